Background: an optimization exercise with open tools, aiming at small area, a short achievable clock period and few clock cycles. Do not read the settings as production practice.
At most, simulation tests tie the RTL to the original design; equivalence was not proved.
The runs stand in the order in which they began. Some may have run side by side, so a run need not build on the results above it, and the first need not be the original design.
Some runs may be left out. An edit can pass the tests and still lose a function that they never use.
For runs 5 to 14, 18, 19, 21, 23, 24, 29 and 30, only the layout was checked, not whether the RTL still works.
Power and IR drop assume default switching activity.

### design.v
package vpu_pkg;
    localparam int LANES    = 4;
    localparam int LANE_W   = 16;
    localparam int NUM_REGS = 8;
    localparam int VEC_W    = LANES * LANE_W;
    localparam int REG_AW   = $clog2(NUM_REGS);
    localparam int MEM_AW   = 12;
    localparam int PC_W     = 8;
    localparam int INSTR_W  = 32;
    localparam int IMM_W    = 12;
    localparam int OPC_MSB = 31;
    localparam int OPC_LSB = 28;
    localparam int VD_MSB  = 27;
    localparam int VD_LSB  = 25;
    localparam int VS1_MSB = 24;
    localparam int VS1_LSB = 22;
    localparam int VS2_MSB = 21;
    localparam int VS2_LSB = 19;
    localparam int IMM_MSB = 11;
    localparam int IMM_LSB = 0;
    typedef logic [LANE_W-1:0]  lane_t;
    typedef logic [VEC_W-1:0]   vec_t;
    typedef logic [REG_AW-1:0]  reg_addr_t;
    typedef logic [MEM_AW-1:0]  mem_addr_t;
    typedef logic [PC_W-1:0]    pc_t;
    typedef logic [INSTR_W-1:0] instr_t;
    typedef logic [IMM_W-1:0]   imm_t;
    typedef enum logic [3:0] {
        OP_NOP    = 4'd0,
        OP_VADD   = 4'd1,
        OP_VSUB   = 4'd2,
        OP_VAND   = 4'd3,
        OP_VOR    = 4'd4,
        OP_VXOR   = 4'd5,
        OP_VADDI  = 4'd6,
        OP_VLOAD  = 4'd7,
        OP_VSTORE = 4'd8,
        OP_JUMP   = 4'd9
    } opcode_e;
    typedef enum logic [1:0] {
        WB_NONE = 2'd0,
        WB_ALU  = 2'd1,
        WB_MEM  = 2'd2
    } wb_sel_e;
endpackage
`timescale 1ns/1ps
module fetch_unit (
    input  logic           clk,
    input  logic           rst_n,
    input  logic           advance,
    input  logic           jump,
    input  vpu_pkg::pc_t   jump_target,
    output vpu_pkg::pc_t   pc
);
    vpu_pkg::pc_t pc_next;
    assign pc_next = jump ? jump_target : pc + vpu_pkg::pc_t'(1);
    always_ff @(posedge clk) begin
        if (!rst_n) begin
            pc <= '0;
        end else if (advance) begin
            pc <= pc_next;
        end
    end
endmodule
`timescale 1ns/1ps
module instr_decoder (
    input  vpu_pkg::instr_t    instr,
    input  vpu_pkg::reg_addr_t ex_vd,
    input  logic               ex_is_load,
    output vpu_pkg::opcode_e   opcode,
    output vpu_pkg::reg_addr_t vd,
    output vpu_pkg::reg_addr_t vs1,
    output vpu_pkg::reg_addr_t vs2,
    output vpu_pkg::imm_t      imm,
    output vpu_pkg::wb_sel_e   wb_sel,
    output logic               mem_write,
    output logic               jump,
    output logic               stall
);
    logic [vpu_pkg::OPC_MSB-vpu_pkg::OPC_LSB:0] opc_raw;
    logic                                       use_vs1;
    logic                                       use_vs2;
    assign opc_raw = instr[vpu_pkg::OPC_MSB:vpu_pkg::OPC_LSB];
    assign vd      = instr[vpu_pkg::VD_MSB:vpu_pkg::VD_LSB];
    assign vs1     = instr[vpu_pkg::VS1_MSB:vpu_pkg::VS1_LSB];
    assign vs2     = instr[vpu_pkg::VS2_MSB:vpu_pkg::VS2_LSB];
    assign imm     = instr[vpu_pkg::IMM_MSB:vpu_pkg::IMM_LSB];
    always_comb begin
        opcode    = vpu_pkg::OP_NOP;
        wb_sel    = vpu_pkg::WB_NONE;
        mem_write = 1'b0;
        jump      = 1'b0;
        use_vs1   = 1'b0;
        use_vs2   = 1'b0;
        case (opc_raw)
            vpu_pkg::OP_VADD,
            vpu_pkg::OP_VSUB,
            vpu_pkg::OP_VAND,
            vpu_pkg::OP_VOR,
            vpu_pkg::OP_VXOR: begin
                opcode  = vpu_pkg::opcode_e'(opc_raw);
                wb_sel  = vpu_pkg::WB_ALU;
                use_vs1 = 1'b1;
                use_vs2 = 1'b1;
            end
            vpu_pkg::OP_VADDI: begin
                opcode  = vpu_pkg::OP_VADDI;
                wb_sel  = vpu_pkg::WB_ALU;
                use_vs1 = 1'b1;
            end
            vpu_pkg::OP_VLOAD: begin
                opcode = vpu_pkg::OP_VLOAD;
                wb_sel = vpu_pkg::WB_MEM;
            end
            vpu_pkg::OP_VSTORE: begin
                opcode    = vpu_pkg::OP_VSTORE;
                mem_write = 1'b1;
                use_vs2   = 1'b1;
            end
            vpu_pkg::OP_JUMP: begin
                opcode = vpu_pkg::OP_JUMP;
                jump   = 1'b1;
            end
            default: ;
        endcase
    end
    assign stall = ex_is_load && ((use_vs1 && (vs1 == ex_vd)) ||
                                  (use_vs2 && (vs2 == ex_vd)));
endmodule
`timescale 1ns/1ps
module vector_regfile (
    input  logic               clk,
    input  logic               rst_n,
    input  logic               we,
    input  vpu_pkg::reg_addr_t waddr,
    input  vpu_pkg::vec_t      wdata,
    input  vpu_pkg::reg_addr_t raddr1,
    input  vpu_pkg::reg_addr_t raddr2,
    output vpu_pkg::vec_t      rdata1,
    output vpu_pkg::vec_t      rdata2
);
    vpu_pkg::vec_t regs [vpu_pkg::NUM_REGS];
    always_ff @(posedge clk) begin
        if (!rst_n) begin
            for (int i = 0; i < vpu_pkg::NUM_REGS; i++) begin
                regs[i] <= '0;
            end
        end else if (we) begin
            regs[waddr] <= wdata;
        end
    end
    assign rdata1 = (we && (waddr == raddr1)) ? wdata : regs[raddr1];
    assign rdata2 = (we && (waddr == raddr2)) ? wdata : regs[raddr2];
endmodule
`timescale 1ns/1ps
module vector_alu (
    input  logic             clk,
    input  logic             rst_n,
    input  logic             enable,
    input  vpu_pkg::opcode_e opcode,
    input  vpu_pkg::imm_t    imm,
    input  vpu_pkg::vec_t    vec_a,
    input  vpu_pkg::vec_t    vec_b,
    output vpu_pkg::vec_t    vec_out
);
    vpu_pkg::lane_t imm_lane;
    vpu_pkg::vec_t  result;
    assign imm_lane = {{(vpu_pkg::LANE_W-vpu_pkg::IMM_W){1'b0}}, imm};
    always_comb begin
        vpu_pkg::lane_t a_l;
        vpu_pkg::lane_t b_l;
        vpu_pkg::lane_t r_l;
        result = '0;
        for (int i = 0; i < vpu_pkg::LANES; i++) begin
            a_l = vec_a[i*vpu_pkg::LANE_W +: vpu_pkg::LANE_W];
            b_l = vec_b[i*vpu_pkg::LANE_W +: vpu_pkg::LANE_W];
            case (opcode)
                vpu_pkg::OP_VADD:  r_l = a_l + b_l;
                vpu_pkg::OP_VSUB:  r_l = a_l - b_l;
                vpu_pkg::OP_VAND:  r_l = a_l & b_l;
                vpu_pkg::OP_VOR:   r_l = a_l | b_l;
                vpu_pkg::OP_VXOR:  r_l = a_l ^ b_l;
                vpu_pkg::OP_VADDI: r_l = a_l + imm_lane;
                default:           r_l = '0;
            endcase
            result[i*vpu_pkg::LANE_W +: vpu_pkg::LANE_W] = r_l;
        end
    end
    always_ff @(posedge clk) begin
        if (!rst_n) begin
            vec_out <= '0;
        end else if (enable) begin
            vec_out <= result;
        end
    end
endmodule
`timescale 1ns/1ps
module operand_forward (
    input  vpu_pkg::reg_addr_t src,
    input  vpu_pkg::vec_t      rf_data,
    input  vpu_pkg::reg_addr_t mem_vd,
    input  logic               mem_fwd_ok,
    input  vpu_pkg::vec_t      mem_data,
    input  vpu_pkg::reg_addr_t wb_vd,
    input  logic               wb_we,
    input  vpu_pkg::vec_t      wb_data,
    output vpu_pkg::vec_t      operand
);
    logic hit_mem;
    logic hit_wb;
    assign hit_mem = mem_fwd_ok && (mem_vd == src);
    assign hit_wb  = wb_we && (wb_vd == src);
    always_comb begin
        if (hit_mem) begin
            operand = mem_data;
        end else if (hit_wb) begin
            operand = wb_data;
        end else begin
            operand = rf_data;
        end
    end
endmodule
`timescale 1ns/1ps
module vpu_core (
    input  logic               clk,
    input  logic               rst_n,
    input  logic               en,
    output vpu_pkg::pc_t       pc,
    input  vpu_pkg::instr_t    instr,
    output vpu_pkg::mem_addr_t mem_addr,
    output logic               mem_read,
    output logic               mem_write,
    output vpu_pkg::vec_t      mem_wdata,
    input  vpu_pkg::vec_t      mem_rdata,
    output logic               data_out_vld,
    output vpu_pkg::vec_t      data_out,
    output vpu_pkg::reg_addr_t reg_wb
);
    vpu_pkg::opcode_e   id_opcode;
    vpu_pkg::reg_addr_t id_vd;
    vpu_pkg::reg_addr_t id_vs1;
    vpu_pkg::reg_addr_t id_vs2;
    vpu_pkg::imm_t      id_imm;
    vpu_pkg::wb_sel_e   id_wb_sel;
    logic               id_store;
    logic               id_jump;
    vpu_pkg::vec_t      id_rdata1;
    vpu_pkg::vec_t      id_rdata2;
    logic               stall;
    logic               advance;
    vpu_pkg::pc_t       jump_target;
    vpu_pkg::opcode_e   ex_opcode;
    vpu_pkg::reg_addr_t ex_vd;
    vpu_pkg::reg_addr_t ex_vs1;
    vpu_pkg::reg_addr_t ex_vs2;
    vpu_pkg::imm_t      ex_imm;
    vpu_pkg::wb_sel_e   ex_wb_sel;
    logic               ex_store;
    logic               ex_is_load;
    vpu_pkg::vec_t      ex_rdata1;
    vpu_pkg::vec_t      ex_rdata2;
    vpu_pkg::vec_t      operand_a;
    vpu_pkg::vec_t      operand_b;
    vpu_pkg::vec_t      alu_out;
    vpu_pkg::reg_addr_t mem_vd;
    vpu_pkg::wb_sel_e   mem_wb_sel;
    vpu_pkg::reg_addr_t wb_vd;
    vpu_pkg::wb_sel_e   wb_wb_sel;
    vpu_pkg::vec_t      wb_alu_data;
    vpu_pkg::vec_t      wb_mem_data;
    vpu_pkg::vec_t      wb_data;
    logic               wb_we;
    assign advance     = en && !stall;
    assign jump_target = id_imm[vpu_pkg::PC_W-1:0];
    fetch_unit u_fetch (
        .clk         (clk),
        .rst_n       (rst_n),
        .advance     (advance),
        .jump        (id_jump),
        .jump_target (jump_target),
        .pc          (pc)
    );
    assign ex_is_load = (ex_wb_sel == vpu_pkg::WB_MEM);
    instr_decoder u_decoder (
        .instr      (instr),
        .ex_vd      (ex_vd),
        .ex_is_load (ex_is_load),
        .opcode     (id_opcode),
        .vd         (id_vd),
        .vs1        (id_vs1),
        .vs2        (id_vs2),
        .imm        (id_imm),
        .wb_sel     (id_wb_sel),
        .mem_write  (id_store),
        .jump       (id_jump),
        .stall      (stall)
    );
    vector_regfile u_regfile (
        .clk    (clk),
        .rst_n  (rst_n),
        .we     (en && wb_we),
        .waddr  (wb_vd),
        .wdata  (wb_data),
        .raddr1 (id_vs1),
        .raddr2 (id_vs2),
        .rdata1 (id_rdata1),
        .rdata2 (id_rdata2)
    );
    operand_forward u_fwd_a (
        .src        (ex_vs1),
        .rf_data    (ex_rdata1),
        .mem_vd     (mem_vd),
        .mem_fwd_ok (mem_wb_sel == vpu_pkg::WB_ALU),
        .mem_data   (alu_out),
        .wb_vd      (wb_vd),
        .wb_we      (wb_we),
        .wb_data    (wb_data),
        .operand    (operand_a)
    );
    operand_forward u_fwd_b (
        .src        (ex_vs2),
        .rf_data    (ex_rdata2),
        .mem_vd     (mem_vd),
        .mem_fwd_ok (mem_wb_sel == vpu_pkg::WB_ALU),
        .mem_data   (alu_out),
        .wb_vd      (wb_vd),
        .wb_we      (wb_we),
        .wb_data    (wb_data),
        .operand    (operand_b)
    );
    vector_alu u_alu (
        .clk     (clk),
        .rst_n   (rst_n),
        .enable  (en),
        .opcode  (ex_opcode),
        .imm     (ex_imm),
        .vec_a   (operand_a),
        .vec_b   (operand_b),
        .vec_out (alu_out)
    );
    assign mem_addr  = ex_imm;
    assign mem_wdata = operand_b;
    assign mem_read  = en && ex_is_load;
    assign mem_write = en && ex_store;
    always_comb begin
        case (wb_wb_sel)
            vpu_pkg::WB_ALU: wb_data = wb_alu_data;
            vpu_pkg::WB_MEM: wb_data = wb_mem_data;
            default:         wb_data = '0;
        endcase
    end
    assign wb_we        = (wb_wb_sel != vpu_pkg::WB_NONE);
    assign data_out_vld = en && wb_we;
    assign data_out     = wb_data;
    assign reg_wb       = wb_vd;
    always_ff @(posedge clk) begin
        if (!rst_n) begin
            ex_opcode  <= vpu_pkg::OP_NOP;
            ex_wb_sel  <= vpu_pkg::WB_NONE;
            ex_store   <= 1'b0;
            mem_wb_sel <= vpu_pkg::WB_NONE;
            wb_wb_sel  <= vpu_pkg::WB_NONE;
        end else if (en) begin
            if (stall) begin
                ex_opcode <= vpu_pkg::OP_NOP;
                ex_wb_sel <= vpu_pkg::WB_NONE;
                ex_store  <= 1'b0;
            end else begin
                ex_opcode <= id_opcode;
                ex_wb_sel <= id_wb_sel;
                ex_store  <= id_store;
            end
            mem_wb_sel <= ex_wb_sel;
            wb_wb_sel  <= mem_wb_sel;
        end
    end
    always_ff @(posedge clk) begin
        if (en) begin
            ex_vd       <= id_vd;
            ex_vs1      <= id_vs1;
            ex_vs2      <= id_vs2;
            ex_imm      <= id_imm;
            ex_rdata1   <= id_rdata1;
            ex_rdata2   <= id_rdata2;
            mem_vd      <= ex_vd;
            wb_vd       <= mem_vd;
            wb_alu_data <= alu_out;
            wb_mem_data <= mem_rdata;
        end
    end
endmodule
### constraint.sdc
create_clock -name core_clock -period 5.5 [get_ports {clk}]
set_input_delay 1.1000 -clock core_clock [delete_from_list [all_inputs] [get_ports {clk}]]
set_output_delay 1.1000 -clock core_clock [all_outputs]
set_load 0.01 [all_outputs]
### config.mk
export PLATFORM = sky130hd
export DESIGN_NAME = vpu_core
export DESIGN_NICKNAME = vpu_core
export VERILOG_FILES = /design/flow/design.v
export SDC_FILE = /design/flow/constraint.sdc
export NUM_CORES = 4
export LEC_CHECK = 0
export CAP_MARGIN = 20
export CORE_MARGIN = 2
export CORE_UTILIZATION = 40
export SLEW_MARGIN = 20
### run.sh
#!/bin/bash
# synth_recipe.tcl (not shown) runs the flow's synth.tcl, then flattens the netlist and writes it again
# the make line also repeats each setting of config.mk as NAME=value (left out here)
make -C /OpenROAD-flow-scripts/flow DESIGN_CONFIG=/design/flow/config.mk WORK_HOME=/design/flow/orfs CLKGATE_MAP_FILE= SYNTH_SCRIPT=/design/flow/synth_recipe.tcl finish
==> notes.md, run 1 <==
Final Hold Fails=0; DR iter-0 viols=4868; r2r worst-path depth=20; Seq/Total Area, Yosys=50.70%; final worst slack=266.9 ps; Synth cell types=92; synthesized netlist cell count=4503; worst-path fanout max=5; Max H-tree Level=3; CTS tree=built; CP Capture Type=register; Sw Ratio=26.35%; initial antenna violation count=2; R2R Path Start=ex_vs2[2]$_DFFE_PP_; post-synthesis area per instance=11.18 um2; outcome=finished clean; total leakage power=21.43 nW; Worst Skew=29.28 ps; #FFs+latches synth=878; port bufs=245; Fmax=0.1911 GHz; Setup Slack @ Placement=47.12 ps; Worst Tran Pin Value=1156 ps; Critical Path Start Type=register; Max Cap Viol=0; largest net degree at the start of global routing=145; hold_buf cts=0; Gate power share=14.8%; Synth top area share=47.40%; die span in y=358.8 um; RSZ-0062 raised after global routing=false; root cell of the clock tree=clkbuf_16; I/O pin cnt=253; Site Rows=130; clock power share=38.0%; Reg power frac=47.1%; first-pass GRT wire length=247900 um; Clock Tree Buf Depth=3; storage element area=0.02554 mm2; Syn Nets=4802; setup slack, reg-to-reg=270 ps; Worst Hold Depth=0; vias per cell=5.937; Arr. time, crit path=5850 ps; slew margin rel.=22.95%; WL final=170600 um; multi-input combinational cell area=0.02279 mm2; worst skew pair latency=700 ps; placed cell count=6257; Total GRT Usage=25.89%; VDD IR max=220.8 uV; Post-Route M1 WL=73260 um; drt wl/cell=26.49 um; WHS Endpoint=wb_alu_data[55]$_DFFE_PP_; DIE AREA=0.1288 mm2; Cell Pwr Density=280.1 mW/mm2; Post-synth ARST share=0%; Area Overhead vs Synth=16.86%; R2R Path End=u_alu.vec_out[31]$_SDFFE_PN0P_; Tmin final=5233 ps; Hold/Removal Path Class=register to register; Post-Syn Area=0.05036 mm2; P_int=12.14 mW; routed vias=38220; initial core utilization=40.21%; global route overflow=0; Setup-failing EPs final=0; Core Box Area=0.1252 mm2; clock sink count=878; Pins Over Slew Limit=0; gp weighted congestion=0.8985; hold_ws=484.7 ps; filler cell count=11340; total power=16.48 mW; Worst-path clk slew=60 ps; CTS buffer count=95; max layer used=met5; required time worst endpoint=6120 ps; CP Class=register to register; DP HPWL=113000 um; Synth Warn #=6; WL met2=74890 um; non-filler cells, final=6438; DRC=0; Net Switching=4.343 mW; HP Start=u_alu.vec_out[55]$_SDFFE_PN0P_; Post-synth EDFFs=795; synth top area cells=edfxtp_1 47%, mux4_2 11%, nor2_1 6.1%, ha_1 4.9%, dfxtp_1 3.3%; Fin Setup TNS=0 ps; top_reg_cell synth=edfxtp_1; share of post-route cells with drive strength above 1=15.08%; DIE WIDTH=358.8 um; nets=5007; final worst-path cycle share=95.15%; vias in the first global route=36010; Final ANT Viol Nets=0; Pre-antenna DRT Iters=6; met3 routed WL=17960 um; area leader, netlist=edfxtp_1
==> layer usage <==
layer / up-vias / GRT usage (%)
met5: - / 0
met4: 2 / 7.247
met3: 235 / 5.828
met2: 1972 / 38.65
met1: 19000 / 37.78
li1: 17020 / -
==> cell usage in the layout, fill, tap and decap left out, types with 65 or more instances in the layout <==
master	instances
nand2_1	346
a22o_1	65
a211oi_1	91
ha_1	193
dfxtp_1	82
clkdlybuf4s50_1	237
o21ai_0	140
inv_1	211
mux4_2	256
edfxtp_1	795
clkbuf_16	97
buf_4	202
nor2_1	812
nor2b_1	83
o21a_1	69
mux2i_1	87
a21oi_1	286
==> final cells by class <==
| class | count | area share, % |
|---|---|---|
| diodes | 1 | 0.004252 |
| flip-flops and latches | 878 | 43.39 |
| clock inverters | 54 | 0.7952 |
| repair buffers | 480 | 7.943 |
| clock buffers | 122 | 4.248 |
| well taps | 1650 | 3.508 |
| inverters | 217 | 1.384 |
| multi-input cells | 3036 | 38.73 |
==> sequential cells by signal, indices dropped and copies added (netlist names), 4 cells and up <==
register        cells
ex_imm             12
ex_opcode           4
ex_rdata1          64
ex_rdata2          64
u_alu.vec_out      64
u_fetch.pc          8
u_regfile.regs    512
wb_alu_data        64
wb_mem_data        64
==> per-stage QoR <==
step | util (%) | cell area, um2
floorplan | - | 50390
detailed placement | 44.54 | 55780
global placement | 44.54 | 55780
global route | 46.99 | 58850
finish | 46.99 | 58850
CTS | 46.91 | 58750
==> kinds of logic (layout without fill, tap and decap cells) <==
group	after synthesis	in the layout	synth area share (%)
adder cells (fa/ha/maj)	200	200	5.029
XOR/XNOR	75	75	1.399
other	0	1	0
AO/OA/AOI/OAI	968	968	12.87
flip-flops	878	878	50.70
buffers and inverters	589	873	4.594
AND/OR/NAND/NOR	1446	1446	12.14
multiplexers	347	347	13.27
==> synthesized netlist by cell type, types with 69 or more instances <==
| library cell | instances |
|---|---|
| a211oi_1 | 91 |
| a21oi_1 | 287 |
| clkbuf_1 | 284 |
| dfxtp_1 | 83 |
| edfxtp_1 | 795 |
| ha_1 | 196 |
| inv_1 | 213 |
| mux2i_1 | 87 |
| mux4_2 | 256 |
| nand2_1 | 361 |
| nor2_1 | 813 |
| nor2b_1 | 83 |
| o21a_1 | 69 |
| o21ai_0 | 145 |
==> worst max-delay path, stage by stage (launching register included) <==
cell       delay [ps]
edfxtp_1          480
xor2_4            240
or4_4             600
o211ai_1          280
o21ai_2           120
ha_1              240
or3_1             380
a21oi_1           160
a211oi_1           80
ha_1              340
a21o_1            220
a2111oi_2         430
buf_4             190
o21ai_1           120
o31ai_1           250
buf_4             160
o21ai_0           160
a31oi_1           260
xnor2_1           140
a21oi_1            90
a211oi_2          220
==> worst max-delay path by stage <==
| stage | from | end | cells after the start |
|---|---|---|---|
| finish | ex_vs2[2]$_DFFE_PP_ | u_alu.vec_out[31]$_SDFFE_PN0P_ | 20 |
| detailed placement | ex_vs2[2]$_DFFE_PP_ | u_alu.vec_out[47]$_SDFFE_PN0P_ | 19 |
| floorplan | wb_wb_sel[0]$_SDFFE_PN0P_ | u_alu.vec_out[47]$_SDFFE_PN0P_ | 25 |
| global route | ex_vs2[2]$_DFFE_PP_ | u_alu.vec_out[47]$_SDFFE_PN0P_ | 20 |
| CTS | ex_vs2[2]$_DFFE_PP_ | u_alu.vec_out[47]$_SDFFE_PN0P_ | 22 |
| global placement | ex_vs2[2]$_DFFE_PP_ | u_alu.vec_out[47]$_SDFFE_PN0P_ | 19 |
==> power groups by stage <==
| stage | Sequential (mW) | Combinational [mW] | Clock, mW |
|---|---|---|---|
| floorplan | 7.81 | 1.51 | 0 |
| global placement | 7.89 | 2.37 | 0 |
| detailed placement | 7.90 | 2.39 | 0 |
| CTS | 7.76 | 2.40 | 6.35 |
| global route | 7.79 | 2.64 | 6.60 |
| finish | 7.77 | 2.44 | 6.27 |
==> what timing repair did <==
action,4_1_cts,5_1_grt
endpoints found under the setup margin,1,9
gates resized for setup,1,15
pin swaps,0,8
hold endpoints to repair,0,0
gates cloned,0,1
setup buffers,0,3
Testbench counts, summed over its fixed seeds: cycles 18,413.
==> run 2: changes to the inputs <==
==> design.v (replaced) <==
package vpu_pkg;
    localparam int LANES    = 4;
    localparam int LANE_W   = 16;
    localparam int NUM_REGS = 8;
    localparam int VEC_W    = LANES * LANE_W;
    localparam int REG_AW   = $clog2(NUM_REGS);
    localparam int MEM_AW   = 12;
    localparam int PC_W     = 8;
    localparam int INSTR_W  = 32;
    localparam int IMM_W    = 12;
    localparam int OPC_MSB = 31;
    localparam int OPC_LSB = 28;
    localparam int VD_MSB  = 27;
    localparam int VD_LSB  = 25;
    localparam int VS1_MSB = 24;
    localparam int VS1_LSB = 22;
    localparam int VS2_MSB = 21;
    localparam int VS2_LSB = 19;
    localparam int IMM_MSB = 11;
    localparam int IMM_LSB = 0;
    typedef logic [LANE_W-1:0]  lane_t;
    typedef logic [VEC_W-1:0]   vec_t;
    typedef logic [REG_AW-1:0]  reg_addr_t;
    typedef logic [MEM_AW-1:0]  mem_addr_t;
    typedef logic [PC_W-1:0]    pc_t;
    typedef logic [INSTR_W-1:0] instr_t;
    typedef logic [IMM_W-1:0]   imm_t;
    typedef enum logic [3:0] {
        OP_NOP    = 4'd0,
        OP_VADD   = 4'd1,
        OP_VSUB   = 4'd2,
        OP_VAND   = 4'd3,
        OP_VOR    = 4'd4,
        OP_VXOR   = 4'd5,
        OP_VADDI  = 4'd6,
        OP_VLOAD  = 4'd7,
        OP_VSTORE = 4'd8,
        OP_JUMP   = 4'd9
    } opcode_e;
    typedef enum logic [1:0] {
        WB_NONE = 2'd0,
        WB_ALU  = 2'd1,
        WB_MEM  = 2'd2
    } wb_sel_e;
endpackage
`timescale 1ns/1ps
module fetch_unit (
    input  logic           clk,
    input  logic           rst_n,
    input  logic           advance,
    input  logic           jump,
    input  vpu_pkg::pc_t   jump_target,
    output vpu_pkg::pc_t   pc
);
    vpu_pkg::pc_t pc_next;
    assign pc_next = jump ? jump_target : pc + vpu_pkg::pc_t'(1);
    always_ff @(posedge clk) begin
        if (!rst_n) begin
            pc <= '0;
        end else if (advance) begin
            pc <= pc_next;
        end
    end
endmodule
`timescale 1ns/1ps
module instr_decoder (
    input  vpu_pkg::instr_t    instr,
    input  logic [7:0]         rf_valid,     
    input  logic               ex_store,     
    output logic [7:0]         sel_a,
    output logic [7:0]         sel_b,
    output logic               sel_imm,
    output logic [7:0]         wen,
    output logic               writes,
    output logic               op_arith,
    output logic               op_sub,
    output logic               op_and,
    output logic               op_or,
    output logic               op_xor,
    output logic               op_load,
    output logic               op_store,
    output logic               jump,
    output logic               stall
);
    logic [3:0] opc;
    logic [2:0] vd;
    logic [2:0] vs1;
    logic [2:0] vs2;
    logic       is_rr;
    logic       is_addi;
    logic       is_load;
    logic       is_store;
    assign opc = instr[vpu_pkg::OPC_MSB:vpu_pkg::OPC_LSB];
    assign vd  = instr[vpu_pkg::VD_MSB:vpu_pkg::VD_LSB];
    assign vs1 = instr[vpu_pkg::VS1_MSB:vpu_pkg::VS1_LSB];
    assign vs2 = instr[vpu_pkg::VS2_MSB:vpu_pkg::VS2_LSB];
    assign is_rr    = (opc >= 4'd1) && (opc <= 4'd5);
    assign is_addi  = (opc == 4'd6);
    assign is_load  = (opc == 4'd7);
    assign is_store = (opc == 4'd8);
    assign jump     = (opc == 4'd9);
    assign stall = is_load && ex_store;
    assign writes   = (is_rr || is_addi || is_load) && !stall;
    assign op_arith = (opc == 4'd1) || (opc == 4'd2) || is_addi;
    assign op_sub   = (opc == 4'd2);
    assign op_and   = (opc == 4'd3);
    assign op_or    = (opc == 4'd4);
    assign op_xor   = (opc == 4'd5);
    assign op_load  = is_load;
    assign op_store = is_store && !stall;
    assign sel_imm  = is_addi;
    always_comb begin
        for (int i = 0; i < 8; i++) begin
            sel_a[i] = (is_rr || is_addi) && (vs1 == 3'(i)) && rf_valid[i];
            sel_b[i] = (is_rr || is_store) && (vs2 == 3'(i)) && rf_valid[i];
            wen[i]   = writes && (vd == 3'(i));
        end
    end
endmodule
`timescale 1ns/1ps
module vector_regfile (
    input  logic               clk,
    input  logic [7:0]         wen,
    input  vpu_pkg::vec_t      wdata,
    input  logic [7:0]         sel_a,
    input  logic [7:0]         sel_b,
    input  logic               sel_imm,
    input  vpu_pkg::imm_t      imm,
    output vpu_pkg::vec_t      rdata_a,
    output vpu_pkg::vec_t      rdata_b
);
    vpu_pkg::vec_t regs [vpu_pkg::NUM_REGS];
    vpu_pkg::vec_t imm_vec;
    always_ff @(posedge clk) begin
        for (int i = 0; i < vpu_pkg::NUM_REGS; i++) begin
            if (wen[i]) begin
                regs[i] <= wdata;
            end
        end
    end
    assign imm_vec = {vpu_pkg::LANES{{(vpu_pkg::LANE_W-vpu_pkg::IMM_W){1'b0}}, imm}};
    always_comb begin
        rdata_a = '0;
        rdata_b = sel_imm ? imm_vec : '0;
        for (int i = 0; i < vpu_pkg::NUM_REGS; i++) begin
            rdata_a = rdata_a | (regs[i] & {vpu_pkg::VEC_W{sel_a[i]}});
            rdata_b = rdata_b | (regs[i] & {vpu_pkg::VEC_W{sel_b[i]}});
        end
    end
endmodule
`timescale 1ns/1ps
module vector_alu (
    input  logic             op_arith,
    input  logic             op_sub,
    input  logic             op_and,
    input  logic             op_or,
    input  logic             op_xor,
    input  logic             op_load,
    input  vpu_pkg::vec_t    vec_a,
    input  vpu_pkg::vec_t    vec_b,
    input  vpu_pkg::vec_t    mem_data,
    output vpu_pkg::vec_t    result
);
    always_comb begin
        vpu_pkg::lane_t a_l;
        vpu_pkg::lane_t b_l;
        vpu_pkg::lane_t s_l;
        for (int i = 0; i < vpu_pkg::LANES; i++) begin
            a_l = vec_a[i*vpu_pkg::LANE_W +: vpu_pkg::LANE_W];
            b_l = vec_b[i*vpu_pkg::LANE_W +: vpu_pkg::LANE_W];
            s_l = a_l + (b_l ^ {vpu_pkg::LANE_W{op_sub}}) + vpu_pkg::lane_t'(op_sub);
            result[i*vpu_pkg::LANE_W +: vpu_pkg::LANE_W] =
                  (s_l         & {vpu_pkg::LANE_W{op_arith}})
                | ((a_l & b_l) & {vpu_pkg::LANE_W{op_and}})
                | ((a_l | b_l) & {vpu_pkg::LANE_W{op_or}})
                | ((a_l ^ b_l) & {vpu_pkg::LANE_W{op_xor}})
                | (mem_data[i*vpu_pkg::LANE_W +: vpu_pkg::LANE_W] & {vpu_pkg::LANE_W{op_load}});
        end
    end
endmodule
`timescale 1ns/1ps
module operand_forward (
    input  logic               ex_store,
    input  vpu_pkg::imm_t      ex_imm,
    input  vpu_pkg::imm_t      id_imm,
    output vpu_pkg::mem_addr_t mem_addr
);
    assign mem_addr = ex_store ? ex_imm : id_imm;
endmodule
`timescale 1ns/1ps
module vpu_core (
    input  logic               clk,
    input  logic               rst_n,
    input  logic               en,
    output vpu_pkg::pc_t       pc,
    input  vpu_pkg::instr_t    instr,
    output vpu_pkg::mem_addr_t mem_addr,
    output logic               mem_read,
    output logic               mem_write,
    output vpu_pkg::vec_t      mem_wdata,
    input  vpu_pkg::vec_t      mem_rdata,
    output logic               data_out_vld,
    output vpu_pkg::vec_t      data_out,
    output vpu_pkg::reg_addr_t reg_wb
);
    logic [7:0]         id_sel_a;
    logic [7:0]         id_sel_b;
    logic               id_sel_imm;
    logic [7:0]         id_wen;
    logic               id_writes;
    logic               id_arith;
    logic               id_sub;
    logic               id_and;
    logic               id_or;
    logic               id_xor;
    logic               id_load;
    logic               id_store;
    logic               id_jump;
    logic               stall;
    logic [7:0]         rf_valid;
    logic [7:0]         rf_valid_next;
    logic [7:0]         ex_sel_a;
    logic [7:0]         ex_sel_b;
    logic               ex_sel_imm;
    logic [7:0]         ex_wen;
    logic               ex_writes;
    vpu_pkg::reg_addr_t ex_vd;
    vpu_pkg::imm_t      ex_imm;
    logic               ex_arith;
    logic               ex_sub;
    logic               ex_and;
    logic               ex_or;
    logic               ex_xor;
    logic               ex_load;
    logic               ex_store;
    vpu_pkg::vec_t      ex_a;
    vpu_pkg::vec_t      ex_b;
    vpu_pkg::vec_t      ex_result;
    logic               wb_valid;
    vpu_pkg::reg_addr_t wb_vd;
    vpu_pkg::vec_t      wb_data;
    fetch_unit u_fetch (
        .clk         (clk),
        .rst_n       (rst_n),
        .advance     (en && !stall),
        .jump        (id_jump),
        .jump_target (instr[vpu_pkg::PC_W-1:0]),
        .pc          (pc)
    );
    assign rf_valid_next = rf_valid | ex_wen;
    instr_decoder u_decoder (
        .instr    (instr),
        .rf_valid (rf_valid_next),
        .ex_store (ex_store),
        .sel_a    (id_sel_a),
        .sel_b    (id_sel_b),
        .sel_imm  (id_sel_imm),
        .wen      (id_wen),
        .writes   (id_writes),
        .op_arith (id_arith),
        .op_sub   (id_sub),
        .op_and   (id_and),
        .op_or    (id_or),
        .op_xor   (id_xor),
        .op_load  (id_load),
        .op_store (id_store),
        .jump     (id_jump),
        .stall    (stall)
    );
    always_ff @(posedge clk) begin
        if (!rst_n) begin
            ex_wen    <= '0;
            ex_writes <= 1'b0;
            ex_store  <= 1'b0;
            rf_valid  <= '0;
        end else if (en) begin
            ex_wen    <= id_wen;
            ex_writes <= id_writes;
            ex_store  <= id_store;
            rf_valid  <= rf_valid_next;
        end
    end
    always_ff @(posedge clk) begin
        if (en) begin
            ex_sel_a   <= id_sel_a;
            ex_sel_b   <= id_sel_b;
            ex_sel_imm <= id_sel_imm;
            ex_vd      <= instr[vpu_pkg::VD_MSB:vpu_pkg::VD_LSB];
            ex_imm     <= instr[vpu_pkg::IMM_MSB:vpu_pkg::IMM_LSB];
            ex_arith   <= id_arith;
            ex_sub     <= id_sub;
            ex_and     <= id_and;
            ex_or      <= id_or;
            ex_xor     <= id_xor;
            ex_load    <= id_load;
        end
    end
    operand_forward u_mem_port (
        .ex_store (ex_store),
        .ex_imm   (ex_imm),
        .id_imm   (instr[vpu_pkg::IMM_MSB:vpu_pkg::IMM_LSB]),
        .mem_addr (mem_addr)
    );
    assign mem_read  = en;
    assign mem_write = en && ex_store;
    assign mem_wdata = ex_b;
    vector_regfile u_regfile (
        .clk     (clk),
        .wen     (ex_wen & {8{en}}),
        .wdata   (ex_result),
        .sel_a   (ex_sel_a),
        .sel_b   (ex_sel_b),
        .sel_imm (ex_sel_imm),
        .imm     (ex_imm),
        .rdata_a (ex_a),
        .rdata_b (ex_b)
    );
    vector_alu u_alu (
        .op_arith (ex_arith),
        .op_sub   (ex_sub),
        .op_and   (ex_and),
        .op_or    (ex_or),
        .op_xor   (ex_xor),
        .op_load  (ex_load),
        .vec_a    (ex_a),
        .vec_b    (ex_b),
        .mem_data (mem_rdata),
        .result   (ex_result)
    );
    always_ff @(posedge clk) begin
        if (!rst_n) begin
            wb_valid <= 1'b0;
        end else if (en) begin
            wb_valid <= ex_writes;
        end
    end
    always_ff @(posedge clk) begin
        if (en) begin
            wb_vd   <= ex_vd;
            wb_data <= ex_result;
        end
    end
    assign data_out_vld = en && wb_valid;
    assign data_out     = wb_data;
    assign reg_wb       = wb_vd;
endmodule
==> notes.md, run 2 <==
outcome=finished clean; CTS buffer count=73; Syn Nets=2898; RSZ-0062 raised after global routing=false; Worst Skew=25.66 ps; Fmax=0.2002 GHz; Synth cell types=65; Worst-path clk slew=60 ps; Clock Tree Buf Depth=3; Worst Hold Depth=0; share of post-route cells with drive strength above 1=9.501%; Fin Setup TNS=0 ps; Final ANT Viol Nets=0; Cell Pwr Density=315.2 mW/mm2; DR iter-0 viols=3841; synthesized netlist cell count=2610; Seq/Total Area, Yosys=58.35%; Pins Over Slew Limit=0; DIE WIDTH=289.8 um; Site Rows=104; port bufs=245; die span in y=289.8 um; Synth top area share=56.70%; Arr. time, crit path=5320 ps; Post-synth EDFFs=617; Core Box Area=0.08068 mm2; DIE AREA=0.08400 mm2; slew margin rel.=19.27%; final worst-path cycle share=90.82%; I/O pin cnt=253; postcts setup bufs=0; nets=3179; global route overflow=0; Post-synth ARST share=0%; worst-path fanout max=21; Max Cap Viol=0; area leader, netlist=edfxtp_1; R2R Path End=u_regfile.regs[4][12]$_DFFE_PP_; vias in the first global route=26390; hold_buf cts=0; top_reg_cell synth=edfxtp_1; R2R Path Start=ex_sel_b[4]$_DFFE_PP_; non-filler cells, final=4007; storage element area=0.01907 mm2; worst skew pair latency=620 ps; Total GRT Usage=28.13%; synth top area cells=edfxtp_1 57%, a22oi_1 9.0%, ha_1 7.1%, a221oi_1 2.5%, o21ai_0 2.2%; Tmin final=4995 ps; CP Capture Type=register; total leakage power=13.97 nW; #FFs+latches synth=644; vias per cell=6.583; CP Class=register to register; number of flip-flops in the largest register=512; Area Overhead vs Synth=20.84%; CTS tree=built; post-synthesis area per instance=12.52 um2; Hold/Removal Path Class=register to register; initial antenna violation count=0; Top reg by flops=u_regfile.regs; clock sink count=644; r2r worst-path depth=13; required time worst endpoint=5820 ps; root cell of the clock tree=clkbuf_16; post-CTS sizing=0; most common cell after layout, fill and taps aside=edfxtp_1; Worst Tran Pin Value=1211 ps; first-pass GRT wire length=175700 um; top-count cell post-synth=edfxtp_1; Post-Syn Area=0.03268 mm2; setup slack, reg-to-reg=510 ps; Pre-antenna DRT Iters=7; drt wl/cell=30.58 um; Synth Warn #=6; WHS Endpoint=wb_vd[1]$_DFFE_PP_; routed vias=26380; HP Start=ex_vd[1]$_DFFE_PP_; DP HPWL=76400 um; Final Hold Fails=0; Antenna Diode Count=0; Max H-tree Level=3; DRC=0; gp weighted congestion=0.9085; Setup-failing EPs final=0; filler cell count=6924; initial core utilization=40.51%; VDD IR max=257.5 uV; registers with the most flip-flops=u_regfile.regs: 512 flops, wb_data: 64 flops, ex_imm: 12 flops; most frequent cells in the layout=617 x edfxtp_1, 393 x a22oi_1, 244 x clkdlybuf4s50_1; Critical Path Start Type=register; WL final=122500 um; Post-synth top cells=617 x edfxtp_1, 393 x a22oi_1, 185 x ha_1; largest net degree at the start of global routing=66; placed cell count=3875; multi-input combinational cell area=0.01236 mm2
==> run 2: cell families (layout without fill, tap and decap cells) <==
logic type	count (synthesis)	after routing	synth area share, %
AO/OA/AOI/OAI	870	870	19.64
flip-flops	644	644	58.35
AND/OR/NAND/NOR	444	444	7.198
buffers and inverters	337	674	3.955
adder cells (fa/ha/maj)	189	189	7.328
XOR/XNOR	104	104	2.787
multiplexers	22	22	0.7428
==> run 2: worst max-delay path by stage <==
stage,startpoint,endpoint,cells past startpoint
floorplan,ex_sub$_DFFE_PP_,u_regfile.regs[0][44]$_DFFE_PP_,13
global placement,ex_sel_b[4]$_DFFE_PP_,u_regfile.regs[4][12]$_DFFE_PP_,15
detailed placement,ex_sel_b[4]$_DFFE_PP_,u_regfile.regs[5][12]$_DFFE_PP_,13
CTS,ex_sel_b[4]$_DFFE_PP_,u_regfile.regs[5][12]$_DFFE_PP_,13
global route,ex_sel_imm$_DFFE_PP_,u_regfile.regs[3][28]$_DFFE_PP_,16
finish,ex_sel_b[4]$_DFFE_PP_,u_regfile.regs[4][12]$_DFFE_PP_,13
==> run 2: report_power, final <==
part	switching (mW)	internal [mW]	total, mW
clock network	2.02	2.98	5.00
logic	1.13	0.689	1.82
registers	0.0837	5.55	5.63
==> run 2: through the flow <==
step | util (%) | hold slack, ps | cell area [um2] | worst slack, ps | power [mW]
2_1_floorplan | - | 400.3 | 32680 | 1472 | 6.688
3_3_place_gp | 45.90 | 409.9 | 37030 | 473.8 | 7.466
3_5_place_dp | 45.90 | 409.7 | 37030 | 412.5 | 7.508
4_1_cts | 48.92 | 424.7 | 39470 | 412.7 | 12.47
5_1_grt | 48.95 | 452.5 | 39490 | 250.4 | 12.82
6_report | 48.95 | 428.6 | 39490 | 505.1 | 12.45
==> run 2: worst max-delay path, cell delays in order (launching register included) <==
cell and delay (ps):
edfxtp_1 560, buf_4 340, a22oi_1 240, nand4_2 230, mux2i_2 290, fa_1 510
nor2b_1 130, o21ai_0 100, a21boi_0 330, o21ai_0 240, a211oi_1 800, o31ai_1 260
xnor2_1 180, o21ai_1 490
==> run 2: area by class of cell <==
class,count,area share [%]
flip-flops and latches,644,48.29
multi-input cells,1629,31.30
repair buffers,379,9.325
clock buffers,86,4.965
well taps,1060,3.359
inverters,164,1.565
clock inverters,45,1.198
==> run 2: layer usage <==
layer	part of all wire [%]	global-route usage, %	wire length (um)
met4	4.4	13.54	5381
met5	0	0	0
met2	46	44.87	56110
met3	12	5.836	14360
met1	38	36.68	46680
Testbench counts for the RTL of run 2, summed over its fixed seeds: cycles 17,973.
==> run 3: changes to the inputs <==
--- a/config.mk
+++ b/config.mk
@@ -8,4 +8,5 @@
 export CAP_MARGIN = 20
 export CORE_MARGIN = 2
 export CORE_UTILIZATION = 40
+export SETUP_SLACK_MARGIN = 2.0
 export SLEW_MARGIN = 20
==> notes.md, run 3 <==
Synth Warn #=6; CTS buffer count=73; Hold/Removal Path Class=register to register; #FFs+latches synth=644; RSZ-0062 raised after global routing=true; Clock Tree Buf Depth=3; most used routing layer=met2; port bufs=245; vias in the first global route=28300; Synth cell types=65; die span in y=289.8 um; Pins Over Slew Limit=0; WL final=134400 um; DRC=0; worst skew pair latency=630 ps; clock sink count=644; Top reg by flops=u_regfile.regs; area leader, netlist=edfxtp_1; Critical Path Start Type=register; Worst Tran Pin Value=1133 ps; required time worst endpoint=5870 ps; DIE WIDTH=289.8 um; Syn Nets=2898; total leakage power=16.62 nW; met2 Track Usage GR=47.51%; post-synthesis area per instance=12.52 um2; Core Box Area=0.08068 mm2; Max Cap Viol=0; final worst-path cycle share=75.04%; CTS tree=built; most common cell after layout, fill and taps aside=edfxtp_1; registers with the most flip-flops=u_regfile.regs: 512 flops, wb_data: 64 flops, ex_imm: 12 flops; Fmax=0.2423 GHz; Worst Skew=19.58 ps; synthesized netlist cell count=2610; vias per cell=6.558; GRT met3 Usage=6.641%; outcome=finished clean; Site Rows=104; met1 Track Usage GR=38.52%; Synth top area share=56.70%; drt wl/cell=30.58 um; root cell of the clock tree=clkbuf_16; Post-synth EDFFs=617; DIE AREA=0.08400 mm2; Max H-tree Level=3; synth top area cells=edfxtp_1 57%, a22oi_1 9.0%, ha_1 7.1%, a221oi_1 2.5%, o21ai_0 2.2%; gp weighted congestion=0.9014; largest net degree at the start of global routing=66; Total GRT Usage=30.12%; Pre-antenna DRT Iters=9; Final Hold Fails=0; CP Class=register to register; Worst-path clk slew=60 ps; worst-path fanout max=8; top_reg_cell synth=edfxtp_1; CP Capture Type=register; most frequent cells in the layout=617 x edfxtp_1, 361 x a22oi_1, 319 x buf_4; r2r worst-path depth=19; Post-Syn Area=0.03268 mm2; share of post-route cells with drive strength above 1=30.33%; Area Overhead vs Synth=38.96%; routed vias=28820; global route overflow=0; top-count cell post-synth=edfxtp_1; number of flip-flops in the largest register=512; Fin Setup TNS=0 ps; I/O pin cnt=253; first-pass GRT wire length=188300 um; slew margin rel.=24.47%; total power=13.17 mW; DP HPWL=75340 um; Final ANT Viol Nets=0; Seq/Total Area, Yosys=58.35%; initial antenna violation count=4; VDD IR max=187.2 uV; Post-synth top cells=617 x edfxtp_1, 393 x a22oi_1, 185 x ha_1; Post-synth ARST share=0%; nets=3561; Setup-failing EPs final=0; Cell Pwr Density=290.1 mW/mm2; initial core utilization=40.51%; Worst Hold Depth=0; Arr. time, crit path=4500 ps; DR iter-0 viols=4177; hold_buf cts=0; Tmin final=4127 ps
==> run 3: cell counts after synthesis <==
No cell type changed its count.
==> run 3: final cells by class <==
class | count | area [um2]
inverters | 164 | 675.6
well taps | 1060 | 1326
fillers | 6373 | 35270
multi-input cells | 1639 | 14370
diodes | 1 | 2.502
clock buffers | 92 | 2026
clock inverters | 43 | 382.9
flip-flops and latches | 644 | 19070
repair buffers | 751 | 7565
==> run 3: kinds of logic (layout without fill, tap and decap cells) <==
group,count (synthesis),in the layout,synth area share [%]
flip-flops,644,644,58.35
XOR/XNOR,104,104,2.787
multiplexers,22,22,0.7428
other,0,1,0
adder cells (fa/ha/maj),189,189,7.328
AO/OA/AOI/OAI,870,874,19.64
buffers and inverters,337,1050,3.955
AND/OR/NAND/NOR,444,450,7.198
==> run 3: final timing paths <==
| path | startpoint | end | slack [ps] |
|---|---|---|---|
| hold / removal | ex_vd[0]$_DFFE_PP_ | wb_vd[0]$_DFFE_PP_ | 420 |
| hold reg to reg | ex_vd[0]$_DFFE_PP_ | wb_vd[0]$_DFFE_PP_ | 420 |
| setup reg to reg | ex_sel_b[4]$_DFFE_PP_ | wb_data[61]$_DFFE_PP_ | 1370 |
| setup / recovery | ex_sel_b[4]$_DFFE_PP_ | wb_data[61]$_DFFE_PP_ | 1370 |
==> run 3: layer usage <==
metal  share of wire [%]  vias up
met5               0.024        -
met4                 5.8        4
met3                  12      473
met2                  45     2318
met1                  36    14180
li1                    -    11840
==> run 3: critical path, cell delays in order (launching register included) <==
cell	delay (ps)
edfxtp_1	380
buf_6	150
buf_6	110
buf_6	100
buf_6	110
buf_8	140
buf_16	150
a22o_1	200
a221oi_2	210
and3_4	270
xnor2_4	130
ha_4	250
o21ai_2	60
nand2b_1	100
and4_1	210
a311o_1	420
a21o_4	290
mux2i_1	180
o211ai_1	180
buf_4	210
==> run 3: power by group <==
part | switching (mW) | total, mW | internal, mW
combinational | 1.46 | 2.60 | 1.14
clock | 2.06 | 4.96 | 2.90
sequential | 0.0720 | 5.62 | 5.55
==> run 3: what timing repair did <==
action,CTS,global route
hold endpoints to repair,0,0
resized for setup,609,308
setup buffers,236,114
pin swaps,137,142
cloned,30,7
setup endpoints to repair,560,541
==> run 3: through the flow <==
stage | instance area [um2] | util (%) | hold slack (ps) | setup slack (ps) | instances
floorplan | 32850 | - | 400.3 | 1973 | 2610
global placement | 37070 | 45.95 | 410.1 | 833.1 | 3871
detailed placement | 37070 | 45.95 | 408.9 | 728.0 | 3871
CTS | 43390 | 53.78 | 423.3 | 1516 | 4272
global route | 45410 | 56.28 | 436.3 | 1265 | 4393
finish | 45410 | 56.29 | 421.2 | 1373 | 4394
==> run 4: changes to the inputs <==
--- a/config.mk
+++ b/config.mk
@@ -8,5 +8,5 @@
 export CAP_MARGIN = 20
 export CORE_MARGIN = 2
 export CORE_UTILIZATION = 40
-export SETUP_SLACK_MARGIN = 2.0
+export SETUP_SLACK_MARGIN = 2.8
 export SLEW_MARGIN = 20
==> notes.md, run 4 <==
Tmin final=4027 ps; DRC=0; synth top area cells=edfxtp_1 57%, a22oi_1 9.0%, ha_1 7.1%, a221oi_1 2.5%, o21ai_0 2.2%; Clock Tree Buf Depth=3; Worst Tran Pin Value=1063 ps; total power=13.60 mW; Post-synth ARST share=0%; Final ANT Viol Nets=0; Fin Setup TNS=0 ps; outcome=finished clean; VDD IR max=202.8 uV; RSZ-0062 raised after global routing=true; Top reg by flops=u_regfile.regs; Worst-path clk slew=60 ps; Max H-tree Level=3; post-synthesis area per instance=12.52 um2; Core Box Area=0.08068 mm2; top-count cell post-synth=edfxtp_1; WL final=138000 um; Site Rows=104; Worst Skew=34.57 ps; DIE WIDTH=289.8 um; most frequent cells in the layout=617 x edfxtp_1, 369 x a22oi_1, 303 x buf_4; largest net degree at the start of global routing=66; CTS buffer count=73; I/O pin cnt=253; registers with the most flip-flops=u_regfile.regs: 512 flops, wb_data: 64 flops, ex_imm: 12 flops; Arr. time, crit path=4380 ps; gp weighted congestion=0.9050; DIE AREA=0.08400 mm2; final core occ=58.26%; Placed Area=0.03706 mm2; drt wl/cell=31.25 um; worst-path fanout max=7; area leader, netlist=edfxtp_1; Cell Pwr Density=289.4 mW/mm2; first-pass GRT wire length=193200 um; most common cell after layout, fill and taps aside=edfxtp_1; Post-synth EDFFs=617; filler cell count=6170; Final Hold Fails=0; required time worst endpoint=5850 ps; Max Cap Viol=0; initial core utilization=40.51%; initial antenna violation count=2; post-route cell area=0.04701 mm2; Synth cell types=65; final worst-path cycle share=73.21%; global route overflow=0; Synth top area share=56.70%; vias in the first global route=28640; DR iter-0 viols=4333; Syn Nets=2898; clock sink count=644; root cell of the clock tree=clkbuf_16; Post-Syn Area=0.03268 mm2; Seq/Total Area, Yosys=58.35%; nets=3587; Hold/Removal Path Class=register to register; total leakage power=17.23 nW; slew margin rel.=29.13%; Pins Over Slew Limit=0; Critical Path Start Type=register; DP HPWL=73910 um; Fmax=0.2483 GHz; number of flip-flops in the largest register=512; hold_buf cts=0; Pre-antenna DRT Iters=9; #FFs+latches synth=644; Total GRT Usage=31.11%; top_reg_cell synth=edfxtp_1; synthesized netlist cell count=2610; port bufs=245; die span in y=289.8 um; worst skew pair latency=630 ps; CP Class=register to register; CTS tree=built; Synth Warn #=6; share of post-route cells with drive strength above 1=34.33%; Post-synth top cells=617 x edfxtp_1, 393 x a22oi_1, 185 x ha_1; CP Capture Type=register; routed vias=29060; vias per cell=6.579; Setup-failing EPs final=0; Area Overhead vs Synth=43.84%
==> run 4: worst max-delay path, cell delays in order, from the launching register on <==
cell      delay [ps]
edfxtp_1         430
buf_12           180
buf_8            150
a222oi_1         360
nand3_1          220
a221oi_4         290
xnor2_1          130
ha_1             380
o21ai_1          110
nand2b_1          90
and4_1           200
a311o_1          360
a21o_4           270
nor3b_4          170
or3_4            410
==> run 4: routing by layer <==
layer,up-vias,share of wire (%),global-route usage [%]
li1,11940,-,-
met1,14270,36,40.19
met2,2346,45,48.53
met3,506,14,8.226
met4,0,5.9,15.33
met5,-,0,0
==> run 4: kinds of logic after synthesis <==
logic type	count (synthesis)	share of synthesized area, %
multiplexers	22	0.7428
adder cells (fa/ha/maj)	189	7.328
AO/OA/AOI/OAI	870	19.64
buffers and inverters	337	3.955
flip-flops	644	58.35
XOR/XNOR	104	2.787
AND/OR/NAND/NOR	444	7.198
==> run 4: power by group <==
part | internal (mW) | switching, mW
registers | 5.54 | 0.0486
logic | 1.31 | 1.68
clock network | 2.99 | 2.03
total | 9.84 | 3.76
==> run 4: metrics by stage <==
| step | instances | setup WS [ps] | hold WS (ps) |
|---|---|---|---|
| 2_1_floorplan | 2610 | 2054 | 400.3 |
| 5_1_grt | 4416 | 1401 | 452.3 |
| 4_1_cts | 4301 | 1562 | 433.5 |
| 3_5_place_dp | 3832 | 934.8 | 407.7 |
| 6_report | 4417 | 1473 | 429.0 |
| 3_3_place_gp | 3832 | 999.4 | 415.4 |
==> run 4: path summary, 6_finish.rpt <==
check                   startpoint                         endpoint  slack (ps)  cells past startpoint
min             ex_vd[2]$_DFFE_PP_               wb_vd[2]$_DFFE_PP_         430                      0
max          ex_sel_b[7]$_DFFE_PP_  u_regfile.regs[1][13]$_DFFE_PP_        1470                     14
max reg2reg  ex_sel_b[7]$_DFFE_PP_  u_regfile.regs[1][13]$_DFFE_PP_        1470                     14
min reg2reg     ex_vd[2]$_DFFE_PP_               wb_vd[2]$_DFFE_PP_         430                      0
==> run 4: repair_timing <==
| item | 4_1_cts | 5_1_grt |
|---|---|---|
| pin swaps | 192 | 170 |
| setup endpoints to repair | 905 | 665 |
| cloned | 51 | 11 |
| resized for setup | 781 | 341 |
| setup buffers | 286 | 104 |
==> run 4: cell type report <==
cell class | count | area, um2 | share of cell area [%]
flip-flops and latches | 644 | 19070 | 40.58
clock buffers | 90 | 1986 | 4.224
diodes | 1 | 2.502 | 0.005324
clock inverters | 42 | 452.9 | 0.9636
inverters | 164 | 675.6 | 1.437
well taps | 1060 | 1326 | 2.822
repair buffers | 757 | 7993 | 17.00
multi-input cells | 1659 | 15490 | 32.96
==> run 5: changes to the inputs <==
--- a/design.v
+++ b/design.v
@@ -66,11 +66,11 @@
 module instr_decoder (
     input  vpu_pkg::instr_t    instr,
     input  logic [7:0]         rf_valid,     
-    input  logic               ex_store,     
     output logic [7:0]         sel_a,
     output logic [7:0]         sel_b,
     output logic               sel_imm,
-    output logic [7:0]         wen,
+    output logic               use_a,
+    output logic               use_b,
     output logic               writes,
     output logic               op_arith,
     output logic               op_sub,
@@ -79,41 +79,34 @@
     output logic               op_xor,
     output logic               op_load,
     output logic               op_store,
-    output logic               jump,
-    output logic               stall
+    output logic               jump
 );
     logic [3:0] opc;
-    logic [2:0] vd;
     logic [2:0] vs1;
     logic [2:0] vs2;
     logic       is_rr;
     logic       is_addi;
-    logic       is_load;
-    logic       is_store;
     assign opc = instr[vpu_pkg::OPC_MSB:vpu_pkg::OPC_LSB];
-    assign vd  = instr[vpu_pkg::VD_MSB:vpu_pkg::VD_LSB];
     assign vs1 = instr[vpu_pkg::VS1_MSB:vpu_pkg::VS1_LSB];
     assign vs2 = instr[vpu_pkg::VS2_MSB:vpu_pkg::VS2_LSB];
     assign is_rr    = (opc >= 4'd1) && (opc <= 4'd5);
     assign is_addi  = (opc == 4'd6);
-    assign is_load  = (opc == 4'd7);
-    assign is_store = (opc == 4'd8);
+    assign op_load  = (opc == 4'd7);
+    assign op_store = (opc == 4'd8);
     assign jump     = (opc == 4'd9);
-    assign stall = is_load && ex_store;
-    assign writes   = (is_rr || is_addi || is_load) && !stall;
+    assign writes   = is_rr || is_addi || op_load;
     assign op_arith = (opc == 4'd1) || (opc == 4'd2) || is_addi;
     assign op_sub   = (opc == 4'd2);
     assign op_and   = (opc == 4'd3);
     assign op_or    = (opc == 4'd4);
     assign op_xor   = (opc == 4'd5);
-    assign op_load  = is_load;
-    assign op_store = is_store && !stall;
     assign sel_imm  = is_addi;
+    assign use_a    = is_rr || is_addi;
+    assign use_b    = is_rr || op_store;
     always_comb begin
         for (int i = 0; i < 8; i++) begin
-            sel_a[i] = (is_rr || is_addi) && (vs1 == 3'(i)) && rf_valid[i];
-            sel_b[i] = (is_rr || is_store) && (vs2 == 3'(i)) && rf_valid[i];
-            wen[i]   = writes && (vd == 3'(i));
+            sel_a[i] = use_a && (vs1 == 3'(i)) && rf_valid[i];
+            sel_b[i] = use_b && (vs2 == 3'(i)) && rf_valid[i];
         end
     end
 endmodule
@@ -141,7 +134,7 @@
     assign imm_vec = {vpu_pkg::LANES{{(vpu_pkg::LANE_W-vpu_pkg::IMM_W){1'b0}}, imm}};
     always_comb begin
         rdata_a = '0;
-        rdata_b = sel_imm ? imm_vec : '0;
+        rdata_b = imm_vec & {vpu_pkg::VEC_W{sel_imm}};
         for (int i = 0; i < vpu_pkg::NUM_REGS; i++) begin
             rdata_a = rdata_a | (regs[i] & {vpu_pkg::VEC_W{sel_a[i]}});
             rdata_b = rdata_b | (regs[i] & {vpu_pkg::VEC_W{sel_b[i]}});
@@ -161,31 +154,56 @@
     input  vpu_pkg::vec_t    mem_data,
     output vpu_pkg::vec_t    result
 );
-    always_comb begin
-        vpu_pkg::lane_t a_l;
-        vpu_pkg::lane_t b_l;
-        vpu_pkg::lane_t s_l;
-        for (int i = 0; i < vpu_pkg::LANES; i++) begin
-            a_l = vec_a[i*vpu_pkg::LANE_W +: vpu_pkg::LANE_W];
-            b_l = vec_b[i*vpu_pkg::LANE_W +: vpu_pkg::LANE_W];
-            s_l = a_l + (b_l ^ {vpu_pkg::LANE_W{op_sub}}) + vpu_pkg::lane_t'(op_sub);
-            result[i*vpu_pkg::LANE_W +: vpu_pkg::LANE_W] =
-                  (s_l         & {vpu_pkg::LANE_W{op_arith}})
-                | ((a_l & b_l) & {vpu_pkg::LANE_W{op_and}})
-                | ((a_l | b_l) & {vpu_pkg::LANE_W{op_or}})
-                | ((a_l ^ b_l) & {vpu_pkg::LANE_W{op_xor}})
-                | (mem_data[i*vpu_pkg::LANE_W +: vpu_pkg::LANE_W] & {vpu_pkg::LANE_W{op_load}});
+    localparam int W = vpu_pkg::LANE_W;
+    for (genvar l = 0; l < vpu_pkg::LANES; l++) begin : g_lane
+        logic [W-1:0] a;
+        logic [W-1:0] b;
+        logic [W-1:0] bx;
+        logic [W-1:0] p;
+        logic [W-1:0] g;
+        logic [W-1:0] gl [5];
+        logic [W-1:0] pl [5];
+        logic [W-1:0] carry;
+        logic [W-1:0] sum;
+        assign a  = vec_a[l*W +: W];
+        assign b  = vec_b[l*W +: W];
+        assign bx = b ^ {W{op_sub}};
+        assign p  = a ^ bx;
+        assign g  = a & bx;
+        always_comb begin
+            gl[0]    = g;
+            pl[0]    = p;
+            gl[0][0] = g[0] | (p[0] & op_sub);
+            for (int k = 1; k < 5; k++) begin
+                for (int i = 0; i < W; i++) begin
+                    if (i >= (1 << (k - 1))) begin
+                        gl[k][i] = gl[k-1][i] | (pl[k-1][i] & gl[k-1][i - (1 << (k - 1))]);
+                        pl[k][i] = pl[k-1][i] & pl[k-1][i - (1 << (k - 1))];
+                    end else begin
+                        gl[k][i] = gl[k-1][i];
+                        pl[k][i] = pl[k-1][i];
+                    end
+                end
+            end
         end
+        assign carry = {gl[4][W-2:0], op_sub};
+        assign sum   = p ^ carry;
+        assign result[l*W +: W] =
+              (sum     & {W{op_arith}})
+            | ((a & b) & {W{op_and}})
+            | ((a | b) & {W{op_or}})
+            | ((a ^ b) & {W{op_xor}})
+            | (mem_data[l*W +: W] & {W{op_load}});
     end
 endmodule
 `timescale 1ns/1ps
 module operand_forward (
-    input  logic               ex_store,
-    input  vpu_pkg::imm_t      ex_imm,
-    input  vpu_pkg::imm_t      id_imm,
-    output vpu_pkg::mem_addr_t mem_addr
+    input  logic               fwd,
+    input  vpu_pkg::vec_t      rf_data,
+    input  vpu_pkg::vec_t      prev_result,
+    output vpu_pkg::vec_t      operand
 );
-    assign mem_addr = ex_store ? ex_imm : id_imm;
+    assign operand = fwd ? prev_result : rf_data;
 endmodule
 `timescale 1ns/1ps
 module vpu_core (
@@ -206,7 +224,8 @@
     logic [7:0]         id_sel_a;
     logic [7:0]         id_sel_b;
     logic               id_sel_imm;
-    logic [7:0]         id_wen;
+    logic               id_use_a;
+    logic               id_use_b;
     logic               id_writes;
     logic               id_arith;
     logic               id_sub;
@@ -217,45 +236,67 @@
     logic               id_store;
     logic               id_jump;
     logic               stall;
+    logic               advance;
     logic [7:0]         rf_valid;
-    logic [7:0]         rf_valid_next;
-    logic [7:0]         ex_sel_a;
-    logic [7:0]         ex_sel_b;
-    logic               ex_sel_imm;
+    logic [7:0]         rd_sel_a;
+    logic [7:0]         rd_sel_b;
+    logic               rd_sel_imm;
+    logic               rd_use_a;
+    logic               rd_use_b;
+    logic               rd_writes;
+    logic               rd_arith;
+    logic               rd_sub;
+    logic               rd_and;
+    logic               rd_or;
+    logic               rd_xor;
+    logic               rd_load;
+    logic               rd_store;
+    vpu_pkg::reg_addr_t rd_vd;
+    vpu_pkg::reg_addr_t rd_vs1;
+    vpu_pkg::reg_addr_t rd_vs2;
+    vpu_pkg::imm_t      rd_imm;
+    vpu_pkg::vec_t      rd_a;
+    vpu_pkg::vec_t      rd_b;
+    logic [7:0]         rd_wen;
     logic [7:0]         ex_wen;
     logic               ex_writes;
+    logic               ex_store;
     vpu_pkg::reg_addr_t ex_vd;
     vpu_pkg::imm_t      ex_imm;
+    logic               ex_fwd_a;
+    logic               ex_fwd_b;
     logic               ex_arith;
     logic               ex_sub;
     logic               ex_and;
     logic               ex_or;
     logic               ex_xor;
     logic               ex_load;
-    logic               ex_store;
     vpu_pkg::vec_t      ex_a;
     vpu_pkg::vec_t      ex_b;
+    vpu_pkg::vec_t      op_a;
+    vpu_pkg::vec_t      op_b;
     vpu_pkg::vec_t      ex_result;
     logic               wb_valid;
     vpu_pkg::reg_addr_t wb_vd;
     vpu_pkg::vec_t      wb_data;
+    assign stall   = rd_load && ex_store;
+    assign advance = en && !stall;
     fetch_unit u_fetch (
         .clk         (clk),
         .rst_n       (rst_n),
-        .advance     (en && !stall),
+        .advance     (advance),
         .jump        (id_jump),
         .jump_target (instr[vpu_pkg::PC_W-1:0]),
         .pc          (pc)
     );
-    assign rf_valid_next = rf_valid | ex_wen;
     instr_decoder u_decoder (
         .instr    (instr),
-        .rf_valid (rf_valid_next),
-        .ex_store (ex_store),
+        .rf_valid (rf_valid | ex_wen),
         .sel_a    (id_sel_a),
         .sel_b    (id_sel_b),
         .sel_imm  (id_sel_imm),
-        .wen      (id_wen),
+        .use_a    (id_use_a),
+        .use_b    (id_use_b),
         .writes   (id_writes),
         .op_arith (id_arith),
         .op_sub   (id_sub),
@@ -264,9 +305,53 @@
         .op_xor   (id_xor),
         .op_load  (id_load),
         .op_store (id_store),
-        .jump     (id_jump),
-        .stall    (stall)
+        .jump     (id_jump)
+    );
+    always_ff @(posedge clk) begin
+        if (!rst_n) begin
+            rd_writes <= 1'b0;
+            rd_load   <= 1'b0;
+            rd_store  <= 1'b0;
+        end else if (advance) begin
+            rd_writes <= id_writes;
+            rd_load   <= id_load;
+            rd_store  <= id_store;
+        end
+    end
+    always_ff @(posedge clk) begin
+        if (advance) begin
+            rd_sel_a   <= id_sel_a;
+            rd_sel_b   <= id_sel_b;
+            rd_sel_imm <= id_sel_imm;
+            rd_use_a   <= id_use_a;
+            rd_use_b   <= id_use_b;
+            rd_arith   <= id_arith;
+            rd_sub     <= id_sub;
+            rd_and     <= id_and;
+            rd_or      <= id_or;
+            rd_xor     <= id_xor;
+            rd_vd      <= instr[vpu_pkg::VD_MSB:vpu_pkg::VD_LSB];
+            rd_vs1     <= instr[vpu_pkg::VS1_MSB:vpu_pkg::VS1_LSB];
+            rd_vs2     <= instr[vpu_pkg::VS2_MSB:vpu_pkg::VS2_LSB];
+            rd_imm     <= instr[vpu_pkg::IMM_MSB:vpu_pkg::IMM_LSB];
+        end
+    end
+    vector_regfile u_regfile (
+        .clk     (clk),
+        .wen     (ex_wen & {8{en}}),
+        .wdata   (ex_result),
+        .sel_a   (rd_sel_a),
+        .sel_b   (rd_sel_b),
+        .sel_imm (rd_sel_imm),
+        .imm     (rd_imm),
+        .rdata_a (rd_a),
+        .rdata_b (rd_b)
     );
+    always_comb begin
+        for (int i = 0; i < 8; i++) begin
+            rd_wen[i] = rd_writes && (rd_vd == 3'(i));
+        end
+    end
     always_ff @(posedge clk) begin
         if (!rst_n) begin
             ex_wen    <= '0;
@@ -274,46 +359,43 @@
             ex_store  <= 1'b0;
             rf_valid  <= '0;
         end else if (en) begin
-            ex_wen    <= id_wen;
-            ex_writes <= id_writes;
-            ex_store  <= id_store;
-            rf_valid  <= rf_valid_next;
+            ex_wen    <= stall ? 8'd0 : rd_wen;
+            ex_writes <= rd_writes && !stall;
+            ex_store  <= rd_store && !stall;
+            rf_valid  <= rf_valid | ex_wen;
         end
     end
     always_ff @(posedge clk) begin
         if (en) begin
-            ex_sel_a   <= id_sel_a;
-            ex_sel_b   <= id_sel_b;
-            ex_sel_imm <= id_sel_imm;
-            ex_vd      <= instr[vpu_pkg::VD_MSB:vpu_pkg::VD_LSB];
-            ex_imm     <= instr[vpu_pkg::IMM_MSB:vpu_pkg::IMM_LSB];
-            ex_arith   <= id_arith;
-            ex_sub     <= id_sub;
-            ex_and     <= id_and;
-            ex_or      <= id_or;
-            ex_xor     <= id_xor;
-            ex_load    <= id_load;
+            ex_vd    <= rd_vd;
+            ex_imm   <= rd_imm;
+            ex_fwd_a <= rd_use_a && ex_writes && (rd_vs1 == ex_vd);
+            ex_fwd_b <= rd_use_b && ex_writes && (rd_vs2 == ex_vd);
+            ex_arith <= rd_arith;
+            ex_sub   <= rd_sub;
+            ex_and   <= rd_and;
+            ex_or    <= rd_or;
+            ex_xor   <= rd_xor;
+            ex_load  <= rd_load;
+            ex_a     <= rd_a;
+            ex_b     <= rd_b;
         end
     end
-    operand_forward u_mem_port (
-        .ex_store (ex_store),
-        .ex_imm   (ex_imm),
-        .id_imm   (instr[vpu_pkg::IMM_MSB:vpu_pkg::IMM_LSB]),
-        .mem_addr (mem_addr)
-    );
+    assign mem_addr  = ex_store ? ex_imm : rd_imm;
     assign mem_read  = en;
     assign mem_write = en && ex_store;
-    assign mem_wdata = ex_b;
-    vector_regfile u_regfile (
-        .clk     (clk),
-        .wen     (ex_wen & {8{en}}),
-        .wdata   (ex_result),
-        .sel_a   (ex_sel_a),
-        .sel_b   (ex_sel_b),
-        .sel_imm (ex_sel_imm),
-        .imm     (ex_imm),
-        .rdata_a (ex_a),
-        .rdata_b (ex_b)
+    assign mem_wdata = op_b;
+    operand_forward u_fwd_a (
+        .fwd         (ex_fwd_a),
+        .rf_data     (ex_a),
+        .prev_result (wb_data),
+        .operand     (op_a)
+    );
+    operand_forward u_fwd_b (
+        .fwd         (ex_fwd_b),
+        .rf_data     (ex_b),
+        .prev_result (wb_data),
+        .operand     (op_b)
     );
     vector_alu u_alu (
         .op_arith (ex_arith),
@@ -322,8 +404,8 @@
         .op_or    (ex_or),
         .op_xor   (ex_xor),
         .op_load  (ex_load),
-        .vec_a    (ex_a),
-        .vec_b    (ex_b),
+        .vec_a    (op_a),
+        .vec_b    (op_b),
         .mem_data (mem_rdata),
         .result   (ex_result)
     );
--- a/config.mk
+++ b/config.mk
@@ -5,8 +5,9 @@
 export SDC_FILE = /design/flow/constraint.sdc
 export NUM_CORES = 4
 export LEC_CHECK = 0
+export ABC_CLOCK_PERIOD_IN_PS = 2500
 export CAP_MARGIN = 20
 export CORE_MARGIN = 2
 export CORE_UTILIZATION = 40
-export SETUP_SLACK_MARGIN = 2.8
+export SETUP_SLACK_MARGIN = 2.5
 export SLEW_MARGIN = 20
==> notes.md, run 5 <==
CTS buffer count=89; WL met2=69100 um; Top reg by flops=u_regfile.regs; Critical Path Start Type=register; Reg power frac=43.6%; Post-Syn Area=0.04102 mm2; Fmax=0.2754 GHz; r2r worst-path depth=12; Post-Route M1 WL=62490 um; I/O pin cnt=253; Hold/Removal Path Class=register to register; non-filler cells, final=5219; Net Switching=4.564 mW; Synth Warn #=14; WL final=158200 um; DR iter-0 viols=4814; required time worst endpoint=5890 ps; vias in the first global route=31570; worst skew pair latency=680 ps; global route overflow=0; HP Start=rd_arith$_DFFE_PP_; clock power share=35.9%; Cell Pwr Density=300.5 mW/mm2; RSZ-0062 raised after global routing=true; number of flip-flops in the largest register=512; Area Overhead vs Synth=33.77%; initial antenna violation count=3; largest net degree at the start of global routing=144; Pins Over Slew Limit=0; die span in y=324.2 um; CTS tree=built; final worst-path cycle share=66.01%; area leader, netlist=edfxtp_1; CP Capture Type=register; clock sink count=805; initial core utilization=40.32%; DIE WIDTH=324.2 um; Worst Hold Depth=0; Synth top area share=56.73%; total leakage power=19.44 nW; multi-input combinational cell area=0.01873 mm2; routed vias=33020; DIE AREA=0.1051 mm2; Tmin final=3631 ps; Fin Setup TNS=0 ps; Worst-path clk slew=60 ps; gp weighted congestion=0.8894; Core Box Area=0.1017 mm2; VDD IR max=260.6 uV; R2R Path End=u_regfile.regs[1][31]$_DFFE_PP_; Seq/Total Area, Yosys=58.20%; met3 routed WL=19900 um; WHS Endpoint=ex_arith$_DFFE_PP_; hold_buf cts=0; top_reg_cell synth=edfxtp_1; top-count cell post-synth=edfxtp_1; Crit-path slowest cell=o41ai_4; CP peak stage delay=540 ps; placed cell count=4679; first-pass GRT wire length=219800 um; worst-path fanout max=8; filler cell count=8304; Final Hold Fails=0; total power=16.49 mW; Synth cell types=85; post-synthesis area per instance=12.89 um2; Post-synth ARST share=0%; Worst Skew=29.53 ps; Setup-failing EPs final=0; DRC=0; P_int=11.93 mW; Setup Slack @ Placement=1060 ps; Site Rows=117; final worst slack=1869 ps; R2R Path Start=ex_fwd_b$_DFFE_PP_; synth top area cells=edfxtp_1 57%, a22oi_1 7.6%, ha_1 5.6%, mux2i_1 3.5%, xnor2_1 3.3%; most frequent cells in the layout=775 x edfxtp_1, 413 x a22oi_1, 282 x buf_4; Post-synth EDFFs=775; nets=4062; Final ANT Viol Nets=0; most common cell after layout, fill and taps aside=edfxtp_1; Arr. time, crit path=4020 ps; root cell of the clock tree=clkbuf_16; share of post-route cells with drive strength above 1=29.28%; Pre-antenna DRT Iters=8; final core occ=53.93%; Worst Tran Pin Value=1253 ps; Syn Nets=3470; #FFs+latches synth=805; port bufs=245; vias per cell=6.327; outcome=finished clean; slew margin rel.=16.45%; drt wl/cell=30.32 um; max layer used=met4; Clock Tree Buf Depth=3; Gate power share=20.5%; Max Cap Viol=0; Post-synth top cells=775 x edfxtp_1, 413 x a22oi_1, 185 x ha_1; synthesized netlist cell count=3182; storage element area=0.02388 mm2; CP Class=register to register; critical path cell sequence=buf_12, buf_6, buf_16, nor2b_1, buf_4, mux2i_1, nand4_1, nor2_2, nand2_1, o41ai_4, xnor2_2, a211o_2; Max H-tree Level=3; DP HPWL=89050 um; Sw Ratio=27.68%; setup slack, reg-to-reg=1870 ps; Total GRT Usage=29.08%
[run 5: cell count changes in the layout (fill, tap and decap cells not counted), sizes merged, moves of 33 or more]
cell | previous run | this run
nand4 | 87 | 126
and3 | 41 | 8
edfxtp | 617 | 775
a222oi | 48 | 12
buf | 580 | 490
mux2i | 10 | 150
mux2 | 12 | 58
o21ai | 163 | 130
xnor2 | 76 | 155
[run 5: kinds of logic (layout without fill, tap and decap cells)]
group | after synthesis | in the layout | share of synthesized area [%]
AO/OA/AOI/OAI | 921 | 937 | 16.67
XOR/XNOR | 189 | 189 | 4.035
adder cells (fa/ha/maj) | 189 | 189 | 5.838
buffers and inverters | 352 | 997 | 3.367
flip-flops | 805 | 805 | 58.20
multiplexers | 208 | 208 | 5.298
other | 0 | 2 | 0
AND/OR/NAND/NOR | 518 | 524 | 6.598
[run 5: power groups by stage]
stage | combinational [mW] | sequential (mW) | clock [mW]
floorplan | 1.36 | 7.24 | 0
global placement | 2.21 | 7.30 | 0
detailed placement | 2.23 | 7.31 | 0
CTS | 2.88 | 7.19 | 5.98
global route | 3.56 | 7.20 | 6.25
finish | 3.38 | 7.19 | 5.92
[run 5: cell type report]
cell class | instances | area share, %
inverters | 146 | 1.158
flip-flops and latches | 805 | 43.51
clock buffers | 104 | 4.293
well taps | 1368 | 3.119
diodes | 2 | 0.009121
clock inverters | 62 | 0.9645
repair buffers | 685 | 12.81
multi-input cells | 2047 | 34.14
[run 5: timing repair]
| action | CTS | global route |
|---|---|---|
| setup buffers | 215 | 121 |
| endpoints found under the setup margin | 655 | 559 |
| gates cloned | 30 | 6 |
| pin swaps | 67 | 68 |
| resized for setup | 633 | 333 |
[run 5: worst max path at each step]
| stage | to | start | slack (ps) | cells past startpoint |
|---|---|---|---|---|
| 2_1_floorplan | u_regfile.regs[0][10]$_DFFE_PP_ | ex_fwd_b$_DFFE_PP_ | 2020 | 15 |
| 3_3_place_gp | u_regfile.regs[5][31]$_DFFE_PP_ | ex_fwd_b$_DFFE_PP_ | 1080 | 11 |
| 3_5_place_dp | u_regfile.regs[1][31]$_DFFE_PP_ | ex_fwd_b$_DFFE_PP_ | 1060 | 11 |
| 4_1_cts | u_regfile.regs[7][47]$_DFFE_PP_ | ex_fwd_b$_DFFE_PP_ | 1920 | 15 |
| 5_1_grt | u_regfile.regs[1][15]$_DFFE_PP_ | ex_fwd_b$_DFFE_PP_ | 1800 | 14 |
| 6_report | u_regfile.regs[1][31]$_DFFE_PP_ | ex_fwd_b$_DFFE_PP_ | 1870 | 12 |
[run 5: stage by stage]
| stage | area (um2) | hold WS, ps |
|---|---|---|
| after detailed placement | 45680 | 408.9 |
| after floorplan | 41780 | 400.3 |
| after CTS | 52750 | 424.5 |
| final | 54870 | 423.1 |
| after global routing | 54870 | 425.7 |
| after global placement | 45680 | 401.4 |
[run 5: layer usage]
layer  global-route usage, %  vias to the layer above
li1                        -                    13880
met1                   40.42                    16340
met2                   44.34                     2366
met3                   6.388                      433
met4                   11.49                        0
met5                       0                        -
[run 5: worst max-delay path, delay by kind of cell (launching register included)]
kind | cells | cell delay (ps)
AND/OR/NAND/NOR | 4 | 1020
AO/OA/AOI/OAI | 2 | 910
buffers and inverters | 4 | 670
flip-flops | 1 | 440
multiplexers | 1 | 140
XOR/XNOR | 1 | 130
==> run 6: changes to the inputs <==
--- a/config.mk
+++ b/config.mk
@@ -5,9 +5,9 @@
 export SDC_FILE = /design/flow/constraint.sdc
 export NUM_CORES = 4
 export LEC_CHECK = 0
-export ABC_CLOCK_PERIOD_IN_PS = 2500
+export ABC_CLOCK_PERIOD_IN_PS = 2000
 export CAP_MARGIN = 20
 export CORE_MARGIN = 2
 export CORE_UTILIZATION = 40
-export SETUP_SLACK_MARGIN = 2.5
+export SETUP_SLACK_MARGIN = 3.0
 export SLEW_MARGIN = 20
==> notes.md, run 6 <==
WL final=161200 um; Synth cell types=85; Placed Area=0.04590 mm2; post-synthesis area per instance=12.89 um2; gp weighted congestion=0.8938; Post-synth top cells=775 x edfxtp_1, 413 x a22oi_1, 185 x ha_1; HP Start=rd_and$_DFFE_PP_; global route overflow=0; most common cell after layout, fill and taps aside=edfxtp_1; r2r worst-path depth=13; Synth top area share=56.73%; Worst Hold Depth=0; Post-synth EDFFs=775; DIE WIDTH=324.2 um; final core occ=54.40%; Cell Pwr Density=300.1 mW/mm2; routed vias=33070; share of post-route cells with drive strength above 1=30.82%; CTS tree=built; Clock Tree Buf Depth=3; most frequent cells in the layout=775 x edfxtp_1, 413 x a22oi_1, 274 x buf_4; Max Cap Viol=0; CP Class=register to register; initial core utilization=40.32%; Tmin final=3631 ps; DP HPWL=90580 um; Area Overhead vs Synth=34.94%; VDD IR max=236.4 uV; setup slack, reg-to-reg=1870 ps; hold_buf cts=0; Worst Skew=40.53 ps; number of flip-flops in the largest register=512; total leakage power=19.91 nW; synth top area cells=edfxtp_1 57%, a22oi_1 7.6%, ha_1 5.6%, mux2i_1 3.5%, xnor2_1 3.3%; largest net degree at the start of global routing=140; nets=4107; Post-synth ARST share=0%; worst-path fanout max=8; vias in the first global route=30970; CTS buffer count=90; top_reg_cell synth=edfxtp_1; root cell of the clock tree=clkbuf_16; first-pass GRT wire length=216400 um; DRC=0; initial antenna violation count=6; area leader, netlist=edfxtp_1; total power=16.61 mW; Hold/Removal Path Class=register to register; R2R Path Start=ex_fwd_a$_DFFE_PP_; Pre-antenna DRT Iters=7; Seq/Total Area, Yosys=58.20%; DIE AREA=0.1051 mm2; Final ANT Viol Nets=0; Core Box Area=0.1017 mm2; Setup Slack @ Placement=1189 ps; synthesized netlist cell count=3182; Total GRT Usage=28.56%; CP Capture Type=register; outcome=finished clean; Syn Nets=3470; DR iter-0 viols=4407; required time worst endpoint=5870 ps; die span in y=324.2 um; top-count cell post-synth=edfxtp_1; vias per cell=6.284; Critical Path Start Type=register; Top reg by flops=u_regfile.regs; Setup-failing EPs final=0; WHS Endpoint=ex_and$_DFFE_PP_; Final Hold Fails=0; Max H-tree Level=3; clock sink count=805; #FFs+latches synth=805; Fmax=0.2754 GHz; Synth Warn #=14; Worst Tran Pin Value=1041 ps; Post-Syn Area=0.04102 mm2; RSZ-0062 raised after global routing=true; Arr. time, crit path=4010 ps; final worst slack=1869 ps; Fin Setup TNS=0 ps; final worst-path cycle share=66.01%; post-route cell area=0.05535 mm2; drt wl/cell=30.63 um; filler cell count=8301; port bufs=245; slew margin rel.=30.58%; worst skew pair latency=680 ps; Worst-path clk slew=60 ps; Pins Over Slew Limit=0; Site Rows=117; I/O pin cnt=253; R2R Path End=u_regfile.regs[5][10]$_DFFE_PP_
==> run 6: cell type report <==
type | count | area (um2) | area share (%)
Timing Repair Buffer | 726 | 7492 | 13.54
Sequential cell | 805 | 23880 | 43.14
Clock buffer | 116 | 2465 | 4.453
Clock inverter | 47 | 461.7 | 0.8341
Antenna cell | 4 | 10.01 | 0.01808
Tap cell | 1368 | 1712 | 3.092
Multi-Input combinational cell | 2050 | 18720 | 33.82
Inverter | 146 | 611.8 | 1.105
==> run 6: critical path, cell delays in order (launching register included) <==
cell	delay (ps)
edfxtp_1	370
buf_12	180
mux2i_4	240
inv_1	80
a211o_1	310
nand2_2	100
fa_2	290
and4b_1	240
mux2i_4	200
a21oi_4	90
buf_12	160
nand2b_4	170
and4b_2	290
or4_4	610
==> run 6: stage by stage <==
step,std cells,hold slack [ps]
5_1_grt,5259,422.0
3_3_place_gp,4677,408.8
6_report,5262,419.1
2_1_floorplan,3182,400.3
4_1_cts,5050,418.7
3_5_place_dp,4677,404.5
==> run 6: power breakdown <==
| part | switching (mW) | leakage, nW | internal, mW |
|---|---|---|---|
| combinational | 1.88 | 11.2 | 1.56 |
| sequential | 0.140 | 7.31 | 7.00 |
| clock | 2.49 | 1.42 | 3.53 |
| total | 4.51 | 19.9 | 12.1 |
==> run 6: kinds of logic (layout without fill, tap and decap cells) <==
kind of cell | Yosys count | after routing | synth area share, %
xor gates and xnor gates | 189 | 189 | 4.035
muxes | 208 | 208 | 5.298
AOI/OAI and AO/OA | 921 | 936 | 16.67
and+or+nand+nor | 518 | 528 | 6.598
other | 0 | 4 | 0
buffers and inverters | 352 | 1035 | 3.367
DFF | 805 | 805 | 58.20
adders and majority gates | 189 | 189 | 5.838
==> run 6: worst max-delay path by stage <==
stage / start / slack (ps) / to / cells past startpoint
2_1_floorplan: ex_fwd_b$_DFFE_PP_ / 2020 / u_regfile.regs[0][10]$_DFFE_PP_ / 15
3_3_place_gp: ex_fwd_b$_DFFE_PP_ / 1200 / u_regfile.regs[1][61]$_DFFE_PP_ / 12
3_5_place_dp: ex_fwd_b$_DFFE_PP_ / 1190 / u_regfile.regs[0][31]$_DFFE_PP_ / 11
4_1_cts: ex_fwd_b$_DFFE_PP_ / 1870 / mem_wdata[3] / 6
5_1_grt: ex_fwd_b$_DFFE_PP_ / 1800 / u_regfile.regs[6][31]$_DFFE_PP_ / 14
6_report: ex_fwd_a$_DFFE_PP_ / 1870 / u_regfile.regs[5][10]$_DFFE_PP_ / 13
==> run 6: repair_timing <==
item | CTS | global route
hold endpoints to repair | 0 | 0
pin swaps | 33 | 99
setup buffers | 199 | 182
gates resized for setup | 625 | 592
cloned | 11 | 26
endpoints found under the setup margin | 848 | 796
==> run 6: routing by layer <==
layer / vias up / wire, um / global-route usage (%) / part of all wire (%)
li1: 13940 / - / - / -
met1: 16420 / 63790 / 39.10 / 40
met2: 2288 / 70250 / 43.58 / 44
met3: 418 / 20480 / 7.241 / 13
met4: 6 / 6649 / 11.08 / 4.1
met5: - / 34 / 0 / 0.021
==> run 7: changes to the inputs <==
--- a/design.v
+++ b/design.v
@@ -200,10 +200,10 @@
 module operand_forward (
     input  logic               fwd,
     input  vpu_pkg::vec_t      rf_data,
-    input  vpu_pkg::vec_t      prev_result,
+    input  vpu_pkg::vec_t      ex_result,
     output vpu_pkg::vec_t      operand
 );
-    assign operand = fwd ? prev_result : rf_data;
+    assign operand = fwd ? ex_result : rf_data;
 endmodule
 `timescale 1ns/1ps
 module vpu_core (
@@ -262,9 +262,11 @@
     logic               ex_writes;
     logic               ex_store;
     vpu_pkg::reg_addr_t ex_vd;
-    vpu_pkg::imm_t      ex_imm;
-    logic               ex_fwd_a;
-    logic               ex_fwd_b;
+    vpu_pkg::mem_addr_t mem_addr_q;
+    logic               fwd_a;
+    logic               fwd_b;
+    vpu_pkg::vec_t      rd_op_a;
+    vpu_pkg::vec_t      rd_op_b;
     logic               ex_arith;
     logic               ex_sub;
     logic               ex_and;
@@ -273,8 +275,6 @@
     logic               ex_load;
     vpu_pkg::vec_t      ex_a;
     vpu_pkg::vec_t      ex_b;
-    vpu_pkg::vec_t      op_a;
-    vpu_pkg::vec_t      op_b;
     vpu_pkg::vec_t      ex_result;
     logic               wb_valid;
     vpu_pkg::reg_addr_t wb_vd;
@@ -365,38 +365,42 @@
             rf_valid  <= rf_valid | ex_wen;
         end
     end
+    assign fwd_a = rd_use_a && ex_writes && (rd_vs1 == ex_vd);
+    assign fwd_b = rd_use_b && ex_writes && (rd_vs2 == ex_vd);
+    operand_forward u_fwd_a (
+        .fwd       (fwd_a),
+        .rf_data   (rd_a),
+        .ex_result (ex_result),
+        .operand   (rd_op_a)
+    );
+    operand_forward u_fwd_b (
+        .fwd       (fwd_b),
+        .rf_data   (rd_b),
+        .ex_result (ex_result),
+        .operand   (rd_op_b)
+    );
     always_ff @(posedge clk) begin
         if (en) begin
             ex_vd    <= rd_vd;
-            ex_imm   <= rd_imm;
-            ex_fwd_a <= rd_use_a && ex_writes && (rd_vs1 == ex_vd);
-            ex_fwd_b <= rd_use_b && ex_writes && (rd_vs2 == ex_vd);
             ex_arith <= rd_arith;
             ex_sub   <= rd_sub;
             ex_and   <= rd_and;
             ex_or    <= rd_or;
             ex_xor   <= rd_xor;
             ex_load  <= rd_load;
-            ex_a     <= rd_a;
-            ex_b     <= rd_b;
+            ex_a     <= rd_op_a;
+            ex_b     <= rd_op_b;
+        end
+    end
+    always_ff @(posedge clk) begin
+        if (en) begin
+            mem_addr_q <= (rd_store || stall) ? rd_imm : instr[vpu_pkg::IMM_MSB:vpu_pkg::IMM_LSB];
         end
     end
-    assign mem_addr  = ex_store ? ex_imm : rd_imm;
+    assign mem_addr  = mem_addr_q;
     assign mem_read  = en;
     assign mem_write = en && ex_store;
-    assign mem_wdata = op_b;
-    operand_forward u_fwd_a (
-        .fwd         (ex_fwd_a),
-        .rf_data     (ex_a),
-        .prev_result (wb_data),
-        .operand     (op_a)
-    );
-    operand_forward u_fwd_b (
-        .fwd         (ex_fwd_b),
-        .rf_data     (ex_b),
-        .prev_result (wb_data),
-        .operand     (op_b)
-    );
+    assign mem_wdata = ex_b;
     vector_alu u_alu (
         .op_arith (ex_arith),
         .op_sub   (ex_sub),
@@ -404,8 +408,8 @@
         .op_or    (ex_or),
         .op_xor   (ex_xor),
         .op_load  (ex_load),
-        .vec_a    (op_a),
-        .vec_b    (op_b),
+        .vec_a    (ex_a),
+        .vec_b    (ex_b),
         .mem_data (mem_rdata),
         .result   (ex_result)
     );
--- a/config.mk
+++ b/config.mk
@@ -5,9 +5,7 @@
 export SDC_FILE = /design/flow/constraint.sdc
 export NUM_CORES = 4
 export LEC_CHECK = 0
-export ABC_CLOCK_PERIOD_IN_PS = 2000
 export CAP_MARGIN = 20
 export CORE_MARGIN = 2
 export CORE_UTILIZATION = 40
-export SETUP_SLACK_MARGIN = 3.0
 export SLEW_MARGIN = 20
==> notes.md, run 7 <==
DIE WIDTH=316.8 um; Worst Skew=25.02 ps; Syn Nets=3435; vias per cell=6.247; Critical Path Start Type=register; cell family with most CP delay=compound AO/OA/AOI/OAI gates; total leakage power=16.57 nW; Crit path top cell by count=o21ai_0; Fmax=0.2189 GHz; Pins Over Slew Limit=0; global route overflow=0; RSZ-0062 raised after global routing=false; Total GRT Usage=26.47%; CTS tree=built; DRC=0; Worst Hold Depth=0; critical path depth in cells=9; R2R Path End=u_regfile.regs[6][14]$_DFFE_PP_; CP peak stage delay=790 ps; CTS buffer count=86; post-synthesis area per instance=12.47 um2; non-filler cells, final=4687; Worst-path clk slew=60 ps; Synth top area share=59.29%; Arr. time, crit path=4880 ps; postcts setup bufs=0; vias in the first global route=28310; DR iter-0 viols=4130; Post-synth EDFFs=773; Pre-antenna DRT Iters=6; I/O pin cnt=253; clock sink count=803; Tmin final=4568 ps; die span in y=316.8 um; required time worst endpoint=5810 ps; largest net degree at the start of global routing=105; worst-path fanout max=12; routed vias=29280; Post-Syn Area=0.03915 mm2; most frequent cells in the layout=773 x edfxtp_1, 409 x a22oi_1, 244 x clkdlybuf4s50_1; first-pass GRT wire length=193700 um; worst skew pair latency=650 ps; final worst-path cycle share=83.06%; Max H-tree Level=3; Clock Tree Buf Depth=3; outcome=finished clean; slew margin rel.=23.88%; Post-synth top cells=773 x edfxtp_1, 409 x a22oi_1, 204 x inv_1; Hold/Removal Path Class=register to register; nets=3635; Cell Pwr Density=310.1 mW/mm2; initial antenna violation count=4; DP HPWL=83530 um; Worst Tran Pin Value=1142 ps; CP bufs+invs=0; CP Capture Type=register; Setup-failing EPs final=0; setup slack, reg-to-reg=930 ps; root cell of the clock tree=clkbuf_16; Synth cell types=71; CP Class=register to register; hold_buf cts=0; Final Hold Fails=0; most common cell after layout, fill and taps aside=edfxtp_1; Top reg by flops=u_regfile.regs; placed cell count=4527; Final ANT Viol Nets=0; R2R Path Start=ex_sub$_DFFE_PP_; synthesized netlist cell count=3139; VDD IR max=195.1 uV; Site Rows=114; #FFs+latches synth=803; area leader, netlist=edfxtp_1; Synth Warn #=14; top-count cell post-synth=edfxtp_1; Crit-path slowest cell=o21ai_0; synth top area cells=edfxtp_1 59%, a22oi_1 7.8%, ha_1 6.2%, a21oi_1 2.4%, nand4_1 2.0%; Area Overhead vs Synth=17.39%; gp weighted congestion=0.8797; Fin Setup TNS=0 ps; DIE AREA=0.1004 mm2; Worst setup startpoint=ex_sub$_DFFE_PP_; total power=14.25 mW; r2r worst-path depth=9; number of flip-flops in the largest register=512; Core Box Area=0.09685 mm2; Post-synth ARST share=0%; drt wl/cell=28.93 um; top_reg_cell synth=edfxtp_1; Max Cap Viol=0; post-CTS sizing=0; share of post-route cells with drive strength above 1=6.784%; Seq/Total Area, Yosys=60.83%; worst setup path end=u_regfile.regs[6][14]$_DFFE_PP_; WL final=135600 um; initial core utilization=40.42%; critical path cell sequence=mux2_2, fa_1, a21o_1, nand4_1, a21oi_1, o41ai_1, o21ai_0, xnor2_1, o21ai_0; port bufs=245; filler cell count=8513
==> run 7: changes by cell type in the layout (fill, tap and decap cells not counted), sizes merged, moves of 30 or more <==
cell	before	now
clkbuf	134	104
clkdlybuf4s50	89	244
mux2	58	18
a21oi	57	184
xor2	34	81
mux2i	150	4
buf	580	69
xnor2	155	34
nor2	64	173
o21ai	131	82
inv	147	207
==> run 7: routing by layer <==
metal	vias up	share of wire, %	GRT usage, %
met5	-	0.097	0.9470
met2	1854	44	40.49
met1	14430	41	36.91
li1	12690	-	-
met3	304	11	5.974
met4	2	3.3	9.455
==> run 7: cells by family (layout without fill, tap and decap cells) <==
family | after synthesis | after routing | share of synthesized area [%]
AND/OR/NAND/NOR | 583 | 583 | 7.134
other | 0 | 6 | 0
XOR/XNOR | 115 | 115 | 2.573
buffers and inverters | 406 | 672 | 3.921
flip-flops | 803 | 803 | 60.83
adder cells (fa/ha/maj) | 197 | 197 | 6.373
AO/OA/AOI/OAI | 1013 | 1013 | 18.54
multiplexers | 22 | 22 | 0.6296
==> run 7: how the worst min path moves through the flow <==
stage | slack, ps | from | endpoint
6_report | 420 | rd_and$_DFFE_PP_ | ex_and$_DFFE_PP_
5_1_grt | 430 | rd_or$_DFFE_PP_ | ex_or$_DFFE_PP_
4_1_cts | 420 | rd_and$_DFFE_PP_ | ex_and$_DFFE_PP_
3_5_place_dp | 400 | rd_and$_DFFE_PP_ | ex_and$_DFFE_PP_
3_3_place_gp | 410 | rd_or$_DFFE_PP_ | ex_or$_DFFE_PP_
2_1_floorplan | 400 | rd_and$_DFFE_PP_ | ex_and$_DFFE_PP_
==> run 7: power breakdown <==
part | internal [mW] | leakage (nW) | switching (mW)
Sequential | 6.91 | 7.28 | 0.124
Clock | 3.38 | 1.36 | 2.41
Combinational | 0.529 | 7.93 | 0.897
Total | 10.8 | 16.6 | 3.43
==> run 7: layout make-up <==
cell class | count | area, um2 | share of cell area [%]
antenna | 6 | 15.01 | 0.03267
inverter | 205 | 769.5 | 1.674
tap | 1276 | 1597 | 3.474
timing repair buffer | 313 | 3131 | 6.812
multi-input combinational | 1930 | 13830 | 30.10
sequential | 803 | 23810 | 51.82
clock inverter | 50 | 513.0 | 1.116
clock buffer | 104 | 2283 | 4.969
==> run 7: through the flow <==
step	setup WS, ps	util [%]	cell area (um2)	hold slack (ps)
after floorplan	946.0	-	39150	400.3
after global placement	1130	44.54	43140	405.1
after detailed placement	1143	44.54	43140	404.5
after CTS	1076	47.43	45940	418.8
after global routing	823.9	47.44	45940	434.3
final	931.6	47.45	45960	417.2
==> run 7: worst reg2reg max path, delay by kind of cell (launching register included) <==
family | cells | cell delay (ps)
XOR/XNOR | 1 | 240
AO/OA/AOI/OAI | 5 | 2230
multiplexers | 1 | 450
AND/OR/NAND/NOR | 1 | 140
adder cells (fa/ha/maj) | 1 | 450
flip-flops | 1 | 720
==> run 8: changes to the inputs <==
--- a/config.mk
+++ b/config.mk
@@ -5,7 +5,9 @@
 export SDC_FILE = /design/flow/constraint.sdc
 export NUM_CORES = 4
 export LEC_CHECK = 0
+export ABC_CLOCK_PERIOD_IN_PS = 3000
 export CAP_MARGIN = 20
 export CORE_MARGIN = 2
 export CORE_UTILIZATION = 40
+export SETUP_SLACK_MARGIN = 2.6
 export SLEW_MARGIN = 20
==> notes.md, run 8 <==
Core Box Area=0.09685 mm2; routed vias=30700; Post-Syn Area=0.03915 mm2; Synth top area share=59.29%; synth top area cells=edfxtp_1 59%, a22oi_1 7.8%, ha_1 6.2%, a21oi_1 2.4%, nand4_1 2.0%; Arr. time, crit path=3680 ps; I/O pin cnt=253; clock sink count=803; Pre-antenna DRT Iters=8; Synth Warn #=14; Hold/Removal Path Class=register to register; nets=3788; worst skew pair latency=670 ps; most common cell after layout, fill and taps aside=edfxtp_1; Syn Nets=3435; total leakage power=17.53 nW; slew margin rel.=19.83%; Setup-failing EPs final=0; area leader, netlist=edfxtp_1; Clock Tree Buf Depth=3; Area Overhead vs Synth=24.34%; gp weighted congestion=0.8869; Seq/Total Area, Yosys=60.83%; hold_buf cts=0; non-filler cells, final=4838; required time worst endpoint=5900 ps; vias in the first global route=29270; Synth cell types=71; Post-synth ARST share=0%; CTS tree=built; Final Hold Fails=0; first-pass GRT wire length=202600 um; global route overflow=0; #FFs+latches synth=803; Cell Pwr Density=300.6 mW/mm2; Pins Over Slew Limit=0; post-synthesis area per instance=12.47 um2; WL final=144300 um; most frequent cells in the layout=773 x edfxtp_1, 409 x a22oi_1, 219 x clkdlybuf4s50_1; Post-synth top cells=773 x edfxtp_1, 409 x a22oi_1, 204 x inv_1; post-route cell area=0.04868 mm2; Placed Area=0.04326 mm2; CP Capture Type=register; Worst Tran Pin Value=1203 ps; top_reg_cell synth=edfxtp_1; initial core utilization=40.42%; outcome=finished clean; Critical Path Start Type=register; Max H-tree Level=3; Max Cap Viol=0; CTS buffer count=87; Worst Skew=49.96 ps; top-count cell post-synth=edfxtp_1; port bufs=245; initial antenna violation count=5; Total GRT Usage=27.85%; DR iter-0 viols=4237; CP Class=register to register; final core occ=50.26%; Tmin final=3280 ps; filler cell count=8300; RSZ-0062 raised after global routing=true; Fmax=0.3049 GHz; final worst-path cycle share=59.63%; DRC=0; Top reg by flops=u_regfile.regs; Site Rows=114; vias per cell=6.346; DIE WIDTH=316.8 um; share of post-route cells with drive strength above 1=16.77%; root cell of the clock tree=clkbuf_16; DIE AREA=0.1004 mm2; die span in y=316.8 um; largest net degree at the start of global routing=67; synthesized netlist cell count=3139; total power=14.63 mW; worst-path fanout max=7; placed cell count=4531; drt wl/cell=29.84 um; Worst-path clk slew=60 ps; DP HPWL=85610 um; Fin Setup TNS=0 ps; Post-synth EDFFs=773; number of flip-flops in the largest register=512; VDD IR max=205.7 uV; Final ANT Viol Nets=0
[run 8: timing repair]
item | CTS | global route
gates resized for setup | 208 | 154
cloned | 16 | 6
setup buffers | 80 | 45
endpoints found under the setup margin | 688 | 548
pin swaps | 58 | 63
[run 8: through the flow]
| stage | setup WS (ps) | hold WS (ps) |
|---|---|---|
| floorplan | 2472 | 400.3 |
| global placement | 1346 | 405.0 |
| detailed placement | 1319 | 410.2 |
| CTS | 2260 | 426.3 |
| global route | 2140 | 428.9 |
| finish | 2220 | 432.5 |
[run 8: final timing paths]
kind	start	end	slack (ps)	depth (start not counted)
min	rd_arith$_DFFE_PP_	ex_arith$_DFFE_PP_	430	0
max	ex_sub$_DFFE_PP_	u_regfile.regs[3][42]$_DFFE_PP_	2220	15
max reg2reg	ex_sub$_DFFE_PP_	u_regfile.regs[3][42]$_DFFE_PP_	2220	15
min reg2reg	rd_arith$_DFFE_PP_	ex_arith$_DFFE_PP_	430	0
[run 8: cell type report]
cell class	instances	area (um2)	share of cell area (%)
Clock buffer	113	2316	4.758
Timing Repair inverter	15	110.1	0.2262
Sequential cell	803	23810	48.92
Multi-Input combinational cell	1932	15120	31.07
Inverter	205	825.8	1.696
Clock inverter	43	473.0	0.9716
Timing Repair Buffer	448	4412	9.063
Antenna cell	3	7.507	0.01542
Tap cell	1276	1597	3.280
[run 8: kinds of logic (layout without fill, tap and decap cells)]
family                   count (synthesis)  after routing  synth area share (%)
AO/OA/AOI/OAI                         1013           1015                 18.54
flip-flops                             803            803                 60.83
AND/OR/NAND/NOR                        583            583                 7.134
buffers and inverters                  406            824                 3.921
adder cells (fa/ha/maj)                197            197                 6.373
XOR/XNOR                               115            115                 2.573
multiplexers                            22             22                0.6296
other                                    0              3                     0
[run 8: critical path: stages (launching register included)]
cell	delay, ps
edfxtp_1	410
buf_12	180
buf_12	140
buf_16	150
mux2i_4	160
inv_2	70
fa_2	390
a211oi_4	250
o211ai_1	180
buf_4	190
a21oi_2	160
o21bai_1	110
xor2_1	180
a21oi_4	170
buf_12	150
clkinvlp_4	110
[run 8: report_power, final]
part           internal [mW]  total (mW)  switching, mW
Clock                   3.32        5.80           2.48
Combinational          0.730        1.81           1.08
Sequential              6.91        7.03          0.123
Total                   11.0        14.6           3.68
[run 8: metal layers]
layer	vias to the layer above	share of wire [%]	global-route usage, %
li1	13000	-	-
met1	15280	40	37.90
met2	2042	44	42.39
met3	375	12	7.017
met4	8	4.2	11.81
met5	-	0.038	0
==> run 9: changes to the inputs <==
--- a/design.v
+++ b/design.v
@@ -158,7 +158,6 @@
     for (genvar l = 0; l < vpu_pkg::LANES; l++) begin : g_lane
         logic [W-1:0] a;
         logic [W-1:0] b;
-        logic [W-1:0] bx;
         logic [W-1:0] p;
         logic [W-1:0] g;
         logic [W-1:0] gl [5];
@@ -167,9 +166,8 @@
         logic [W-1:0] sum;
         assign a  = vec_a[l*W +: W];
         assign b  = vec_b[l*W +: W];
-        assign bx = b ^ {W{op_sub}};
-        assign p  = a ^ bx;
-        assign g  = a & bx;
+        assign p  = a ^ b;
+        assign g  = a & b;
         always_comb begin
             gl[0]    = g;
             pl[0]    = p;
@@ -389,7 +387,7 @@
             ex_xor   <= rd_xor;
             ex_load  <= rd_load;
             ex_a     <= rd_op_a;
-            ex_b     <= rd_op_b;
+            ex_b     <= rd_op_b ^ {vpu_pkg::VEC_W{rd_sub}};
         end
     end
     always_ff @(posedge clk) begin
--- a/config.mk
+++ b/config.mk
@@ -5,9 +5,9 @@
 export SDC_FILE = /design/flow/constraint.sdc
 export NUM_CORES = 4
 export LEC_CHECK = 0
-export ABC_CLOCK_PERIOD_IN_PS = 3000
+export ABC_CLOCK_PERIOD_IN_PS = 2800
 export CAP_MARGIN = 20
 export CORE_MARGIN = 2
 export CORE_UTILIZATION = 40
-export SETUP_SLACK_MARGIN = 2.6
+export SETUP_SLACK_MARGIN = 2.7
 export SLEW_MARGIN = 20
==> notes.md, run 9 <==
P_int=10.86 mW; RSZ-0062 raised after global routing=true; top-count cell post-synth=edfxtp_1; Seq/Total Area, Yosys=61.52%; #FFs+latches synth=803; nets=3595; outcome=finished clean; CP bufs+invs=3; non-filler cells, final=4704; VDD IR max=217.8 uV; first-pass GRT wire length=205100 um; top_reg_cell synth=edfxtp_1; Post-synth EDFFs=773; Worst Hold Depth=0; R2R Path Start=ex_sub$_DFFE_PP_; die span in y=315.1 um; post-synthesis area per instance=12.69 um2; global route overflow=0; vias in the first global route=29080; CP Capture Type=register; Cell Pwr Density=304.4 mW/mm2; gp weighted congestion=0.9379; Synth cell types=80; R2R Path End=ex_a[44]$_DFFE_PP_; Max H-tree Level=3; root cell of the clock tree=clkbuf_16; slew margin rel.=24.20%; CP peak stage delay=420 ps; Tmin final=3115 ps; vias per cell=6.428; Final ANT Viol Nets=0; total leakage power=16.95 nW; hold_ws=419.6 ps; Post-synth ARST share=0%; initial core utilization=40.20%; Arr. time, crit path=3530 ps; DP HPWL=86770 um; WL final=147000 um; most frequent cells in the layout=773 x edfxtp_1, 404 x a22oi_1, 189 x clkdlybuf4s50_1; Net Switching=3.720 mW; cell family with most CP delay=adder cells; HP Start=rd_and$_DFFE_PP_; Post-Syn Area=0.03870 mm2; Crit-path slowest cell=edfxtp_1; clock sink count=803; DR iter-0 viols=4578; Fmax=0.3210 GHz; routed vias=30240; CTS tree=built; worst skew pair latency=680 ps; clock power share=39.4%; Site Rows=114; Synth top area share=59.97%; Gate power share=12.4%; most common cell after layout, fill and taps aside=edfxtp_1; drt wl/cell=31.25 um; Setup-failing EPs final=0; Fin Setup TNS=0 ps; multi-input combinational cell area=0.01471 mm2; Worst Tran Pin Value=1137 ps; Final Hold Fails=0; Pins Over Slew Limit=0; Area Overhead vs Synth=23.77%; Critical Path Start Type=register; synth top area cells=edfxtp_1 60%, a22oi_1 7.8%, ha_1 4.2%, xnor2_1 1.9%, a21oi_1 1.9%; CP Class=register to register; WHS Endpoint=ex_and$_DFFE_PP_; CTS buffer count=88; Hold/Removal Path Class=register to register; Top reg by flops=u_regfile.regs; area leader, netlist=edfxtp_1; largest net degree at the start of global routing=99; Total GRT Usage=28.74%; Max Cap Viol=0; DIE WIDTH=315.1 um; Worst-path clk slew=60 ps; final worst-path cycle share=56.64%; port bufs=245; critical path cell sequence=buf_6, fa_2, inv_2, fa_2, nand2b_4, a21oi_4, a211oi_4, buf_6, o21ai_4, mux2i_4, or2_4, mux2_4; DIE AREA=0.09927 mm2; Sw Ratio=25.51%; DRC=0; filler cell count=8329; Syn Nets=3287; Pre-antenna DRT Iters=12; Core Box Area=0.09628 mm2; Worst Skew=29.05 ps; I/O pin cnt=253; initial antenna violation count=6; required time worst endpoint=5910 ps; placed cell count=4425; share of post-route cells with drive strength above 1=17.40%; Reg power frac=48.2%; number of flip-flops in the largest register=512; Post-synth top cells=773 x edfxtp_1, 404 x a22oi_1, 178 x inv_1; Synth Warn #=14; setup slack, reg-to-reg=2380 ps; Clock Tree Buf Depth=3; worst-path fanout max=4; storage element area=0.02382 mm2; r2r worst-path depth=12; synthesized netlist cell count=3051
==> run 9: cells by family (layout without fill, tap and decap cells) <==
logic type / count (synthesis) / count (layout) / share of synthesized area [%]
multiplexers: 53 / 53 / 1.513
XOR/XNOR: 103 / 103 / 2.331
buffers and inverters: 399 / 771 / 4.031
adder cells (fa/ha/maj): 137 / 137 / 4.584
AND/OR/NAND/NOR: 538 / 541 / 6.879
AO/OA/AOI/OAI: 1018 / 1018 / 19.14
other: 0 / 2 / 0
flip-flops: 803 / 803 / 61.52
==> run 9: worst max path at each step <==
stage | endpoint | depth (start not counted) | start
2_1_floorplan | ex_b[8]$_DFFE_PP_ | 10 | ex_sub$_DFFE_PP_
3_3_place_gp | ex_a[30]$_DFFE_PP_ | 10 | ex_sub$_DFFE_PP_
3_5_place_dp | ex_a[30]$_DFFE_PP_ | 10 | ex_sub$_DFFE_PP_
4_1_cts | ex_a[10]$_DFFE_PP_ | 10 | ex_sub$_DFFE_PP_
5_1_grt | ex_a[44]$_DFFE_PP_ | 12 | ex_sub$_DFFE_PP_
6_report | ex_a[44]$_DFFE_PP_ | 12 | ex_sub$_DFFE_PP_
==> run 9: area by class of cell <==
class	instances	area share (%)
Antenna cell	2	0.01045
Clock buffer	100	4.691
Clock inverter	57	1.105
Inverter	181	1.468
Multi-Input combinational cell	1852	30.70
Sequential cell	803	49.71
Tap cell	1276	3.333
Timing Repair Buffer	430	8.935
Timing Repair inverter	3	0.04440
==> run 9: through the flow <==
step / util (%) / worst slack (ps) / power [mW] / cell area (um2)
after floorplan: - / 2717 / 7.876 / 38740
after global placement: 44.24 / 1545 / 8.587 / 42590
after detailed placement: 44.24 / 1513 / 8.596 / 42590
after CTS: 48.77 / 2383 / 14.50 / 46950
after global routing: 49.75 / 2392 / 15.01 / 47900
final: 49.76 / 2385 / 14.58 / 47900
==> run 9: what timing repair did <==
action / CTS / global route
hold buffers: 0 / 0
cloned: 7 / 4
pin swaps: 73 / 81
setup buffers: 79 / 30
setup endpoints to repair: 562 / 493
gates resized for setup: 256 / 153
==> run 9: power groups by stage <==
stage,combinational [mW],sequential [mW],clock (mW)
3_3_place_gp,1.42,7.16,0
5_1_grt,1.90,7.03,6.08
6_report,1.81,7.03,5.74
3_5_place_dp,1.43,7.16,0
2_1_floorplan,0.743,7.13,0
4_1_cts,1.65,7.03,5.82
==> run 9: routing by layer <==
metal / global-route usage [%] / vias up / wire length, um
li1: - / 12670 / -
met2: 44.57 / 2169 / 65610
met5: 0 / - / 26
met1: 38.29 / 14950 / 56550
met3: 6.525 / 453 / 17270
met4: 13.54 / 4 / 7534
==> run 10: changes to the inputs <==
==> flow/run.sh (new file) <==
#!/bin/bash
set -euo pipefail
cd "$(dirname "$0")/.."
export BUFFER_PORTS_ARGS="-buffer_cell sky130_fd_sc_hd__buf_4"
bash standard.sh finish > standard_flow.log 2>&1
==> standard.sh (new file) <==
#!/bin/bash
# synth_recipe.tcl (not shown) runs the flow's synth.tcl, then flattens the netlist and writes it again
# the make line also repeats each setting of config.mk as NAME=value (left out here)
make -C /OpenROAD-flow-scripts/flow DESIGN_CONFIG=/design/flow/config.mk WORK_HOME=/design/flow/orfs CLKGATE_MAP_FILE= SYNTH_SCRIPT=/design/flow/synth_recipe.tcl "${@:-finish}"
--- a/config.mk
+++ b/config.mk
@@ -5,9 +5,9 @@
 export SDC_FILE = /design/flow/constraint.sdc
 export NUM_CORES = 4
 export LEC_CHECK = 0
-export ABC_CLOCK_PERIOD_IN_PS = 2800
+export ABC_CLOCK_PERIOD_IN_PS = 2600
 export CAP_MARGIN = 20
 export CORE_MARGIN = 2
 export CORE_UTILIZATION = 40
-export SETUP_SLACK_MARGIN = 2.7
+export SETUP_SLACK_MARGIN = 2.9
 export SLEW_MARGIN = 20
removed: run.sh
==> notes.md, run 10 <==
outcome=finished clean; Pre-antenna DRT Iters=10; drt wl/cell=31.05 um; final worst-path cycle share=57.54%; I/O pin cnt=253; Arr. time, crit path=3580 ps; synth top area cells=edfxtp_1 60%, a22oi_1 7.8%, ha_1 4.2%, xnor2_1 1.9%, a21oi_1 1.9%; Worst setup startpoint=ex_sub$_DFFE_PP_; Total GRT Usage=28.86%; WL final=148000 um; Worst-path clk slew=60 ps; routed vias=30640; post-synthesis area per instance=12.69 um2; largest net degree at the start of global routing=99; hold_ws=420.0 ps; Post-Syn Area=0.03870 mm2; clock sink count=803; required time worst endpoint=5910 ps; Clock Tree Buf Depth=3; Max H-tree Level=3; Synth cell types=80; global route overflow=0; DP HPWL=87120 um; Fmax=0.3160 GHz; Hold/Removal Path Class=register to register; Seq/Total Area, Yosys=61.52%; CP Capture Type=register; DIE AREA=0.09927 mm2; storage element area=0.02381 mm2; Post-synth ARST share=0%; CP Class=register to register; Worst Tran Pin Value=1067 ps; total power=14.69 mW; CTS tree=built; DR iter-0 viols=4411; Antenna Diode Count=0; slew margin rel.=28.86%; DIE WIDTH=315.1 um; initial antenna violation count=4; multi-input combinational cell area=0.01501 mm2; #FFs+latches synth=803; Fin Setup TNS=0 ps; Synth top area share=59.97%; Syn Nets=3287; Crit path top cell by count=buf_6; Tmin final=3165 ps; critical path depth in cells=13; vias per cell=6.428; cell family with most CP delay=adder cells; Cell Pwr Density=304.3 mW/mm2; Crit-path slowest cell=edfxtp_1; initial core utilization=40.20%; worst skew pair latency=680 ps; first-pass GRT wire length=206100 um; synthesized netlist cell count=3051; CP bufs+invs=4; Synth Warn #=14; most common cell after layout, fill and taps aside=edfxtp_1; area leader, netlist=edfxtp_1; gp weighted congestion=0.9285; critical path cell sequence=buf_6, fa_2, inv_2, fa_2, nand2b_4, a21oi_4, a211oi_4, buf_6, buf_6, o31ai_4, xor2_2, a21o_2, mux2_4; Final ANT Viol Nets=0; Final Hold Fails=0; DRC=0; setup slack, reg-to-reg=2340 ps; Top reg by flops=u_regfile.regs; top-count cell post-synth=edfxtp_1; Post-synth top cells=773 x edfxtp_1, 404 x a22oi_1, 178 x inv_1; Area Overhead vs Synth=24.72%; port bufs=245; Worst Skew=33.07 ps; R2R Path Start=ex_sub$_DFFE_PP_; top_reg_cell synth=edfxtp_1; worst-path fanout max=3; share of post-route cells with drive strength above 1=27.48%; worst setup path end=ex_a[26]$_DFFE_PP_; Setup-failing EPs final=0; r2r worst-path depth=13; Critical Path Start Type=register; hold_buf cts=0; CP peak stage delay=440 ps; Max Cap Viol=0; final worst slack=2335 ps; total leakage power=17.41 nW; nets=3658; VDD IR max=239.0 uV; RSZ-0062 raised after global routing=true; number of flip-flops in the largest register=512; most frequent cells in the layout=773 x edfxtp_1, 404 x a22oi_1, 365 x buf_4; Post-synth EDFFs=773; Pins Over Slew Limit=0; die span in y=315.1 um; CTS buffer count=87; Site Rows=114; Setup Slack @ Placement=1901 ps; root cell of the clock tree=clkbuf_16; R2R Path End=ex_a[26]$_DFFE_PP_; Core Box Area=0.09628 mm2; vias in the first global route=29280; filler cell count=8411
## run 10: cell counts after synthesis
Identical to the previous run, type by type.
## run 10: cells by family after synthesis
family	Yosys count	share of synthesized area [%]
AO/OA/AOI/OAI	1018	19.14
XOR/XNOR	103	2.331
adder cells (fa/ha/maj)	137	4.584
buffers and inverters	399	4.031
flip-flops	803	61.52
multiplexers	53	1.513
AND/OR/NAND/NOR	538	6.879
## run 10: through the flow
stage               instance area [um2]  cells  utilization [%]
finish                            48270   4766            50.14
global route                      48270   4766            50.14
CTS                               47180   4711            49.01
detailed placement                42110   4427            43.74
global placement                  42100   4426            43.72
floorplan                         38840   3051                -
## run 10: timing repair
action | 4_1_cts | 5_1_grt
setup endpoints to repair | 611 | 556
setup buffers | 115 | 44
gates cloned | 12 | 10
resized for setup | 322 | 150
pin swaps | 115 | 68
## run 10: worst min path at each step
stage / depth (start not counted) / slack, ps / from / to
2_1_floorplan: 0 / 400 / rd_and$_DFFE_PP_ / ex_and$_DFFE_PP_
3_3_place_gp: 0 / 400 / rd_arith$_DFFE_PP_ / ex_arith$_DFFE_PP_
3_5_place_dp: 0 / 410 / rd_or$_DFFE_PP_ / ex_or$_DFFE_PP_
4_1_cts: 0 / 420 / rd_or$_DFFE_PP_ / ex_or$_DFFE_PP_
5_1_grt: 0 / 440 / rd_or$_DFFE_PP_ / ex_or$_DFFE_PP_
6_report: 0 / 420 / rd_or$_DFFE_PP_ / ex_or$_DFFE_PP_
## run 10: per-layer routing
metal  global-route usage [%]  wire length [um]
met2                    43.79             65340
met3                    7.795             19080
met4                    12.27              6796
met1                    38.97             56730
met5                        0                60
## run 10: cell type report
type,instances,share of cell area [%]
sequential,803,49.33
multi-input combinational,1853,31.09
timing repair buffer,487,8.885
clock buffer,105,4.650
tap,1276,3.307
inverter,181,1.576
clock inverter,52,1.021
timing repair inverter,9,0.1400
## run 10: where the power goes
group / internal [mW] / total [mW] / switching, mW
clock network: 3.25 / 5.74 / 2.49
registers: 6.92 / 7.03 / 0.114
logic: 0.765 / 1.92 / 1.15
total: 10.9 / 14.7 / 3.76
==> run 11: changes to the inputs <==
--- a/design.v
+++ b/design.v
@@ -171,7 +171,6 @@
         always_comb begin
             gl[0]    = g;
             pl[0]    = p;
-            gl[0][0] = g[0] | (p[0] & op_sub);
             for (int k = 1; k < 5; k++) begin
                 for (int i = 0; i < W; i++) begin
                     if (i >= (1 << (k - 1))) begin
@@ -184,8 +183,8 @@
                 end
             end
         end
-        assign carry = {gl[4][W-2:0], op_sub};
-        assign sum   = p ^ carry;
+        assign carry = {gl[4][W-2:0], 1'b0};
+        assign sum   = p ^ {W{op_sub}} ^ carry;
         assign result[l*W +: W] =
               (sum     & {W{op_arith}})
             | ((a & b) & {W{op_and}})
@@ -386,8 +385,8 @@
             ex_or    <= rd_or;
             ex_xor   <= rd_xor;
             ex_load  <= rd_load;
-            ex_a     <= rd_op_a;
-            ex_b     <= rd_op_b ^ {vpu_pkg::VEC_W{rd_sub}};
+            ex_a     <= rd_op_a ^ {vpu_pkg::VEC_W{rd_sub}};
+            ex_b     <= rd_op_b;
         end
     end
     always_ff @(posedge clk) begin
--- a/config.mk
+++ b/config.mk
@@ -9,5 +9,5 @@
 export CAP_MARGIN = 20
 export CORE_MARGIN = 2
 export CORE_UTILIZATION = 40
-export SETUP_SLACK_MARGIN = 2.9
+export SETUP_SLACK_MARGIN = 3.0
 export SLEW_MARGIN = 20
==> notes.md, run 11 <==
outcome=finished clean; final worst-path cycle share=55.39%; Post-synth EDFFs=773; root cell of the clock tree=clkbuf_16; Post-Syn Area=0.03844 mm2; Post-synth top cells=773 x edfxtp_1, 410 x a22oi_1, 195 x inv_1; largest net degree at the start of global routing=65; P_int=11.12 mW; xor-xnor portion of the synthesized cell area=4.215%; DRC=0; Syn Nets=3287; I/O pin cnt=253; Worst-path clk slew=60 ps; most common cell after layout, fill and taps aside=edfxtp_1; worst-path fanout max=5; Clock Tree Buf Depth=3; area share of fa/ha/maj cells after synthesis=4.199%; global route overflow=0; CTS tree=built; filler cell count=8214; Max H-tree Level=3; clock power share=40.2%; Sw Ratio=25.01%; Synth cell types=65; drt wl/cell=29.60 um; most frequent cells in the layout=773 x edfxtp_1, 410 x a22oi_1, 354 x buf_4; Site Rows=113; DP HPWL=80490 um; Max Cap Viol=0; post-route cell area=0.04776 mm2; worst skew pair latency=680 ps; top_reg_cell synth=edfxtp_1; initial antenna violation count=2; Cell Pwr Density=310.5 mW/mm2; Total GRT Usage=27.14%; #FFs+latches synth=803; mux share of post-synthesis cell area=0.7030%; share of post-route cells with drive strength above 1=25.68%; storage element area=0.02381 mm2; Reg power frac=47.3%; nets=3628; slew margin rel.=21.53%; vias in the first global route=28100; Net Switching=3.708 mW; Post-synth ARST share=0%; CP Capture Type=register; Placed Area=0.04190 mm2; port bufs=245; area leader, netlist=edfxtp_1; synth top area cells=edfxtp_1 60%, a22oi_1 8.0%, ha_1 4.2%, a21oi_1 2.5%, xnor2_1 2.2%; Worst Skew=35.46 ps; largest family of logic cells by synthesized area=compound AO/OA/AOI/OAI gates; gp weighted congestion=0.8823; vias per cell=6.246; first-pass GRT wire length=195400 um; routed vias=29580; RSZ-0062 raised after global routing=true; Top reg by flops=u_regfile.regs; Hold/Removal Path Class=register to register; hold_buf cts=0; Pins Over Slew Limit=0; Worst Tran Pin Value=1177 ps; total leakage power=17.30 nW; number of flip-flops in the largest register=512; clock sink count=803; Final Hold Fails=0; Seq/Total Area, Yosys=61.94%; Fmax=0.3282 GHz; Gate power share=12.5%; Setup-failing EPs final=0; Tmin final=3047 ps; VDD IR max=204.9 uV; Area Overhead vs Synth=24.23%; Fin Setup TNS=0 ps; DIE WIDTH=314.0 um; initial core utilization=40.40%; Critical Path Start Type=register; DIE AREA=0.09860 mm2; multi-input combinational cell area=0.01461 mm2; Arr. time, crit path=3470 ps; CTS buffer count=86; synthesized netlist cell count=3059; top-count cell post-synth=edfxtp_1; simple-gate portion of the synthesized area=6.535%; Synth top area share=60.38%; Final ANT Viol Nets=0; CP Class=register to register; required time worst endpoint=5930 ps; DR iter-0 viols=4045; post-synthesis area per instance=12.57 um2; die span in y=314.0 um; WL final=140200 um; Synth Warn #=14; Core Box Area=0.09515 mm2; Compound-Gate Fraction of Synth Area=18.40%; Pre-antenna DRT Iters=6
## run 11: layout make-up
type / count / area share [%]
Clock buffer: 103 / 4.726
Timing Repair inverter: 10 / 0.1467
Inverter: 198 / 1.732
Multi-Input combinational cell: 1850 / 30.60
Tap cell: 1265 / 3.314
Timing Repair Buffer: 451 / 8.337
Clock inverter: 55 / 1.276
Antenna cell: 1 / 0.005240
Sequential cell: 803 / 49.86
## run 11: metrics by stage
step / power [mW] / setup WS, ps / utilization [%] / instances / hold slack [ps]
2_1_floorplan: 7.933 / 2584 / - / 3059 / 400.3
3_3_place_gp: 8.554 / 1509 / 44.03 / 4423 / 401.8
3_5_place_dp: 8.562 / 1454 / 44.03 / 4423 / 405.4
4_1_cts: 14.65 / 2508 / 48.68 / 4662 / 416.6
5_1_grt: 15.23 / 2376 / 50.19 / 4735 / 426.4
6_report: 14.83 / 2453 / 50.19 / 4736 / 415.7
## run 11: worst max-delay path: stages (launching register included)
cell and delay, ps:
edfxtp_1 380, inv_1 60, ha_1 380, a21o_1 220
a211oi_1 330, o21ai_0 150, a221o_2 450, a21oi_4 260
xnor2_2 130, a21o_2 210, mux2_4 250
## run 11: power by group through the flow
stage / logic (mW) / clock network [mW] / registers [mW]
global placement: 1.41 / 0 / 7.15
detailed placement: 1.42 / 0 / 7.15
floorplan: 0.800 / 0 / 7.13
CTS: 1.62 / 6.02 / 7.01
global route: 1.96 / 6.25 / 7.02
finish: 1.86 / 5.96 / 7.01
## run 11: cells by family after synthesis
family / after synthesis
simple gates: 518
flops: 803
xor+xnor: 185
mux: 24
fa+ha+maj: 129
compound gates: 992
buf+inv: 408
## run 11: final timing paths
check / start / endpoint / slack [ps] / depth (start not counted)
worst max-delay path: ex_b[40]$_DFFE_PP_ / ex_b[47]$_DFFE_PP_ / 2450 / 10
worst min-delay path: rd_or$_DFFE_PP_ / ex_or$_DFFE_PP_ / 420 / 0
worst max register to register: ex_b[40]$_DFFE_PP_ / ex_b[47]$_DFFE_PP_ / 2450 / 10
worst min register to register: rd_or$_DFFE_PP_ / ex_or$_DFFE_PP_ / 420 / 0
## run 11: what timing repair did
action                      CTS  global route
setup endpoints to repair  1085           602
cloned                        8            14
pin swaps                    67           109
gates resized for setup     212           203
setup buffers                73            59
## run 11: layer usage
layer / GRT usage [%] / wire length (um) / share of wire, %
met1: 38.02 / 55860 / 40
met2: 41.23 / 61740 / 44
met3: 5.975 / 16780 / 12
met4: 10.47 / 5706 / 4.1
met5: 0 / 118 / 0.084
==> run 12: changes to the inputs <==
==> run.sh (new file) <==
#!/bin/bash
# synth_recipe.tcl (not shown) runs the flow's synth.tcl, then flattens the netlist and writes it again
# the make line also repeats each setting of config.mk as NAME=value (left out here)
make -C /OpenROAD-flow-scripts/flow DESIGN_CONFIG=/design/flow/config.mk WORK_HOME=/design/flow/orfs CLKGATE_MAP_FILE= SYNTH_SCRIPT=/design/flow/synth_recipe.tcl finish
--- a/config.mk
+++ b/config.mk
@@ -9,5 +9,5 @@
 export CAP_MARGIN = 20
 export CORE_MARGIN = 2
 export CORE_UTILIZATION = 40
-export SETUP_SLACK_MARGIN = 3.0
+export SETUP_SLACK_MARGIN = 2.8
 export SLEW_MARGIN = 20
removed: flow/run.sh
removed: standard.sh
==> notes.md, run 12 <==
Clock Tree Buf Depth=3; total leakage power=16.68 nW; worst setup path end=ex_b[47]$_DFFE_PP_; Seq/Total Area, Yosys=61.94%; clock sink count=803; Setup-failing EPs final=0; Worst Tran Pin Value=1163 ps; routed vias=29180; DP HPWL=81100 um; area share of fa/ha/maj cells after synthesis=4.199%; Synth top area share=60.38%; DIE AREA=0.09860 mm2; vias in the first global route=27880; Syn Nets=3287; most common cell after layout, fill and taps aside=edfxtp_1; Tmin final=3038 ps; DRC=0; largest family of logic cells by synthesized area=compound AO/OA/AOI/OAI gates; DR iter-0 viols=4014; DIE WIDTH=314.0 um; critical path cell sequence=inv_2, ha_4, and3_4, a2111oi_4, buf_6, o21ai_4, a221o_2, a21oi_4, xnor2_2, a21o_2, mux2_4; outcome=finished clean; Cell Pwr Density=307.0 mW/mm2; Max H-tree Level=3; Worst-path clk slew=60 ps; Final ANT Viol Nets=0; first-pass GRT wire length=194300 um; total power=14.36 mW; Synth cell types=65; RSZ-0062 raised after global routing=true; CTS tree=built; required time worst endpoint=5920 ps; Post-synth EDFFs=773; xor-xnor portion of the synthesized cell area=4.215%; Compound-Gate Fraction of Synth Area=18.40%; post-synthesis area per instance=12.57 um2; setup slack, reg-to-reg=2460 ps; global route overflow=0; final worst-path cycle share=55.23%; Worst setup startpoint=ex_b[36]$_DFFE_PP_; synthesized netlist cell count=3059; Post-synth top cells=773 x edfxtp_1, 410 x a22oi_1, 195 x inv_1; Fin Setup TNS=0 ps; r2r worst-path depth=11; Net Switching=3.593 mW; Total GRT Usage=27.02%; clock power share=39.6%; post-route cell area=0.04678 mm2; root cell of the clock tree=clkbuf_16; nets=3579; Top reg by flops=u_regfile.regs; Pre-antenna DRT Iters=6; Max Cap Viol=0; top_reg_cell synth=edfxtp_1; area leader, netlist=edfxtp_1; Synth Warn #=14; Site Rows=113; synth top area cells=edfxtp_1 60%, a22oi_1 8.0%, ha_1 4.2%, a21oi_1 2.5%, xnor2_1 2.2%; P_int=10.77 mW; Crit-path slowest cell=edfxtp_1; worst skew pair latency=660 ps; most frequent cells in the layout=773 x edfxtp_1, 410 x a22oi_1, 174 x inv_1; Post-synth ARST share=0%; WL final=137300 um; Worst Skew=30.92 ps; I/O pin cnt=253; initial antenna violation count=7; share of post-route cells with drive strength above 1=14.93%; Critical Path Start Type=register; Fmax=0.3292 GHz; gp weighted congestion=0.8614; simple-gate portion of the synthesized area=6.535%; drt wl/cell=29.28 um; Post-Syn Area=0.03844 mm2; Hold/Removal Path Class=register to register; Reg power frac=48.8%; port bufs=245; Area Overhead vs Synth=21.70%; R2R Path Start=ex_b[36]$_DFFE_PP_; number of flip-flops in the largest register=512; die span in y=314.0 um; mux share of post-synthesis cell area=0.7030%; CP Capture Type=register; Core Box Area=0.09515 mm2; VDD IR max=205.6 uV; worst-path fanout max=6; Pins Over Slew Limit=0; Gate power share=11.5%; largest net degree at the start of global routing=121; Final Hold Fails=0; CP peak stage delay=450 ps; #FFs+latches synth=803; top-count cell post-synth=edfxtp_1; Placed Area=0.04237 mm2; CP Class=register to register; vias per cell=6.222; filler cell count=8281; CTS buffer count=87; initial core utilization=40.40%; R2R Path End=ex_b[47]$_DFFE_PP_; Sw Ratio=25.02%; Arr. time, crit path=3450 ps; slew margin rel.=22.46%
## run 12: cell counts after synthesis
No cell type changed its count.
## run 12: kinds of logic (layout without fill, tap and decap cells)
logic type               after synthesis  count (layout)
AO/OA/AOI/OAI                        992             992
flip-flops                           803             803
AND/OR/NAND/NOR                      518             519
buffers and inverters                408             770
XOR/XNOR                             185             185
adder cells (fa/ha/maj)              129             129
multiplexers                          24              24
other                                  0               3
## run 12: final cells by class
| class | instances | area (um2) | area share [%] |
|---|---|---|---|
| diodes | 3 | 7.507 | 0.01605 |
| clock inverters | 54 | 480.5 | 1.027 |
| multi-input cells | 1849 | 14100 | 30.14 |
| repair buffers | 410 | 3769 | 8.055 |
| flip-flops and latches | 803 | 23820 | 50.90 |
| clock buffers | 106 | 2248 | 4.806 |
| inverters | 198 | 765.7 | 1.637 |
| repair inverters | 2 | 13.76 | 0.02942 |
| well taps | 1265 | 1583 | 3.383 |
## run 12: through the flow
stage          cells  setup slack [ps]  hold WS (ps)  utilization (%)
3_3_place_gp    4427              1919         405.1            44.52
5_1_grt         4687              2391         430.0            49.16
6_report        4690              2462         420.3            49.17
3_5_place_dp    4427              1905         407.1            44.52
2_1_floorplan   3059              2584         400.3                -
4_1_cts         4647              2504         421.9            48.34
## run 12: worst min path at each step
stage	depth (start not counted)	start	endpoint	slack, ps
after detailed placement	0	rd_arith$_DFFE_PP_	ex_arith$_DFFE_PP_	410
after CTS	0	rd_arith$_DFFE_PP_	ex_arith$_DFFE_PP_	420
after floorplan	0	rd_and$_DFFE_PP_	ex_and$_DFFE_PP_	400
after global routing	0	rd_arith$_DFFE_PP_	ex_arith$_DFFE_PP_	430
final	0	rd_arith$_DFFE_PP_	ex_arith$_DFFE_PP_	420
after global placement	0	rd_xor$_DFFE_PP_	ex_xor$_DFFE_PP_	410
## run 12: routing by layer
metal | global-route usage (%) | up-vias | wire length [um]
met4 | 10.97 | 4 | 5417
met2 | 41.64 | 1888 | 61010
met1 | 36.58 | 14480 | 54840
met3 | 6.733 | 303 | 16020
met5 | 0 | - | 28
li1 | - | 12500 | -
## run 12: critical path, delay by kind of cell, from the launching register on
kind,cells,cell delay [ps]
flip-flops,1,450
XOR/XNOR,1,120
AO/OA/AOI/OAI,5,1340
multiplexers,1,250
AND/OR/NAND/NOR,1,160
adder cells (fa/ha/maj),1,210
buffers and inverters,2,280
## run 12: what timing repair did
action	CTS	global route
gates cloned	3	1
hold endpoints to repair	0	0
setup buffers	57	38
hold buffers	0	0
gates resized for setup	253	106
setup endpoints to repair	675	486
pin swaps	40	51
## run 12: power by group through the flow
stage	Combinational [mW]	Clock, mW	Sequential (mW)
finish	1.66	5.69	7.01
global route	1.76	6.00	7.02
CTS	1.54	5.76	7.02
detailed placement	1.44	0	7.15
global placement	1.43	0	7.15
floorplan	0.776	0	7.13
==> run 13: changes to the inputs <==
--- a/design.v
+++ b/design.v
@@ -152,7 +152,9 @@
     input  vpu_pkg::vec_t    vec_a,
     input  vpu_pkg::vec_t    vec_b,
     input  vpu_pkg::vec_t    mem_data,
-    output vpu_pkg::vec_t    result
+    output vpu_pkg::vec_t    carry,
+    output vpu_pkg::vec_t    result_c0,
+    output vpu_pkg::vec_t    result_c1
 );
     localparam int W = vpu_pkg::LANE_W;
     for (genvar l = 0; l < vpu_pkg::LANES; l++) begin : g_lane
@@ -162,15 +164,15 @@
         logic [W-1:0] g;
         logic [W-1:0] gl [5];
         logic [W-1:0] pl [5];
-        logic [W-1:0] carry;
-        logic [W-1:0] sum;
-        assign a  = vec_a[l*W +: W];
-        assign b  = vec_b[l*W +: W];
-        assign p  = a ^ b;
-        assign g  = a & b;
+        logic [W-1:0] q;
+        logic [W-1:0] other;
+        assign a = vec_a[l*W +: W];
+        assign b = vec_b[l*W +: W];
+        assign p = a ^ b;
+        assign g = a & b;
         always_comb begin
-            gl[0]    = g;
-            pl[0]    = p;
+            gl[0] = g;
+            pl[0] = p;
             for (int k = 1; k < 5; k++) begin
                 for (int i = 0; i < W; i++) begin
                     if (i >= (1 << (k - 1))) begin
@@ -183,14 +185,14 @@
                 end
             end
         end
-        assign carry = {gl[4][W-2:0], 1'b0};
-        assign sum   = p ^ {W{op_sub}} ^ carry;
-        assign result[l*W +: W] =
-              (sum     & {W{op_arith}})
-            | ((a & b) & {W{op_and}})
-            | ((a | b) & {W{op_or}})
-            | ((a ^ b) & {W{op_xor}})
-            | (mem_data[l*W +: W] & {W{op_load}});
+        assign carry[l*W +: W] = {gl[4][W-2:0], 1'b0};
+        assign q     = p ^ {W{op_sub}};
+        assign other = ((a & b) & {W{op_and}})
+                     | ((a | b) & {W{op_or}})
+                     | ((a ^ b) & {W{op_xor}})
+                     | (mem_data[l*W +: W] & {W{op_load}});
+        assign result_c0[l*W +: W] = ( q & {W{op_arith}}) | other;
+        assign result_c1[l*W +: W] = (~q & {W{op_arith}}) | other;
     end
 endmodule
 `timescale 1ns/1ps
@@ -273,6 +275,13 @@
     vpu_pkg::vec_t      ex_a;
     vpu_pkg::vec_t      ex_b;
     vpu_pkg::vec_t      ex_result;
+    vpu_pkg::vec_t      ex_carry;
+    vpu_pkg::vec_t      ex_result_c0;
+    vpu_pkg::vec_t      ex_result_c1;
+    vpu_pkg::vec_t      rd_op_a_c0;
+    vpu_pkg::vec_t      rd_op_a_c1;
+    vpu_pkg::vec_t      rd_op_b_c0;
+    vpu_pkg::vec_t      rd_op_b_c1;
     logic               wb_valid;
     vpu_pkg::reg_addr_t wb_vd;
     vpu_pkg::vec_t      wb_data;
@@ -364,18 +373,33 @@
     end
     assign fwd_a = rd_use_a && ex_writes && (rd_vs1 == ex_vd);
     assign fwd_b = rd_use_b && ex_writes && (rd_vs2 == ex_vd);
-    operand_forward u_fwd_a (
+    operand_forward u_fwd_a0 (
         .fwd       (fwd_a),
         .rf_data   (rd_a),
-        .ex_result (ex_result),
-        .operand   (rd_op_a)
+        .ex_result (ex_result_c0),
+        .operand   (rd_op_a_c0)
     );
-    operand_forward u_fwd_b (
+    operand_forward u_fwd_a1 (
+        .fwd       (fwd_a),
+        .rf_data   (rd_a),
+        .ex_result (ex_result_c1),
+        .operand   (rd_op_a_c1)
+    );
+    operand_forward u_fwd_b0 (
+        .fwd       (fwd_b),
+        .rf_data   (rd_b),
+        .ex_result (ex_result_c0),
+        .operand   (rd_op_b_c0)
+    );
+    operand_forward u_fwd_b1 (
         .fwd       (fwd_b),
         .rf_data   (rd_b),
-        .ex_result (ex_result),
-        .operand   (rd_op_b)
+        .ex_result (ex_result_c1),
+        .operand   (rd_op_b_c1)
     );
+    assign rd_op_a = ex_carry & (rd_op_a_c1 ^ {vpu_pkg::VEC_W{rd_sub}})
+                   | ~ex_carry & (rd_op_a_c0 ^ {vpu_pkg::VEC_W{rd_sub}});
+    assign rd_op_b = ex_carry & rd_op_b_c1 | ~ex_carry & rd_op_b_c0;
     always_ff @(posedge clk) begin
         if (en) begin
             ex_vd    <= rd_vd;
@@ -385,7 +409,7 @@
             ex_or    <= rd_or;
             ex_xor   <= rd_xor;
             ex_load  <= rd_load;
-            ex_a     <= rd_op_a ^ {vpu_pkg::VEC_W{rd_sub}};
+            ex_a     <= rd_op_a;
             ex_b     <= rd_op_b;
         end
     end
@@ -407,9 +431,12 @@
         .op_load  (ex_load),
         .vec_a    (ex_a),
         .vec_b    (ex_b),
-        .mem_data (mem_rdata),
-        .result   (ex_result)
+        .mem_data  (mem_rdata),
+        .carry     (ex_carry),
+        .result_c0 (ex_result_c0),
+        .result_c1 (ex_result_c1)
     );
+    assign ex_result = ex_carry & ex_result_c1 | ~ex_carry & ex_result_c0;
     always_ff @(posedge clk) begin
         if (!rst_n) begin
             wb_valid <= 1'b0;
--- a/config.mk
+++ b/config.mk
@@ -5,9 +5,8 @@
 export SDC_FILE = /design/flow/constraint.sdc
 export NUM_CORES = 4
 export LEC_CHECK = 0
-export ABC_CLOCK_PERIOD_IN_PS = 2600
 export CAP_MARGIN = 20
 export CORE_MARGIN = 2
 export CORE_UTILIZATION = 40
-export SETUP_SLACK_MARGIN = 2.8
+export SETUP_SLACK_MARGIN = 2.9
 export SLEW_MARGIN = 20
==> notes.md, run 13 <==
CP bufs+invs=3; port bufs=245; CTS tree=built; clock sink count=803; Fmax=0.3295 GHz; DRC=0; I/O pin cnt=253; vias per cell=6.299; Final Hold Fails=0; drt wl/cell=30.09 um; nets=3644; Hold/Removal Path Class=register to register; critical path depth in cells=12; DIE AREA=0.09878 mm2; Pre-antenna DRT Iters=6; DIE WIDTH=314.3 um; Synth Warn #=14; Post-synth top cells=773 x edfxtp_1, 413 x a22oi_1, 187 x inv_1; post-synthesis area per instance=12.64 um2; routed vias=29950; post-route cell area=0.04840 mm2; Worst Hold Depth=0; CTS buffer count=86; largest net degree at the start of global routing=119; initial antenna violation count=5; outcome=finished clean; Clock Tree Buf Depth=3; number of flip-flops in the largest register=512; worst skew pair latency=660 ps; Max Cap Viol=0; global route overflow=0; area leader, netlist=edfxtp_1; Synth cell types=77; r2r worst-path depth=12; WL final=143100 um; root cell of the clock tree=clkbuf_16; RSZ-0062 raised after global routing=true; Final ANT Viol Nets=0; synth top area cells=edfxtp_1 60%, a22oi_1 8.1%, ha_1 4.2%, xnor2_1 3.3%, a21oi_1 2.2%; Core Box Area=0.09515 mm2; VDD IR max=215.2 uV; most common cell after layout, fill and taps aside=edfxtp_1; DR iter-0 viols=4424; DP HPWL=82790 um; Post-synth EDFFs=773; Arr. time, crit path=3420 ps; final worst-path cycle share=55.17%; Seq/Total Area, Yosys=61.83%; Synth top area share=60.27%; Critical Path Start Type=register; Post-Syn Area=0.03851 mm2; total power=14.69 mW; critical path cell sequence=buf_6, ha_2, a21o_1, a311oi_4, o2111ai_4, buf_12, a31oi_4, buf_6, xnor2_2, nand2_2, a31oi_1, xnor2_1; Max H-tree Level=3; R2R Path Start=ex_b[42]$_DFFE_PP_; Pins Over Slew Limit=0; gp weighted congestion=0.8957; total leakage power=17.22 nW; initial core utilization=40.47%; Worst setup startpoint=ex_b[42]$_DFFE_PP_; share of post-route cells with drive strength above 1=20.03%; Cell Pwr Density=303.4 mW/mm2; CP peak stage delay=510 ps; Crit path top cell by count=buf_6; Crit-path slowest cell=a311oi_4; Top reg by flops=u_regfile.regs; synthesized netlist cell count=3046; top_reg_cell synth=edfxtp_1; Setup-failing EPs final=0; CP Class=register to register; Worst Tran Pin Value=1169 ps; hold_buf cts=0; Syn Nets=3274; Tmin final=3034 ps; first-pass GRT wire length=200600 um; vias in the first global route=28350; CP Capture Type=register; Site Rows=113; #FFs+latches synth=803; Post-synth ARST share=0%; Worst Skew=27.39 ps; Placed Area=0.04254 mm2; top-count cell post-synth=edfxtp_1; Worst-path clk slew=60 ps; required time worst endpoint=5890 ps; worst-path fanout max=4; Area Overhead vs Synth=25.68%; die span in y=314.3 um; Total GRT Usage=27.99%; cell family with most CP delay=compound AO/OA/AOI/OAI gates; most frequent cells in the layout=773 x edfxtp_1, 413 x a22oi_1, 147 x buf_4; HP Start=rd_and$_DFFE_PP_; final core occ=50.87%; Fin Setup TNS=0 ps; slew margin rel.=22.08%
## run 13: cell types whose count changed after synthesis, sizes merged, moves of 6 or more
cell	previous run	this run
clkbuf	155	142
buf	55	66
a31oi	15	31
mux2i	3	10
nor2	139	133
nand3	16	23
a221oi	64	50
inv	196	187
o211ai	24	14
xnor2	97	145
a221o	29	35
a21oi	190	174
xor2	88	34
## run 13: final cells by class
cell class                      count  area, um2
Fill cell                        8091      46750
Tap cell                         1265       1583
Timing Repair Buffer              480       4597
Sequential cell                   803      23820
Clock buffer                      109       2321
Clock inverter                     48      473.0
Antenna cell                        5      12.51
Multi-Input combinational cell   1851      14800
Timing Repair inverter              4      28.78
Inverter                          190      774.5
## run 13: per-stage QoR
stage | std cells | setup WS [ps] | hold slack (ps)
3_3_place_gp | 4413 | 1640 | 403.1
2_1_floorplan | 3046 | 2844 | 400.3
5_1_grt | 4751 | 2403 | 428.9
6_report | 4755 | 2466 | 416.0
4_1_cts | 4691 | 2502 | 417.2
3_5_place_dp | 4413 | 1641 | 404.5
## run 13: worst register-to-register path: cells and delay by family (launching register included)
| family | cells | cell delay, ps |
|---|---|---|
| adders and majority gates | 1 | 190 |
| AOI/OAI and AO/OA | 5 | 1350 |
| DFF | 1 | 420 |
| buffers and inverters | 3 | 460 |
| and+or+nand+nor | 1 | 120 |
| xor gates and xnor gates | 2 | 210 |
## run 13: path summary, 6_finish.rpt
check,end,slack (ps)
setup reg to reg,ex_a[46]$_DFFE_PP_,2470
setup / recovery,ex_a[46]$_DFFE_PP_,2470
hold reg to reg,ex_and$_DFFE_PP_,420
hold / removal,ex_and$_DFFE_PP_,420
## run 13: kinds of logic (layout without fill, tap and decap cells)
family,count (synthesis),in the layout,synth area share [%]
adder cells (fa/ha/maj),129,129,4.191
buffers and inverters,398,831,3.947
XOR/XNOR,179,179,4.071
other,0,5,0
AO/OA/AOI/OAI,974,974,18.24
multiplexers,32,32,0.9032
flip-flops,803,803,61.83
AND/OR/NAND/NOR,531,537,6.819
## run 13: repair_timing
item	CTS	global route
cloned	9	6
endpoints found under the setup margin	831	495
pin swaps	80	123
setup buffers	112	52
gates resized for setup	418	232
## run 13: where the power goes
part	internal (mW)	leakage [nW]	switching, mW
Clock	3.33	1.37	2.50
Sequential	6.93	7.30	0.0895
Combinational	0.731	8.55	1.11
## run 13: routing by layer
layer / vias to the layer above / global-route usage, % / part of all wire, % / routed length, um
li1: 12650 / - / - / -
met4: 6 / 11.99 / 4.7 / 6711
met2: 2068 / 42.45 / 44 / 62580
met1: 14860 / 38.51 / 39 / 56020
met5: - / 0 / 0.031 / 44
met3: 366 / 6.509 / 12 / 17720
==> run 14: changes to the inputs <==
--- a/design.v
+++ b/design.v
@@ -118,6 +118,8 @@
     input  logic [7:0]         sel_a,
     input  logic [7:0]         sel_b,
     input  logic               sel_imm,
+    input  logic               sel_wr_a,
+    input  logic               sel_wr_b,
     input  vpu_pkg::imm_t      imm,
     output vpu_pkg::vec_t      rdata_a,
     output vpu_pkg::vec_t      rdata_b
@@ -133,8 +135,8 @@
     end
     assign imm_vec = {vpu_pkg::LANES{{(vpu_pkg::LANE_W-vpu_pkg::IMM_W){1'b0}}, imm}};
     always_comb begin
-        rdata_a = '0;
-        rdata_b = imm_vec & {vpu_pkg::VEC_W{sel_imm}};
+        rdata_a = wdata & {vpu_pkg::VEC_W{sel_wr_a}};
+        rdata_b = (imm_vec & {vpu_pkg::VEC_W{sel_imm}}) | (wdata & {vpu_pkg::VEC_W{sel_wr_b}});
         for (int i = 0; i < vpu_pkg::NUM_REGS; i++) begin
             rdata_a = rdata_a | (regs[i] & {vpu_pkg::VEC_W{sel_a[i]}});
             rdata_b = rdata_b | (regs[i] & {vpu_pkg::VEC_W{sel_b[i]}});
@@ -149,8 +151,8 @@
     input  logic             op_or,
     input  logic             op_xor,
     input  logic             op_load,
-    input  vpu_pkg::vec_t    vec_a,
-    input  vpu_pkg::vec_t    vec_b,
+    input  vpu_pkg::vec_t    vec_p,
+    input  vpu_pkg::vec_t    vec_g,
     input  vpu_pkg::vec_t    mem_data,
     output vpu_pkg::vec_t    carry,
     output vpu_pkg::vec_t    result_c0,
@@ -158,18 +160,14 @@
 );
     localparam int W = vpu_pkg::LANE_W;
     for (genvar l = 0; l < vpu_pkg::LANES; l++) begin : g_lane
-        logic [W-1:0] a;
-        logic [W-1:0] b;
         logic [W-1:0] p;
         logic [W-1:0] g;
         logic [W-1:0] gl [5];
         logic [W-1:0] pl [5];
         logic [W-1:0] q;
         logic [W-1:0] other;
-        assign a = vec_a[l*W +: W];
-        assign b = vec_b[l*W +: W];
-        assign p = a ^ b;
-        assign g = a & b;
+        assign p = vec_p[l*W +: W];
+        assign g = vec_g[l*W +: W];
         always_comb begin
             gl[0] = g;
             pl[0] = p;
@@ -187,9 +185,9 @@
         end
         assign carry[l*W +: W] = {gl[4][W-2:0], 1'b0};
         assign q     = p ^ {W{op_sub}};
-        assign other = ((a & b) & {W{op_and}})
-                     | ((a | b) & {W{op_or}})
-                     | ((a ^ b) & {W{op_xor}})
+        assign other = (g & {W{op_and}})
+                     | ((p | g) & {W{op_or}})
+                     | (p & {W{op_xor}})
                      | (mem_data[l*W +: W] & {W{op_load}});
         assign result_c0[l*W +: W] = ( q & {W{op_arith}}) | other;
         assign result_c1[l*W +: W] = (~q & {W{op_arith}}) | other;
@@ -237,9 +235,13 @@
     logic               stall;
     logic               advance;
     logic [7:0]         rf_valid;
+    logic               id_wr_a;
+    logic               id_wr_b;
     logic [7:0]         rd_sel_a;
     logic [7:0]         rd_sel_b;
     logic               rd_sel_imm;
+    logic               rd_wr_a;
+    logic               rd_wr_b;
     logic               rd_use_a;
     logic               rd_use_b;
     logic               rd_writes;
@@ -264,16 +266,20 @@
     vpu_pkg::mem_addr_t mem_addr_q;
     logic               fwd_a;
     logic               fwd_b;
-    vpu_pkg::vec_t      rd_op_a;
-    vpu_pkg::vec_t      rd_op_b;
     logic               ex_arith;
     logic               ex_sub;
     logic               ex_and;
     logic               ex_or;
     logic               ex_xor;
     logic               ex_load;
-    vpu_pkg::vec_t      ex_a;
-    vpu_pkg::vec_t      ex_b;
+    vpu_pkg::vec_t      ex_p;
+    vpu_pkg::vec_t      ex_g;
+    vpu_pkg::vec_t      rd_p_c0;
+    vpu_pkg::vec_t      rd_p_c1;
+    vpu_pkg::vec_t      rd_g_c0;
+    vpu_pkg::vec_t      rd_g_c1;
+    vpu_pkg::vec_t      rd_p;
+    vpu_pkg::vec_t      rd_g;
     vpu_pkg::vec_t      ex_result;
     vpu_pkg::vec_t      ex_carry;
     vpu_pkg::vec_t      ex_result_c0;
@@ -283,6 +289,7 @@
     vpu_pkg::vec_t      rd_op_b_c0;
     vpu_pkg::vec_t      rd_op_b_c1;
     logic               wb_valid;
+    logic [7:0]         wb_wen;
     vpu_pkg::reg_addr_t wb_vd;
     vpu_pkg::vec_t      wb_data;
     assign stall   = rd_load && ex_store;
@@ -297,7 +304,7 @@
     );
     instr_decoder u_decoder (
         .instr    (instr),
-        .rf_valid (rf_valid | ex_wen),
+        .rf_valid (rf_valid | wb_wen),
         .sel_a    (id_sel_a),
         .sel_b    (id_sel_b),
         .sel_imm  (id_sel_imm),
@@ -324,10 +331,14 @@
             rd_store  <= id_store;
         end
     end
+    assign id_wr_a = id_use_a && ex_writes && (instr[vpu_pkg::VS1_MSB:vpu_pkg::VS1_LSB] == ex_vd);
+    assign id_wr_b = id_use_b && ex_writes && (instr[vpu_pkg::VS2_MSB:vpu_pkg::VS2_LSB] == ex_vd);
     always_ff @(posedge clk) begin
         if (advance) begin
-            rd_sel_a   <= id_sel_a;
-            rd_sel_b   <= id_sel_b;
+            rd_sel_a   <= id_wr_a ? 8'd0 : id_sel_a;
+            rd_sel_b   <= id_wr_b ? 8'd0 : id_sel_b;
+            rd_wr_a    <= id_wr_a;
+            rd_wr_b    <= id_wr_b;
             rd_sel_imm <= id_sel_imm;
             rd_use_a   <= id_use_a;
             rd_use_b   <= id_use_b;
@@ -344,11 +355,13 @@
     end
     vector_regfile u_regfile (
         .clk     (clk),
-        .wen     (ex_wen & {8{en}}),
-        .wdata   (ex_result),
-        .sel_a   (rd_sel_a),
-        .sel_b   (rd_sel_b),
-        .sel_imm (rd_sel_imm),
+        .wen      (wb_wen & {8{en}}),
+        .wdata    (wb_data),
+        .sel_a    (rd_sel_a),
+        .sel_b    (rd_sel_b),
+        .sel_imm  (rd_sel_imm),
+        .sel_wr_a (rd_wr_a),
+        .sel_wr_b (rd_wr_b),
         .imm     (rd_imm),
         .rdata_a (rd_a),
         .rdata_b (rd_b)
@@ -363,12 +376,10 @@
             ex_wen    <= '0;
             ex_writes <= 1'b0;
             ex_store  <= 1'b0;
-            rf_valid  <= '0;
         end else if (en) begin
             ex_wen    <= stall ? 8'd0 : rd_wen;
             ex_writes <= rd_writes && !stall;
             ex_store  <= rd_store && !stall;
-            rf_valid  <= rf_valid | ex_wen;
         end
     end
     assign fwd_a = rd_use_a && ex_writes && (rd_vs1 == ex_vd);
@@ -397,9 +408,12 @@
         .ex_result (ex_result_c1),
         .operand   (rd_op_b_c1)
     );
-    assign rd_op_a = ex_carry & (rd_op_a_c1 ^ {vpu_pkg::VEC_W{rd_sub}})
-                   | ~ex_carry & (rd_op_a_c0 ^ {vpu_pkg::VEC_W{rd_sub}});
-    assign rd_op_b = ex_carry & rd_op_b_c1 | ~ex_carry & rd_op_b_c0;
+    assign rd_p_c0 = rd_op_a_c0 ^ {vpu_pkg::VEC_W{rd_sub}} ^ rd_op_b_c0;
+    assign rd_p_c1 = rd_op_a_c1 ^ {vpu_pkg::VEC_W{rd_sub}} ^ rd_op_b_c1;
+    assign rd_g_c0 = (rd_op_a_c0 ^ {vpu_pkg::VEC_W{rd_sub}}) & rd_op_b_c0;
+    assign rd_g_c1 = (rd_op_a_c1 ^ {vpu_pkg::VEC_W{rd_sub}}) & rd_op_b_c1;
+    assign rd_p    = ex_carry & rd_p_c1 | ~ex_carry & rd_p_c0;
+    assign rd_g    = ex_carry & rd_g_c1 | ~ex_carry & rd_g_c0;
     always_ff @(posedge clk) begin
         if (en) begin
             ex_vd    <= rd_vd;
@@ -409,8 +423,8 @@
             ex_or    <= rd_or;
             ex_xor   <= rd_xor;
             ex_load  <= rd_load;
-            ex_a     <= rd_op_a;
-            ex_b     <= rd_op_b;
+            ex_p     <= rd_p;
+            ex_g     <= rd_g;
         end
     end
     always_ff @(posedge clk) begin
@@ -421,7 +435,7 @@
     assign mem_addr  = mem_addr_q;
     assign mem_read  = en;
     assign mem_write = en && ex_store;
-    assign mem_wdata = ex_b;
+    assign mem_wdata = ex_p;
     vector_alu u_alu (
         .op_arith (ex_arith),
         .op_sub   (ex_sub),
@@ -429,8 +443,8 @@
         .op_or    (ex_or),
         .op_xor   (ex_xor),
         .op_load  (ex_load),
-        .vec_a    (ex_a),
-        .vec_b    (ex_b),
+        .vec_p    (ex_p),
+        .vec_g    (ex_g),
         .mem_data  (mem_rdata),
         .carry     (ex_carry),
         .result_c0 (ex_result_c0),
@@ -440,8 +454,12 @@
     always_ff @(posedge clk) begin
         if (!rst_n) begin
             wb_valid <= 1'b0;
+            wb_wen   <= '0;
+            rf_valid <= '0;
         end else if (en) begin
             wb_valid <= ex_writes;
+            wb_wen   <= ex_wen;
+            rf_valid <= rf_valid | wb_wen;
         end
     end
     always_ff @(posedge clk) begin
==> notes.md, run 14 <==
outcome=finished clean; most frequent cells in the layout=775 x edfxtp_1, 238 x buf_4, 203 x a21oi_1; post-synthesis area per instance=12.28 um2; R2R Path End=ex_p[40]$_DFFE_PP_; r2r worst-path depth=11; VDD IR max=229.5 uV; number of flip-flops in the largest register=512; HP Start=rd_arith$_DFFE_PP_; Synth cell types=67; vias per cell=6.328; Total GRT Usage=28.03%; vias in the first global route=32440; R2R Path Start=ex_vd[1]$_DFFE_PP_; DIE AREA=0.1065 mm2; Pre-antenna DRT Iters=11; most common cell after layout, fill and taps aside=edfxtp_1; CTS tree=built; Synth top area share=55.98%; DIE WIDTH=326.4 um; Post-Syn Area=0.04158 mm2; initial core utilization=40.23%; Cell Pwr Density=293.5 mW/mm2; Area Overhead vs Synth=30.73%; required time worst endpoint=5920 ps; post-route cell area=0.05435 mm2; WL final=158100 um; clock sink count=813; Seq/Total Area, Yosys=57.80%; synthesized netlist cell count=3387; Final ANT Viol Nets=0; total leakage power=19.18 nW; root cell of the clock tree=clkbuf_16; Core Box Area=0.1033 mm2; Post-synth ARST share=0%; Post-synth top cells=775 x edfxtp_1, 368 x a21oi_1, 217 x a22oi_1; Clock Tree Buf Depth=3; I/O pin cnt=253; slew margin rel.=23.38%; Final Hold Fails=0; Max Cap Viol=0; Worst Hold Depth=0; top_reg_cell synth=edfxtp_1; Worst Skew=37.57 ps; Worst Tran Pin Value=1149 ps; gp weighted congestion=0.8183; Synth Warn #=14; final worst-path cycle share=50.71%; initial antenna violation count=7; WHS Endpoint=ex_arith$_DFFE_PP_; CP Class=register to register; Top reg by flops=u_regfile.regs; DRC=0; area leader, netlist=edfxtp_1; routed vias=33560; global route overflow=0; Worst setup startpoint=ex_vd[1]$_DFFE_PP_; first-pass GRT wire length=221600 um; share of post-route cells with drive strength above 1=27.79%; Site Rows=118; largest net degree at the start of global routing=76; Worst-path clk slew=60 ps; CP Capture Type=register; synth top area cells=edfxtp_1 56%, a21oi_1 4.4%, a22oi_1 3.9%, ha_1 3.8%, mux2_2 3.3%; Hold/Removal Path Class=register to register; Fmax=0.3586 GHz; Fin Setup TNS=0 ps; hold_buf cts=0; die span in y=326.4 um; DP HPWL=80540 um; CTS buffer count=91; filler cell count=8853; port bufs=245; DR iter-0 viols=4960; Syn Nets=3611; RSZ-0062 raised after global routing=true; #FFs+latches synth=813; Critical Path Start Type=register; setup slack, reg-to-reg=2710 ps; Setup-failing EPs final=0; Placed Area=0.04555 mm2; drt wl/cell=29.82 um; worst skew pair latency=670 ps; Post-synth EDFFs=775; nets=4073; top-count cell post-synth=edfxtp_1; Tmin final=2789 ps; Arr. time, crit path=3200 ps; Max H-tree Level=3; Pins Over Slew Limit=0; worst-path fanout max=5
## run 14: worst max-delay path, stage by stage (launching register included)
cell      delay, ps
edfxtp_1        420
buf_4           160
buf_4           140
xor2_2          180
nor3_4          230
buf_6           140
buf_4           150
a21o_4          270
nor2_1          150
a21oi_1         150
ha_2            280
mux2_2          250
## run 14: cell type report
class	count	area, um2	share of cell area, %
Clock inverter	54	556.8	1.024
Inverter	19	76.32	0.1404
Timing Repair Buffer	608	6631	12.20
Tap cell	1380	1727	3.177
Antenna cell	1	2.502	0.004604
Clock buffer	112	2399	4.413
Sequential cell	813	24040	44.23
Multi-Input combinational cell	2316	18920	34.81
## run 14: worst max path at each step
stage                                           endpoint  slack (ps)  cells past startpoint
after floorplan           u_regfile.regs[0][0]$_DFFE_PP_        2910                      2
after global placement         rd_sel_a[6]$_SDFFCE_PP0P_        1910                      4
after detailed placement       rd_sel_a[6]$_SDFFCE_PP0P_        1910                      4
after CTS                              ex_p[6]$_DFFE_PP_        2690                     12
after global routing                  ex_p[47]$_DFFE_PP_        2610                     13
final                                 ex_p[40]$_DFFE_PP_        2710                     11
## run 14: what timing repair did
| item | 4_1_cts | 5_1_grt |
|---|---|---|
| gates resized for setup | 532 | 352 |
| pin swaps | 53 | 84 |
| setup endpoints to repair | 404 | 174 |
| gates cloned | 40 | 10 |
| setup buffers | 206 | 42 |
## run 14: logic make-up (layout without fill, tap and decap cells)
logic type      count (synthesis)  after routing  share of synthesized area [%]
simple gates                  737            744                          8.261
compound gates               1055           1055                          18.48
buf+inv                       265            793                          2.465
xor+xnor                      198            198                          4.171
mux                           194            194                          5.056
flops                         813            813                          57.80
fa+ha+maj                     125            125                          3.762
other cells                     0              1                              0
## run 14: layer usage
| layer | part of all wire (%) | GRT usage, % | vias to the layer above | wire length [um] |
|---|---|---|---|---|
| met4 | 5.2 | 13.33 | 8 | 8216 |
| met1 | 38 | 36.19 | 16610 | 60340 |
| met3 | 12 | 7.335 | 405 | 18240 |
| met5 | 0.064 | 0 | - | 101 |
| li1 | - | - | 14430 | - |
| met2 | 45 | 44.01 | 2105 | 71250 |
## run 14: stage by stage
step / hold WS (ps) / util, % / cells / setup WS (ps) / power, mW
CTS: 418.2 / 50.69 / 5250 / 2694 / 15.77
detailed placement: 404.5 / 44.07 / 4838 / 1909 / 9.452
floorplan: 400.3 / - / 3387 / 2913 / 8.595
global placement: 404.4 / 44.07 / 4838 / 1910 / 9.430
global route: 423.4 / 52.59 / 5302 / 2608 / 16.44
finish: 417.7 / 52.59 / 5303 / 2711 / 15.95
## run 14: power by group
group          internal, mW  switching [mW]
Clock                  3.57            2.59
Sequential             7.12           0.155
Combinational          1.06            1.46
Total                  11.8            4.20
==> run 15: changes to the inputs <==
--- a/design.v
+++ b/design.v
@@ -151,8 +151,8 @@
     input  logic             op_or,
     input  logic             op_xor,
     input  logic             op_load,
-    input  vpu_pkg::vec_t    vec_p,
-    input  vpu_pkg::vec_t    vec_g,
+    input  vpu_pkg::vec_t    vec_a,
+    input  vpu_pkg::vec_t    vec_b,
     input  vpu_pkg::vec_t    mem_data,
     output vpu_pkg::vec_t    carry,
     output vpu_pkg::vec_t    result_c0,
@@ -160,14 +160,18 @@
 );
     localparam int W = vpu_pkg::LANE_W;
     for (genvar l = 0; l < vpu_pkg::LANES; l++) begin : g_lane
+        logic [W-1:0] a;
+        logic [W-1:0] b;
         logic [W-1:0] p;
         logic [W-1:0] g;
         logic [W-1:0] gl [5];
         logic [W-1:0] pl [5];
         logic [W-1:0] q;
         logic [W-1:0] other;
-        assign p = vec_p[l*W +: W];
-        assign g = vec_g[l*W +: W];
+        assign a = vec_a[l*W +: W];
+        assign b = vec_b[l*W +: W];
+        assign p = a ^ b;
+        assign g = a & b;
         always_comb begin
             gl[0] = g;
             pl[0] = p;
@@ -185,9 +189,9 @@
         end
         assign carry[l*W +: W] = {gl[4][W-2:0], 1'b0};
         assign q     = p ^ {W{op_sub}};
-        assign other = (g & {W{op_and}})
-                     | ((p | g) & {W{op_or}})
-                     | (p & {W{op_xor}})
+        assign other = ((a & b) & {W{op_and}})
+                     | ((a | b) & {W{op_or}})
+                     | ((a ^ b) & {W{op_xor}})
                      | (mem_data[l*W +: W] & {W{op_load}});
         assign result_c0[l*W +: W] = ( q & {W{op_arith}}) | other;
         assign result_c1[l*W +: W] = (~q & {W{op_arith}}) | other;
@@ -266,20 +270,16 @@
     vpu_pkg::mem_addr_t mem_addr_q;
     logic               fwd_a;
     logic               fwd_b;
+    vpu_pkg::vec_t      rd_op_a;
+    vpu_pkg::vec_t      rd_op_b;
     logic               ex_arith;
     logic               ex_sub;
     logic               ex_and;
     logic               ex_or;
     logic               ex_xor;
     logic               ex_load;
-    vpu_pkg::vec_t      ex_p;
-    vpu_pkg::vec_t      ex_g;
-    vpu_pkg::vec_t      rd_p_c0;
-    vpu_pkg::vec_t      rd_p_c1;
-    vpu_pkg::vec_t      rd_g_c0;
-    vpu_pkg::vec_t      rd_g_c1;
-    vpu_pkg::vec_t      rd_p;
-    vpu_pkg::vec_t      rd_g;
+    vpu_pkg::vec_t      ex_a;
+    vpu_pkg::vec_t      ex_b;
     vpu_pkg::vec_t      ex_result;
     vpu_pkg::vec_t      ex_carry;
     vpu_pkg::vec_t      ex_result_c0;
@@ -408,12 +408,9 @@
         .ex_result (ex_result_c1),
         .operand   (rd_op_b_c1)
     );
-    assign rd_p_c0 = rd_op_a_c0 ^ {vpu_pkg::VEC_W{rd_sub}} ^ rd_op_b_c0;
-    assign rd_p_c1 = rd_op_a_c1 ^ {vpu_pkg::VEC_W{rd_sub}} ^ rd_op_b_c1;
-    assign rd_g_c0 = (rd_op_a_c0 ^ {vpu_pkg::VEC_W{rd_sub}}) & rd_op_b_c0;
-    assign rd_g_c1 = (rd_op_a_c1 ^ {vpu_pkg::VEC_W{rd_sub}}) & rd_op_b_c1;
-    assign rd_p    = ex_carry & rd_p_c1 | ~ex_carry & rd_p_c0;
-    assign rd_g    = ex_carry & rd_g_c1 | ~ex_carry & rd_g_c0;
+    assign rd_op_a = ex_carry & (rd_op_a_c1 ^ {vpu_pkg::VEC_W{rd_sub}})
+                   | ~ex_carry & (rd_op_a_c0 ^ {vpu_pkg::VEC_W{rd_sub}});
+    assign rd_op_b = ex_carry & rd_op_b_c1 | ~ex_carry & rd_op_b_c0;
     always_ff @(posedge clk) begin
         if (en) begin
             ex_vd    <= rd_vd;
@@ -423,8 +420,8 @@
             ex_or    <= rd_or;
             ex_xor   <= rd_xor;
             ex_load  <= rd_load;
-            ex_p     <= rd_p;
-            ex_g     <= rd_g;
+            ex_a     <= rd_op_a;
+            ex_b     <= rd_op_b;
         end
     end
     always_ff @(posedge clk) begin
@@ -435,7 +432,7 @@
     assign mem_addr  = mem_addr_q;
     assign mem_read  = en;
     assign mem_write = en && ex_store;
-    assign mem_wdata = ex_p;
+    assign mem_wdata = ex_b;
     vector_alu u_alu (
         .op_arith (ex_arith),
         .op_sub   (ex_sub),
@@ -443,8 +440,8 @@
         .op_or    (ex_or),
         .op_xor   (ex_xor),
         .op_load  (ex_load),
-        .vec_p    (ex_p),
-        .vec_g    (ex_g),
+        .vec_a    (ex_a),
+        .vec_b    (ex_b),
         .mem_data  (mem_rdata),
         .carry     (ex_carry),
         .result_c0 (ex_result_c0),
==> notes.md, run 15 <==
Syn Nets=3503; worst-path fanout max=4; #FFs+latches synth=813; first-pass GRT wire length=223900 um; nets=3870; gp weighted congestion=0.9303; Core Box Area=0.09971 mm2; area leader, netlist=edfxtp_1; CP Capture Type=register; Post-synth top cells=775 x edfxtp_1, 326 x a22oi_1, 206 x nand2_1; Synth top area share=58.04%; Total GRT Usage=30.08%; Setup Slack @ Placement=2084 ps; Worst setup startpoint=ex_b[1]$_DFFE_PP_; CTS buffer count=90; Final ANT Viol Nets=0; top-count cell post-synth=edfxtp_1; largest net degree at the start of global routing=152; most common cell after layout, fill and taps aside=edfxtp_1; Worst-path clk slew=60 ps; Placed Area=0.04395 mm2; worst skew pair latency=680 ps; Top reg by flops=u_regfile.regs; Post-synth ARST share=0%; vias per cell=6.487; DP HPWL=93680 um; most frequent cells in the layout=775 x edfxtp_1, 326 x a22oi_1, 212 x buf_4; Setup-failing EPs final=0; post-synthesis area per instance=12.24 um2; Tmin final=2785 ps; top_reg_cell synth=edfxtp_1; total leakage power=17.87 nW; Synth cell types=77; Pins Over Slew Limit=0; clock sink count=813; share of post-route cells with drive strength above 1=18.79%; synthesized netlist cell count=3275; die span in y=320.6 um; Critical Path Start Type=register; slew margin rel.=27.62%; Fmax=0.3590 GHz; total power=15.27 mW; number of flip-flops in the largest register=512; I/O pin cnt=253; vias in the first global route=31110; post-route cell area=0.04976 mm2; global route overflow=0; WL final=159300 um; initial core utilization=40.21%; Pre-antenna DRT Iters=9; r2r worst-path depth=10; Seq/Total Area, Yosys=59.94%; worst setup path end=ex_b[15]$_DFFE_PP_; routed vias=32510; CP Class=register to register; Fin Setup TNS=0 ps; port bufs=245; Synth Warn #=14; initial antenna violation count=2; Final Hold Fails=0; Max Cap Viol=0; Clock Tree Buf Depth=3; DIE AREA=0.1028 mm2; DIE WIDTH=320.6 um; drt wl/cell=31.78 um; root cell of the clock tree=clkbuf_16; Post-Syn Area=0.04010 mm2; Arr. time, crit path=3210 ps; outcome=finished clean; setup slack, reg-to-reg=2710 ps; Worst Hold Depth=1; Hold/Removal Path Class=register to register; CTS tree=built; synth top area cells=edfxtp_1 58%, a22oi_1 6.1%, ha_1 4.0%, a21oi_1 2.1%, xnor2_1 2.1%; Area Overhead vs Synth=24.10%; R2R Path End=ex_b[15]$_DFFE_PP_; Max H-tree Level=3; DR iter-0 viols=5551; Post-synth EDFFs=775; Worst Tran Pin Value=1086 ps; Antenna Diode Count=0; required time worst endpoint=5920 ps; final worst-path cycle share=50.64%; R2R Path Start=ex_b[1]$_DFFE_PP_; Worst Skew=38.13 ps; RSZ-0062 raised after global routing=true; Cell Pwr Density=306.8 mW/mm2; DRC=0; final worst slack=2715 ps; VDD IR max=223.8 uV; Site Rows=116
run 15: cell count changes after synthesis, moves of 43 or more:
cell      delta
a21oi_1    -197
a221oi_1    -43
a222oi_1    -46
a22oi_1    +109
inv_1      +161
mux2_2      -86
mux2i_1     -62
nor2_1     -108
nor2b_1     -86
nor3_1      +63
o21ai_0     +70
xor2_1      -46
run 15: how the worst min path moves through the flow:
stage                                  start                  endpoint  slack, ps
floorplan                   rd_and$_DFFE_PP_          ex_and$_DFFE_PP_        400
CTS                 rf_valid[7]$_SDFFE_PN0P_  rf_valid[7]$_SDFFE_PN0P_        470
detailed placement  rf_valid[5]$_SDFFE_PN0P_  rf_valid[5]$_SDFFE_PN0P_        450
global placement    rf_valid[6]$_SDFFE_PN0P_  rf_valid[6]$_SDFFE_PN0P_        450
global route        rf_valid[5]$_SDFFE_PN0P_  rf_valid[5]$_SDFFE_PN0P_        480
finish              rf_valid[7]$_SDFFE_PN0P_  rf_valid[7]$_SDFFE_PN0P_        470
run 15: worst max-delay path, cell delays in order (launching register included):
cell	delay, ps
edfxtp_1	410
inv_2	70
ha_4	290
a21o_1	180
a22oi_2	100
buf_6	130
a211oi_4	480
or3_1	190
a21oi_2	50
or3_1	360
mux2_4	270
run 15: area by class of cell:
type,instances,area [um2]
timing repair buffer,497,4518
sequential,813,24040
tap,1298,1624
inverter,181,690.7
clock inverter,65,728.2
clock buffer,99,2381
multi-input combinational,2059,15780
fill,8641,49950
run 15: cells by family (layout without fill, tap and decap cells):
| kind of cell | count (synthesis) | after routing | share of synthesized area [%] |
|---|---|---|---|
| mux | 44 | 44 | 1.204 |
| simple gates | 666 | 666 | 7.869 |
| compound gates | 1042 | 1042 | 19.10 |
| xor+xnor | 178 | 178 | 3.888 |
| fa+ha+maj | 129 | 129 | 4.025 |
| flops | 813 | 813 | 59.94 |
| buf+inv | 403 | 842 | 3.978 |
run 15: where the power goes:
group	switching [mW]	total, mW	internal, mW	leakage, nW
clock network	2.57	6.40	3.83	1.54
registers	0.102	7.05	6.95	7.36
logic	1.12	1.81	0.696	8.97
run 15: metal layers:
metal  part of all wire (%)  up-vias  global-route usage (%)
li1                       -    13640                       -
met1                     38    16100                   41.09
met2                     44     2329                   45.53
met3                     13      444                   7.786
met4                    4.6        2                   12.33
met5                 0.0075        -                       0
run 15: stage by stage:
stage / hold WS (ps) / instances / util [%]
floorplan: 400.3 / 3275 / -
global placement: 448.4 / 4673 / 44.08
detailed placement: 453.9 / 4673 / 44.08
CTS: 467.9 / 4982 / 49.10
global route: 482.6 / 5012 / 49.90
finish: 466.0 / 5012 / 49.90
run 15: timing repair:
| action | 4_1_cts | 5_1_grt |
|---|---|---|
| cloned | 2 | 0 |
| resized for setup | 441 | 157 |
| pin swaps | 45 | 54 |
| endpoints found under the setup margin | 452 | 110 |
| endpoints found under the hold margin | 0 | 0 |
| hold buffers | 0 | 0 |
| setup buffers | 143 | 30 |
Testbench counts for the RTL of run 15, summed over its fixed seeds: cycles 18,085.
==> run 16: changes to the inputs <==
--- a/config.mk
+++ b/config.mk
@@ -7,6 +7,7 @@
 export LEC_CHECK = 0
 export CAP_MARGIN = 20
 export CORE_MARGIN = 2
-export CORE_UTILIZATION = 40
+export CORE_UTILIZATION = 60
+export PLACE_DENSITY = 0.75
 export SETUP_SLACK_MARGIN = 2.9
 export SLEW_MARGIN = 20
==> notes.md, run 16 <==
Site Rows=94; Synth Warn #=14; Worst-path clk slew=70 ps; P_int=11.08 mW; DRC=0; Net Switching=3.706 mW; CP peak stage delay=410 ps; global route overflow=0; DP HPWL=89380 um; initial core utilization=60.77%; Core Box Area=0.06598 mm2; number of flip-flops in the largest register=512; largest net degree at the start of global routing=108; synthesized netlist cell count=3275; clock sink count=813; worst skew pair latency=650 ps; cell family with most CP delay=compound AO/OA/AOI/OAI gates; share of post-route cells with drive strength above 1=18.98%; CTS buffer count=86; DR iter-0 viols=7123; Pre-antenna DRT Iters=10; #FFs+latches synth=813; Post-synth top cells=775 x edfxtp_1, 326 x a22oi_1, 206 x nand2_1; Post-synth ARST share=0%; RSZ-0062 raised after global routing=true; Total GRT Usage=43.53%; Clock Tree Buf Depth=3; CP Class=register to register; outcome=finished clean; Worst Skew=16.20 ps; clock power share=39.4%; nets=3896; post-route cell area=0.04947 mm2; Synth cell types=77; Crit-path slowest cell=edfxtp_1; Gate power share=12.9%; VDD IR max=233.5 uV; required time worst endpoint=5900 ps; vias per cell=7.495; Seq/Total Area, Yosys=59.94%; Cell Pwr Density=298.9 mW/mm2; area leader, netlist=edfxtp_1; Placed Area=0.04339 mm2; Worst Tran Pin Value=1152 ps; Hold/Removal Path Class=register to register; Tmin final=2767 ps; CP bufs+invs=4; vias in the first global route=33080; Fmax=0.3615 GHz; DIE WIDTH=262.5 um; Max Cap Viol=0; Final Hold Fails=0; Setup-failing EPs final=0; DIE AREA=0.06891 mm2; Pins Over Slew Limit=0; worst-path fanout max=2; drt wl/cell=33.85 um; port bufs=245; post-synthesis area per instance=12.24 um2; slew margin rel.=23.19%; hold_buf cts=0; Top reg by flops=u_regfile.regs; most common cell after layout, fill and taps aside=edfxtp_1; Post-synth EDFFs=775; root cell of the clock tree=clkbuf_16; Sw Ratio=25.06%; Reg power frac=47.7%; initial antenna violation count=8; Area Overhead vs Synth=23.37%; CTS tree=built; most frequent cells in the layout=775 x edfxtp_1, 326 x a22oi_1, 230 x buf_4; final worst-path cycle share=50.30%; critical path cell sequence=buf_6, buf_6, buf_6, ha_4, a21o_1, a31o_4, buf_4, o21ai_2, o21ai_2, xnor2_2, a21o_1, mux2_4; CP Capture Type=register; Critical Path Start Type=register; routed vias=34450; gp weighted congestion=0.9599; hold_ws=415.7 ps; Synth top area share=58.04%; Max H-tree Level=3; first-pass GRT wire length=220000 um; synth top area cells=edfxtp_1 58%, a22oi_1 6.1%, ha_1 4.0%, a21oi_1 2.1%, xnor2_1 2.1%; Syn Nets=3503; Arr. time, crit path=3170 ps; top_reg_cell synth=edfxtp_1; Fin Setup TNS=0 ps; WL final=155600 um; Post-Syn Area=0.04010 mm2; die span in y=262.5 um; total leakage power=17.89 nW; I/O pin cnt=253; top-count cell post-synth=edfxtp_1; Final ANT Viol Nets=0; Crit path top cell by count=buf_6
-- run 16: cell types whose count changed in the layout (fill, tap and decap cells not counted), sizes merged --
cell	change
bufbuf	+2
dlygate4sd2	+39
dlymetal6s2s	+1
clkbuf	+3
diode	+1
clkinvlp	+3
clkinv	-13
bufinv	-6
clkdlybuf4s15	-27
inv	-5
buf	+21
clkdlybuf4s50	-1
-- run 16: repair_timing --
item                       in CTS  in global routing
cloned                          4                  0
gates resized for setup       422                168
setup buffers                 158                 44
setup endpoints to repair     443                131
pin swaps                      65                 82
-- run 16: cell families after synthesis --
logic type | count (synthesis) | share of synthesized area (%)
fa+ha+maj | 129 | 4.025
xor+xnor | 178 | 3.888
compound gates | 1042 | 19.10
simple gates | 666 | 7.869
flops | 813 | 59.94
buf+inv | 403 | 3.978
mux | 44 | 1.204
-- run 16: final timing paths --
path | start | end | slack [ps] | cells after the start
max | ex_b[38]$_DFFE_PP_ | ex_b[45]$_DFFE_PP_ | 2730 | 12
min | rd_and$_DFFE_PP_ | ex_and$_DFFE_PP_ | 420 | 0
max reg2reg | ex_b[38]$_DFFE_PP_ | ex_b[45]$_DFFE_PP_ | 2730 | 12
min reg2reg | rd_and$_DFFE_PP_ | ex_and$_DFFE_PP_ | 420 | 0
-- run 16: metal layers --
metal	routed length, um	track usage [%]	part of all wire [%]
met1	50690	56.44	33
met2	65240	63.20	42
met3	28180	15.13	18
met4	11420	26.48	7.3
met5	28	0	0.018
-- run 16: per-stage QoR --
stage,power (mW),cells,setup slack (ps),utilization [%]
global route,15.07,4595,2679,74.97
CTS,14.55,4551,2735,73.44
floorplan,7.991,3275,2901,-
global placement,8.627,4237,2015,65.73
detailed placement,8.671,4238,1988,65.76
finish,14.79,4596,2733,74.97
-- run 16: worst register-to-register path, cell delays in order (launching register included) --
cell and delay, ps:
edfxtp_1 410, buf_6 140, buf_6 110, buf_6 110, ha_4 170, a21o_1 200
a31o_4 220, buf_4 140, o21ai_2 210, o21ai_2 140, xnor2_2 210, a21o_1 200
mux2_4 250
-- run 16: power by group through the flow --
stage / sequential [mW] / clock (mW) / combinational (mW)
5_1_grt: 7.06 / 6.05 / 1.96
2_1_floorplan: 7.22 / 0 / 0.772
4_1_cts: 7.05 / 5.80 / 1.71
6_report: 7.05 / 5.83 / 1.90
3_3_place_gp: 7.26 / 0 / 1.37
3_5_place_dp: 7.27 / 0 / 1.40
-- run 16: cell type report --
class	instances	area, um2
Clock buffer	107	2316
Antenna cell	1	2.502
Fill cell	4037	16510
Multi-Input combinational cell	2059	16060
Sequential cell	813	24040
Tap cell	864	1081
Timing Repair Buffer	527	4817
Clock inverter	44	454.2
Inverter	181	698.2
==> run 17: changes to the inputs <==
--- a/config.mk
+++ b/config.mk
@@ -7,7 +7,6 @@
 export LEC_CHECK = 0
 export CAP_MARGIN = 20
 export CORE_MARGIN = 2
-export CORE_UTILIZATION = 60
-export PLACE_DENSITY = 0.75
-export SETUP_SLACK_MARGIN = 2.9
+export CORE_UTILIZATION = 40
+export SETUP_SLACK_MARGIN = 2.6
 export SLEW_MARGIN = 20
==> notes.md, run 17 <==
Hold/Removal Path Class=register to register; total power=14.81 mW; Fin Setup TNS=0 ps; root cell of the clock tree=clkbuf_16; DR iter-0 viols=5377; Pre-antenna DRT Iters=10; Gate power share=10.9%; CTS tree=built; Setup-failing EPs final=0; port bufs=245; Top reg by flops=u_regfile.regs; Setup Slack @ Placement=2103 ps; Arr. time, crit path=1800 ps; critical path cell sequence=clkdlybuf4s50_1; Post-Syn Area=0.04010 mm2; Reg power frac=47.9%; Post-synth EDFFs=775; CP bufs+invs=1; Fmax=0.3448 GHz; most frequent cells in the layout=775 x edfxtp_1, 326 x a22oi_1, 206 x nand2_1; initial antenna violation count=6; drt wl/cell=31.77 um; Sw Ratio=25.03%; Post-synth top cells=775 x edfxtp_1, 326 x a22oi_1, 206 x nand2_1; Tmin final=2900 ps; Final ANT Viol Nets=0; Synth cell types=77; clock sink count=813; DIE WIDTH=320.6 um; Cell Pwr Density=309.7 mW/mm2; top-count cell post-synth=edfxtp_1; first-pass GRT wire length=219800 um; Core Box Area=0.09971 mm2; die span in y=320.6 um; CP Class=register to output pin; Max H-tree Level=3; CP Capture Type=output pin; Crit-path slowest cell=clkdlybuf4s50_1; hold_buf cts=0; Total GRT Usage=29.53%; slew margin rel.=27.81%; initial core utilization=40.21%; outcome=finished clean; #FFs+latches synth=813; DIE AREA=0.1028 mm2; gp weighted congestion=0.9021; vias in the first global route=30660; final worst slack=2600 ps; worst-path fanout max=3; Pins Over Slew Limit=0; cell family with most CP delay=buffers and inverters; Worst-path clk slew=60 ps; Clock Tree Buf Depth=3; area leader, netlist=edfxtp_1; clock power share=41.3%; Synth Warn #=14; Final Hold Fails=0; synthesized netlist cell count=3275; Max Cap Viol=0; total leakage power=17.06 nW; RSZ-0062 raised after global routing=true; final worst-path cycle share=52.73%; routed vias=31870; Area Overhead vs Synth=19.23%; Critical Path Start Type=register; WL final=155900 um; final core occ=47.95%; nets=3762; Post-synth ARST share=0%; Net Switching=3.706 mW; Synth top area share=58.04%; vias per cell=6.496; largest net degree at the start of global routing=156; CP peak stage delay=610 ps; VDD IR max=216.8 uV; number of flip-flops in the largest register=512; post-route cell area=0.04781 mm2; share of post-route cells with drive strength above 1=10.84%; CTS buffer count=91; Site Rows=116; I/O pin cnt=253; post-synthesis area per instance=12.24 um2; synth top area cells=edfxtp_1 58%, a22oi_1 6.1%, ha_1 4.0%, a21oi_1 2.1%, xnor2_1 2.1%; Worst Tran Pin Value=1083 ps; worst skew pair latency=680 ps; DP HPWL=92960 um; P_int=11.10 mW; DRC=0; Syn Nets=3503; Placed Area=0.04393 mm2; required time worst endpoint=4400 ps; most common cell after layout, fill and taps aside=edfxtp_1; setup slack, reg-to-reg=2630 ps; global route overflow=0; Worst Skew=32.03 ps; Seq/Total Area, Yosys=59.94%; top_reg_cell synth=edfxtp_1
==> run 17: cell type report <==
type	count	area, um2
timing repair buffer	388	3724
clock buffer	110	2412
fill	8761	51900
antenna	2	5.005
clock inverter	55	521.8
inverter	181	679.4
tap	1298	1624
multi-input combinational	2059	14810
sequential	813	24030
==> run 17: power by group through the flow <==
stage	Sequential [mW]	Combinational, mW	Clock, mW
after floorplan	7.22	0.771	0
after global placement	7.27	1.41	0
after detailed placement	7.28	1.42	0
after CTS	7.09	1.54	6.16
after global routing	7.10	1.70	6.41
final	7.09	1.61	6.11
==> run 17: final timing paths <==
check                       end  cells past startpoint          startpoint
max               mem_wdata[12]                      1  ex_b[12]$_DFFE_PP_
min            ex_and$_DFFE_PP_                      0    rd_and$_DFFE_PP_
max reg2reg  ex_a[19]$_DFFE_PP_                      8  ex_b[18]$_DFFE_PP_
min reg2reg    ex_and$_DFFE_PP_                      0    rd_and$_DFFE_PP_
==> run 17: cells by family (layout without fill, tap and decap cells) <==
| group | after synthesis | count (layout) | share of synthesized area, % |
|---|---|---|---|
| AOI/OAI and AO/OA | 1042 | 1042 | 19.10 |
| DFF | 813 | 813 | 59.94 |
| xor gates and xnor gates | 178 | 178 | 3.888 |
| muxes | 44 | 44 | 1.204 |
| other | 0 | 2 | 0 |
| adders and majority gates | 129 | 129 | 4.025 |
| buffers and inverters | 403 | 734 | 3.978 |
| and+or+nand+nor | 666 | 666 | 7.869 |
==> run 17: layer usage <==
metal	up-vias	track usage [%]	share of wire, %
li1	13420	-	-
met1	15660	39.28	38
met2	2386	45.69	45
met3	407	7.584	13
met4	2	12.63	4.4
met5	-	0	0.0083
==> run 17: what timing repair did <==
item / 4_1_cts / 5_1_grt
gates cloned: 1 / 0
setup endpoints to repair: 144 / 45
hold endpoints to repair: 0 / 0
pin swaps: 3 / 6
setup buffers: 60 / 12
resized for setup: 82 / 56
==> run 17: metrics by stage <==
step | hold WS (ps) | cells
finish | 429.3 | 4906
floorplan | 400.3 | 3275
CTS | 421.6 | 4892
detailed placement | 408.0 | 4666
global route | 433.3 | 4905
global placement | 406.5 | 4666
==> run 18: changes to the inputs <==
--- a/design.v
+++ b/design.v
@@ -246,8 +246,8 @@
     logic               rd_sel_imm;
     logic               rd_wr_a;
     logic               rd_wr_b;
-    logic               rd_use_a;
-    logic               rd_use_b;
+    logic               rd_fwd_a;
+    logic               rd_fwd_b;
     logic               rd_writes;
     logic               rd_arith;
     logic               rd_sub;
@@ -257,13 +257,9 @@
     logic               rd_load;
     logic               rd_store;
     vpu_pkg::reg_addr_t rd_vd;
-    vpu_pkg::reg_addr_t rd_vs1;
-    vpu_pkg::reg_addr_t rd_vs2;
     vpu_pkg::imm_t      rd_imm;
     vpu_pkg::vec_t      rd_a;
     vpu_pkg::vec_t      rd_b;
-    logic [7:0]         rd_wen;
-    logic [7:0]         ex_wen;
     logic               ex_writes;
     logic               ex_store;
     vpu_pkg::reg_addr_t ex_vd;
@@ -290,6 +286,8 @@
     vpu_pkg::vec_t      rd_op_b_c1;
     logic               wb_valid;
     logic [7:0]         wb_wen;
+    logic               id_fwd_a;
+    logic               id_fwd_b;
     vpu_pkg::reg_addr_t wb_vd;
     vpu_pkg::vec_t      wb_data;
     assign stall   = rd_load && ex_store;
@@ -331,6 +329,8 @@
             rd_store  <= id_store;
         end
     end
+    assign id_fwd_a = id_use_a && rd_writes && (instr[vpu_pkg::VS1_MSB:vpu_pkg::VS1_LSB] == rd_vd);
+    assign id_fwd_b = id_use_b && rd_writes && (instr[vpu_pkg::VS2_MSB:vpu_pkg::VS2_LSB] == rd_vd);
     assign id_wr_a = id_use_a && ex_writes && (instr[vpu_pkg::VS1_MSB:vpu_pkg::VS1_LSB] == ex_vd);
     assign id_wr_b = id_use_b && ex_writes && (instr[vpu_pkg::VS2_MSB:vpu_pkg::VS2_LSB] == ex_vd);
     always_ff @(posedge clk) begin
@@ -340,16 +340,14 @@
             rd_wr_a    <= id_wr_a;
             rd_wr_b    <= id_wr_b;
             rd_sel_imm <= id_sel_imm;
-            rd_use_a   <= id_use_a;
-            rd_use_b   <= id_use_b;
+            rd_fwd_a   <= id_fwd_a;
+            rd_fwd_b   <= id_fwd_b;
             rd_arith   <= id_arith;
             rd_sub     <= id_sub;
             rd_and     <= id_and;
             rd_or      <= id_or;
             rd_xor     <= id_xor;
             rd_vd      <= instr[vpu_pkg::VD_MSB:vpu_pkg::VD_LSB];
-            rd_vs1     <= instr[vpu_pkg::VS1_MSB:vpu_pkg::VS1_LSB];
-            rd_vs2     <= instr[vpu_pkg::VS2_MSB:vpu_pkg::VS2_LSB];
             rd_imm     <= instr[vpu_pkg::IMM_MSB:vpu_pkg::IMM_LSB];
         end
     end
@@ -366,24 +364,17 @@
         .rdata_a (rd_a),
         .rdata_b (rd_b)
     );
-    always_comb begin
-        for (int i = 0; i < 8; i++) begin
-            rd_wen[i] = rd_writes && (rd_vd == 3'(i));
-        end
-    end
     always_ff @(posedge clk) begin
         if (!rst_n) begin
-            ex_wen    <= '0;
             ex_writes <= 1'b0;
             ex_store  <= 1'b0;
         end else if (en) begin
-            ex_wen    <= stall ? 8'd0 : rd_wen;
             ex_writes <= rd_writes && !stall;
             ex_store  <= rd_store && !stall;
         end
     end
-    assign fwd_a = rd_use_a && ex_writes && (rd_vs1 == ex_vd);
-    assign fwd_b = rd_use_b && ex_writes && (rd_vs2 == ex_vd);
+    assign fwd_a = rd_fwd_a;
+    assign fwd_b = rd_fwd_b;
     operand_forward u_fwd_a0 (
         .fwd       (fwd_a),
         .rf_data   (rd_a),
@@ -451,11 +442,9 @@
     always_ff @(posedge clk) begin
         if (!rst_n) begin
             wb_valid <= 1'b0;
-            wb_wen   <= '0;
             rf_valid <= '0;
         end else if (en) begin
             wb_valid <= ex_writes;
-            wb_wen   <= ex_wen;
             rf_valid <= rf_valid | wb_wen;
         end
     end
@@ -465,6 +454,11 @@
             wb_data <= ex_result;
         end
     end
+    always_comb begin
+        for (int i = 0; i < 8; i++) begin
+            wb_wen[i] = wb_valid && (wb_vd == 3'(i));
+        end
+    end
     assign data_out_vld = en && wb_valid;
     assign data_out     = wb_data;
     assign reg_wb       = wb_vd;
--- a/config.mk
+++ b/config.mk
@@ -8,5 +8,8 @@
 export CAP_MARGIN = 20
 export CORE_MARGIN = 2
 export CORE_UTILIZATION = 40
-export SETUP_SLACK_MARGIN = 2.6
+export CTS_BUF_LIST = sky130_fd_sc_hd__clkbuf_16
+export CTS_CLUSTER_DIAMETER = 100
+export CTS_CLUSTER_SIZE = 24
+export SETUP_SLACK_MARGIN = 2.9
 export SLEW_MARGIN = 20
==> notes.md, run 18 <==
most frequent cells in the layout=769 x edfxtp_1, 242 x buf_4, 178 x inv_1; gp weighted congestion=0.8884; clock sink count=791; Hold/Removal Path Class=register to register; synthesized netlist cell count=3001; largest net degree at the start of global routing=125; Fmax=0.3375 GHz; Worst Hold Depth=0; total leakage power=16.97 nW; VDD IR max=191.9 uV; Site Rows=113; Clock Tree Buf Depth=3; Setup-failing EPs final=0; vias in the first global route=30750; #FFs+latches synth=791; slew margin rel.=22.40%; r2r worst-path depth=13; initial core utilization=40.53%; CP Class=register to register; DIE AREA=0.09905 mm2; Synth cell types=74; Tmin final=2963 ps; die span in y=314.7 um; Cell Pwr Density=276.5 mW/mm2; CP bufs+invs=4; share of post-route cells with drive strength above 1=19.16%; Worst Tran Pin Value=1164 ps; filler cell count=8188; Pins Over Slew Limit=0; Core Box Area=0.09529 mm2; Placed Area=0.04270 mm2; Syn Nets=3229; drt wl/cell=32.64 um; worst skew pair latency=620 ps; Post-synth EDFFs=769; most common cell after layout, fill and taps aside=edfxtp_1; Top reg by flops=u_regfile.regs; I/O pin cnt=253; Critical Path Start Type=register; Total GRT Usage=29.69%; Synth Warn #=14; DIE WIDTH=314.7 um; outcome=finished clean; Post-synth ARST share=0%; Fin Setup TNS=0 ps; synth top area cells=edfxtp_1 60%, ha_1 4.2%, a221oi_1 3.3%, a22oi_1 3.3%, a22o_1 3.2%; Final Hold Fails=0; area leader, netlist=edfxtp_1; total power=13.07 mW; WL final=152500 um; Crit path top cell by count=xnor2_1; Pre-antenna DRT Iters=11; Worst Skew=26.59 ps; routed vias=31130; critical path cell sequence=inv_2, ha_4, a21o_4, a21oi_4, buf_12, buf_6, o211ai_1, buf_4, a221oi_2, xnor2_1, a21oi_2, a32o_2, xnor2_1; initial antenna violation count=3; cell family with most CP delay=compound AO/OA/AOI/OAI gates; number of flip-flops in the largest register=512; required time worst endpoint=5830 ps; CTS tree=built; top_reg_cell synth=edfxtp_1; first-pass GRT wire length=214900 um; worst-path fanout max=3; DR iter-0 viols=5784; Post-Syn Area=0.03862 mm2; Max H-tree Level=2; post-synthesis area per instance=12.87 um2; RSZ-0062 raised after global routing=true; root cell of the clock tree=clkbuf_16; port bufs=245; Seq/Total Area, Yosys=60.93%; hold_ws=446.5 ps; Arr. time, crit path=3300 ps; global route overflow=0; top-count cell post-synth=edfxtp_1; Post-synth top cells=769 x edfxtp_1, 195 x inv_1, 168 x a22oi_1; Synth top area share=59.79%; CP Capture Type=register; Crit-path slowest cell=edfxtp_1; CTS buffer count=41; critical path depth in cells=13; Area Overhead vs Synth=22.38%; Antenna Diode Count=0; Final ANT Viol Nets=0; nets=3620; final worst-path cycle share=53.87%; Max Cap Viol=0; post-route cell area=0.04726 mm2; DRC=0; Worst-path clk slew=100 ps; DP HPWL=87910 um; vias per cell=6.662; CP peak stage delay=430 ps
==> run 18: cell count changes after synthesis, sizes merged, moves of 34 or more <==
cell | previous run | this run
a22oi | 327 | 168
a221oi | 67 | 146
a222oi | 80 | 114
a22o | 90 | 142
nand3 | 160 | 91
nand2 | 206 | 127
nor2 | 85 | 45
==> run 18: cells by family after synthesis <==
group                      Yosys count  synth area share (%)
adders and majority gates          129                 4.179
DFF                                791                 60.93
and+or+nand+nor                    445                 5.602
AOI/OAI and AO/OA                 1016                 20.23
muxes                               18                0.5151
buffers and inverters              413                 4.251
xor gates and xnor gates           189                 4.286
==> run 18: where the power goes <==
group          total (mW)  switching (mW)  internal [mW]
combinational        2.58            1.51           1.07
sequential           6.98           0.123           6.85
clock                3.51            2.01           1.49
==> run 18: final timing paths <==
kind,from,endpoint,slack (ps)
hold / removal,rd_arith$_DFFE_PP_,ex_arith$_DFFE_PP_,450
setup / recovery,ex_b[17]$_DFFE_PP_,ex_a[26]$_DFFE_PP_,2540
setup reg to reg,ex_b[17]$_DFFE_PP_,ex_a[26]$_DFFE_PP_,2540
hold reg to reg,rd_arith$_DFFE_PP_,ex_arith$_DFFE_PP_,450
==> run 18: routing by layer <==
metal / share of wire, % / vias up / track usage (%)
met5: 0.014 / - / 0
met1: 37 / 15290 / 38.72
li1: - / 12750 / -
met3: 13 / 516 / 7.710
met4: 5.2 / 4 / 13.82
met2: 45 / 2571 / 46.36
==> run 18: cell type report <==
type	instances	area [um2]	area share [%]
flip-flops and latches	791	23540	49.81
multi-input cells	1800	14890	31.51
repair buffers	561	5279	11.17
well taps	1265	1583	3.349
clock buffers	43	1076	2.277
inverters	197	749.5	1.586
clock inverters	16	142.6	0.3018
==> run 18: what timing repair did <==
item,4_1_cts,5_1_grt
endpoints found under the hold margin,0,0
pin swaps,75,97
endpoints found under the setup margin,370,204
hold buffers,0,0
gates cloned,4,1
gates resized for setup,406,177
setup buffers,188,52
==> run 18: stage by stage <==
step | worst slack, ps | utilization [%] | std cells
floorplan | 2783 | - | 3001
global placement | 1928 | 44.75 | 4367
detailed placement | 1935 | 44.81 | 4369
CTS | 2496 | 48.45 | 4620
global route | 2445 | 49.60 | 4673
finish | 2537 | 49.60 | 4673
==> run 19: changes to the inputs <==
==> flow/run.sh (new file) <==
#!/bin/bash
set -euo pipefail
cd "$(dirname "$0")/.."
export BUFFER_PORTS_ARGS="-buffer_cell sky130_fd_sc_hd__buf_4"
bash standard.sh finish > standard_flow.log 2>&1
==> standard.sh (new file) <==
#!/bin/bash
# synth_recipe.tcl (not shown) runs the flow's synth.tcl, then flattens the netlist and writes it again
# the make line also repeats each setting of config.mk as NAME=value (left out here)
make -C /OpenROAD-flow-scripts/flow DESIGN_CONFIG=/design/flow/config.mk WORK_HOME=/design/flow/orfs CLKGATE_MAP_FILE= SYNTH_SCRIPT=/design/flow/synth_recipe.tcl "${@:-finish}"
--- a/config.mk
+++ b/config.mk
@@ -11,5 +11,5 @@
 export CTS_BUF_LIST = sky130_fd_sc_hd__clkbuf_16
 export CTS_CLUSTER_DIAMETER = 100
 export CTS_CLUSTER_SIZE = 24
-export SETUP_SLACK_MARGIN = 2.9
+export SETUP_SLACK_MARGIN = 3.0
 export SLEW_MARGIN = 20
removed: run.sh
==> notes.md, run 19 <==
RSZ-0062 raised after global routing=true; Post-synth top cells=769 x edfxtp_1, 195 x inv_1, 168 x a22oi_1; initial antenna violation count=3; top_reg_cell synth=edfxtp_1; total power=12.91 mW; Max Cap Viol=0; worst skew pair latency=630 ps; r2r worst-path depth=10; Setup Slack @ Placement=2103 ps; DR iter-0 viols=5531; placed cell count=4361; Setup-failing EPs final=0; outcome=finished clean; Area Overhead vs Synth=20.67%; Placed Area=0.04211 mm2; Worst Hold Depth=0; top-count cell post-synth=edfxtp_1; Pre-antenna DRT Iters=10; R2R Path End=ex_a[43]$_DFFE_PP_; clock sink count=791; total leakage power=16.82 nW; first-pass GRT wire length=208400 um; synthesized netlist cell count=3001; Syn Nets=3229; Gate power share=19.9%; P_int=9.303 mW; die span in y=314.7 um; Fin Setup TNS=0 ps; setup slack, reg-to-reg=2580 ps; clock power share=25.9%; VDD IR max=199.5 uV; port bufs=245; Post-synth EDFFs=769; R2R Path Start=ex_b[38]$_DFFE_PP_; Hold/Removal Path Class=register to register; WHS Endpoint=ex_and$_DFFE_PP_; number of flip-flops in the largest register=512; Post-Syn Area=0.03862 mm2; final worst-path cycle share=53.06%; HP Start=rd_and$_DFFE_PP_; post-route cell area=0.04660 mm2; most common cell after layout, fill and taps aside=edfxtp_1; Worst Tran Pin Value=1148 ps; post-synthesis area per instance=12.87 um2; drt wl/cell=32.16 um; hold_ws=432.8 ps; I/O pin cnt=253; DP HPWL=84790 um; WL final=149300 um; synth top area cells=edfxtp_1 60%, ha_1 4.2%, a221oi_1 3.3%, a22oi_1 3.3%, a22o_1 3.2%; CP Capture Type=register; Worst-path clk slew=100 ps; Clock Tree Buf Depth=3; required time worst endpoint=5840 ps; initial core utilization=40.53%; Core Box Area=0.09529 mm2; gp weighted congestion=0.8493; #FFs+latches synth=791; routed vias=30520; Seq/Total Area, Yosys=60.93%; share of post-route cells with drive strength above 1=25.37%; non-filler cells, final=4643; Arr. time, crit path=3260 ps; CP Class=register to register; Net Switching=3.606 mW; DIE AREA=0.09905 mm2; Synth Warn #=14; DRC=0; Worst Skew=32.75 ps; Post-synth ARST share=0%; Final ANT Viol Nets=0; Cell Pwr Density=277.0 mW/mm2; slew margin rel.=23.45%; Sw Ratio=27.93%; vias in the first global route=29240; Antenna Diode Count=0; nets=3592; Pins Over Slew Limit=0; Critical Path Start Type=register; vias per cell=6.574; Synth top area share=59.79%; largest net degree at the start of global routing=122; final core occ=48.90%; most frequent cells in the layout=769 x edfxtp_1, 451 x buf_4, 176 x inv_1; CTS buffer count=40; worst-path fanout max=3; root cell of the clock tree=clkbuf_16; Reg power frac=54.2%; Final Hold Fails=0; global route overflow=0; Top reg by flops=u_regfile.regs; Synth cell types=74; final worst slack=2582 ps; Total GRT Usage=28.99%; DIE WIDTH=314.7 um; Max H-tree Level=2; Tmin final=2918 ps; area leader, netlist=edfxtp_1; CTS tree=built; Fmax=0.3426 GHz; Worst setup startpoint=ex_b[38]$_DFFE_PP_; Site Rows=113
## run 19: how the worst max path moves through the flow
stage / to / slack (ps) / depth (start not counted)
2_1_floorplan: u_regfile.regs[2][0]$_DFFE_PP_ / 2780 / 3
3_3_place_gp: u_regfile.regs[3][44]$_DFFE_PP_ / 2050 / 4
3_5_place_dp: ex_a[43]$_DFFE_PP_ / 2100 / 10
4_1_cts: ex_a[61]$_DFFE_PP_ / 2500 / 11
5_1_grt: ex_a[43]$_DFFE_PP_ / 2550 / 10
6_report: ex_a[43]$_DFFE_PP_ / 2580 / 10
## run 19: layer usage
layer | vias up | wire length (um) | global-route usage [%]
li1 | 12700 | - | -
met1 | 15070 | 57010 | 39.59
met4 | 4 | 5578 | 10.94
met3 | 351 | 21190 | 8.492
met2 | 2402 | 65530 | 43.68
met5 | - | 23 | 0
## run 19: layout make-up
| class | count | area (um2) |
|---|---|---|
| clock buffer | 41 | 1026 |
| sequential | 791 | 23530 |
| multi-input combinational | 1800 | 15020 |
| clock inverter | 15 | 101.3 |
| inverter | 197 | 745.7 |
| timing repair buffer | 534 | 4598 |
| tap | 1265 | 1583 |
| fill | 8373 | 48690 |
## run 19: kinds of logic (layout without fill, tap and decap cells)
group                    after synthesis  after routing  synth area share, %
AO/OA/AOI/OAI                       1016           1016                20.23
flip-flops                           791            791                60.93
AND/OR/NAND/NOR                      445            448                5.602
buffers and inverters                413            787                4.251
XOR/XNOR                             189            189                4.286
adder cells (fa/ha/maj)              129            129                4.179
multiplexers                          18             18               0.5151
## run 19: power by group through the flow
stage	Sequential [mW]	Clock [mW]	Combinational, mW
2_1_floorplan	7.17	0	1.07
3_3_place_gp	7.23	0	1.81
3_5_place_dp	7.24	0	1.82
4_1_cts	7.00	3.37	2.29
5_1_grt	7.01	3.55	2.71
6_report	6.99	3.35	2.57
## run 19: critical path, stage by stage, from the launching register on
cell	delay, ps
edfxtp_1	480
buf_6	170
ha_4	150
a21o_1	170
a221o_1	420
a211oi_4	330
o21ai_2	150
a21o_1	210
a31oi_4	320
a21oi_2	100
xor2_1	160
## run 19: repair_timing
action / in CTS / in global routing
resized for setup: 201 / 136
hold buffers: 0 / 0
cloned: 5 / 0
pin swaps: 114 / 92
setup buffers: 151 / 70
setup endpoints to repair: 426 / 246
==> run 20: changes to the inputs <==
==> design.v: back to that of run 15 <==
==> run.sh (new file) <==
#!/bin/bash
# synth_recipe.tcl (not shown) runs the flow's synth.tcl, then flattens the netlist and writes it again
# the make line also repeats each setting of config.mk as NAME=value (left out here)
make -C /OpenROAD-flow-scripts/flow DESIGN_CONFIG=/design/flow/config.mk WORK_HOME=/design/flow/orfs CLKGATE_MAP_FILE= SYNTH_SCRIPT=/design/flow/synth_recipe.tcl finish
--- a/config.mk
+++ b/config.mk
@@ -11,5 +11,5 @@
 export CTS_BUF_LIST = sky130_fd_sc_hd__clkbuf_16
 export CTS_CLUSTER_DIAMETER = 100
 export CTS_CLUSTER_SIZE = 24
-export SETUP_SLACK_MARGIN = 3.0
+export SETUP_SLACK_MARGIN = 2.9
 export SLEW_MARGIN = 20
removed: flow/run.sh
removed: standard.sh
==> notes.md, run 20 <==
met2 Track Usage GR=45.33%; required time worst endpoint=5890 ps; nets=3856; VDD IR max=205.0 uV; Worst Skew=40.26 ps; synth top area cells=edfxtp_1 58%, a22oi_1 6.1%, ha_1 4.0%, a21oi_1 2.1%, xnor2_1 2.1%; Seq/Total Area, Yosys=59.94%; Tmin final=2789 ps; r2r worst-path depth=10; worst-path fanout max=5; Max Cap Viol=0; Placed Area=0.04395 mm2; Max H-tree Level=2; share of post-route cells with drive strength above 1=17.18%; Synth cell types=77; Net Switching=3.258 mW; top_reg_cell synth=edfxtp_1; Syn Nets=3503; CP Capture Type=register; Pre-antenna DRT Iters=10; Site Rows=116; Worst Hold Depth=1; filler cell count=8772; root cell of the clock tree=clkbuf_16; critical path cell sequence=inv_1, ha_4, and3_1, a22oi_2, buf_6, a211oi_4, or3_1, a21oi_2, or3_1, mux2_4; Total GRT Usage=29.75%; number of flip-flops in the largest register=512; CTS buffer count=41; HP Start=rf_valid[7]$_SDFFE_PN0P_; Arr. time, crit path=3180 ps; DIE WIDTH=320.6 um; Pins Over Slew Limit=0; gp weighted congestion=0.9303; clock power share=28.3%; Synth top area share=58.04%; CTS tree=built; GRT met3 Usage=6.952%; first-pass GRT wire length=221900 um; Setup-failing EPs final=0; worst skew pair latency=640 ps; vias in the first global route=30700; initial core utilization=40.21%; vias per cell=6.526; Clock Tree Buf Depth=3; Post-synth EDFFs=775; Worst Tran Pin Value=1075 ps; Fin Setup TNS=0 ps; Area Overhead vs Synth=20.34%; I/O pin cnt=253; Post-synth ARST share=0%; Post-Syn Area=0.04010 mm2; largest net degree at the start of global routing=152; setup slack, reg-to-reg=2710 ps; CP Class=register to register; slew margin rel.=28.36%; Crit path top cell by count=or3_1; Cell Pwr Density=257.0 mW/mm2; post-synthesis area per instance=12.24 um2; Synth Warn #=14; routed vias=32280; Reg power frac=56.8%; outcome=finished clean; hold_ws=475.0 ps; area leader, netlist=edfxtp_1; die span in y=320.6 um; Worst-path clk slew=100 ps; most used routing layer=met2; most common cell after layout, fill and taps aside=edfxtp_1; Hold/Removal Path Class=register to register; RSZ-0062 raised after global routing=true; Final ANT Viol Nets=0; Final Hold Fails=0; Post-synth top cells=775 x edfxtp_1, 326 x a22oi_1, 206 x nand2_1; Gate power share=14.9%; synthesized netlist cell count=3275; DP HPWL=93680 um; top-count cell post-synth=edfxtp_1; initial antenna violation count=2; DRC=0; P_int=9.144 mW; WHS Endpoint=rf_valid[7]$_SDFFE_PN0P_; total power=12.40 mW; DR iter-0 viols=5470; CP peak stage delay=450 ps; most frequent cells in the layout=775 x edfxtp_1, 326 x a22oi_1, 237 x buf_4; #FFs+latches synth=813; R2R Path Start=ex_b[4]$_DFFE_PP_; port bufs=245; Sw Ratio=26.27%; Top reg by flops=u_regfile.regs; post-route cell area=0.04826 mm2; WL final=158200 um; DIE AREA=0.1028 mm2; final worst-path cycle share=50.71%; met1 Track Usage GR=41.06%; R2R Path End=ex_b[15]$_DFFE_PP_; drt wl/cell=31.99 um; clock sink count=813; Crit-path slowest cell=a211oi_4; total leakage power=17.19 nW; Critical Path Start Type=register; global route overflow=0; Core Box Area=0.09971 mm2; Fmax=0.3585 GHz
run 20: changes by cell type after synthesis, sizes merged, moves of 34 or more:
cell    before  now
nor2        45   85
a222oi     114   80
a22oi      168  327
a221oi     146   67
a22o       142   90
nand3       91  160
nand2      127  206
run 20: cell families (layout without fill, tap and decap cells):
| logic type | after synthesis | count (layout) | share of synthesized area (%) |
|---|---|---|---|
| and+or+nand+nor | 666 | 666 | 7.869 |
| DFF | 813 | 813 | 59.94 |
| xor gates and xnor gates | 178 | 178 | 3.888 |
| adders and majority gates | 129 | 129 | 4.025 |
| buffers and inverters | 403 | 772 | 3.978 |
| other | 0 | 4 | 0 |
| muxes | 44 | 44 | 1.204 |
| AOI/OAI and AO/OA | 1042 | 1042 | 19.10 |
run 20: worst max-delay path by stage:
stage	endpoint	startpoint
floorplan	ex_a[11]$_DFFE_PP_	ex_b[2]$_DFFE_PP_
detailed placement	ex_b[62]$_DFFE_PP_	ex_b[50]$_DFFE_PP_
global placement	ex_b[62]$_DFFE_PP_	ex_b[50]$_DFFE_PP_
global route	ex_b[15]$_DFFE_PP_	ex_b[1]$_DFFE_PP_
finish	ex_b[15]$_DFFE_PP_	ex_b[4]$_DFFE_PP_
CTS	ex_b[62]$_DFFE_PP_	ex_b[50]$_DFFE_PP_
run 20: layer usage:
metal  part of all wire (%)  up-vias
li1                       -    13520
met1                     39    16010
met2                     44     2384
met3                     13      365
met4                    4.3        0
met5                      0        -
run 20: metrics by stage:
step                setup WS [ps]  util, %  instances
CTS                          2724    47.44       4893
global placement             2144    44.08       4673
detailed placement           2084    44.08       4673
floorplan                    2901        -       3275
global route                 2658    48.39       4945
finish                       2711    48.40       4946
run 20: final cells by class:
type	instances	area, um2	share of cell area [%]
timing repair buffer	532	4822	9.993
sequential	813	24040	49.82
clock inverter	16	123.9	0.2567
clock buffer	43	1076	2.230
tap	1298	1624	3.366
inverter	181	693.2	1.436
multi-input combinational	2059	15870	32.88
antenna	4	10.01	0.02074
run 20: what timing repair did:
action,CTS,global route
setup endpoints to repair,463,121
setup buffers,159,49
hold buffers,0,0
cloned,2,0
endpoints found under the hold margin,0,0
gates resized for setup,425,150
pin swaps,57,55
run 20: power by group through the flow:
stage                     Clock [mW]  Sequential (mW)  Combinational [mW]
after global routing            3.75             7.05                1.95
after detailed placement           0             7.28                1.43
after global placement             0             7.27                1.42
after CTS                       3.55             7.04                1.71
after floorplan                    0             7.22               0.772
final                           3.51             7.04                1.85
run 20: worst max-delay path, delay by kind of cell, from the launching register on:
kind / cells / cell delay (ps)
mux: 1 / 270
flops: 1 / 380
simple gates: 3 / 790
buf+inv: 2 / 220
compound gates: 3 / 580
fa+ha+maj: 1 / 320
Testbench counts for the RTL of run 20, summed over its fixed seeds: cycles 18,085.
==> run 21: changes to the inputs <==
==> design.v: back to that of run 18 <==
==> flow/run.sh (new file) <==
#!/bin/bash
set -euo pipefail
cd "$(dirname "$0")/.."
export BUFFER_PORTS_ARGS="-buffer_cell sky130_fd_sc_hd__buf_1"
bash standard.sh finish > standard_flow.log 2>&1
==> standard.sh (new file) <==
#!/bin/bash
# synth_recipe.tcl (not shown) runs the flow's synth.tcl, then flattens the netlist and writes it again
# the make line also repeats each setting of config.mk as NAME=value (left out here)
make -C /OpenROAD-flow-scripts/flow DESIGN_CONFIG=/design/flow/config.mk WORK_HOME=/design/flow/orfs CLKGATE_MAP_FILE= SYNTH_SCRIPT=/design/flow/synth_recipe.tcl "${@:-finish}"
--- a/config.mk
+++ b/config.mk
@@ -11,5 +11,5 @@
 export CTS_BUF_LIST = sky130_fd_sc_hd__clkbuf_16
 export CTS_CLUSTER_DIAMETER = 100
 export CTS_CLUSTER_SIZE = 24
-export SETUP_SLACK_MARGIN = 2.9
+export SETUP_SLACK_MARGIN = 3.0
 export SLEW_MARGIN = 20
removed: run.sh
==> notes.md, run 21 <==
DP HPWL=86560 um; Pre-antenna DRT Iters=9; most common cell after layout, fill and taps aside=edfxtp_1; Worst Skew=26.75 ps; largest net degree at the start of global routing=111; nets=3601; vias per cell=6.569; drt wl/cell=32.23 um; global route overflow=0; Post-synth ARST share=0%; DIE WIDTH=314.7 um; first-pass GRT wire length=209500 um; DRC=0; share of post-route cells with drive strength above 1=19.36%; I/O pin cnt=253; VDD IR max=187.8 uV; total power=12.92 mW; Worst-path clk slew=100 ps; Setup-failing EPs final=0; Synth top area share=59.79%; total leakage power=16.10 nW; Cell Pwr Density=281.8 mW/mm2; Post-synth top cells=769 x edfxtp_1, 195 x inv_1, 168 x a22oi_1; vias in the first global route=29230; number of flip-flops in the largest register=512; port bufs=245; root cell of the clock tree=clkbuf_16; Max H-tree Level=2; Worst Tran Pin Value=1063 ps; slew margin rel.=29.15%; filler cell count=8410; Clock Tree Buf Depth=3; routed vias=30570; Max Cap Viol=0; Final Hold Fails=0; most frequent cells in the layout=769 x edfxtp_1, 227 x buf_4, 209 x buf_1; CP Capture Type=register; die span in y=314.7 um; synth top area cells=edfxtp_1 60%, ha_1 4.2%, a221oi_1 3.3%, a22oi_1 3.3%, a22o_1 3.2%; final core occ=48.11%; worst skew pair latency=620 ps; Hold/Removal Path Class=register to register; final worst slack=2548 ps; R2R Path Start=ex_b[50]$_DFFE_PP_; Site Rows=113; Synth Warn #=14; setup slack, reg-to-reg=2550 ps; R2R Path End=ex_a[60]$_DFFE_PP_; clock sink count=791; Tmin final=2952 ps; Pins Over Slew Limit=0; initial core utilization=40.53%; Arr. time, crit path=3310 ps; Synth cell types=74; hold_ws=453.3 ps; Setup Slack @ Placement=1895 ps; top-count cell post-synth=edfxtp_1; DIE AREA=0.09905 mm2; final worst-path cycle share=53.68%; CTS buffer count=41; Area Overhead vs Synth=18.72%; synthesized netlist cell count=3001; Fin Setup TNS=0 ps; DR iter-0 viols=5627; Final ANT Viol Nets=0; Critical Path Start Type=register; hold_buf cts=0; RSZ-0062 raised after global routing=true; Worst Hold Depth=0; HP Start=rd_xor$_DFFE_PP_; Post-Syn Area=0.03862 mm2; initial antenna violation count=2; Core Box Area=0.09529 mm2; required time worst endpoint=5860 ps; area leader, netlist=edfxtp_1; #FFs+latches synth=791; WHS Endpoint=ex_xor$_DFFE_PP_; r2r worst-path depth=12; WL final=150000 um; CP Class=register to register; Post-synth EDFFs=769; Total GRT Usage=29.13%; Top reg by flops=u_regfile.regs; top_reg_cell synth=edfxtp_1; CTS tree=built; worst-path fanout max=4; Fmax=0.3387 GHz; gp weighted congestion=0.8832; Syn Nets=3229; post-synthesis area per instance=12.87 um2; Seq/Total Area, Yosys=60.93%; outcome=finished clean
[run 21: worst max-delay path by stage]
stage                       startpoint                        endpoint  slack [ps]  cells past startpoint
floorplan                           en  u_regfile.regs[2][0]$_DFFE_PP_        2780                      3
finish              ex_b[50]$_DFFE_PP_              ex_a[60]$_DFFE_PP_        2550                     12
CTS                 ex_b[50]$_DFFE_PP_              ex_a[61]$_DFFE_PP_        2500                     12
global route        ex_b[50]$_DFFE_PP_              ex_a[61]$_DFFE_PP_        2470                     12
global placement                    en      u_fetch.pc[4]$_SDFFE_PN0P_        1890                      7
detailed placement                  en      u_fetch.pc[4]$_SDFFE_PN0P_        1900                      7
[run 21: critical path, cell delays in order, from the launching register on]
cell and delay [ps]:
edfxtp_1 440, inv_2 100, ha_4 230, a21oi_4 250
nand2_2 110, a211o_4 370, a2111oi_4 290, buf_4 200
buf_4 120, nor3_1 50, o21ai_2 230, a31oi_1 140
xor2_1 170
[run 21: metal layers]
metal  routed length [um]  track usage (%)
met1                58110            39.91
met2                65680            44.30
met5                  162                0
met4                 5895            10.34
met3                20130            8.177
[run 21: cell type report]
class	count	area [um2]	area share, %
Antenna cell	1	2.502	0.005458
Clock buffer	43	1076	2.347
Clock inverter	15	127.6	0.2784
Inverter	197	750.7	1.637
Multi-Input combinational cell	1802	14990	32.70
Sequential cell	791	23530	51.33
Tap cell	1265	1583	3.452
Timing Repair Buffer	540	3785	8.255
[run 21: stage by stage]
step                instance area [um2]  cells
finish                            45850   4654
floorplan                         38860   3001
global placement                  41210   4365
CTS                               44570   4577
global route                      45850   4653
detailed placement                41210   4365
[run 21: what timing repair did]
| action | in CTS | in global routing |
|---|---|---|
| cloned | 6 | 0 |
| setup buffers | 148 | 76 |
| pin swaps | 104 | 132 |
| setup endpoints to repair | 660 | 253 |
| resized for setup | 231 | 155 |
[run 21: kinds of logic after synthesis]
group / count (synthesis) / synth area share, %
AO/OA/AOI/OAI: 1016 / 20.23
XOR/XNOR: 189 / 4.286
adder cells (fa/ha/maj): 129 / 4.179
buffers and inverters: 413 / 4.251
flip-flops: 791 / 60.93
multiplexers: 18 / 0.5151
AND/OR/NAND/NOR: 445 / 5.602
[run 21: power by group]
| part | internal [mW] | total, mW | switching, mW |
|---|---|---|---|
| Sequential | 6.85 | 6.99 | 0.135 |
| Combinational | 0.972 | 2.48 | 1.51 |
| Clock | 1.45 | 3.45 | 2.01 |
==> run 22: changes to the inputs <==
==> design.v: back to that of run 15 <==
==> notes.md, run 22 <==
top-count cell post-synth=edfxtp_1; Gate power share=14.8%; Seq/Total Area, Yosys=59.94%; CP Class=register to register; Arr. time, crit path=3150 ps; CP peak stage delay=470 ps; routed vias=32230; Pins Over Slew Limit=0; DR iter-0 viols=5769; Final ANT Viol Nets=0; Tmin final=2774 ps; critical path cell sequence=inv_2, ha_4, a21o_1, a22oi_2, buf_6, a211oi_4, or3_1, a21oi_1, or3_1, mux2_4; Synth top area share=58.04%; synthesized netlist cell count=3275; Fin Setup TNS=0 ps; Max H-tree Level=2; Site Rows=116; clock power share=28.5%; number of flip-flops in the largest register=512; share of post-route cells with drive strength above 1=18.80%; Setup-failing EPs final=0; first-pass GRT wire length=220700 um; root cell of the clock tree=clkbuf_16; Pre-antenna DRT Iters=8; DRC=0; Net Switching=3.283 mW; clock sink count=813; Worst Tran Pin Value=1046 ps; Total GRT Usage=29.70%; Core Box Area=0.09971 mm2; Post-synth ARST share=0%; final worst-path cycle share=50.43%; Sw Ratio=26.47%; CTS buffer count=42; vias in the first global route=30530; total power=12.41 mW; drt wl/cell=32.06 um; worst-path fanout max=5; initial core utilization=40.21%; Final Hold Fails=0; WL final=158100 um; gp weighted congestion=0.8968; RSZ-0062 raised after global routing=true; Hold/Removal Path Class=register to register; DIE AREA=0.1028 mm2; Fmax=0.3605 GHz; Crit-path slowest cell=a211oi_4; VDD IR max=239.1 uV; filler cell count=8830; nets=3845; Top reg by flops=u_regfile.regs; Worst Skew=47.49 ps; initial antenna violation count=2; synth top area cells=edfxtp_1 58%, a22oi_1 6.1%, ha_1 4.0%, a21oi_1 2.1%, xnor2_1 2.1%; vias per cell=6.534; CTS tree=built; Clock Tree Buf Depth=3; #FFs+latches synth=813; die span in y=320.6 um; outcome=finished clean; Reg power frac=56.8%; Synth cell types=77; Post-synth EDFFs=775; Synth Warn #=14; worst skew pair latency=640 ps; port bufs=245; post-route cell area=0.04748 mm2; hold_buf cts=0; top_reg_cell synth=edfxtp_1; I/O pin cnt=253; most frequent cells in the layout=775 x edfxtp_1, 326 x a22oi_1, 208 x buf_4; required time worst endpoint=5880 ps; Worst-path clk slew=100 ps; Critical Path Start Type=register; setup slack, reg-to-reg=2730 ps; global route overflow=0; Crit path top cell by count=or3_1; most common cell after layout, fill and taps aside=edfxtp_1; Placed Area=0.04250 mm2; slew margin rel.=30.27%; area leader, netlist=edfxtp_1; largest net degree at the start of global routing=109; P_int=9.122 mW; Syn Nets=3503; Post-Syn Area=0.04010 mm2; Area Overhead vs Synth=18.41%; DP HPWL=91790 um; Post-synth top cells=775 x edfxtp_1, 326 x a22oi_1, 206 x nand2_1; total leakage power=16.54 nW; Cell Pwr Density=261.3 mW/mm2; Max Cap Viol=0; CP Capture Type=register; post-synthesis area per instance=12.24 um2; DIE WIDTH=320.6 um
==> run 22: changes by cell type in the layout (fill, tap and decap cells not counted), sizes merged, moves of 29 or more <==
cell	previous run	this run
a221oi	146	67
a222oi	114	80
a32oi	32	3
nand2	127	206
a22o	142	90
a22oi	168	327
nand3	91	160
nor2	50	85
==> run 22: worst paths after layout <==
path	endpoint	cells past startpoint	from
hold reg to reg	ex_xor$_DFFE_PP_	0	rd_xor$_DFFE_PP_
setup reg to reg	ex_b[15]$_DFFE_PP_	10	ex_b[1]$_DFFE_PP_
hold / removal	ex_xor$_DFFE_PP_	0	rd_xor$_DFFE_PP_
setup / recovery	ex_b[15]$_DFFE_PP_	10	ex_b[1]$_DFFE_PP_
==> run 22: timing repair <==
action | in CTS | in global routing
setup buffers | 142 | 60
pin swaps | 79 | 77
hold endpoints to repair | 0 | 0
cloned | 5 | 1
setup endpoints to repair | 656 | 163
resized for setup | 274 | 218
==> run 22: cell type report <==
class | instances | area (um2) | share of cell area [%]
Multi-Input combinational cell | 2059 | 16170 | 34.06
Clock inverter | 15 | 112.6 | 0.2372
Clock buffer | 45 | 1126 | 2.372
Timing Repair Buffer | 518 | 3676 | 7.742
Timing Repair inverter | 2 | 16.27 | 0.03426
Inverter | 181 | 718.2 | 1.513
Sequential cell | 813 | 24030 | 50.62
Tap cell | 1298 | 1624 | 3.420
Antenna cell | 1 | 2.502 | 0.005270
==> run 22: metrics by stage <==
step / hold slack, ps / setup slack [ps] / util [%] / cells
floorplan: 400.3 / 2847 / - / 3275
global placement: 434.4 / 1734 / 42.62 / 4663
detailed placement: 434.3 / 1757 / 42.62 / 4663
CTS: 457.4 / 2755 / 46.18 / 4870
global route: 482.5 / 2680 / 47.62 / 4931
finish: 446.6 / 2726 / 47.62 / 4932
==> run 22: cells by family (layout without fill, tap and decap cells) <==
| logic type | count (synthesis) | count (layout) | share of synthesized area [%] |
|---|---|---|---|
| AOI/OAI and AO/OA | 1042 | 1042 | 19.10 |
| xor gates and xnor gates | 178 | 178 | 3.888 |
| adders and majority gates | 129 | 129 | 4.025 |
| buffers and inverters | 403 | 761 | 3.978 |
| DFF | 813 | 813 | 59.94 |
| muxes | 44 | 44 | 1.204 |
| other | 0 | 1 | 0 |
| and+or+nand+nor | 666 | 666 | 7.869 |
==> run 22: worst max-delay path, delay by kind of cell, from the launching register on <==
family                     cells  cell delay [ps]
and+or+nand+nor                2              530
muxes                          1              270
buffers and inverters          2              200
DFF                            1              400
AOI/OAI and AO/OA              4              820
adders and majority gates      1              290
==> run 22: power by group through the flow <==
stage / Combinational (mW) / Sequential (mW) / Clock, mW
floorplan: 0.774 / 7.22 / 0
global placement: 1.31 / 7.26 / 0
detailed placement: 1.32 / 7.26 / 0
CTS: 1.64 / 7.04 / 3.57
global route: 1.94 / 7.06 / 3.77
finish: 1.83 / 7.04 / 3.53
==> run 22: per-layer routing <==
layer / vias up / track usage, % / part of all wire [%]
li1: 13500 / - / -
met1: 15910 / 39.88 / 38
met2: 2423 / 45.79 / 44
met3: 396 / 7.716 / 14
met4: 2 / 12.03 / 4.4
met5: - / 0 / 0.0063
Testbench counts for the RTL of run 22, summed over its fixed seeds: cycles 18,085.
==> run 23: changes to the inputs <==
==> design.v: back to that of run 18 <==
--- a/config.mk
+++ b/config.mk
@@ -11,5 +11,5 @@
 export CTS_BUF_LIST = sky130_fd_sc_hd__clkbuf_16
 export CTS_CLUSTER_DIAMETER = 100
 export CTS_CLUSTER_SIZE = 24
-export SETUP_SLACK_MARGIN = 3.0
+export SETUP_SLACK_MARGIN = 3.2
 export SLEW_MARGIN = 20
==> notes.md, run 23 <==
outcome=finished clean; CP Capture Type=register; Worst Skew=39.49 ps; clock sink count=791; die span in y=314.7 um; Max H-tree Level=2; Post-synth EDFFs=769; Clock Tree Buf Depth=3; mux share of post-synthesis cell area=0.5151%; xor-xnor portion of the synthesized cell area=4.286%; I/O pin cnt=253; Total GRT Usage=29.20%; Fmax=0.3401 GHz; filler cell count=8342; DRC=0; Max Cap Viol=0; most common cell after layout, fill and taps aside=edfxtp_1; drt wl/cell=31.79 um; post-route cell area=0.04710 mm2; Setup Slack @ Placement=2049 ps; Arr. time, crit path=3290 ps; Tmin final=2940 ps; final worst-path cycle share=53.46%; Setup-failing EPs final=0; simple-gate portion of the synthesized area=5.602%; CP peak stage delay=460 ps; worst-path fanout max=4; final worst slack=2560 ps; Core Box Area=0.09529 mm2; Synth Warn #=14; global route overflow=0; Final Hold Fails=0; synth top area cells=edfxtp_1 60%, ha_1 4.2%, a221oi_1 3.3%, a22oi_1 3.3%, a22o_1 3.2%; total leakage power=16.84 nW; Final ANT Viol Nets=0; VDD IR max=196.8 uV; CTS tree=built; largest family of logic cells by synthesized area=compound AO/OA/AOI/OAI gates; CTS buffer count=42; first-pass GRT wire length=210100 um; area share of fa/ha/maj cells after synthesis=4.179%; WL final=149500 um; gp weighted congestion=0.8762; area leader, netlist=edfxtp_1; Hold/Removal Path Class=register to register; Cell Pwr Density=281.5 mW/mm2; DP HPWL=87070 um; worst skew pair latency=630 ps; most frequent cells in the layout=769 x edfxtp_1, 244 x buf_4, 168 x a22oi_1; Area Overhead vs Synth=21.97%; number of flip-flops in the largest register=512; DIE WIDTH=314.7 um; synthesized netlist cell count=3001; required time worst endpoint=5850 ps; Post-synth ARST share=0%; critical path cell sequence=inv_2, ha_4, a21o_1, a221o_1, a211oi_4, buf_4, o21ai_4, a21o_1, a31oi_4, a21oi_1, xor2_1; top-count cell post-synth=edfxtp_1; DIE AREA=0.09905 mm2; Site Rows=113; RSZ-0062 raised after global routing=true; hold_buf cts=0; Crit-path slowest cell=edfxtp_1; routed vias=30760; Post-synth top cells=769 x edfxtp_1, 195 x inv_1, 168 x a22oi_1; top_reg_cell synth=edfxtp_1; Syn Nets=3229; vias per cell=6.541; vias in the first global route=29400; Synth cell types=74; Seq/Total Area, Yosys=60.93%; nets=3650; CP Class=register to register; Critical Path Start Type=register; CP bufs+invs=2; port bufs=245; largest net degree at the start of global routing=125; share of post-route cells with drive strength above 1=24.24%; DR iter-0 viols=5624; Worst Tran Pin Value=955.6 ps; Synth top area share=59.79%; Crit path top cell by count=a21o_1; Pins Over Slew Limit=0; root cell of the clock tree=clkbuf_16; Post-Syn Area=0.03862 mm2; Top reg by flops=u_regfile.regs; initial antenna violation count=3; #FFs+latches synth=791; initial core utilization=40.53%; Compound-Gate Fraction of Synth Area=20.23%; cell family with most CP delay=compound AO/OA/AOI/OAI gates; Fin Setup TNS=0 ps; slew margin rel.=36.30%; Placed Area=0.04133 mm2; Worst-path clk slew=100 ps; Pre-antenna DRT Iters=9; post-synthesis area per instance=12.87 um2
[run 23: what timing repair did]
| item | CTS | global route |
|---|---|---|
| pin swaps | 98 | 57 |
| setup buffers | 211 | 59 |
| gates resized for setup | 462 | 176 |
| cloned | 2 | 1 |
| setup endpoints to repair | 763 | 358 |
[run 23: worst paths after layout]
| kind | startpoint | to | slack [ps] | cells after the start |
|---|---|---|---|---|
| setup / recovery | ex_b[38]$_DFFE_PP_ | ex_a[43]$_DFFE_PP_ | 2560 | 11 |
| hold / removal | rd_or$_DFFE_PP_ | ex_or$_DFFE_PP_ | 430 | 0 |
| setup reg to reg | ex_b[38]$_DFFE_PP_ | ex_a[43]$_DFFE_PP_ | 2560 | 11 |
| hold reg to reg | rd_or$_DFFE_PP_ | ex_or$_DFFE_PP_ | 430 | 0 |
[run 23: cell type report]
type                       instances  area [um2]  area share, %
clock inverter                    14       161.4         0.3427
clock buffer                      45        1126          2.391
antenna                            1       2.502       0.005313
timing repair buffer             591        4679          9.935
multi-input combinational       1799       15250          32.37
inverter                         197       760.7          1.615
sequential                       791       23540          49.98
tap                             1265        1583          3.360
[run 23: per-layer routing]
layer / vias up / GRT usage (%) / wire length (um)
li1: 12810 / - / -
met1: 15280 / 40.34 / 58140
met2: 2309 / 44.73 / 65610
met3: 364 / 7.361 / 19610
met4: 2 / 10.21 / 6139
met5: - / 0 / 13
[run 23: kinds of logic (layout without fill, tap and decap cells)]
logic type | after synthesis | in the layout
AND/OR/NAND/NOR | 445 | 447
AO/OA/AOI/OAI | 1016 | 1016
flip-flops | 791 | 791
other | 0 | 1
XOR/XNOR | 189 | 189
adder cells (fa/ha/maj) | 129 | 129
multiplexers | 18 | 18
buffers and inverters | 413 | 847
[run 23: metrics by stage]
stage / total power, mW / utilization, % / cells / hold slack (ps)
after floorplan: 8.266 / - / 3001 / 400.3
after global placement: 8.977 / 43.37 / 4370 / 404.1
after detailed placement: 8.996 / 43.37 / 4370 / 404.5
after CTS: 13.02 / 48.22 / 4642 / 427.7
after global routing: 13.65 / 49.43 / 4702 / 441.3
final: 13.26 / 49.43 / 4703 / 426.1
[run 23: power by group]
group	internal [mW]	switching [mW]
sequential	6.85	0.132
combinational	1.12	1.55
clock	1.56	2.04
total	9.53	3.73
==> run 24: changes to the inputs <==
--- a/design.v
+++ b/design.v
@@ -237,6 +237,13 @@
     logic               id_store;
     logic               id_jump;
     logic               stall;
+    logic               id_early;
+    logic               id_stfwd;
+    logic               port_live;
+    logic               rd_early;
+    logic               rd_stfwd;
+    logic               rd_needs_port;
+    logic               imm_eq;
     logic               advance;
     logic [7:0]         rf_valid;
     logic               id_wr_a;
@@ -290,7 +297,11 @@
     logic               id_fwd_b;
     vpu_pkg::reg_addr_t wb_vd;
     vpu_pkg::vec_t      wb_data;
-    assign stall   = rd_load && ex_store;
+    assign rd_needs_port = rd_load && !rd_early && !rd_stfwd;
+    assign stall         = rd_needs_port && ex_store;
+    assign imm_eq   = (instr[vpu_pkg::IMM_MSB:vpu_pkg::IMM_LSB] == rd_imm);
+    assign id_stfwd = id_load && rd_store && imm_eq;
+    assign id_early = id_load && port_live && !id_stfwd;
     assign advance = en && !stall;
     fetch_unit u_fetch (
         .clk         (clk),
@@ -323,10 +334,14 @@
             rd_writes <= 1'b0;
             rd_load   <= 1'b0;
             rd_store  <= 1'b0;
+            rd_early  <= 1'b0;
+            rd_stfwd  <= 1'b0;
         end else if (advance) begin
             rd_writes <= id_writes;
             rd_load   <= id_load;
             rd_store  <= id_store;
+            rd_early  <= id_early;
+            rd_stfwd  <= id_stfwd;
         end
     end
     assign id_fwd_a = id_use_a && rd_writes && (instr[vpu_pkg::VS1_MSB:vpu_pkg::VS1_LSB] == rd_vd);
@@ -401,26 +416,35 @@
     );
     assign rd_op_a = ex_carry & (rd_op_a_c1 ^ {vpu_pkg::VEC_W{rd_sub}})
                    | ~ex_carry & (rd_op_a_c0 ^ {vpu_pkg::VEC_W{rd_sub}});
-    assign rd_op_b = ex_carry & rd_op_b_c1 | ~ex_carry & rd_op_b_c0;
+    assign rd_op_b = (ex_carry & rd_op_b_c1 | ~ex_carry & rd_op_b_c0)
+                   | (mem_rdata & {vpu_pkg::VEC_W{rd_early}})
+                   | (ex_b & {vpu_pkg::VEC_W{rd_stfwd}});
     always_ff @(posedge clk) begin
         if (en) begin
             ex_vd    <= rd_vd;
             ex_arith <= rd_arith;
             ex_sub   <= rd_sub;
             ex_and   <= rd_and;
-            ex_or    <= rd_or;
+            ex_or    <= rd_or || (rd_load && !rd_needs_port);
             ex_xor   <= rd_xor;
-            ex_load  <= rd_load;
+            ex_load  <= rd_needs_port;
             ex_a     <= rd_op_a;
             ex_b     <= rd_op_b;
         end
     end
     always_ff @(posedge clk) begin
+        if (!rst_n) begin
+            port_live <= 1'b0;
+        end else if (en) begin
+            port_live <= !rd_store && !stall && !(id_load && !id_early && !id_stfwd);
+        end
+    end
+    always_ff @(posedge clk) begin
         if (en) begin
             mem_addr_q <= (rd_store || stall) ? rd_imm : instr[vpu_pkg::IMM_MSB:vpu_pkg::IMM_LSB];
         end
     end
-    assign mem_addr  = mem_addr_q;
+    assign mem_addr  = port_live ? instr[vpu_pkg::IMM_MSB:vpu_pkg::IMM_LSB] : mem_addr_q;
     assign mem_read  = en;
     assign mem_write = en && ex_store;
     assign mem_wdata = ex_b;
--- a/config.mk
+++ b/config.mk
@@ -11,5 +11,5 @@
 export CTS_BUF_LIST = sky130_fd_sc_hd__clkbuf_16
 export CTS_CLUSTER_DIAMETER = 100
 export CTS_CLUSTER_SIZE = 24
-export SETUP_SLACK_MARGIN = 3.2
+export SETUP_SLACK_MARGIN = 3.0
 export SLEW_MARGIN = 20
==> notes.md, run 24 <==
R2R Path End=ex_b[23]$_DFFE_PP_; initial antenna violation count=2; Synth cell types=87; final worst-path cycle share=50.01%; port bufs=245; gp weighted congestion=0.8976; Arr. time, crit path=3160 ps; r2r worst-path depth=10; Worst setup startpoint=ex_a[16]$_DFFE_PP_; CP bufs+invs=2; P_int=9.438 mW; Worst Skew=36.05 ps; number of flip-flops in the largest register=512; required time worst endpoint=5910 ps; Area Overhead vs Synth=20.78%; synth top area cells=edfxtp_1 57%, a22oi_1 5.5%, ha_1 4.0%, xnor2_1 2.5%, a22o_1 2.4%; nets=3943; Crit-path slowest cell=edfxtp_1; die span in y=322.6 um; DIE AREA=0.1040 mm2; Worst Tran Pin Value=1025 ps; Final ANT Viol Nets=0; most common cell after layout, fill and taps aside=edfxtp_1; total leakage power=17.14 nW; Gate power share=21.9%; VDD IR max=217.3 uV; Post-synth top cells=769 x edfxtp_1, 295 x a22oi_1, 209 x nand2_1; Site Rows=116; Max H-tree Level=2; CTS tree=built; Reg power frac=52.7%; Post-Syn Area=0.04059 mm2; DP HPWL=93640 um; Critical Path Start Type=register; Worst Hold Depth=1; final core occ=48.89%; top_reg_cell synth=edfxtp_1; setup slack, reg-to-reg=2750 ps; Setup-failing EPs final=0; Total GRT Usage=30.17%; global route overflow=0; Fmax=0.3635 GHz; Syn Nets=3572; CP Capture Type=register; Crit path top cell by count=buf_4; first-pass GRT wire length=227600 um; Clock Tree Buf Depth=3; Final Hold Fails=0; Fin Setup TNS=0 ps; outcome=finished clean; Top reg by flops=u_regfile.regs; I/O pin cnt=253; RSZ-0062 raised after global routing=true; R2R Path Start=ex_a[16]$_DFFE_PP_; root cell of the clock tree=clkbuf_16; worst-path fanout max=3; clock sink count=794; most frequent cells in the layout=769 x edfxtp_1, 295 x a22oi_1, 248 x buf_4; Core Box Area=0.1003 mm2; share of post-route cells with drive strength above 1=21.81%; CTS buffer count=40; HP Start=rf_valid[5]$_SDFFE_PN0P_; clock power share=25.4%; #FFs+latches synth=794; Synth Warn #=14; Hold/Removal Path Class=register to register; critical path cell sequence=ha_4, a211oi_4, buf_4, nor2_2, a41oi_4, buf_4, xnor2_2, a21oi_2, a32oi_2, a221o_1; Pre-antenna DRT Iters=10; Tmin final=2751 ps; Worst-path clk slew=110 ps; Post-synth ARST share=0%; Post-synth EDFFs=769; Max Cap Viol=0; largest net degree at the start of global routing=97; Net Switching=3.911 mW; Cell Pwr Density=272.3 mW/mm2; Seq/Total Area, Yosys=58.12%; DIE WIDTH=322.6 um; initial core utilization=40.47%; synthesized netlist cell count=3344; Synth top area share=56.89%; Pins Over Slew Limit=0; WL final=163600 um; vias per cell=6.594; WHS Endpoint=rf_valid[5]$_SDFFE_PN0P_; drt wl/cell=32.14 um; DR iter-0 viols=6166; post-synthesis area per instance=12.14 um2; worst skew pair latency=650 ps; vias in the first global route=31660; CP peak stage delay=520 ps; CP Class=register to register; cell family with most CP delay=compound AO/OA/AOI/OAI gates; total power=13.35 mW; Sw Ratio=29.30%; top-count cell post-synth=edfxtp_1; routed vias=33570; slew margin rel.=31.38%; area leader, netlist=edfxtp_1; DRC=0
==> run 24: cell types whose count changed in the layout (fill, tap and decap cells not counted), moves of 42 or more <==
cell      before  now
a221o_1       17   60
a221oi_1     139   91
a22oi_1      168  295
buf_6        153   93
nand2_1      118  201
nand3_1       87  129
==> run 24: cells by family (layout without fill, tap and decap cells) <==
group,after synthesis,count (layout),share of synthesized area (%)
AO/OA/AOI/OAI,1141,1141,21.31
XOR/XNOR,197,197,4.251
adder cells (fa/ha/maj),129,129,3.976
buffers and inverters,438,827,4.291
flip-flops,794,794,58.12
multiplexers,31,31,0.8415
other,0,1,0
AND/OR/NAND/NOR,614,614,7.210
==> run 24: through the flow <==
step	hold slack, ps	setup WS (ps)	cells	area, um2
3_3_place_gp	447.5	1874	4778	43130
5_1_grt	483.1	2711	5090	49030
4_1_cts	473.2	2750	5014	47060
3_5_place_dp	453.7	1908	4778	43130
2_1_floorplan	400.3	2783	3344	40720
6_report	468.2	2749	5091	49030
==> run 24: area by class of cell <==
class	instances	area, um2
antenna	1	2.502
clock buffer	41	1026
clock inverter	19	110.1
fill	8766	51260
inverter	190	735.7
multi-input combinational	2112	17460
sequential	794	23600
tap	1357	1698
timing repair buffer	577	4400
==> run 24: worst max path at each step <==
stage	slack, ps	cells after the start	end
after global routing	2710	10	ex_b[23]$_DFFE_PP_
after floorplan	2780	3	u_regfile.regs[2][0]$_DFFE_PP_
after global placement	1870	7	u_fetch.pc[5]$_SDFFE_PN0P_
final	2750	10	ex_b[23]$_DFFE_PP_
after detailed placement	1910	7	u_fetch.pc[2]$_SDFFE_PN0P_
after CTS	2750	3	mem_addr[6]
==> run 24: routing by layer <==
metal  wire (um)  track usage, %  up-vias
met5           0               0        -
met4        5696           10.26        0
met3       23780           9.883      386
met2       71240           44.60     2587
met1       62920           41.58    16640
li1            -               -    13960
==> run 24: power by group through the flow <==
stage | registers (mW) | logic [mW] | clock network, mW
floorplan | 7.21 | 1.23 | 0
global placement | 7.27 | 1.94 | 0
detailed placement | 7.28 | 1.95 | 0
CTS | 7.03 | 2.52 | 3.43
global route | 7.05 | 3.07 | 3.63
finish | 7.04 | 2.92 | 3.40
==> run 24: what timing repair did <==
item,in CTS,in global routing
setup buffers,175,76
gates cloned,1,0
endpoints found under the setup margin,395,196
gates resized for setup,331,332
hold buffers,0,0
pin swaps,90,119
==> run 25: changes to the inputs <==
--- a/design.v
+++ b/design.v
@@ -238,10 +238,8 @@
     logic               id_jump;
     logic               stall;
     logic               id_early;
-    logic               id_stfwd;
     logic               port_live;
     logic               rd_early;
-    logic               rd_stfwd;
     logic               rd_needs_port;
     logic               imm_eq;
     logic               advance;
@@ -297,11 +295,10 @@
     logic               id_fwd_b;
     vpu_pkg::reg_addr_t wb_vd;
     vpu_pkg::vec_t      wb_data;
-    assign rd_needs_port = rd_load && !rd_early && !rd_stfwd;
+    assign rd_needs_port = rd_load && !rd_early;
     assign stall         = rd_needs_port && ex_store;
     assign imm_eq   = (instr[vpu_pkg::IMM_MSB:vpu_pkg::IMM_LSB] == rd_imm);
-    assign id_stfwd = id_load && rd_store && imm_eq;
-    assign id_early = id_load && port_live && !id_stfwd;
+    assign id_early = id_load && port_live && !(rd_store && imm_eq);
     assign advance = en && !stall;
     fetch_unit u_fetch (
         .clk         (clk),
@@ -335,13 +332,11 @@
             rd_load   <= 1'b0;
             rd_store  <= 1'b0;
             rd_early  <= 1'b0;
-            rd_stfwd  <= 1'b0;
         end else if (advance) begin
             rd_writes <= id_writes;
             rd_load   <= id_load;
             rd_store  <= id_store;
             rd_early  <= id_early;
-            rd_stfwd  <= id_stfwd;
         end
     end
     assign id_fwd_a = id_use_a && rd_writes && (instr[vpu_pkg::VS1_MSB:vpu_pkg::VS1_LSB] == rd_vd);
@@ -417,8 +412,7 @@
     assign rd_op_a = ex_carry & (rd_op_a_c1 ^ {vpu_pkg::VEC_W{rd_sub}})
                    | ~ex_carry & (rd_op_a_c0 ^ {vpu_pkg::VEC_W{rd_sub}});
     assign rd_op_b = (ex_carry & rd_op_b_c1 | ~ex_carry & rd_op_b_c0)
-                   | (mem_rdata & {vpu_pkg::VEC_W{rd_early}})
-                   | (ex_b & {vpu_pkg::VEC_W{rd_stfwd}});
+                   | (mem_rdata & {vpu_pkg::VEC_W{rd_early}});
     always_ff @(posedge clk) begin
         if (en) begin
             ex_vd    <= rd_vd;
@@ -436,7 +430,7 @@
         if (!rst_n) begin
             port_live <= 1'b0;
         end else if (en) begin
-            port_live <= !rd_store && !stall && !(id_load && !id_early && !id_stfwd);
+            port_live <= !rd_store && !stall && !(id_load && !id_early);
         end
     end
     always_ff @(posedge clk) begin
==> notes.md, run 25 <==
outcome=finished clean; initial core utilization=40.45%; Fmax=0.3687 GHz; DIE AREA=0.1024 mm2; critical path cell sequence=buf_6, mux2_4, buf_6; Synth Warn #=14; slew margin rel.=30.51%; VDD IR max=233.2 uV; Syn Nets=3455; CTS buffer count=42; HP Start=rd_xor$_DFFE_PP_; Final Hold Fails=0; Crit-path slowest cell=mux2_4; worst skew pair latency=640 ps; initial antenna violation count=7; share of post-route cells with drive strength above 1=17.40%; Synth top area share=57.83%; CP Capture Type=output pin; CP bufs+invs=2; CP peak stage delay=270 ps; RSZ-0062 raised after global routing=true; Seq/Total Area, Yosys=59.04%; Synth cell types=86; nets=3739; Site Rows=115; CTS tree=built; Worst Hold Depth=0; Final ANT Viol Nets=0; DR iter-0 viols=5570; Clock Tree Buf Depth=3; setup slack, reg-to-reg=2850 ps; DP HPWL=86550 um; largest net degree at the start of global routing=147; drt wl/cell=32.04 um; routed vias=32130; Pins Over Slew Limit=0; root cell of the clock tree=clkbuf_16; Setup-failing EPs final=0; I/O pin cnt=253; vias in the first global route=30050; top-count cell post-synth=edfxtp_1; Total GRT Usage=28.91%; vias per cell=6.663; Fin Setup TNS=0 ps; worst-path fanout max=5; Post-Syn Area=0.03993 mm2; Worst Skew=34.51 ps; die span in y=319.9 um; Top reg by flops=u_regfile.regs; Crit path top cell by count=buf_6; Arr. time, crit path=1610 ps; global route overflow=0; CP Class=input port to output pin; Max Cap Viol=0; post-synthesis area per instance=12.37 um2; Cell Pwr Density=279.8 mW/mm2; cell family with most CP delay=multiplexers; R2R Path End=ex_b[26]$_DFFE_PP_; top_reg_cell synth=edfxtp_1; synth top area cells=edfxtp_1 58%, a22oi_1 4.6%, ha_1 4.0%, xnor2_1 2.9%, a22o_1 2.7%; Post-synth EDFFs=769; placed cell count=4586; final core occ=47.53%; Core Box Area=0.09871 mm2; WL final=154500 um; area leader, netlist=edfxtp_1; #FFs+latches synth=793; Worst setup startpoint=instr[5]; required time worst endpoint=4400 ps; most frequent cells in the layout=769 x edfxtp_1, 247 x a22oi_1, 225 x nand2_1; R2R Path Start=ex_a[23]$_DFFE_PP_; most common cell after layout, fill and taps aside=edfxtp_1; Tmin final=2712 ps; DRC=0; synthesized netlist cell count=3227; number of flip-flops in the largest register=512; clock sink count=793; WHS Endpoint=ex_xor$_DFFE_PP_; Worst-path clk slew=100 ps; final worst-path cycle share=49.31%; port bufs=245; Area Overhead vs Synth=17.49%; r2r worst-path depth=9; Hold/Removal Path Class=register to register; first-pass GRT wire length=215700 um; Max H-tree Level=2; gp weighted congestion=0.9161; total leakage power=16.18 nW; DIE WIDTH=319.9 um; non-filler cells, final=4822; Critical Path Start Type=input port; Post-synth ARST share=0%; Pre-antenna DRT Iters=9; Worst Tran Pin Value=1036 ps; Post-synth top cells=769 x edfxtp_1, 247 x a22oi_1, 232 x nand2_1
-- run 25: cell type report --
| class | instances | area (um2) |
|---|---|---|
| antenna | 1 | 2.502 |
| clock buffer | 43 | 1076 |
| fill | 8697 | 51790 |
| inverter | 170 | 659.4 |
| tap | 1287 | 1610 |
| timing repair buffer | 478 | 3546 |
| multi-input combinational | 2026 | 16260 |
| clock inverter | 24 | 181.4 |
| sequential | 793 | 23580 |
-- run 25: worst reg2reg max path, delay by kind of cell (launching register included) --
family                   cells  cell delay, ps
AO/OA/AOI/OAI                5             810
adder cells (fa/ha/maj)      1             210
buffers and inverters        2             320
flip-flops                   1             550
AND/OR/NAND/NOR              1             500
-- run 25: where the power goes --
group,internal [mW],switching (mW),total [mW]
clock network,1.47,2.07,3.54
logic,1.01,1.57,2.58
registers,6.87,0.136,7.01
total,9.34,3.78,13.1
-- run 25: through the flow --
step | area, um2 | setup WS, ps | total power, mW | hold slack (ps)
after floorplan | 40040 | 2810 | 8.350 | 400.3
after global placement | 42300 | 1783 | 9.090 | 407.1
after detailed placement | 42300 | 1826 | 9.105 | 412.6
after CTS | 45860 | 2794 | 12.91 | 437.5
after global routing | 46910 | 2766 | 13.51 | 458.3
final | 46910 | 2788 | 13.13 | 438.5
-- run 25: per-layer routing --
layer	vias up	GRT usage [%]	part of all wire, %
met4	10	10.46	3.7
met5	-	0	0.063
li1	13370	-	-
met2	2467	43.79	44
met1	15920	40.11	39
met3	362	7.371	14
-- run 25: logic make-up after synthesis --
| family | Yosys count | synth area share, % |
|---|---|---|
| and+or+nand+nor | 572 | 6.756 |
| buffers and inverters | 409 | 4.149 |
| muxes | 31 | 0.8524 |
| xor gates and xnor gates | 200 | 4.406 |
| AOI/OAI and AO/OA | 1093 | 20.76 |
| DFF | 793 | 59.04 |
| adders and majority gates | 129 | 4.042 |
-- run 25: how the worst max path moves through the flow --
| stage | endpoint | slack, ps | cells after the start |
|---|---|---|---|
| 4_1_cts | mem_addr[0] | 2790 | 3 |
| 5_1_grt | mem_addr[0] | 2770 | 3 |
| 3_3_place_gp | u_fetch.pc[2]$_SDFFE_PN0P_ | 1780 | 7 |
| 2_1_floorplan | u_regfile.regs[1][0]$_DFFE_PP_ | 2810 | 3 |
| 3_5_place_dp | u_fetch.pc[2]$_SDFFE_PN0P_ | 1830 | 7 |
| 6_report | mem_addr[5] | 2790 | 3 |
-- run 25: repair_timing --
action / in CTS / in global routing
cloned: 2 / 0
setup buffers: 133 / 33
resized for setup: 288 / 179
hold buffers: 0 / 0
setup endpoints to repair: 508 / 125
endpoints found under the hold margin: 0 / 0
pin swaps: 58 / 88
Testbench counts for the RTL of run 25, summed over its fixed seeds: cycles 17,656.
==> run 26: changes to the inputs <==
--- a/config.mk
+++ b/config.mk
@@ -11,5 +11,5 @@
 export CTS_BUF_LIST = sky130_fd_sc_hd__clkbuf_16
 export CTS_CLUSTER_DIAMETER = 100
 export CTS_CLUSTER_SIZE = 24
-export SETUP_SLACK_MARGIN = 3.0
+export SETUP_SLACK_MARGIN = 2.8
 export SLEW_MARGIN = 20
==> notes.md, run 26 <==
outcome=finished clean; Synth top area share=57.83%; Setup Slack @ Placement=2017 ps; Final Hold Fails=0; number of flip-flops in the largest register=512; port bufs=245; Tmin final=2802 ps; Site Rows=115; Critical Path Start Type=register; Post-synth EDFFs=769; Worst-path clk slew=100 ps; root cell of the clock tree=clkbuf_16; hold_buf cts=0; drt wl/cell=32.75 um; Antenna Diode Count=0; top-count cell post-synth=edfxtp_1; Max H-tree Level=2; Pins Over Slew Limit=0; global route overflow=0; largest net degree at the start of global routing=130; Post-Syn Area=0.03993 mm2; slew margin rel.=15.79%; WL final=155300 um; cell family with most CP delay=compound AO/OA/AOI/OAI gates; filler cell count=8939; die span in y=319.9 um; DP HPWL=90950 um; critical path cell sequence=buf_4, a21oi_1, and4_1, o21ai_1; Hold/Removal Path Class=register to register; total leakage power=15.59 nW; Crit-path slowest cell=a21oi_1; first-pass GRT wire length=218100 um; post-route cell area=0.04529 mm2; Total GRT Usage=29.30%; final worst slack=2698 ps; VDD IR max=213.9 uV; routed vias=31760; Post-synth ARST share=0%; Synth cell types=86; Syn Nets=3455; final worst-path cycle share=50.94%; Setup-failing EPs final=0; Worst Skew=49.58 ps; share of post-route cells with drive strength above 1=11.86%; initial core utilization=40.45%; CTS buffer count=41; Post-synth top cells=769 x edfxtp_1, 247 x a22oi_1, 232 x nand2_1; Fmax=0.3570 GHz; initial antenna violation count=4; placed cell count=4598; hold_ws=443.2 ps; CP bufs+invs=1; CP Class=register to register; DIE WIDTH=319.9 um; top_reg_cell synth=edfxtp_1; Pre-antenna DRT Iters=10; DR iter-0 viols=6093; Fin Setup TNS=0 ps; #FFs+latches synth=793; Cell Pwr Density=282.2 mW/mm2; Core Box Area=0.09871 mm2; Placed Area=0.04240 mm2; I/O pin cnt=253; most common cell after layout, fill and taps aside=edfxtp_1; RSZ-0062 raised after global routing=true; synth top area cells=edfxtp_1 58%, a22oi_1 4.6%, ha_1 4.0%, xnor2_1 2.9%, a22o_1 2.7%; worst skew pair latency=640 ps; nets=3663; Top reg by flops=u_regfile.regs; most frequent cells in the layout=769 x edfxtp_1, 247 x a22oi_1, 231 x nand2_1; area leader, netlist=edfxtp_1; Worst Tran Pin Value=1263 ps; CTS tree=built; DRC=0; non-filler cells, final=4743; DIE AREA=0.1024 mm2; Area Overhead vs Synth=13.42%; vias in the first global route=30230; Arr. time, crit path=3180 ps; Max Cap Viol=0; vias per cell=6.695; clock sink count=793; gp weighted congestion=0.9271; Clock Tree Buf Depth=3; required time worst endpoint=5880 ps; post-synthesis area per instance=12.37 um2; Synth Warn #=14; CP peak stage delay=1070 ps; synthesized netlist cell count=3227; CP Capture Type=register; worst-path fanout max=43; Final ANT Viol Nets=0; Seq/Total Area, Yosys=59.04%
==> run 26: cell types whose count changed in the layout (fill, tap and decap cells not counted), sizes merged <==
cell,delta
bufbuf,+1
clkinv,-5
inv,+1
buf,-75
diode,-1
nor2,-1
clkinvlp,+1
==> run 26: where the power goes <==
| part | switching, mW | internal, mW |
|---|---|---|
| logic | 1.37 | 0.824 |
| clock network | 2.02 | 1.45 |
| registers | 0.236 | 6.88 |
==> run 26: cells by family (layout without fill, tap and decap cells) <==
| kind of cell | Yosys count | in the layout | share of synthesized area, % |
|---|---|---|---|
| fa+ha+maj | 129 | 129 | 4.042 |
| xor+xnor | 200 | 200 | 4.406 |
| flops | 793 | 793 | 59.04 |
| simple gates | 572 | 572 | 6.756 |
| compound gates | 1093 | 1093 | 20.76 |
| buf+inv | 409 | 638 | 4.149 |
| mux | 31 | 31 | 0.8524 |
==> run 26: stage by stage <==
stage                     utilization, %  total power, mW
after floorplan                        -            8.346
after global placement             42.93            9.099
after detailed placement           42.95            9.120
after CTS                          44.98            12.63
after global routing               45.88            13.16
final                              45.88            12.78
==> run 26: repair_timing <==
| item | 4_1_cts | 5_1_grt |
|---|---|---|
| cloned | 2 | 1 |
| setup endpoints to repair | 280 | 121 |
| gates resized for setup | 137 | 100 |
| setup buffers | 23 | 55 |
| pin swaps | 14 | 37 |
==> run 26: worst register-to-register path, delay by kind of cell, from the launching register on <==
kind,cells,cell delay [ps]
DFF,1,370
and+or+nand+nor,1,580
AOI/OAI and AO/OA,2,1240
buffers and inverters,1,350
==> run 26: path summary, 6_finish.rpt <==
check             cells after the start           endpoint                from  slack [ps]
setup / recovery                      4  ex_b[6]$_DFFE_PP_  rd_fwd_b$_DFFE_PP_        2700
hold reg to reg                       0   ex_and$_DFFE_PP_    rd_and$_DFFE_PP_         440
hold / removal                        0   ex_and$_DFFE_PP_    rd_and$_DFFE_PP_         440
setup reg to reg                      4  ex_b[6]$_DFFE_PP_  rd_fwd_b$_DFFE_PP_        2700
==> run 26: per-layer routing <==
metal / global-route usage (%) / wire (um) / share of wire [%] / vias up
li1: - / - / - / 13200
met2: 44.29 / 67960 / 44 / 2432
met4: 12.33 / 7066 / 4.5 / 8
met5: 0 / 55 / 0.035 / -
met3: 7.725 / 21340 / 14 / 384
met1: 39.87 / 58920 / 38 / 15730
==> run 26: cell type report <==
type	instances	area [um2]	area share, %
multi-input combinational	2025	15440	34.09
timing repair buffer	404	2783	6.144
tap	1287	1610	3.556
sequential	793	23580	52.07
inverter	170	651.9	1.439
clock buffer	43	1076	2.376
clock inverter	21	148.9	0.3288
==> run 27: changes to the inputs <==
--- a/config.mk
+++ b/config.mk
@@ -11,5 +11,6 @@
 export CTS_BUF_LIST = sky130_fd_sc_hd__clkbuf_16
 export CTS_CLUSTER_DIAMETER = 100
 export CTS_CLUSTER_SIZE = 24
-export SETUP_SLACK_MARGIN = 2.8
+export SETUP_SLACK_MARGIN = 3.0
 export SLEW_MARGIN = 20
+export TNS_END_PERCENT = 5
==> notes.md, run 27 <==
port bufs=245; R2R Path End=ex_a[16]$_DFFE_PP_; worst-path fanout max=32; slew margin rel.=20.06%; Fmax=0.3666 GHz; post-synthesis area per instance=12.37 um2; I/O pin cnt=253; Post-Syn Area=0.03993 mm2; r2r worst-path depth=6; gp weighted congestion=0.9088; worst skew pair latency=620 ps; Synth cell types=86; Core Box Area=0.09871 mm2; Post-synth top cells=769 x edfxtp_1, 247 x a22oi_1, 232 x nand2_1; RSZ-0062 raised after global routing=true; Setup-failing EPs final=0; drt wl/cell=32.27 um; Crit-path slowest cell=inv_2; DR iter-0 viols=5433; CTS buffer count=42; WHS Endpoint=ex_and$_DFFE_PP_; Worst Skew=34.44 ps; most common cell after layout, fill and taps aside=edfxtp_1; Max Cap Viol=0; R2R Path Start=rd_fwd_a$_DFFE_PP_; total leakage power=15.68 nW; vias per cell=6.717; #FFs+latches synth=793; Worst-path clk slew=100 ps; non-filler cells, final=4765; Antenna Diode Count=0; die span in y=319.9 um; nets=3683; required time worst endpoint=5850 ps; Synth Warn #=14; critical path cell sequence=buf_4, inv_2, buf_4, nand4_1, o21ai_0, xnor2_1; DRC=0; Pre-antenna DRT Iters=12; Final Hold Fails=0; Crit path top cell by count=buf_4; Pins Over Slew Limit=0; share of post-route cells with drive strength above 1=13.89%; Cell Pwr Density=283.3 mW/mm2; top_reg_cell synth=edfxtp_1; routed vias=32010; Hold/Removal Path Class=register to register; DIE AREA=0.1024 mm2; global route overflow=0; Arr. time, crit path=3080 ps; top-count cell post-synth=edfxtp_1; root cell of the clock tree=clkbuf_16; Worst Hold Depth=0; final worst slack=2772 ps; vias in the first global route=30180; CP peak stage delay=570 ps; final worst-path cycle share=49.59%; CTS tree=built; initial antenna violation count=5; Setup Slack @ Placement=1829 ps; area leader, netlist=edfxtp_1; Seq/Total Area, Yosys=59.04%; Syn Nets=3455; total power=12.98 mW; Critical Path Start Type=register; Max H-tree Level=2; Tmin final=2728 ps; clock sink count=793; VDD IR max=239.0 uV; WL final=153800 um; Synth top area share=57.83%; outcome=finished clean; initial core utilization=40.45%; Top reg by flops=u_regfile.regs; most frequent cells in the layout=769 x edfxtp_1, 247 x a22oi_1, 226 x nand2_1; setup slack, reg-to-reg=2770 ps; CP Capture Type=register; Fin Setup TNS=0 ps; number of flip-flops in the largest register=512; synthesized netlist cell count=3227; synth top area cells=edfxtp_1 58%, a22oi_1 4.6%, ha_1 4.0%, xnor2_1 2.9%, a22o_1 2.7%; largest net degree at the start of global routing=121; Clock Tree Buf Depth=3; Area Overhead vs Synth=14.76%; first-pass GRT wire length=216400 um; Total GRT Usage=28.88%; Final ANT Viol Nets=0; placed cell count=4603; Post-synth ARST share=0%; DIE WIDTH=319.9 um; Post-synth EDFFs=769; Worst Tran Pin Value=1196 ps; hold_buf cts=0; HP Start=rd_and$_DFFE_PP_; CP Class=register to register; cell family with most CP delay=buffers and inverters; Site Rows=115; CP bufs+invs=3; DP HPWL=91360 um
run 27: cell counts after synthesis:
No cell type changed its count.
run 27: area by class of cell:
| type | instances | area, um2 |
|---|---|---|
| Sequential cell | 793 | 23580 |
| Clock inverter | 22 | 181.4 |
| Timing Repair Buffer | 423 | 2815 |
| Fill cell | 8872 | 52890 |
| Clock buffer | 45 | 1126 |
| Tap cell | 1287 | 1610 |
| Multi-Input combinational cell | 2025 | 15870 |
| Inverter | 170 | 643.1 |
run 27: logic make-up (layout without fill, tap and decap cells):
kind of cell / Yosys count / count (layout) / synth area share (%)
compound gates: 1093 / 1093 / 20.76
flops: 793 / 793 / 59.04
simple gates: 572 / 572 / 6.756
buf+inv: 409 / 660 / 4.149
xor+xnor: 200 / 200 / 4.406
fa+ha+maj: 129 / 129 / 4.042
mux: 31 / 31 / 0.8524
run 27: timing repair:
action / CTS / global route
endpoints found under the setup margin: 585 / 427
gates cloned: 1 / 0
pin swaps: 35 / 28
setup buffers: 55 / 39
resized for setup: 216 / 94
run 27: metal layers:
layer  track usage (%)  share of wire (%)  vias up
li1                  -                  -    13250
met1             40.03                 39    15910
met2             43.60                 44     2484
met3             7.846                 14      348
met4             10.08                3.8        8
met5                 0              0.038        -
run 27: per-stage QoR:
step	hold slack (ps)	utilization [%]	area [um2]
after floorplan	400.3	-	40030
after global placement	405.1	42.88	42320
after detailed placement	404.5	42.91	42350
after CTS	429.1	45.63	45040
after global routing	449.5	46.42	45820
final	430.1	46.42	45820
run 27: where the power goes:
| group | total (mW) | internal, mW | switching [mW] | leakage [nW] |
|---|---|---|---|---|
| Combinational | 2.26 | 0.863 | 1.40 | 7.73 |
| Sequential | 7.11 | 6.88 | 0.238 | 7.26 |
| Clock | 3.61 | 1.57 | 2.04 | 0.690 |
run 27: how the worst max path moves through the flow:
stage / from / endpoint / slack, ps / cells past startpoint
6_report: rd_fwd_a$_DFFE_PP_ / ex_a[16]$_DFFE_PP_ / 2770 / 6
5_1_grt: ex_b[26]$_DFFE_PP_ / ex_a[31]$_DFFE_PP_ / 2750 / 9
4_1_cts: port_live$_SDFFE_PN0P_ / mem_addr[5] / 2800 / 3
3_5_place_dp: en / u_regfile.regs[4][50]$_DFFE_PP_ / 1830 / 4
3_3_place_gp: en / u_regfile.regs[6][13]$_DFFE_PP_ / 1700 / 4
2_1_floorplan: en / u_regfile.regs[0][0]$_DFFE_PP_ / 2730 / 2
==> run 28: changes to the inputs <==
--- a/config.mk
+++ b/config.mk
@@ -11,6 +11,5 @@
 export CTS_BUF_LIST = sky130_fd_sc_hd__clkbuf_16
 export CTS_CLUSTER_DIAMETER = 100
 export CTS_CLUSTER_SIZE = 24
-export SETUP_SLACK_MARGIN = 3.0
+export SETUP_SLACK_MARGIN = 2.6
 export SLEW_MARGIN = 20
-export TNS_END_PERCENT = 5
==> notes.md, run 28 <==
Gate power share=15.5%; clock sink count=793; CP peak stage delay=460 ps; number of flip-flops in the largest register=512; Placed Area=0.04231 mm2; DRC=0; top-count cell post-synth=edfxtp_1; Synth Warn #=14; Site Rows=115; Net Switching=3.541 mW; placed cell count=4598; area leader, netlist=edfxtp_1; Post-synth top cells=769 x edfxtp_1, 247 x a22oi_1, 232 x nand2_1; global route overflow=0; Syn Nets=3455; DIE WIDTH=319.9 um; Tmin final=2933 ps; Post-synth EDFFs=769; hold_ws=431.8 ps; Seq/Total Area, Yosys=59.04%; largest net degree at the start of global routing=106; Total GRT Usage=28.77%; worst-path fanout max=4; Pre-antenna DRT Iters=9; DR iter-0 viols=5502; most common cell after layout, fill and taps aside=edfxtp_1; WL final=152700 um; post-route cell area=0.04376 mm2; die span in y=319.9 um; CP Class=register to register; Reg power frac=56.8%; Setup-failing EPs final=0; Synth cell types=86; cell family with most CP delay=compound AO/OA/AOI/OAI gates; Hold/Removal Path Class=register to register; initial antenna violation count=2; final worst slack=2567 ps; final worst-path cycle share=53.33%; Arr. time, crit path=3280 ps; VDD IR max=269.6 uV; DP HPWL=89890 um; critical path cell sequence=ha_1, a211oi_4, o21bai_2, a21o_1, xnor2_1, a21oi_2, a21oi_1, xor2_1; outcome=finished clean; Final ANT Viol Nets=0; Fmax=0.3409 GHz; Synth top area share=57.83%; Final Hold Fails=0; total leakage power=14.86 nW; Post-synth ARST share=0%; initial core utilization=40.45%; most frequent cells in the layout=769 x edfxtp_1, 247 x a22oi_1, 244 x buf_1; required time worst endpoint=5850 ps; Worst Tran Pin Value=1174 ps; Crit-path slowest cell=a21oi_2; Max Cap Viol=0; synthesized netlist cell count=3227; synth top area cells=edfxtp_1 58%, a22oi_1 4.6%, ha_1 4.0%, xnor2_1 2.9%, a22o_1 2.7%; gp weighted congestion=0.9090; Cell Pwr Density=286.6 mW/mm2; vias per cell=6.716; RSZ-0062 raised after global routing=true; Pins Over Slew Limit=0; Worst Skew=40.94 ps; #FFs+latches synth=793; Post-Syn Area=0.03993 mm2; P_int=9.000 mW; clock power share=27.6%; Top reg by flops=u_regfile.regs; Sw Ratio=28.24%; non-filler cells, final=4662; Worst-path clk slew=90 ps; I/O pin cnt=253; Setup Slack @ Placement=1714 ps; Core Box Area=0.09871 mm2; multi-input combinational cell area=0.01493 mm2; top_reg_cell synth=edfxtp_1; DIE AREA=0.1024 mm2; Critical Path Start Type=register; CTS buffer count=41; storage element area=0.02358 mm2; Max H-tree Level=2; nets=3587; CP Capture Type=register; first-pass GRT wire length=214700 um; routed vias=31310; vias in the first global route=29830; Fin Setup TNS=0 ps; port bufs=245; Area Overhead vs Synth=9.604%; worst skew pair latency=640 ps; share of post-route cells with drive strength above 1=6.524%; drt wl/cell=32.74 um; post-synthesis area per instance=12.37 um2; root cell of the clock tree=clkbuf_16; CP bufs+invs=0; CTS tree=built; Clock Tree Buf Depth=3; filler cell count=9005; slew margin rel.=21.57%
-- run 28: cell counts after synthesis --
No cell type changed its count.
-- run 28: power by group through the flow --
stage	clock network (mW)	logic [mW]	registers [mW]
finish	3.47	1.95	7.13
global route	3.68	2.08	7.15
CTS	3.50	1.88	7.12
detailed placement	0	1.85	7.26
global placement	0	1.84	7.25
floorplan	0	1.16	7.19
-- run 28: cells by family after synthesis --
kind of cell             Yosys count  share of synthesized area (%)
XOR/XNOR                         200                          4.406
AND/OR/NAND/NOR                  572                          6.756
AO/OA/AOI/OAI                   1093                          20.76
multiplexers                      31                         0.8524
buffers and inverters            409                          4.149
adder cells (fa/ha/maj)          129                          4.042
flip-flops                       793                          59.04
-- run 28: final cells by class --
cell class,count,area share (%)
Clock buffer,43,2.459
Tap cell,1287,3.680
Antenna cell,3,0.01715
Sequential cell,793,53.88
Clock inverter,13,0.2687
Timing Repair Buffer,328,4.117
Multi-Input combinational cell,2025,34.12
Inverter,170,1.467
-- run 28: path summary, 6_finish.rpt --
| check | startpoint | end | slack (ps) | cells after the start |
|---|---|---|---|---|
| worst max-delay path | ex_b[0]$_DFFE_PP_ | ex_a[5]$_DFFE_PP_ | 2570 | 8 |
| worst min-delay path | rd_and$_DFFE_PP_ | ex_and$_DFFE_PP_ | 430 | 0 |
| worst max register to register | ex_b[0]$_DFFE_PP_ | ex_a[5]$_DFFE_PP_ | 2570 | 8 |
| worst min register to register | rd_and$_DFFE_PP_ | ex_and$_DFFE_PP_ | 430 | 0 |
-- run 28: layer usage --
metal	global-route usage, %	share of wire (%)	wire [um]
met5	0	0.022	33
met4	10.93	3.8	5740
met3	8.378	13	20490
met2	43.26	44	66740
met1	39.30	39	59650
-- run 28: per-stage QoR --
stage | utilization (%) | total power, mW
floorplan | - | 8.346
global placement | 42.86 | 9.092
detailed placement | 42.86 | 9.111
CTS | 44.18 | 12.50
global route | 44.33 | 12.92
finish | 44.34 | 12.54
-- run 28: repair_timing --
item,CTS,global route
endpoints found under the hold margin,0,0
gates resized for setup,20,18
setup buffers,1,4
hold buffers,0,0
setup endpoints to repair,196,31
cloned,0,0
pin swaps,1,4
==> run 29: changes to the inputs <==
--- a/design.v
+++ b/design.v
@@ -363,7 +363,7 @@
     end
     vector_regfile u_regfile (
         .clk     (clk),
-        .wen      (wb_wen & {8{en}}),
+        .wen      (wb_wen),
         .wdata    (wb_data),
         .sel_a    (rd_sel_a),
         .sel_b    (rd_sel_b),
--- a/config.mk
+++ b/config.mk
@@ -11,5 +11,5 @@
 export CTS_BUF_LIST = sky130_fd_sc_hd__clkbuf_16
 export CTS_CLUSTER_DIAMETER = 100
 export CTS_CLUSTER_SIZE = 24
-export SETUP_SLACK_MARGIN = 2.6
+export SETUP_SLACK_MARGIN = 2.8
 export SLEW_MARGIN = 20
==> notes.md, run 29 <==
outcome=finished clean; Cell Pwr Density=282.8 mW/mm2; Worst Skew=37.07 ps; Arr. time, crit path=3530 ps; CP peak stage delay=630 ps; nets=3561; post-route cell area=0.04514 mm2; Sw Ratio=27.97%; Final Hold Fails=0; most frequent cells in the layout=769 x edfxtp_1, 249 x a22oi_1, 211 x buf_1; CP Class=register to register; Seq/Total Area, Yosys=59.98%; total power=12.76 mW; initial core utilization=40.52%; DRC=0; global route overflow=0; DR iter-0 viols=5001; Pre-antenna DRT Iters=10; top-count cell post-synth=edfxtp_1; worst-path fanout max=6; Fin Setup TNS=0 ps; synthesized netlist cell count=3090; Hold/Removal Path Class=register to register; VDD IR max=217.6 uV; Fmax=0.3143 GHz; largest net degree at the start of global routing=109; Reg power frac=55.8%; Core Box Area=0.09699 mm2; Pins Over Slew Limit=0; number of flip-flops in the largest register=512; area leader, netlist=edfxtp_1; port bufs=245; total leakage power=15.61 nW; Post-synth EDFFs=769; synth top area cells=edfxtp_1 59%, a22oi_1 4.8%, ha_1 4.1%, a22o_1 3.0%, xnor2_1 2.9%; Post-synth ARST share=0%; CP Capture Type=register; critical path cell sequence=ha_1, nor3_1, nor2_1, a21o_1, a31o_1, a211oi_4, a21oi_1, xor2_1; top_reg_cell synth=edfxtp_1; Gate power share=17.1%; Max H-tree Level=2; I/O pin cnt=253; most common cell after layout, fill and taps aside=edfxtp_1; Synth top area share=58.76%; non-filler cells, final=4627; WL final=148300 um; Total GRT Usage=28.29%; Synth cell types=71; drt wl/cell=32.05 um; Crit-path slowest cell=nor3_1; Clock Tree Buf Depth=3; DIE WIDTH=317.4 um; clock power share=27.2%; CTS buffer count=41; CTS tree=built; placed cell count=4457; Tmin final=3182 ps; DP HPWL=85300 um; #FFs+latches synth=793; Syn Nets=3318; worst skew pair latency=640 ps; Top reg by flops=u_regfile.regs; final worst-path cycle share=57.85%; Placed Area=0.04182 mm2; Final ANT Viol Nets=0; vias in the first global route=29580; Critical Path Start Type=register; share of post-route cells with drive strength above 1=13.79%; CP bufs+invs=0; Synth Warn #=14; hold_ws=431.8 ps; RSZ-0062 raised after global routing=true; cell family with most CP delay=compound AO/OA/AOI/OAI gates; root cell of the clock tree=clkbuf_16; vias per cell=6.633; hold_buf cts=0; Worst-path clk slew=100 ps; post-synthesis area per instance=12.72 um2; Post-synth top cells=769 x edfxtp_1, 250 x a22oi_1, 168 x nand2_1; clock sink count=793; initial antenna violation count=2; DIE AREA=0.1008 mm2; routed vias=30690; Post-Syn Area=0.03930 mm2; Worst Tran Pin Value=1075 ps; first-pass GRT wire length=210500 um; Area Overhead vs Synth=14.85%; P_int=9.193 mW; Setup-failing EPs final=0; Max Cap Viol=0; Net Switching=3.569 mW; gp weighted congestion=0.8548; die span in y=317.4 um; Site Rows=114; slew margin rel.=28.26%; filler cell count=8703; required time worst endpoint=5840 ps
## run 29: path summary, 6_finish.rpt
check                                        start                  to  slack (ps)  cells after the start
worst min-delay path            rd_arith$_DFFE_PP_  ex_arith$_DFFE_PP_         430                      0
worst max register to register  ex_a[37]$_DFFE_PP_  ex_a[41]$_DFFE_PP_        2320                      8
worst max-delay path            ex_a[37]$_DFFE_PP_  ex_a[41]$_DFFE_PP_        2320                      8
worst min register to register  rd_arith$_DFFE_PP_  ex_arith$_DFFE_PP_         430                      0
## run 29: cells by family after synthesis
kind of cell               count (synthesis)  synth area share (%)
buffers and inverters                    395                 3.808
xor gates and xnor gates                 201                 4.480
and+or+nand+nor                          501                 6.122
adders and majority gates                129                 4.107
DFF                                      793                 59.98
muxes                                     52                 1.401
AOI/OAI and AO/OA                       1019                 20.10
## run 29: power groups by stage
stage | logic (mW) | registers, mW | clock network (mW)
after global placement | 1.73 | 7.26 | 0
after global routing | 2.31 | 7.14 | 3.71
final | 2.18 | 7.12 | 3.47
after CTS | 1.96 | 7.11 | 3.51
after detailed placement | 1.75 | 7.26 | 0
after floorplan | 1.09 | 7.19 | 0
## run 29: per-stage QoR
stage          util, %  worst slack, ps
2_1_floorplan        -             2467
5_1_grt          46.53             2397
6_report         46.54             2318
4_1_cts          45.62             2431
3_5_place_dp     43.12             1692
3_3_place_gp     43.07             1760
## run 29: routing by layer
metal | part of all wire [%] | vias up | global-route usage [%]
li1 | - | 12790 | -
met1 | 40 | 15320 | 38.68
met2 | 43 | 2216 | 43.17
met3 | 13 | 371 | 7.128
met4 | 4.3 | 2 | 11.22
met5 | 0.0067 | - | 0
## run 29: final cells by class
cell class | instances | area, um2 | share of cell area (%)
Antenna cell | 1 | 2.502 | 0.005544
Clock buffer | 41 | 1026 | 2.273
Clock inverter | 19 | 178.9 | 0.3964
Inverter | 167 | 633.1 | 1.403
Multi-Input combinational cell | 1906 | 15250 | 33.79
Sequential cell | 793 | 23580 | 52.24
Tap cell | 1276 | 1597 | 3.537
Timing Repair Buffer | 421 | 2845 | 6.304
Timing Repair inverter | 3 | 20.02 | 0.04435
## run 29: worst register-to-register path, stage by stage, from the launching register on
cell and delay [ps]:
edfxtp_1 500, ha_1 410, nor3_1 640, nor2_1 250
a21o_1 290, a31o_1 250, a211oi_4 280, a21oi_1 120
xor2_1 180
## run 29: what timing repair did
item	4_1_cts	5_1_grt
setup buffers	48	53
gates resized for setup	196	110
setup endpoints to repair	263	205
pin swaps	62	79
cloned	7	1
==> run 30: changes to the inputs <==
--- a/config.mk
+++ b/config.mk
@@ -11,5 +11,5 @@
 export CTS_BUF_LIST = sky130_fd_sc_hd__clkbuf_16
 export CTS_CLUSTER_DIAMETER = 100
 export CTS_CLUSTER_SIZE = 24
-export SETUP_SLACK_MARGIN = 2.8
+export SETUP_SLACK_MARGIN = 3.0
 export SLEW_MARGIN = 20
==> notes.md, run 30 <==
initial antenna violation count=1; DIE AREA=0.1008 mm2; I/O pin cnt=253; final worst-path cycle share=55.54%; hold_ws=426.5 ps; root cell of the clock tree=clkbuf_16; R2R Path End=ex_a[41]$_DFFE_PP_; Tmin final=3055 ps; most frequent cells in the layout=769 x edfxtp_1, 249 x a22oi_1, 205 x buf_4; global route overflow=0; worst-path fanout max=3; Site Rows=114; Synth Warn #=14; Clock Tree Buf Depth=3; Seq/Total Area, Yosys=59.98%; Setup-failing EPs final=0; worst setup path end=ex_a[41]$_DFFE_PP_; share of post-route cells with drive strength above 1=18.50%; nets=3652; Worst Hold Depth=0; setup slack, reg-to-reg=2450 ps; Placed Area=0.04190 mm2; Hold/Removal Path Class=register to register; clock sink count=793; r2r worst-path depth=10; synth top area cells=edfxtp_1 59%, a22oi_1 4.8%, ha_1 4.1%, a22o_1 3.0%, xnor2_1 2.9%; Core Box Area=0.09699 mm2; Arr. time, crit path=3410 ps; Total GRT Usage=28.62%; slew margin rel.=28.78%; DRC=0; final worst slack=2445 ps; area leader, netlist=edfxtp_1; R2R Path Start=ex_b[33]$_DFFE_PP_; RSZ-0062 raised after global routing=true; DIE WIDTH=317.4 um; Syn Nets=3318; initial core utilization=40.52%; synthesized netlist cell count=3090; vias per cell=6.619; vias in the first global route=29900; Fmax=0.3274 GHz; CP Capture Type=register; gp weighted congestion=0.8680; Cell Pwr Density=278.9 mW/mm2; total leakage power=16.26 nW; Area Overhead vs Synth=17.89%; Fin Setup TNS=0 ps; Post-synth EDFFs=769; top_reg_cell synth=edfxtp_1; Post-synth top cells=769 x edfxtp_1, 250 x a22oi_1, 168 x nand2_1; Crit-path slowest cell=a2111o_1; Critical Path Start Type=register; Top reg by flops=u_regfile.regs; Pre-antenna DRT Iters=10; Worst Tran Pin Value=1067 ps; Post-Syn Area=0.03930 mm2; required time worst endpoint=5850 ps; CTS buffer count=40; routed vias=31200; Worst setup startpoint=ex_b[33]$_DFFE_PP_; Synth cell types=71; worst skew pair latency=640 ps; CP peak stage delay=470 ps; post-synthesis area per instance=12.72 um2; Final ANT Viol Nets=0; top-count cell post-synth=edfxtp_1; Pins Over Slew Limit=0; Worst Skew=46.65 ps; Synth top area share=58.76%; drt wl/cell=31.97 um; #FFs+latches synth=793; DR iter-0 viols=5348; first-pass GRT wire length=212400 um; total power=12.92 mW; die span in y=317.4 um; Max H-tree Level=2; WL final=150700 um; critical path cell sequence=inv_2, ha_4, a21o_1, a21o_4, a2111o_1, a21o_1, a31o_1, a211oi_4, a21oi_2, xor2_1; port bufs=245; Final Hold Fails=0; outcome=finished clean; post-route cell area=0.04633 mm2; CP Class=register to register; Crit path top cell by count=a21o_1; VDD IR max=214.5 uV; largest net degree at the start of global routing=144; Worst-path clk slew=100 ps; Setup Slack @ Placement=1965 ps; DP HPWL=82780 um; Post-synth ARST share=0%; most common cell after layout, fill and taps aside=edfxtp_1; filler cell count=8604; CTS tree=built; number of flip-flops in the largest register=512; Max Cap Viol=0
[run 30: power breakdown]
| part | internal (mW) | switching (mW) | total, mW |
|---|---|---|---|
| Combinational | 1.02 | 1.49 | 2.51 |
| Clock | 1.40 | 2.00 | 3.40 |
| Sequential | 6.88 | 0.133 | 7.01 |
| Total | 9.30 | 3.62 | 12.9 |
[run 30: worst min path at each step]
stage | startpoint | to | slack, ps
after floorplan | rd_and$_DFFE_PP_ | ex_and$_DFFE_PP_ | 400
after global placement | rd_xor$_DFFE_PP_ | ex_xor$_DFFE_PP_ | 400
after global routing | rd_xor$_DFFE_PP_ | ex_xor$_DFFE_PP_ | 430
after detailed placement | rd_xor$_DFFE_PP_ | ex_xor$_DFFE_PP_ | 410
after CTS | rd_xor$_DFFE_PP_ | ex_xor$_DFFE_PP_ | 430
final | rd_xor$_DFFE_PP_ | ex_xor$_DFFE_PP_ | 430
[run 30: final cells by class]
type | count | area (um2) | area share (%)
flip-flops and latches | 793 | 23580 | 50.90
repair buffers | 516 | 3759 | 8.113
well taps | 1276 | 1597 | 3.446
inverters | 167 | 635.6 | 1.372
multi-input cells | 1905 | 15600 | 33.66
repair inverters | 1 | 7.507 | 0.01620
diodes | 1 | 2.502 | 0.005401
clock buffers | 40 | 1001 | 2.161
clock inverters | 15 | 151.4 | 0.3268
[run 30: metrics by stage]
step,util [%],instances
floorplan,-,3090
finish,47.76,4714
global route,47.76,4713
detailed placement,43.20,4448
CTS,46.81,4668
global placement,43.17,4446
[run 30: timing repair]
action	4_1_cts	5_1_grt
hold buffers	0	0
endpoints found under the setup margin	480	166
pin swaps	106	103
gates cloned	5	0
setup buffers	160	45
endpoints found under the hold margin	0	0
gates resized for setup	277	148
[run 30: kinds of logic after synthesis]
logic type	after synthesis	synth area share [%]
fa+ha+maj	129	4.107
compound gates	1019	20.10
mux	52	1.401
xor+xnor	201	4.480
flops	793	59.98
buf+inv	395	3.808
simple gates	501	6.122
[run 30: critical path: cells and delay by family (launching register included)]
family | cells | cell delay (ps)
compound gates | 7 | 1850
xor+xnor | 1 | 180
fa+ha+maj | 1 | 190
flops | 1 | 440
buf+inv | 1 | 90
[run 30: layer usage]
layer	track usage (%)	share of wire [%]	vias up
li1	-	-	12970
met4	10.62	3.7	0
met2	43.53	44	2377
met1	39.54	39	15510
met5	0	0	-
met3	7.217	13	345
==> run 31: changes to the inputs <==
--- a/design.v
+++ b/design.v
@@ -363,7 +363,7 @@
     end
     vector_regfile u_regfile (
         .clk     (clk),
-        .wen      (wb_wen),
+        .wen      (wb_wen & {8{en}}),
         .wdata    (wb_data),
         .sel_a    (rd_sel_a),
         .sel_b    (rd_sel_b),
--- a/config.mk
+++ b/config.mk
@@ -11,5 +11,5 @@
 export CTS_BUF_LIST = sky130_fd_sc_hd__clkbuf_16
 export CTS_CLUSTER_DIAMETER = 100
 export CTS_CLUSTER_SIZE = 24
-export SETUP_SLACK_MARGIN = 3.0
+export SETUP_SLACK_MARGIN = 2.9
 export SLEW_MARGIN = 20
==> notes.md, run 31 <==
outcome=finished clean; Pins Over Slew Limit=0; Syn Nets=3455; R2R Path Start=ex_arith$_DFFE_PP_; Final Hold Fails=0; multi-input combinational cell area=0.01580 mm2; CP Class=register to register; Post-synth ARST share=0%; routed vias=31810; Tmin final=2724 ps; worst skew pair latency=630 ps; initial antenna violation count=5; Critical Path Start Type=register; gp weighted congestion=0.9323; RSZ-0062 raised after global routing=true; Core Box Area=0.09871 mm2; Max Cap Viol=0; post-synthesis area per instance=12.37 um2; Area Overhead vs Synth=15.32%; Pre-antenna DRT Iters=7; vias per cell=6.625; Final ANT Viol Nets=0; hold_buf cts=0; synth top area cells=edfxtp_1 58%, a22oi_1 4.6%, ha_1 4.0%, xnor2_1 2.9%, a22o_1 2.7%; Post-synth top cells=769 x edfxtp_1, 247 x a22oi_1, 232 x nand2_1; largest net degree at the start of global routing=88; WHS Endpoint=ex_and$_DFFE_PP_; DP HPWL=88610 um; Post-Syn Area=0.03993 mm2; Setup-failing EPs final=0; synthesized netlist cell count=3227; Total GRT Usage=28.80%; Worst Skew=44.79 ps; die span in y=319.9 um; global route overflow=0; nets=3721; HP Start=rd_and$_DFFE_PP_; Post-synth EDFFs=769; Fin Setup TNS=0 ps; Worst Hold Depth=0; Worst-path clk slew=90 ps; setup slack, reg-to-reg=2780 ps; top-count cell post-synth=edfxtp_1; CTS tree=built; Worst Tran Pin Value=1018 ps; area leader, netlist=edfxtp_1; DRC=0; Hold/Removal Path Class=register to register; Antenna Diode Count=0; Seq/Total Area, Yosys=59.04%; most common cell after layout, fill and taps aside=edfxtp_1; worst-path fanout max=34; top_reg_cell synth=edfxtp_1; number of flip-flops in the largest register=512; most frequent cells in the layout=769 x edfxtp_1, 247 x a22oi_1, 230 x nand2_1; port bufs=245; initial core utilization=40.45%; Worst setup startpoint=ex_arith$_DFFE_PP_; Synth cell types=86; Top reg by flops=u_regfile.regs; filler cell count=8919; DIE AREA=0.1024 mm2; drt wl/cell=31.92 um; VDD IR max=215.3 uV; vias in the first global route=30050; total power=12.90 mW; first-pass GRT wire length=215500 um; slew margin rel.=32.11%; Arr. time, crit path=3070 ps; DIE WIDTH=319.9 um; Fmax=0.3672 GHz; clock sink count=793; DR iter-0 viols=5268; CP Capture Type=register; Max H-tree Level=2; Site Rows=115; R2R Path End=ex_a[27]$_DFFE_PP_; total leakage power=15.87 nW; r2r worst-path depth=8; I/O pin cnt=253; Synth Warn #=14; Clock Tree Buf Depth=3; storage element area=0.02358 mm2; WL final=153300 um; final worst-path cycle share=49.52%; Cell Pwr Density=280.1 mW/mm2; #FFs+latches synth=793; hold_ws=430.5 ps; CTS buffer count=41; share of post-route cells with drive strength above 1=14.94%; root cell of the clock tree=clkbuf_16; required time worst endpoint=5840 ps; Synth top area share=57.83%
run 31: critical path: stages (launching register included):
cell	delay [ps]
edfxtp_1	410
buf_4	540
buf_6	470
nand2_1	120
a311oi_2	250
a211oi_2	50
buf_4	160
a32o_2	240
xnor2_2	140
run 31: metrics by stage:
step	instances	setup WS, ps	utilization (%)	instance area (um2)
6_report	4802	2776	46.65	46050
5_1_grt	4802	2777	46.65	46050
4_1_cts	4745	2795	45.61	45020
3_5_place_dp	4597	2043	42.89	42340
3_3_place_gp	4596	2063	42.88	42330
2_1_floorplan	3227	2810	-	40040
run 31: worst max-delay path by stage:
stage / to / slack [ps] / cells after the start
after global placement: u_regfile.regs[1][14]$_DFFE_PP_ / 2060 / 4
final: ex_a[27]$_DFFE_PP_ / 2780 / 8
after detailed placement: u_regfile.regs[1][2]$_DFFE_PP_ / 2040 / 4
after global routing: mem_addr[8] / 2780 / 3
after floorplan: u_regfile.regs[1][0]$_DFFE_PP_ / 2810 / 3
after CTS: mem_addr[4] / 2790 / 3
run 31: power by group:
group / internal (mW) / switching [mW] / total [mW] / leakage (nW)
Clock: 1.45 / 2.02 / 3.47 / 0.641
Sequential: 6.87 / 0.182 / 7.06 / 7.26
Combinational: 0.909 / 1.46 / 2.37 / 7.97
Total: 9.23 / 3.66 / 12.9 / 15.9
run 31: kinds of logic (layout without fill, tap and decap cells):
kind of cell / after synthesis / count (layout) / share of synthesized area [%]
AO/OA/AOI/OAI: 1093 / 1093 / 20.76
adder cells (fa/ha/maj): 129 / 129 / 4.042
AND/OR/NAND/NOR: 572 / 572 / 6.756
XOR/XNOR: 200 / 200 / 4.406
multiplexers: 31 / 31 / 0.8524
buffers and inverters: 409 / 697 / 4.149
flip-flops: 793 / 793 / 59.04
run 31: area by class of cell:
type | instances | share of cell area [%]
Inverter | 170 | 1.402
Sequential cell | 793 | 51.21
Tap cell | 1287 | 3.497
Clock inverter | 22 | 0.3206
Clock buffer | 43 | 2.337
Timing Repair Buffer | 462 | 6.915
Multi-Input combinational cell | 2025 | 34.32
run 31: layer usage:
metal  GRT usage, %  share of wire (%)
met3          7.687                 13
met1          39.62                 39
met2          43.86                 44
met4          10.17                3.6
met5              0              0.027
run 31: timing repair:
item | CTS | global route
pin swaps | 36 | 53
resized for setup | 205 | 122
cloned | 1 | 0
endpoints found under the setup margin | 327 | 115
setup buffers | 82 | 57
Testbench counts for the RTL of run 31, summed over its fixed seeds: cycles 17,656.

[afterwards: timing with drivers on the ports]
The results above use ideal ports. As a check the final layouts listed here were re-extracted and re-timed, cells and wires unchanged. Step 1 assumes that a clkbuf_16 drives the clock port and a buf_2 every other input. Step 2 times the ports against the registers' clock, not the clock port: input delays grow and output delays shrink by t, the midpoint of the rising clock arrivals with the driver on. Three values: no drivers, after step 1, after step 2; two values: the first two.
| run | t (ns) | slack for setup (ns) | hold WS [ns] | worst setup path after step 2 | worst data-port slew with drivers (ns) |
|---|---|---|---|---|---|
| run 1 | 0.762 | 0.267 / 0.198 / 0.267 | 0.485 / 0.485 / 0.485 | register to register | 0.07 |
| run 2 | 0.675 | 0.505 / 0.505 / 0.505 | 0.429 / 0.429 / 0.429 | register to register | 0.07 |
| run 3 | 0.684 | 1.373 / 1.373 / 1.373 | 0.421 / 0.421 / 0.421 | register to register | 0.07 |
| run 4 | 0.681 | 1.473 / 1.473 / 1.473 | 0.429 / 0.429 / 0.429 | register to register | 0.35 |
| run 5 | 0.733 | 1.869 / 1.869 / 1.869 | 0.423 / 0.423 / 0.423 | register to register | 0.22 |
| run 6 | 0.734 | 1.869 / 1.811 / 1.869 | 0.419 / 0.419 / 0.419 | register to register | 0.31 |
| run 7 | 0.702 | 0.932 / 0.932 / 0.932 | 0.417 / 0.417 / 0.417 | register to register | 0.08 |
| run 8 | 0.714 | 2.220 / 2.220 / 2.220 | 0.432 / 0.432 / 0.432 | register to register | 0.21 |
| run 9 | 0.738 | 2.385 / 2.385 / 2.262 | 0.420 / 0.420 / 0.420 | input to register | 0.21 |
| run 10 | 0.732 | 2.335 / 2.335 / 1.923 | 0.420 / 0.420 / 0.420 | input to register | 0.40 |
| run 11 | 0.726 | 2.453 / 2.453 / 2.034 | 0.416 / 0.416 / 0.416 | input to register | 0.36 |
| run 12 | 0.714 | 2.462 / 2.462 / 2.181 | 0.420 / 0.420 / 0.420 | input to register | 0.13 |
| run 13 | 0.717 | 2.466 / 2.466 / 1.963 | 0.416 / 0.416 / 0.416 | input to register | 0.36 |
| run 14 | 0.721 | 2.711 / 2.470 / 1.858 | 0.418 / 0.418 / 0.418 | input to register | 0.49 |
| run 15 | 0.730 | 2.715 / 2.714 / 2.156 | 0.466 / 0.466 / 0.466 | input to register | 0.23 |
| run 16 | 0.710 | 2.733 / 2.617 / 2.001 | 0.416 / 0.416 / 0.416 | input to register | 0.36 |
| run 17 | 0.730 | 2.600 / 2.495 / 2.151 | 0.429 / 0.429 / 0.429 | input to register | 0.20 |
| run 18 | 0.675 | 2.537 / 2.537 / 2.134 | 0.446 / 0.446 / 0.446 | input to register | 0.18 |
| run 19 | 0.674 | 2.582 / 2.582 / 2.146 | 0.433 / 0.433 / 0.433 | input to register | 0.20 |
| run 20 | 0.682 | 2.711 / 2.707 / 2.183 | 0.475 / 0.475 / 0.475 | input to register | 0.24 |
| run 21 | 0.671 | 2.548 / 2.548 / 2.343 | 0.453 / 0.453 / 0.453 | input to register | 0.12 |
| run 22 | 0.683 | 2.726 / 2.674 / 2.262 | 0.447 / 0.447 / 0.447 | input to register | 0.16 |
| run 23 | 0.674 | 2.560 / 2.560 / 2.534 | 0.426 / 0.426 / 0.426 | input to register | 0.19 |
| run 24 | 0.701 | 2.749 / 2.729 / 2.311 | 0.468 / 0.468 / 0.468 | input to register | 0.17 |
| run 25 | 0.687 | 2.788 / 2.740 / 2.462 | 0.439 / 0.439 / 0.439 | input to register | 0.14 |
| run 26 | 0.690 | 2.698 / 2.655 / 2.026 | 0.443 / 0.443 / 0.443 | input to register | 0.16 |
| run 27 | 0.667 | 2.772 / 2.719 / 2.102 | 0.430 / 0.430 / 0.430 | input to register | 0.15 |
| run 28 | 0.684 | 2.567 / 2.567 / 2.012 | 0.432 / 0.432 / 0.432 | input to register | 0.11 |
| run 29 | 0.690 | 2.318 / 2.318 / 2.272 | 0.432 / 0.432 / 0.432 | input to register | 0.11 |
| run 30 | 0.692 | 2.445 / 2.445 / 2.445 | 0.426 / 0.426 / 0.426 | register to register | 0.16 |
| run 31 | 0.674 | 2.776 / 2.746 / 2.243 | 0.430 / 0.430 / 0.430 | input to register | 0.15 |
After both steps setup and hold are still met in every run listed. For run 14, which loses most, drivers alone change the setup slack by -0.241 ns; drivers and shift together by -0.853 ns.
